From an optimization exercise on the open Yosys and OpenROAD flow, aimed at a short achievable clock period and few clock cycles per item; shortcuts taken in it are not production practice.
In this exercise RTL edits were held to simulation tests only and were not proved equivalent to the original.
The runs stand in the order in which they began. Some may have run side by side, so a run need not build on the results above it, and the first need not be the original design.
Some runs may be left out. An edit can pass the tests and still lose a function that they never use.
The clock cells of runs 4 to 14 come from the design's own scripts or RTL, not from TritonCTS.
The clock input has no modelled driver; a real chip could not lean on it and would need a root buffer or a full tree.
Power figures rest on the tool's default switching activity, not on a simulated workload.

**flow/run.sh**
```bash
#!/bin/bash
# synth_recipe.tcl (not shown) runs the flow's synth.tcl, then flattens the netlist and writes it again
# the make line also repeats each setting of config.mk as NAME=value (left out here)
make -C /OpenROAD-flow-scripts/flow DESIGN_CONFIG=/design/flow/config.mk WORK_HOME=/design/flow/orfs CLKGATE_MAP_FILE= SYNTH_SCRIPT=/design/flow/synth_recipe.tcl finish
```
**flow/config.mk**
```make
export PLATFORM = sky130hd
export DESIGN_NAME = pipe3_fwd_core
export DESIGN_NICKNAME = pipe3_fwd_core
export VERILOG_FILES = /design/flow/design.v
export SDC_FILE = /design/flow/constraint.sdc
export NUM_CORES = 4
export LEC_CHECK = 0
export ABC_CLOCK_PERIOD_IN_PS = 1800
export CAP_MARGIN = 20
export CORE_MARGIN = 2
export CORE_UTILIZATION = 55
export SETUP_SLACK_MARGIN = 2.8
export SLEW_MARGIN = 20
```
**flow/constraint.sdc**
```tcl
create_clock -name core_clock -period 5.0 [get_ports {clk}]
set_input_delay 1.0000 -clock core_clock [delete_from_list [all_inputs] [get_ports {clk}]]
set_output_delay 1.0000 -clock core_clock [all_outputs]
set_load 0.01 [all_outputs]
```
**flow/design.v**
```verilog
`default_nettype none
module pipe3_fwd_core #(
    parameter int DW   = 32,
    parameter int NREG = 32
) (
    input  logic          clk,
    input  logic          rst,
    input  logic [31:0]   InstrIn,
    input  logic          in_valid,
    input  logic          stall,
    output logic          in_ready,
    output logic [DW-1:0] Out,
    output logic          out_valid,
    output logic [15:0]   retire_cnt
);
    localparam int c_QD = 5;
    localparam int HW   = DW / 2;
    logic            r_kValid;
    logic [31:0]     r_kIns;
    logic            r_dValid;
    logic [31:0]     r_dIns;
    logic [NREG-1:0] r_dRs1Oh;
    logic [NREG-1:0] r_dRs2Oh;
    logic            r_1Valid;
    logic            r_1We;
    logic [4:0]      r_1Wd;
    logic [7:0]      r_1Op;       
    logic            r_1FA1, r_1FB1;    
    logic            r_1FA2, r_1FB2;    
    logic [HW-1:0]   r_1Alo, r_1Ahi, r_1Blo, r_1Bhi;
    logic            r_2Valid;
    logic            r_2We;
    logic [4:0]      r_2Wd;
    logic [7:0]      r_2Op;
    logic            r_2FA1, r_2FB1;    
    logic [HW-1:0]   r_2Alo, r_2Ahi, r_2Bhi;
    logic [4:0]      r_2Sh;
    logic [HW-1:0]   r_xLo;             
    logic            r_xCy;             
    logic            r_3Valid;
    logic            r_3We;
    logic [4:0]      r_3Wd;
    logic [DW-1:0]   r_res;
    logic [DW-1:0]   r_qVal [c_QD];
    logic [c_QD-1:0] r_qV;
    logic [c_QD-1:0] r_qWe;
    logic [15:0]     r_retireCnt;
    logic [DW-1:0]   r_regs [1:NREG-1];
    logic            w_accept;
    logic            w_hold;
    logic            w_dIssue;
    logic [31:0]     w_nIns;
    logic            w_nValid;
    assign w_accept = in_valid && !stall && !r_kValid;
    assign w_nIns   = r_kValid ? r_kIns : InstrIn;
    assign w_nValid = r_kValid || w_accept;
    logic [2:0]      w_op;
    logic            w_ds, w_we;
    logic [4:0]      w_wd, w_rs1, w_rs2;
    logic [DW-1:0]   w_imm, w_rdA, w_rdB;
    logic            w_m1A, w_m1B, w_m2A, w_m2B, w_m3A, w_m3B;
    logic [HW-1:0]   w_dAlo, w_dAhi, w_dBlo, w_dBhi;
    assign w_op  = r_dIns[31:29];
    assign w_ds  = r_dIns[28];
    assign w_we  = r_dIns[27];
    assign w_wd  = r_dIns[25:21];
    assign w_rs1 = r_dIns[20:16];
    assign w_rs2 = r_dIns[15:11];
    assign w_imm = DW'($signed(r_dIns[15:0]));
    always_comb begin
        w_rdA = '0;
        w_rdB = '0;
        for (int i = 1; i < NREG; i++) begin
            w_rdA = w_rdA | (r_regs[i] & {DW{r_dRs1Oh[i]}});
            w_rdB = w_rdB | (r_regs[i] & {DW{r_dRs2Oh[i]}});
        end
    end
    assign w_m1A = (w_rs1 != 5'd0) && r_1Valid && r_1We && (r_1Wd == w_rs1);
    assign w_m2A = (w_rs1 != 5'd0) && r_2Valid && r_2We && (r_2Wd == w_rs1);
    assign w_m3A = (w_rs1 != 5'd0) && r_3Valid && r_3We && (r_3Wd == w_rs1);
    assign w_m1B = !w_ds && (w_rs2 != 5'd0) && r_1Valid && r_1We && (r_1Wd == w_rs2);
    assign w_m2B = !w_ds && (w_rs2 != 5'd0) && r_2Valid && r_2We && (r_2Wd == w_rs2);
    assign w_m3B = !w_ds && (w_rs2 != 5'd0) && r_3Valid && r_3We && (r_3Wd == w_rs2);
    assign w_dAlo = w_m2A ? r_xLo : (w_m3A ? r_res[HW-1:0] : w_rdA[HW-1:0]);
    assign w_dAhi = w_m3A ? r_res[DW-1:HW] : w_rdA[DW-1:HW];
    assign w_dBlo = w_ds ? w_imm[HW-1:0] :
                    (w_m2B ? r_xLo : (w_m3B ? r_res[HW-1:0] : w_rdB[HW-1:0]));
    assign w_dBhi = w_ds ? w_imm[DW-1:HW] :
                    (w_m3B ? r_res[DW-1:HW] : w_rdB[DW-1:HW]);
    assign w_hold   = r_dValid && (w_op == 3'd6) && w_m1A;
    assign w_dIssue = r_dValid && !w_hold;
    logic [HW-1:0]   w_aLo, w_bLo, w_aHi1, w_bHi1, w_lo;
    logic [4:0]      w_sh;
    logic [HW:0]     w_addLo, w_subLo;
    logic [DW-1:0]   w_shrLo;
    assign w_aLo  = r_1FA1 ? r_xLo : r_1Alo;
    assign w_bLo  = r_1FB1 ? r_xLo : r_1Blo;
    assign w_aHi1 = r_1FA2 ? r_res[DW-1:HW] : r_1Ahi;
    assign w_bHi1 = r_1FB2 ? r_res[DW-1:HW] : r_1Bhi;
    assign w_sh   = w_bLo[4:0];
    assign w_addLo = {1'b0, w_aLo} + {1'b0, w_bLo};
    assign w_subLo = {1'b0, w_aLo} + {1'b0, ~w_bLo} + (HW+1)'(1);
    assign w_shrLo = {w_aHi1, w_aLo} >> w_sh;
    always_comb begin
        w_lo = '0;
        if (r_1Op[0]) w_lo = w_lo | w_addLo[HW-1:0];
        if (r_1Op[1]) w_lo = w_lo | w_subLo[HW-1:0];
        if (r_1Op[2]) w_lo = w_lo | (w_aLo & w_bLo);
        if (r_1Op[3]) w_lo = w_lo | (w_aLo | w_bLo);
        if (r_1Op[4]) w_lo = w_lo | (w_aLo ^ w_bLo);
        if (r_1Op[5]) w_lo = w_lo | (w_aLo << w_sh);
        if (r_1Op[6]) w_lo = w_lo | w_shrLo[HW-1:0];
        if (r_1Op[7]) w_lo = w_lo | w_bLo;
    end
    logic [HW-1:0]   w_aHi, w_bHi, w_hi;
    logic [HW-1:0]   w_addHi, w_subHi;
    logic [DW-1:0]   w_shlHi;
    assign w_aHi = r_2FA1 ? r_res[DW-1:HW] : r_2Ahi;
    assign w_bHi = r_2FB1 ? r_res[DW-1:HW] : r_2Bhi;
    assign w_addHi = w_aHi + w_bHi + HW'(r_xCy);
    assign w_subHi = w_aHi + ~w_bHi + HW'(r_xCy);
    assign w_shlHi = {w_aHi, r_2Alo} << r_2Sh;
    always_comb begin
        w_hi = '0;
        if (r_2Op[0]) w_hi = w_hi | w_addHi;
        if (r_2Op[1]) w_hi = w_hi | w_subHi;
        if (r_2Op[2]) w_hi = w_hi | (w_aHi & w_bHi);
        if (r_2Op[3]) w_hi = w_hi | (w_aHi | w_bHi);
        if (r_2Op[4]) w_hi = w_hi | (w_aHi ^ w_bHi);
        if (r_2Op[5]) w_hi = w_hi | w_shlHi[DW-1:HW];
        if (r_2Op[6]) w_hi = w_hi | (w_aHi >> r_2Sh);
        if (r_2Op[7]) w_hi = w_hi | w_bHi;
    end
    logic            w_deliver;
    logic [DW-1:0]   w_sVal [c_QD];
    logic [c_QD-1:0] w_sV, w_sWe, w_nV, w_nWe;
    logic [DW-1:0]   w_nVal [c_QD];
    assign w_deliver = r_qV[0] && !stall;
    always_comb begin
        for (int k = 0; k < c_QD; k++) begin
            if (w_deliver) begin
                w_sVal[k] = (k + 1 < c_QD) ? r_qVal[(k + 1) % c_QD] : r_qVal[k];
                w_sV[k]   = (k + 1 < c_QD) ? r_qV[(k + 1) % c_QD] : 1'b0;
                w_sWe[k]  = (k + 1 < c_QD) ? r_qWe[(k + 1) % c_QD] : 1'b0;
            end else begin
                w_sVal[k] = r_qVal[k];
                w_sV[k]   = r_qV[k];
                w_sWe[k]  = r_qWe[k];
            end
        end
        for (int k = 0; k < c_QD; k++) begin
            w_nVal[k] = w_sVal[k];
            w_nV[k]   = w_sV[k];
            w_nWe[k]  = w_sWe[k];
            if (r_3Valid && !w_sV[k] && (k == 0 || w_sV[(k + c_QD - 1) % c_QD])) begin
                w_nVal[k] = r_res;
                w_nV[k]   = 1'b1;
                w_nWe[k]  = r_3We;
            end
        end
    end
    always_ff @(posedge clk or negedge rst) begin
        if (!rst) begin
            r_kValid    <= 1'b0;
            r_dValid    <= 1'b0;
            r_1Valid    <= 1'b0;
            r_2Valid    <= 1'b0;
            r_3Valid    <= 1'b0;
            r_qV        <= '0;
            r_qWe       <= '0;
            r_retireCnt <= '0;
        end else begin
            if (w_hold) begin
                r_kValid <= r_kValid || w_accept;
            end else begin
                r_kValid <= 1'b0;
                r_dValid <= w_nValid;
            end
            r_1Valid    <= w_dIssue;
            r_2Valid    <= r_1Valid;
            r_3Valid    <= r_2Valid;
            r_qV        <= w_nV;
            r_qWe       <= w_nWe;
            if (w_deliver && r_qWe[0])
                r_retireCnt <= r_retireCnt + 16'd1;
        end
    end
    always_ff @(posedge clk) begin
        if (w_accept)
            r_kIns <= InstrIn;
        if (!w_hold) begin
            r_dIns   <= w_nIns;
            r_dRs1Oh <= NREG'(1) << w_nIns[20:16];
            r_dRs2Oh <= NREG'(1) << w_nIns[15:11];
        end
        r_1We  <= w_we;
        r_1Wd  <= w_wd;
        r_1Op  <= 8'(1) << w_op;
        r_1FA1 <= w_m1A;
        r_1FB1 <= w_m1B;
        r_1FA2 <= w_m2A;
        r_1FB2 <= w_m2B;
        r_1Alo <= w_dAlo;
        r_1Ahi <= w_dAhi;
        r_1Blo <= w_dBlo;
        r_1Bhi <= w_dBhi;
        r_2We  <= r_1We;
        r_2Wd  <= r_1Wd;
        r_2Op  <= r_1Op;
        r_2FA1 <= r_1FA1;
        r_2FB1 <= r_1FB1;
        r_2Alo <= w_aLo;
        r_2Ahi <= w_aHi1;
        r_2Bhi <= w_bHi1;
        r_2Sh  <= w_sh;
        r_xLo  <= w_lo;
        r_xCy  <= r_1Op[1] ? w_subLo[HW] : w_addLo[HW];
        r_3We  <= r_2We;
        r_3Wd  <= r_2Wd;
        r_res  <= {w_hi, r_xLo};
        for (int k = 0; k < c_QD; k++)
            r_qVal[k] <= w_nVal[k];
    end
    always_ff @(posedge clk or negedge rst) begin
        if (!rst) begin
            for (int i = 1; i < NREG; i++)
                r_regs[i] <= '0;
        end else if (r_3Valid && r_3We) begin
            for (int i = 1; i < NREG; i++)
                if (r_3Wd == 5'(i))
                    r_regs[i] <= r_res;
        end
    end
    assign in_ready   = !r_kValid;
    assign Out        = r_qVal[0];
    assign out_valid  = r_qV[0];
    assign retire_cnt = r_retireCnt;
endmodule
`default_nettype wire
```
==> flow_metrics.tcl, run 1 <==
set metrics [dict create \
    power_frac_seq 0.455 \
    synth-seq-cells 1513 \
    arrival_ns 3.98 \
    synth.avg_cell_area_um2 12.0 \
    start_kind "flop" \
    ios 86 \
    worstPathBufferInverterCount 2 \
    yosysSeqAreaShare 0.511 \
    globalplace.congestion 0.969 \
    tns_ns 0 \
    worstSetupEndpointType "flop" \
    die_h_um 373 \
    r2r-start "r_2FB1" \
    finish.utilization 0.700 \
    relSlewSlack 0.238 \
    grt_usage 0.493 \
    synth_top_cell_area_share 0.342 \
    synth-async-reset-ratio 0.676 \
    regToRegSetupSlack_ns 1.69 \
    die_w_um 373 \
    hold_path.class "input pin to async pin" \
    dr_total_vias 67200 \
    max_freq_mhz 302 \
    path_delay_family "compound AO/OA/AOI/OAI gates" \
    antenna_found_initial 21 \
    clockPowerShare 0.391 \
    finalCritPeriodShare 0.663 \
    pwr-share-comb 0.154 \
    clkSlewWorstSetupHoldPaths_ns 0.06 \
    pre_cts_ws_ns 1.16 \
    power-per-cell-area_nw_per_um2 337 \
    cts_max_level 4 \
    cap_violations 0 \
    slowest_delay_ns 0.44 \
    io_buffers 84 \
    critPathRequiredTime_ns 5.66 \
    ys_types 80 \
    numCtsBuffers 162 \
    r2r_cells 13 \
    yosysWarnings 5 \
    cts-root-buf "clkbuf_16" \
    ir_worst_vdd_mv 0.321 \
    stdcell_count 8668 \
    grt-ovfl-total 0 \
    drtAntennaViolNets 0 \
    syn2layout_area_growth_pct 26.4 \
    skew_ns 0.0454 \
    worst-path-stages 13 \
    internal_power_mw 22.8 \
    dieArea_um2 139000 \
    fin_crit_ns 3.31 \
    yosysTopAreaCell "dfrtp_1" \
    grt_pass1_vias 62300 \
    finalSetupViolations 0 \
    total_power_mw 31.9 \
    hold_viol_final 0 \
    cts_sinks 1513 \
    p_switching_mw 9.17 \
    path_cells "mux2_4 > inv_4 > fa_2 > inv_2 > fa_2 > o21ba_4 > o2111ai_4 > o311ai_4 > o221ai_2 > a21oi_2 > o21bai_1 > mux2_2 > a221o_1" \
    placed_cells 7809 \
    grt_pass1_wl_um 485000 \
    status "complete, no violations" \
    hold_buffers 0 \
    syn_area_um2 74900 \
    worstSkewPairLatency_ns 0.82 \
    worstMarginPinSlew_ns 1.14 \
    initial_utilization 0.554 \
    swShare 0.287 \
    core.rowCount 135 \
    nets 6878 \
    drc 0 \
    slew_violations 0 \
    synth_area_leaders "dfrtp_1 34%, mux2_2 18%, edfxtp_1 11%, dfxtp_1 5.5%, a221oi_1 3.7%" \
    post-dp-hpwl_um 189000 \
    grt_setup_unrepaired "true" \
    wl_per_cell_um 42.0 \
    cts_tree "done" \
    core-area_um2 135000 \
    syn-instance-count 6268 \
    crit_type "flop to flop" \
    viasPerCell 7.75 \
    holdWs_ns 0.232 \
    synth_edf_count 284 \
    rr_endpoint "r_res[30]" \
    synth_flop_cell "dfrtp_1" \
    drive_gt1_frac 0.414 \
    fin_ws_ns 1.69 \
    drtIter0Drc 13100 \
    clock_path_buffers 3 \
    critPathSlowestCell "dfxtp_4" \
    drtPass1Iterations 12 \
    p_leak_nw 41.3 \
    place_area_um2 78900 \
    crit_top_cell "fa_2" \
    routed_wl_um 364000 \
    worstPathMaxFanout 6 \
    grt_max_degree 116 \
    final_area_um2 94700 \
]
[cells in the mapped netlist, drive strengths merged, types with 6 or more instances]
cell type	count
mux2	1219
dfrtp	1023
clkbuf	480
a22oi	328
a221oi	314
nand2	298
a22o	291
edfxtp	284
nor2	236
dfxtp	206
mux2i	182
o21ai	181
nand4	136
inv	119
a21oi	110
nand3	102
ha	96
buf	93
nor3	81
a222oi	64
xnor2	47
a211oi	31
and3	31
o22ai	28
o211ai	26
xor2	22
nand2b	21
a31oi	20
mux4	17
o221ai	16
a221o	15
and2	11
nor2b	11
o2111ai	10
or3	10
o31ai	9
nor4	7
a211o	6
a21o	6
fa	6
nor3b	6
o21a	6
o311ai	6
[power groups by stage]
stage / Sequential (mW) / Combinational [mW] / Clock, mW
after global placement: 14.7 / 3.92 / 0
final: 14.5 / 4.91 / 12.5
after global routing: 14.6 / 5.10 / 12.9
after floorplan: 14.4 / 2.55 / 0
after CTS: 14.5 / 4.42 / 12.4
after detailed placement: 14.7 / 3.99 / 0
[worst max-delay path by stage]
stage / start / end / slack [ns]
3_3_place_gp: r_2FA1 / r_res[30] / 1.15
2_1_floorplan: r_1FB1 / r_xLo[14] / 1.71
5_1_grt: r_2FB1 / r_res[30] / 1.62
3_5_place_dp: r_2FA1 / r_res[30] / 1.16
4_1_cts: r_2FB1 / r_res[30] / 1.69
6_report: r_2FB1 / r_res[30] / 1.69
[layout make-up]
cell class / instances / area, um2
Clock buffer: 237 / 4730
Fill cell: 9603 / 40600
Timing Repair inverter: 1 / 7.51
Multi-Input combinational cell: 4081 / 38300
Inverter: 122 / 497
Tap cell: 1781 / 2230
Sequential cell: 1513 / 38300
Clock inverter: 54 / 671
Antenna cell: 20 / 50.0
Timing Repair Buffer: 859 / 9850
[what timing repair did]
| action | CTS | global route |
|---|---|---|
| setup buffers | 288 | 194 |
| gates resized for setup | 907 | 465 |
| cloned | 41 | 25 |
| endpoints found under the setup margin | 1552 | 1086 |
| pin swaps | 163 | 199 |
[cells in the final DEF (no fill, tap or decap), types with 184 or more instances in the layout]
cell type / instances
edfxtp_1: 284
mux2_2: 1070
a22oi_1: 323
a221oi_1: 230
dfrtp_1: 1021
clkbuf_16: 184
buf_4: 429
dfxtp_1: 185
a22o_1: 291
nand2_1: 281
[sequential cells by signal, indices dropped and copies added, names as in the netlist, 5 cells and up]
signal	cells
r_retireCnt	16
r_dRs2Oh	31
r_2Ahi	16
r_regs	992
r_2Sh	5
r_3Wd	5
r_xLo	16
r_2Alo	16
r_1Ahi	16
r_qVal	160
r_dIns	31
r_1Bhi	16
r_2Bhi	16
r_1Op	8
r_1Wd	5
r_dRs1Oh	31
r_res	32
r_1Blo	16
r_qV	5
r_1Alo	16
r_qWe	5
r_2Op	8
r_2Wd	5
r_kIns	31
[layer usage]
layer,global-route usage,vias up,part of all wire
li1,-,25100,-
met1,0.635,33600,0.36
met2,0.653,6466,0.39
met3,0.231,1990,0.16
met4,0.332,40,0.091
met5,0.00978,-,0.0026
[cell families (layout without fill, tap and decap cells)]
kind of cell	after synthesis	in the layout	share of synthesized area
flops	1513	1513	0.511
buf+inv	695	1273	0.0358
fa+ha+maj	102	102	0.0176
xor+xnor	69	69	0.00807
other cells	0	20	0
compound gates	1506	1506	0.155
simple gates	965	986	0.0601
mux	1418	1418	0.213
Testbench counts, summed over its fixed seeds: cycles 33,003, instrs 32,000.
==> run 2: changes to the inputs <==
--- a/flow/design.v
+++ b/flow/design.v
@@ -15,3 +15,3 @@
 );
-    localparam int c_QD = 5;
+    localparam int c_QD = 4;
     localparam int HW   = DW / 2;
@@ -28,3 +28,2 @@
     logic            r_1FA1, r_1FB1;    
-    logic            r_1FA2, r_1FB2;    
     logic [HW-1:0]   r_1Alo, r_1Ahi, r_1Blo, r_1Bhi;
@@ -34,3 +33,2 @@
     logic [7:0]      r_2Op;
-    logic            r_2FA1, r_2FB1;    
     logic [HW-1:0]   r_2Alo, r_2Ahi, r_2Bhi;
@@ -43,5 +41,10 @@
     logic [DW-1:0]   r_res;
-    logic [DW-1:0]   r_qVal [c_QD];
-    logic [c_QD-1:0] r_qV;
-    logic [c_QD-1:0] r_qWe;
+    logic [DW-1:0]   r_fVal [c_QD];
+    logic [c_QD-1:0] r_fWe;
+    logic [1:0]      r_fRd, r_fWr;
+    logic [2:0]      r_fCnt;
+    logic            r_oValid;
+    logic            r_oWe;
+    logic [DW-1:0]   r_out;
+    logic [NREG-1:0] r_3WeOh;    
     logic [15:0]     r_retireCnt;
@@ -95,6 +98,6 @@
     logic [DW-1:0]   w_shrLo;
-    assign w_aLo  = r_1FA1 ? r_xLo : r_1Alo;
-    assign w_bLo  = r_1FB1 ? r_xLo : r_1Blo;
-    assign w_aHi1 = r_1FA2 ? r_res[DW-1:HW] : r_1Ahi;
-    assign w_bHi1 = r_1FB2 ? r_res[DW-1:HW] : r_1Bhi;
+    assign w_aLo  = r_1Alo;
+    assign w_bLo  = r_1Blo;
+    assign w_aHi1 = r_1Ahi;
+    assign w_bHi1 = r_1Bhi;
     assign w_sh   = w_bLo[4:0];
@@ -117,4 +120,4 @@
     logic [DW-1:0]   w_shlHi;
-    assign w_aHi = r_2FA1 ? r_res[DW-1:HW] : r_2Ahi;
-    assign w_bHi = r_2FB1 ? r_res[DW-1:HW] : r_2Bhi;
+    assign w_aHi = r_2Ahi;
+    assign w_bHi = r_2Bhi;
     assign w_addHi = w_aHi + w_bHi + HW'(r_xCy);
@@ -134,29 +137,11 @@
     logic            w_deliver;
-    logic [DW-1:0]   w_sVal [c_QD];
-    logic [c_QD-1:0] w_sV, w_sWe, w_nV, w_nWe;
-    logic [DW-1:0]   w_nVal [c_QD];
-    assign w_deliver = r_qV[0] && !stall;
-    always_comb begin
-        for (int k = 0; k < c_QD; k++) begin
-            if (w_deliver) begin
-                w_sVal[k] = (k + 1 < c_QD) ? r_qVal[(k + 1) % c_QD] : r_qVal[k];
-                w_sV[k]   = (k + 1 < c_QD) ? r_qV[(k + 1) % c_QD] : 1'b0;
-                w_sWe[k]  = (k + 1 < c_QD) ? r_qWe[(k + 1) % c_QD] : 1'b0;
-            end else begin
-                w_sVal[k] = r_qVal[k];
-                w_sV[k]   = r_qV[k];
-                w_sWe[k]  = r_qWe[k];
-            end
-        end
-        for (int k = 0; k < c_QD; k++) begin
-            w_nVal[k] = w_sVal[k];
-            w_nV[k]   = w_sV[k];
-            w_nWe[k]  = w_sWe[k];
-            if (r_3Valid && !w_sV[k] && (k == 0 || w_sV[(k + c_QD - 1) % c_QD])) begin
-                w_nVal[k] = r_res;
-                w_nV[k]   = 1'b1;
-                w_nWe[k]  = r_3We;
-            end
-        end
-    end
+    logic            w_load;
+    logic            w_take;
+    logic [DW-1:0]   w_next;
+    logic            w_nextWe;
+    assign w_deliver = r_oValid && !stall;
+    assign w_load    = w_deliver || !r_oValid;
+    assign w_take    = w_load && (r_fCnt != 3'd0 || r_3Valid);
+    assign w_next    = (r_fCnt != 3'd0) ? r_fVal[r_fRd] : r_res;
+    assign w_nextWe  = (r_fCnt != 3'd0) ? r_fWe[r_fRd] : r_3We;
     always_ff @(posedge clk or negedge rst) begin
@@ -168,4 +153,8 @@
             r_3Valid    <= 1'b0;
-            r_qV        <= '0;
-            r_qWe       <= '0;
+            r_fRd       <= '0;
+            r_fWr       <= '0;
+            r_fCnt      <= '0;
+            r_oValid    <= 1'b0;
+            r_oWe       <= 1'b0;
+            r_3WeOh     <= '0;
             r_retireCnt <= '0;
@@ -181,5 +170,14 @@
             r_3Valid    <= r_2Valid;
-            r_qV        <= w_nV;
-            r_qWe       <= w_nWe;
-            if (w_deliver && r_qWe[0])
+            for (int i = 0; i < NREG; i++)
+                r_3WeOh[i] <= r_2Valid && r_2We && (r_2Wd == 5'(i)) && (i != 0);
+            if (r_3Valid)
+                r_fWr <= r_fWr + 2'd1;
+            if (w_take)
+                r_fRd <= r_fRd + 2'd1;
+            r_fCnt <= r_fCnt + 3'(r_3Valid) - 3'(w_take);
+            if (w_load) begin
+                r_oValid <= w_take;
+                r_oWe    <= w_nextWe;
+            end
+            if (w_deliver && r_oWe)
                 r_retireCnt <= r_retireCnt + 16'd1;
@@ -200,8 +198,6 @@
         r_1FB1 <= w_m1B;
-        r_1FA2 <= w_m2A;
-        r_1FB2 <= w_m2B;
-        r_1Alo <= w_dAlo;
-        r_1Ahi <= w_dAhi;
-        r_1Blo <= w_dBlo;
-        r_1Bhi <= w_dBhi;
+        r_1Alo <= w_m1A ? w_lo : w_dAlo;
+        r_1Blo <= w_m1B ? w_lo : w_dBlo;
+        r_1Ahi <= w_m2A ? w_hi : w_dAhi;
+        r_1Bhi <= w_m2B ? w_hi : w_dBhi;
         r_2We  <= r_1We;
@@ -209,7 +205,5 @@
         r_2Op  <= r_1Op;
-        r_2FA1 <= r_1FA1;
-        r_2FB1 <= r_1FB1;
         r_2Alo <= w_aLo;
-        r_2Ahi <= w_aHi1;
-        r_2Bhi <= w_bHi1;
+        r_2Ahi <= r_1FA1 ? w_hi : w_aHi1;
+        r_2Bhi <= r_1FB1 ? w_hi : w_bHi1;
         r_2Sh  <= w_sh;
@@ -220,4 +214,8 @@
         r_res  <= {w_hi, r_xLo};
-        for (int k = 0; k < c_QD; k++)
-            r_qVal[k] <= w_nVal[k];
+        if (r_3Valid) begin
+            r_fVal[r_fWr] <= r_res;
+            r_fWe[r_fWr]  <= r_3We;
+        end
+        if (w_load)
+            r_out <= w_next;
     end
@@ -227,5 +225,5 @@
                 r_regs[i] <= '0;
-        end else if (r_3Valid && r_3We) begin
+        end else begin
             for (int i = 1; i < NREG; i++)
-                if (r_3Wd == 5'(i))
+                if (r_3WeOh[i])
                     r_regs[i] <= r_res;
@@ -234,4 +232,4 @@
     assign in_ready   = !r_kValid;
-    assign Out        = r_qVal[0];
-    assign out_valid  = r_qV[0];
+    assign Out        = r_out;
+    assign out_valid  = r_oValid;
     assign retire_cnt = r_retireCnt;
==> flow/flow/run.sh (new file) <==
#!/bin/bash
# Standard ORFS layout with two synthesis changes: no half/full-adder cell
# mapping (ADDER_MAP_FILE empty), and slow stacked/compound cells added to the
# don't-use list so ABC and the resizer build the logic from faster gates.
# Registers are mapped exactly as in the standard synthesis.
set -euo pipefail
PLAT_DU=$(awk '/export DONT_USE_CELLS \+= /{f=1} f{print} f && !/\\$/{exit}' \
    "$FLOW_HOME/platforms/sky130hd/config.mk" | grep -o 'sky130_fd_sc_hd__[a-z0-9_]*' | tr '\n' ' ')
SLOW=$(grep -o 'sky130_fd_sc_hd__[a-z0-9_*]*' flow/slow_cells.txt | tr '\n' ' ')
bash standard.sh ADDER_MAP_FILE= "DONT_USE_CELLS=$PLAT_DU $SLOW" finish > flow_make.log 2>&1
==> flow/flow/slow_cells.txt (new file) <==
sky130_fd_sc_hd__a2111o*
sky130_fd_sc_hd__o2111a*
sky130_fd_sc_hd__a2111oi*
sky130_fd_sc_hd__o2111ai*
sky130_fd_sc_hd__a311o*
sky130_fd_sc_hd__o311a*
sky130_fd_sc_hd__a311oi*
sky130_fd_sc_hd__o311ai*
sky130_fd_sc_hd__nor4*
sky130_fd_sc_hd__or4*
sky130_fd_sc_hd__a41o*
sky130_fd_sc_hd__o41a*
sky130_fd_sc_hd__a41oi*
sky130_fd_sc_hd__o41ai*
sky130_fd_sc_hd__nor3*
sky130_fd_sc_hd__or3*
sky130_fd_sc_hd__a32o*
sky130_fd_sc_hd__o32a*
sky130_fd_sc_hd__ha_*
sky130_fd_sc_hd__fa_*
sky130_fd_sc_hd__maj3*
sky130_fd_sc_hd__nand4*
sky130_fd_sc_hd__and4*
sky130_fd_sc_hd__a31o*
sky130_fd_sc_hd__o31a*
sky130_fd_sc_hd__a31oi*
sky130_fd_sc_hd__o31ai*
sky130_fd_sc_hd__a221o_*
sky130_fd_sc_hd__o221a_*
sky130_fd_sc_hd__a222oi*
sky130_fd_sc_hd__mux4*
sky130_fd_sc_hd__a2bb2o*
sky130_fd_sc_hd__o2bb2a*
sky130_fd_sc_hd__a32oi*
sky130_fd_sc_hd__o32ai*
sky130_fd_sc_hd__and4b*
sky130_fd_sc_hd__or4b*
sky130_fd_sc_hd__nor4b*
sky130_fd_sc_hd__nand4b*
==> flow/standard.sh (new file) <==
#!/bin/bash
# synth_recipe.tcl (not shown) runs the flow's synth.tcl, then flattens the netlist and writes it again
# the make line also repeats each setting of config.mk as NAME=value (left out here)
make -C /OpenROAD-flow-scripts/flow DESIGN_CONFIG=/design/flow/config.mk WORK_HOME=/design/flow/orfs CLKGATE_MAP_FILE= SYNTH_SCRIPT=/design/flow/synth_recipe.tcl "${@:-finish}"
removed: flow/run.sh
==> run 2 against run 1 <==
Against the previous run:
- still clean
- critical path depth down 1
- wire length decreased by 4.2%
- synthesized cell count up 8.1%
- non-clock buffer count is 172 lower
- final cell count is 3.3% higher
- utilization shrank 3.4 points
- combinational power fell by 3%
- largest cell class unchanged
- clock power about the same
- design area decreased by 3.4%
- clock skew is 0.0037 ns lower
- total power rose by 0.87%
- via count is 1.1% lower
==> flow_metrics.tcl, run 2 <==
set metrics [dict create \
    arrival_ns 3.45 \
    status "complete, no violations" \
    drc 0 \
    multiInputGateArea_um2 36900 \
    slowest_delay_ns 0.37 \
    largest_register_ff_count 992 \
    io_buffers 84 \
    endpoint "r_1Blo[10]" \
    worstPathMaxFanout 7 \
    ios 86 \
    clock_path_buffers 3 \
    synth_common_cells "1105 x mux2_2, 1053 x dfrtp_1, 478 x nor2_1, 434 x clkbuf_1, 417 x a22oi_1" \
    finalSetupViolations 0 \
    synth-async-reset-ratio 0.682 \
    initial_utilization 0.554 \
    relSlewSlack 0.158 \
    critPathRequiredTime_ns 5.70 \
    drtPass1Iterations 10 \
    dieArea_um2 141000 \
    globalplace.congestion 0.971 \
    yosysWarnings 2 \
    total_power_mw 32.2 \
    synth-seq-cells 1543 \
    regMostFlops "r_regs" \
    regToRegSetupSlack_ns 2.25 \
    max_freq_mhz 363 \
    die_w_um 376 \
    grt_pass1_wl_um 482000 \
    syn_area_um2 76200 \
    synth.avg_cell_area_um2 11.2 \
    drtIter0Drc 10900 \
    ff_latch_area_um2 39300 \
    yosysMostFrequentCell "mux2_2" \
    cts_sinks 1543 \
    cap_violations 0 \
    syn-instance-count 6776 \
    power-per-cell-area_nw_per_um2 352 \
    grt-ovfl-total 0 \
    crit_type "flop to flop" \
    fillers 10600 \
    critical_path.startpoint "r_1Blo[0]" \
    numCtsBuffers 163 \
    routed_wl_um 349000 \
    p_leak_nw 40.0 \
    synth_flop_cell "dfrtp_1" \
    antenna_found_initial 18 \
    r2r_cells 12 \
    cts-root-buf "clkbuf_16" \
    ys_types 55 \
    ir_worst_vdd_mv 0.361 \
    hold_viol_final 0 \
    slew_violations 0 \
    wl_per_cell_um 38.9 \
    tns_ns 0 \
    cts_max_level 4 \
    fin_crit_ns 2.75 \
    worstMarginPinSlew_ns 1.26 \
    viasPerCell 7.43 \
    grt_pass1_vias 62800 \
    grt_max_degree 147 \
    yosysTopAreaCell "dfrtp_1" \
    path_cells "buf_12 > buf_6 > buf_16 > mux2i_4 > mux2i_4 > mux2i_1 > mux2i_1 > o211ai_1 > o211ai_1 > a221oi_2 > o21ai_2 > mux2_2" \
    yosysSeqAreaShare 0.513 \
    grt_usage 0.482 \
    critPathSlowestCell "dfxtp_4" \
    clkSlewWorstSetupHoldPaths_ns 0.06 \
    drive_gt1_frac 0.354 \
    drtAntennaViolNets 0 \
    finalCritPeriodShare 0.551 \
    synth_area_leaders "dfrtp_1 35%, mux2_2 16%, edfxtp_1 11%, dfxtp_1 5.3%, a22oi_1 4.1%" \
    final_cell_mix "1079 x mux2_2, 1016 x dfrtp_1, 436 x nor2_1, 415 x a22oi_1, 391 x buf_4" \
    core.rowCount 136 \
    synth_edf_count 288 \
    hold_path.class "input pin to async pin" \
    post-dp-hpwl_um 203000 \
    cts_tree "done" \
    top_regs "r_regs x992, r_fVal x128" \
    die_h_um 376 \
    hold_buffers 0 \
    syn2layout_area_growth_pct 20.1 \
    worstSetupEndpointType "flop" \
    dr_total_vias 66500 \
    skew_ns 0.0416 \
    core-area_um2 137000 \
    worstSkewPairLatency_ns 0.85 \
    r2r-start "r_1Blo[0]" \
    grt_setup_unrepaired "true" \
    synth_top_cell_area_share 0.346 \
    nets 7047 \
    mostFrequentLayoutCell "mux2_2" \
    start_kind "flop" \
    rr_endpoint "r_1Blo[10]" \
]
==> run 2: layout make-up <==
class,count,share of cell area
antenna,11,0.000301
clock buffer,243,0.0515
clock inverter,60,0.00866
inverter,75,0.00328
multi-input combinational,4541,0.403
sequential,1543,0.429
tap,1794,0.0245
timing repair buffer,687,0.0797
==> run 2: per-layer routing <==
| metal | vias to the layer above | global-route usage | part of all wire |
|---|---|---|---|
| met3 | 1798 | 0.176 | 0.14 |
| met5 | - | 0.00206 | 0.00052 |
| li1 | 25900 | - | - |
| met1 | 33300 | 0.607 | 0.36 |
| met2 | 5517 | 0.683 | 0.41 |
| met4 | 16 | 0.348 | 0.092 |
==> run 2: power breakdown <==
part	internal (mW)	switching, mW	total (mW)
combinational	1.89	2.85	4.74
sequential	13.8	1.04	14.8
clock	7.21	5.43	12.6
total	22.9	9.32	32.2
==> run 2: timing repair <==
| item | in CTS | in global routing |
|---|---|---|
| pin swaps | 133 | 99 |
| setup endpoints to repair | 354 | 319 |
| gates cloned | 14 | 8 |
| setup buffers | 275 | 53 |
| gates resized for setup | 772 | 225 |
| endpoints found under the hold margin | 0 | 0 |
==> run 2: worst min path at each step <==
stage | startpoint | to | slack [ns] | cells past startpoint
global route | rst | r_regs[17][23] | 0.10 | 1
finish | rst | r_regs[3][29] | 0.09 | 1
floorplan | r_dIns[21] | r_1Wd[0] | 0.32 | 0
global placement | r_dIns[25] | r_1Wd[4] | 0.33 | 0
detailed placement | r_dIns[22] | r_1Wd[1] | 0.33 | 0
CTS | rst | r_regs[17][23] | 0.08 | 1
==> run 2: cells by family (layout without fill, tap and decap cells) <==
group           after synthesis  after routing  synth area share
compound gates             1732           1732             0.165
other cells                   0             11                 0
simple gates               1334           1341            0.0772
flops                      1543           1543             0.513
xor+xnor                    115            115            0.0132
mux                        1353           1353             0.196
buf+inv                     699           1065            0.0352
==> run 2: critical path, delay by kind of cell, from the launching register on <==
kind                   cells  cell delay, ns
AOI/OAI and AO/OA          4            0.91
buffers and inverters      3            0.34
DFF                        1            0.37
muxes                      5            0.99
==> run 2: through the flow <==
step                 util  worst slack (ns)  std cells  hold slack, ns  cell area [um2]
floorplan               -              2.37       6776           0.323            76500
global placement    0.577              1.20       8282           0.326            79300
detailed placement  0.578              1.25       8290           0.329            79500
CTS                 0.654              2.26       8882          0.0774            89900
global route        0.665              2.21       8945           0.101            91500
finish              0.665              2.25       8954          0.0885            91500
Testbench counts for the RTL of run 2, summed over its fixed seeds: cycles 33,003, instrs 32,000.
==> run 3: changes to the inputs <==
==> flow/design.v (replaced) <==
`default_nettype none
module pipe3_fwd_core #(
    parameter int DW   = 32,
    parameter int NREG = 32
) (
    input  logic          clk,
    input  logic          rst,
    input  logic [31:0]   InstrIn,
    input  logic          in_valid,
    input  logic          stall,
    output logic          in_ready,
    output logic [DW-1:0] Out,
    output logic          out_valid,
    output logic [15:0]   retire_cnt
);
    localparam int c_QD = 8;
    localparam int HW   = DW / 2;
    function automatic logic [HW:0] f_carry(input logic [HW-1:0] x, input logic [HW-1:0] y,
                                            input logic cin);
        logic [HW-1:0] gg, pp, g2, p2;
        gg = x & y;
        pp = x ^ y;
        gg[0] = gg[0] | (pp[0] & cin);
        for (int d = 1; d < HW; d = d * 2) begin
            g2 = gg;
            p2 = pp;
            for (int i = d; i < HW; i++) begin
                g2[i] = gg[i] | (pp[i] & gg[i - d]);
                p2[i] = pp[i] & pp[i - d];
            end
            gg = g2;
            pp = p2;
        end
        f_carry = {gg, cin};
    endfunction
    function automatic logic [DW-1:0] f_shl(input logic [DW-1:0] x, input logic [3:0] sa,
                                            input logic [3:0] sb, input logic s4);
        logic [DW-1:0] t1, t2;
        t1 = '0;
        t2 = '0;
        for (int i = 0; i < DW; i++)
            for (int k = 0; k < 4; k++)
                if (i - k >= 0) t1[i] = t1[i] | (sa[k] & x[i - k]);
        for (int i = 0; i < DW; i++)
            for (int k = 0; k < 4; k++)
                if (i - 4 * k >= 0) t2[i] = t2[i] | (sb[k] & t1[i - 4 * k]);
        f_shl = s4 ? (t2 << 16) : t2;
    endfunction
    function automatic logic [DW-1:0] f_shr(input logic [DW-1:0] x, input logic [3:0] sa,
                                            input logic [3:0] sb, input logic s4);
        logic [DW-1:0] t1, t2;
        t1 = '0;
        t2 = '0;
        for (int i = 0; i < DW; i++)
            for (int k = 0; k < 4; k++)
                if (i + k < DW) t1[i] = t1[i] | (sa[k] & x[i + k]);
        for (int i = 0; i < DW; i++)
            for (int k = 0; k < 4; k++)
                if (i + 4 * k < DW) t2[i] = t2[i] | (sb[k] & t1[i + 4 * k]);
        f_shr = s4 ? (t2 >> 16) : t2;
    endfunction
    logic            r_kValid;
    logic [31:0]     r_kIns;
    logic            r_iValid;
    logic [31:0]     r_iIns;
    logic [NREG-1:0] r_iRs1Oh;
    logic [NREG-1:0] r_iRs2Oh;
    logic            r_dValid;
    logic [31:0]     r_dIns;
    logic [DW-1:0]   r_dRfA;            
    logic [DW-1:0]   r_dRfB;            
    logic            r_1Valid;
    logic            r_1We;
    logic [4:0]      r_1Wd;
    logic [7:0]      r_1Op;             
    logic            r_1Arith;          
    logic            r_1FA1, r_1FB1;    
    logic [HW-1:0]   r_1Alo, r_1Ahi;
    logic [HW-1:0]   r_1Blo, r_1Bhi;    
    logic [3:0]      r_1ShA, r_1ShB;    
    logic            r_1Sh4;
    logic            r_2Valid;
    logic            r_2We;
    logic [4:0]      r_2Wd;
    logic [7:0]      r_2Op;
    logic            r_2Arith;
    logic [HW-1:0]   r_2Alo, r_2Ahi, r_2Bhi;
    logic [3:0]      r_2ShA, r_2ShB;
    logic            r_2Sh4;
    logic [HW-1:0]   r_xLo;             
    logic            r_xCy;             
    logic            r_3Valid;
    logic            r_3We;
    logic [4:0]      r_3Wd;
    logic [DW-1:0]   r_res;
    logic [NREG-1:0] r_3WeOh;           
    logic [DW-1:0]   r_fVal [c_QD];
    logic [c_QD-1:0] r_fWe;
    logic [2:0]      r_fRd, r_fWr;
    logic [3:0]      r_fCnt;
    logic            r_oValid;
    logic [DW-1:0]   r_out;
    logic [15:0]     r_retireCnt;
    logic [DW-1:0]   r_regs [1:NREG-1];
    logic            w_accept;
    logic            w_hold;
    logic            w_dIssue;
    logic [31:0]     w_nIns;
    logic            w_nValid;
    logic [4:0]      w_nRs1, w_nRs2;
    assign w_accept = in_valid && !stall && !r_kValid;
    assign w_nIns   = r_kValid ? r_kIns : InstrIn;
    assign w_nValid = r_kValid || w_accept;
    assign w_nRs1   = w_hold ? r_iIns[20:16] : w_nIns[20:16];
    assign w_nRs2   = w_hold ? r_iIns[15:11] : w_nIns[15:11];
    logic [DW-1:0]   w_rdA, w_rdB, w_iA, w_iB;
    logic [4:0]      w_iRs1, w_iRs2;
    assign w_iRs1 = r_iIns[20:16];
    assign w_iRs2 = r_iIns[15:11];
    always_comb begin
        w_rdA = '0;
        w_rdB = '0;
        for (int i = 1; i < NREG; i++) begin
            w_rdA = w_rdA | (r_regs[i] & {DW{r_iRs1Oh[i]}});
            w_rdB = w_rdB | (r_regs[i] & {DW{r_iRs2Oh[i]}});
        end
    end
    assign w_iA = (w_iRs1 != 5'd0 && r_3Valid && r_3We && r_3Wd == w_iRs1) ? r_res : w_rdA;
    assign w_iB = r_iIns[28] ? DW'($signed(r_iIns[15:0])) :
                  (w_iRs2 != 5'd0 && r_3Valid && r_3We && r_3Wd == w_iRs2) ? r_res : w_rdB;
    logic [2:0]      w_op;
    logic            w_ds, w_we, w_sub;
    logic [4:0]      w_wd, w_rs1, w_rs2;
    logic [DW-1:0]   w_imm;
    logic            w_m1A, w_m1B, w_m2A, w_m2B, w_m3A, w_m3B;
    logic [HW-1:0]   w_dAlo, w_dAhi, w_dBlo, w_dBhi;
    assign w_op  = r_dIns[31:29];
    assign w_ds  = r_dIns[28];
    assign w_we  = r_dIns[27];
    assign w_wd  = r_dIns[25:21];
    assign w_rs1 = r_dIns[20:16];
    assign w_rs2 = r_dIns[15:11];
    assign w_imm = DW'($signed(r_dIns[15:0]));
    assign w_sub = (w_op == 3'd1);
    assign w_m1A = (w_rs1 != 5'd0) && r_1Valid && r_1We && (r_1Wd == w_rs1);
    assign w_m2A = (w_rs1 != 5'd0) && r_2Valid && r_2We && (r_2Wd == w_rs1);
    assign w_m3A = (w_rs1 != 5'd0) && r_3Valid && r_3We && (r_3Wd == w_rs1);
    assign w_m1B = !w_ds && (w_rs2 != 5'd0) && r_1Valid && r_1We && (r_1Wd == w_rs2);
    assign w_m2B = !w_ds && (w_rs2 != 5'd0) && r_2Valid && r_2We && (r_2Wd == w_rs2);
    assign w_m3B = !w_ds && (w_rs2 != 5'd0) && r_3Valid && r_3We && (r_3Wd == w_rs2);
    assign w_dAlo = w_m2A ? r_xLo : (w_m3A ? r_res[HW-1:0] : r_dRfA[HW-1:0]);
    assign w_dAhi = w_m3A ? r_res[DW-1:HW] : r_dRfA[DW-1:HW];
    assign w_dBlo = w_m2B ? r_xLo : (w_m3B ? r_res[HW-1:0] : r_dRfB[HW-1:0]);
    assign w_dBhi = w_m3B ? r_res[DW-1:HW] : r_dRfB[DW-1:HW];
    assign w_hold   = r_dValid && (w_op == 3'd6) && w_m1A;
    assign w_dIssue = r_dValid && !w_hold;
    logic [HW:0]     w_c1;
    logic [HW-1:0]   w_p1, w_bLoT, w_other1, w_lo0, w_lo1, w_lo;
    logic [DW-1:0]   w_shl1, w_shr1;
    logic [4:0]      w_sNext;
    assign w_c1   = f_carry(r_1Alo, r_1Blo, r_1Op[1]);
    assign w_p1   = r_1Alo ^ r_1Blo;
    assign w_bLoT = r_1Blo;             
    assign w_shl1 = f_shl({HW'(0), r_1Alo}, r_1ShA, r_1ShB, r_1Sh4);
    assign w_shr1 = f_shr({r_1Ahi, r_1Alo}, r_1ShA, r_1ShB, r_1Sh4);
    always_comb begin
        w_other1 = '0;
        if (r_1Op[2]) w_other1 = w_other1 | (r_1Alo & w_bLoT);
        if (r_1Op[3]) w_other1 = w_other1 | (r_1Alo | w_bLoT);
        if (r_1Op[4]) w_other1 = w_other1 | (r_1Alo ^ w_bLoT);
        if (r_1Op[5]) w_other1 = w_other1 | w_shl1[HW-1:0];
        if (r_1Op[6]) w_other1 = w_other1 | w_shr1[HW-1:0];
        if (r_1Op[7]) w_other1 = w_other1 | w_bLoT;
    end
    assign w_lo0 = r_1Arith ? w_p1 : w_other1;
    assign w_lo1 = r_1Arith ? ~w_p1 : w_other1;
    assign w_lo  = (w_c1[HW-1:0] & w_lo1) | (~w_c1[HW-1:0] & w_lo0);
    assign w_sNext = w_m1B ? w_lo[4:0] : w_dBlo[4:0];
    logic [HW:0]     w_c2;
    logic [HW-1:0]   w_p2, w_other2, w_hi0, w_hi1, w_hi;
    logic [DW-1:0]   w_shl2, w_shr2;
    assign w_c2   = f_carry(r_2Ahi, r_2Bhi, r_xCy);
    assign w_p2   = r_2Ahi ^ r_2Bhi;
    assign w_shl2 = f_shl({r_2Ahi, r_2Alo}, r_2ShA, r_2ShB, r_2Sh4);
    assign w_shr2 = f_shr({HW'(0), r_2Ahi}, r_2ShA, r_2ShB, r_2Sh4);
    always_comb begin
        w_other2 = '0;
        if (r_2Op[2]) w_other2 = w_other2 | (r_2Ahi & r_2Bhi);
        if (r_2Op[3]) w_other2 = w_other2 | (r_2Ahi | r_2Bhi);
        if (r_2Op[4]) w_other2 = w_other2 | (r_2Ahi ^ r_2Bhi);
        if (r_2Op[5]) w_other2 = w_other2 | w_shl2[DW-1:HW];
        if (r_2Op[6]) w_other2 = w_other2 | w_shr2[HW-1:0];
        if (r_2Op[7]) w_other2 = w_other2 | r_2Bhi;
    end
    assign w_hi0 = r_2Arith ? w_p2 : w_other2;
    assign w_hi1 = r_2Arith ? ~w_p2 : w_other2;
    assign w_hi  = (w_c2[HW-1:0] & w_hi1) | (~w_c2[HW-1:0] & w_hi0);
    logic            w_deliver;
    logic [2:0]      w_rdNext;
    logic [DW-1:0]   w_head0, w_head1;
    logic [3:0]      w_cnt0;
    assign w_deliver = r_oValid && !stall;
    assign w_rdNext  = r_fRd + 3'd1;
    assign w_head0   = (r_3Valid && r_fWr == r_fRd) ? r_res : r_fVal[r_fRd];
    assign w_head1   = (r_3Valid && r_fWr == w_rdNext) ? r_res : r_fVal[w_rdNext];
    assign w_cnt0    = r_fCnt + 4'(r_3Valid);
    always_ff @(posedge clk or negedge rst) begin
        if (!rst) begin
            r_kValid    <= 1'b0;
            r_iValid    <= 1'b0;
            r_dValid    <= 1'b0;
            r_1Valid    <= 1'b0;
            r_2Valid    <= 1'b0;
            r_3Valid    <= 1'b0;
            r_3WeOh     <= '0;
            r_fRd       <= '0;
            r_fWr       <= '0;
            r_fCnt      <= '0;
            r_oValid    <= 1'b0;
            r_retireCnt <= '0;
        end else begin
            if (w_hold) begin
                r_kValid <= r_kValid || w_accept;
            end else begin
                r_kValid <= 1'b0;
                r_iValid <= w_nValid;
                r_dValid <= r_iValid;
            end
            r_1Valid <= w_dIssue;
            r_2Valid <= r_1Valid;
            r_3Valid <= r_2Valid;
            for (int i = 0; i < NREG; i++)
                r_3WeOh[i] <= r_2Valid && r_2We && (r_2Wd == 5'(i)) && (i != 0);
            if (r_3Valid)
                r_fWr <= r_fWr + 3'd1;
            if (w_deliver)
                r_fRd <= w_rdNext;
            r_fCnt   <= w_deliver ? w_cnt0 - 4'd1 : w_cnt0;
            r_oValid <= w_deliver ? (w_cnt0 > 4'd1) : (w_cnt0 != 4'd0);
            if (w_deliver && r_fWe[r_fRd])
                r_retireCnt <= r_retireCnt + 16'd1;
        end
    end
    always_ff @(posedge clk) begin
        if (w_accept)
            r_kIns <= InstrIn;
        r_iRs1Oh <= NREG'(1) << w_nRs1;
        r_iRs2Oh <= NREG'(1) << w_nRs2;
        if (!w_hold) begin
            r_iIns <= w_nIns;
            r_dIns <= r_iIns;
            r_dRfA <= w_iA;
            r_dRfB <= w_iB;
        end else begin
            if (w_m3A) r_dRfA <= r_res;
            if (w_m3B) r_dRfB <= r_res;
        end
        r_1We    <= w_we;
        r_1Wd    <= w_wd;
        r_1Op    <= 8'(1) << w_op;
        r_1Arith <= (w_op == 3'd0) || (w_op == 3'd1);
        r_1FA1   <= w_m1A;
        r_1FB1   <= w_m1B;
        r_1Alo   <= w_m1A ? w_lo : w_dAlo;
        r_1Blo   <= (w_m1B ? w_lo : w_dBlo) ^ {HW{w_sub}};
        r_1Ahi   <= w_m2A ? w_hi : w_dAhi;
        r_1Bhi   <= (w_m2B ? w_hi : w_dBhi) ^ {HW{w_sub}};
        r_1ShA   <= 4'(1) << w_sNext[1:0];
        r_1ShB   <= 4'(1) << w_sNext[3:2];
        r_1Sh4   <= w_sNext[4];
        r_2We    <= r_1We;
        r_2Wd    <= r_1Wd;
        r_2Op    <= r_1Op;
        r_2Arith <= r_1Arith;
        r_2Alo   <= r_1Alo;
        r_2Ahi   <= r_1FA1 ? w_hi : r_1Ahi;
        r_2Bhi   <= r_1FB1 ? (w_hi ^ {HW{r_1Op[1]}}) : r_1Bhi;
        r_2ShA   <= r_1ShA;
        r_2ShB   <= r_1ShB;
        r_2Sh4   <= r_1Sh4;
        r_xLo    <= w_lo;
        r_xCy    <= w_c1[HW];
        r_3We    <= r_2We;
        r_3Wd    <= r_2Wd;
        r_res    <= {w_hi, r_xLo};
        if (r_3Valid) begin
            r_fVal[r_fWr] <= r_res;
            r_fWe[r_fWr]  <= r_3We;
        end
        r_out <= w_deliver ? w_head1 : w_head0;
    end
    always_ff @(posedge clk or negedge rst) begin
        if (!rst) begin
            for (int i = 1; i < NREG; i++)
                r_regs[i] <= '0;
        end else begin
            for (int i = 1; i < NREG; i++)
                if (r_3WeOh[i])
                    r_regs[i] <= r_res;
        end
    end
    assign in_ready   = !r_kValid;
    assign Out        = r_out;
    assign out_valid  = r_oValid;
    assign retire_cnt = r_retireCnt;
endmodule
`default_nettype wire
==> run 3 against run 2 <==
Against the previous run:
- final cell count rose by 13%
- clock-buffer cell count rose by 37
- highest routed layer unchanged
- combinational power rose by 82%
- global-route usage fell by 0.61 points
- design area rose by 15%
- flip-flop and latch count rose by 231
- sequential power rose by 18%
- setup slack improved by 0.13 ns
==> flow_metrics.tcl, run 3 <==
set metrics [dict create \
    status "complete, no violations" \
    critPathRequiredTime_ns 5.65 \
    core.rowCount 144 \
    place_area_um2 88600 \
    synth_flop_cell "dfrtp_1" \
    ios 86 \
    dieArea_um2 159000 \
    worstPathBufferInverterCount 3 \
    p_leak_nw 44.6 \
    crit_type "flop to flop" \
    pre_cts_ws_ns 1.26 \
    regToRegSetupSlack_ns 2.37 \
    drtAntennaViolNets 0 \
    synth-seq-cells 1774 \
    critPathSlowestCell "dfxtp_4" \
    placed_cells 9257 \
    worstSetupEndpointType "flop" \
    path_cells "buf_6 > buf_16 > a22oi_2 > nand3_2 > buf_6 > a22oi_2 > nand2_1 > o211ai_1 > a22oi_2 > xnor2_1 > a21oi_1" \
    synth_top_cell_area_share 0.309 \
    numCtsBuffers 184 \
    globalplace.congestion 0.956 \
    worstPathMaxFanout 5 \
    grt-ovfl-total 0 \
    clock_path_buffers 3 \
    grt_pass1_vias 69500 \
    final_cell_mix "1024 x mux2_2, 1016 x dfrtp_1, 445 x a22oi_1, 410 x edfxtp_1, 390 x buf_4" \
    cts_max_level 4 \
    nets 7914 \
    synth-async-reset-ratio 0.595 \
    cts-root-buf "clkbuf_16" \
    finalSetupViolations 0 \
    yosysSeqAreaShare 0.526 \
    hold_path.class "input pin to async pin" \
    path_delay_family "compound AO/OA/AOI/OAI gates" \
    tns_ns 0 \
    slew_violations 0 \
    swShare 0.313 \
    antenna_found_initial 27 \
    crit_top_cell "a22oi_2" \
    drc 0 \
    slowest_delay_ns 0.39 \
    largest_register_ff_count 992 \
    cts_sinks 1774 \
    fin_crit_ns 2.63 \
    internal_power_mw 28.1 \
    cap_violations 0 \
    yosysWarnings 2 \
    synth_common_cells "1056 x dfrtp_1, 1044 x mux2_2, 563 x clkbuf_1, 537 x a22oi_1, 473 x nand2_1" \
    r2r_cells 11 \
    core-area_um2 154000 \
    mostFrequentLayoutCell "mux2_2" \
    yosysTopAreaCell "dfrtp_1" \
    skew_ns 0.0602 \
    syn2layout_area_growth_pct 23.6 \
    syn-instance-count 7638 \
    arrival_ns 3.28 \
    drtPass1Iterations 12 \
    ys_types 57 \
    p_switching_mw 12.8 \
    drtIter0Drc 12700 \
    final_area_um2 106000 \
    top_regs "r_regs x992, r_fVal x256" \
    power-per-cell-area_nw_per_um2 387 \
    fin_ws_ns 2.37 \
    wl_per_cell_um 38.6 \
    synth_edf_count 410 \
    finalCritPeriodShare 0.525 \
    die_w_um 398 \
    viasPerCell 7.41 \
    hold_viol_final 0 \
    power_frac_seq 0.429 \
    grt_usage 0.476 \
    worstMarginPinSlew_ns 1.25 \
    cts_tree "done" \
    io_buffers 84 \
    clkSlewWorstSetupHoldPaths_ns 0.06 \
    grt_setup_unrepaired "true" \
    stdcell_count 10100 \
    synth.avg_cell_area_um2 11.2 \
    drive_gt1_frac 0.374 \
    dr_total_vias 74900 \
    post-dp-hpwl_um 214000 \
    synth_area_leaders "dfrtp_1 31%, edfxtp_1 14%, mux2_2 14%, dfxtp_1 7.2%, a22oi_1 4.7%" \
    r2r-start "r_2ShA[2]" \
    relSlewSlack 0.164 \
    rr_endpoint "r_2Bhi[11]" \
    regMostFlops "r_regs" \
    grt_max_degree 104 \
    yosysMostFrequentCell "dfrtp_1" \
    start_kind "flop" \
    worstSkewPairLatency_ns 0.84 \
    ir_worst_vdd_mv 0.391 \
    syn_area_um2 85400 \
    initial_utilization 0.554 \
    max_freq_mhz 381 \
    hold_buffers 0 \
    die_h_um 398 \
    total_power_mw 40.9 \
    grt_pass1_wl_um 534000 \
    clockPowerShare 0.360 \
    routed_wl_um 389000 \
    pwr-share-comb 0.211 \
]
[run 3: cell count changes after synthesis, moves of 101 or more]
cell / change
edfxtp_1: +122
a21oi_1: +134
mux2i_1: -101
clkbuf_1: +129
dfxtp_1: +106
nand2_1: +130
a22oi_1: +120
[run 3: cell type report]
cell class / instances / area [um2]
Antenna cell: 17 / 42.5
Clock buffer: 280 / 5520
Clock inverter: 67 / 900
Fill cell: 11400 / 48600
Inverter: 55 / 221
Multi-Input combinational cell: 5075 / 41600
Sequential cell: 1774 / 45400
Tap cell: 2044 / 2560
Timing Repair Buffer: 787 / 9410
Timing Repair inverter: 1 / 7.51
[run 3: logic make-up (layout without fill, tap and decap cells)]
logic type | count (synthesis) | count (layout) | share of synthesized area
buffers and inverters | 802 | 1190 | 0.0357
flip-flops | 1774 | 1774 | 0.526
other | 0 | 17 | 0
AO/OA/AOI/OAI | 2208 | 2210 | 0.189
XOR/XNOR | 170 | 170 | 0.0175
multiplexers | 1171 | 1171 | 0.153
AND/OR/NAND/NOR | 1513 | 1524 | 0.0796
[run 3: metrics by stage]
| stage | utilization | hold slack, ns |
|---|---|---|
| floorplan | - | 0.323 |
| global placement | 0.575 | 0.327 |
| detailed placement | 0.575 | 0.327 |
| CTS | 0.664 | 0.146 |
| global route | 0.685 | 0.154 |
| finish | 0.685 | 0.132 |
[run 3: worst max-delay path by stage]
stage                       to      start  slack (ns)  depth (start not counted)
2_1_floorplan  r_retireCnt[12]      stall        2.28                         10
3_3_place_gp   r_retireCnt[15]      stall        1.28                          9
3_5_place_dp   r_retireCnt[12]      stall        1.26                          9
4_1_cts               in_ready   r_kValid        2.41                          3
5_1_grt              r_2Ahi[7]  r_2ShA[2]        2.30                         10
6_report            r_2Bhi[11]  r_2ShA[2]        2.37                         11
[run 3: repair_timing]
action | in CTS | in global routing
resized for setup | 1162 | 486
endpoints found under the hold margin | 0 | 0
setup buffers | 333 | 85
cloned | 45 | 16
setup endpoints to repair | 676 | 476
pin swaps | 294 | 377
[run 3: layer usage]
metal	up-vias	track usage	part of all wire
met5	-	0.0176	0.00066
met4	21	0.354	0.099
met3	2092	0.174	0.14
met2	6231	0.676	0.41
met1	37200	0.591	0.35
li1	29300	-	-
[run 3: power by group through the flow]
stage | clock network, mW | registers (mW) | logic (mW)
finish | 14.7 | 17.5 | 8.64
global route | 15.3 | 17.6 | 9.15
CTS | 14.7 | 17.4 | 7.96
detailed placement | 0 | 17.7 | 6.64
global placement | 0 | 17.7 | 6.53
floorplan | 0 | 16.8 | 4.79
[run 3: worst reg2reg max path, stage by stage (launching register included)]
cell	delay, ns
dfxtp_4	0.39
buf_6	0.15
buf_16	0.14
a22oi_2	0.34
nand3_2	0.21
buf_6	0.16
a22oi_2	0.14
nand2_1	0.06
o211ai_1	0.38
a22oi_2	0.25
xnor2_1	0.20
a21oi_1	0.08
Testbench counts for the RTL of run 3, summed over its fixed seeds: cycles 33,011, instrs 32,000.
==> run 4: changes to the inputs <==
--- a/flow/design.v
+++ b/flow/design.v
@@ -71,2 +71,4 @@
     logic [DW-1:0]   r_dRfB;            
+    logic            r_dIsShr;
+    logic            r_dM1A, r_dM2A, r_dM3A, r_dM1B, r_dM2B, r_dM3B;
     logic            r_1Valid;
@@ -101,4 +103,6 @@
     logic            r_oValid;
+    logic            r_oWe;             
     logic [DW-1:0]   r_out;
     logic [15:0]     r_retireCnt;
+    logic [15:0]     r_retireCntP1;     
     logic [DW-1:0]   r_regs [1:NREG-1];
@@ -127,2 +131,10 @@
     end
+    logic            w_iDs, w_cA1, w_cA2, w_cA3, w_cB1, w_cB2, w_cB3;
+    assign w_iDs = r_iIns[28];
+    assign w_cA1 = (w_iRs1 != 5'd0) && r_dValid && w_we && (w_wd == w_iRs1);
+    assign w_cA2 = (w_iRs1 != 5'd0) && r_1Valid && r_1We && (r_1Wd == w_iRs1);
+    assign w_cA3 = (w_iRs1 != 5'd0) && r_2Valid && r_2We && (r_2Wd == w_iRs1);
+    assign w_cB1 = !w_iDs && (w_iRs2 != 5'd0) && r_dValid && w_we && (w_wd == w_iRs2);
+    assign w_cB2 = !w_iDs && (w_iRs2 != 5'd0) && r_1Valid && r_1We && (r_1Wd == w_iRs2);
+    assign w_cB3 = !w_iDs && (w_iRs2 != 5'd0) && r_2Valid && r_2We && (r_2Wd == w_iRs2);
     assign w_iA = (w_iRs1 != 5'd0 && r_3Valid && r_3We && r_3Wd == w_iRs1) ? r_res : w_rdA;
@@ -144,8 +156,8 @@
     assign w_sub = (w_op == 3'd1);
-    assign w_m1A = (w_rs1 != 5'd0) && r_1Valid && r_1We && (r_1Wd == w_rs1);
-    assign w_m2A = (w_rs1 != 5'd0) && r_2Valid && r_2We && (r_2Wd == w_rs1);
-    assign w_m3A = (w_rs1 != 5'd0) && r_3Valid && r_3We && (r_3Wd == w_rs1);
-    assign w_m1B = !w_ds && (w_rs2 != 5'd0) && r_1Valid && r_1We && (r_1Wd == w_rs2);
-    assign w_m2B = !w_ds && (w_rs2 != 5'd0) && r_2Valid && r_2We && (r_2Wd == w_rs2);
-    assign w_m3B = !w_ds && (w_rs2 != 5'd0) && r_3Valid && r_3We && (r_3Wd == w_rs2);
+    assign w_m1A = r_dM1A;
+    assign w_m2A = r_dM2A;
+    assign w_m3A = r_dM3A;
+    assign w_m1B = r_dM1B;
+    assign w_m2B = r_dM2B;
+    assign w_m3B = r_dM3B;
     assign w_dAlo = w_m2A ? r_xLo : (w_m3A ? r_res[HW-1:0] : r_dRfA[HW-1:0]);
@@ -154,3 +166,3 @@
     assign w_dBhi = w_m3B ? r_res[DW-1:HW] : r_dRfB[DW-1:HW];
-    assign w_hold   = r_dValid && (w_op == 3'd6) && w_m1A;
+    assign w_hold   = r_dValid && r_dIsShr && w_m1A;
     assign w_dIssue = r_dValid && !w_hold;
@@ -200,2 +212,3 @@
     logic [DW-1:0]   w_head0, w_head1;
+    logic            w_we0, w_we1;
     logic [3:0]      w_cnt0;
@@ -205,2 +218,4 @@
     assign w_head1   = (r_3Valid && r_fWr == w_rdNext) ? r_res : r_fVal[w_rdNext];
+    assign w_we0     = (r_3Valid && r_fWr == r_fRd) ? r_3We : r_fWe[r_fRd];
+    assign w_we1     = (r_3Valid && r_fWr == w_rdNext) ? r_3We : r_fWe[w_rdNext];
     assign w_cnt0    = r_fCnt + 4'(r_3Valid);
@@ -220,2 +235,4 @@
             r_retireCnt <= '0;
+            r_retireCntP1 <= 16'd1;
+            r_oWe       <= 1'b0;
         end else begin
@@ -239,4 +256,7 @@
             r_oValid <= w_deliver ? (w_cnt0 > 4'd1) : (w_cnt0 != 4'd0);
-            if (w_deliver && r_fWe[r_fRd])
-                r_retireCnt <= r_retireCnt + 16'd1;
+            r_oWe    <= w_deliver ? w_we1 : w_we0;
+            if (w_deliver && r_oWe) begin
+                r_retireCnt   <= r_retireCntP1;
+                r_retireCntP1 <= r_retireCntP1 + 16'd1;
+            end
         end
@@ -253,2 +273,9 @@
             r_dRfB <= w_iB;
+            r_dIsShr <= (r_iIns[31:29] == 3'd6);
+            r_dM1A <= w_cA1;
+            r_dM2A <= w_cA2;
+            r_dM3A <= w_cA3;
+            r_dM1B <= w_cB1;
+            r_dM2B <= w_cB2;
+            r_dM3B <= w_cB3;
         end else begin
@@ -256,2 +283,8 @@
             if (w_m3B) r_dRfB <= r_res;
+            r_dM1A <= 1'b0;
+            r_dM2A <= r_dM1A;
+            r_dM3A <= r_dM2A;
+            r_dM1B <= 1'b0;
+            r_dM2B <= r_dM1B;
+            r_dM3B <= r_dM2B;
         end
==> flow/flow/run.sh (replaced) <==
#!/bin/bash
# Standard ORFS layout with these changes:
#  - synthesis maps no half/full-adder cells (ADDER_MAP_FILE empty), and slow
#    stacked/compound cells are on the don't-use list, so ABC and the resizer
#    build the logic from faster gates; registers map as in the standard flow;
#  - CTS is ORFS's own cts.tcl with clock_tree_synthesis replaced by a
#    two-level tree built by flow/mytree.tcl (4 root buffers on the clock
#    port, each driving balanced leaf buffers of at most 24 clock pins),
#    which has a lower insertion delay than the three-level H-tree.
# Each step's full output goes to a log file of its own in this folder.
set -euo pipefail
WORK=$PWD
PLAT_DU=$(awk '/export DONT_USE_CELLS \+= /{f=1} f{print} f && !/\\$/{exit}' \
    "$FLOW_HOME/platforms/sky130hd/config.mk" | grep -o 'sky130_fd_sc_hd__[a-z0-9_]*' | tr '\n' ' ')
SLOW=$(grep -o 'sky130_fd_sc_hd__[a-z0-9_*]*' flow/slow_cells.txt | tr '\n' ' ')
VARS=(ADDER_MAP_FILE= "DONT_USE_CELLS=$PLAT_DU $SLOW" MATCH_CELL_FOOTPRINT=0)

bash standard.sh "${VARS[@]}" place > "$WORK/log_1_place.log" 2>&1

# ORFS's cts.tcl with the tree builder in place of clock_tree_synthesis, and
# its timing repair run three times (one pass leaves easy fixes undone)
grep -q '^log_cmd clock_tree_synthesis {\*}\$cts_args$' "$FLOW_HOME/scripts/cts.tcl"
grep -q '^  repair_timing_helper$' "$FLOW_HOME/scripts/cts.tcl"
sed -e "s#^log_cmd clock_tree_synthesis {\*}\$cts_args\$#source $WORK/flow/mytree.tcl\nmytree_build clk 4 24 sky130_fd_sc_hd__clkbuf_16#" \
    -e "s#^  repair_timing_helper\$#  repair_timing_helper\n  repair_timing_helper\n  repair_timing_helper#" \
    "$FLOW_HOME/scripts/cts.tcl" > "$WORK/my_cts.tcl"
bash standard.sh "${VARS[@]}" run RUN_SCRIPT="$WORK/my_cts.tcl" RUN_LOG_NAME_STEM=4_1_cts \
    > "$WORK/log_2_cts.log" 2>&1

bash standard.sh "${VARS[@]}" finish > "$WORK/log_3_finish.log" 2>&1
==> flow/flow/mytree.tcl (new file) <==
# Builds a two-level clock tree by hand: the clock port drives NROOT root
# buffers, each root drives the leaf buffers of its region, and each leaf
# buffer drives a compact cluster of at most about LEAF_MAX clock pins.
# Sinks are clustered with k-means on their placed locations.
proc mytree_build { clk_port_name nroot leaf_max buf_master_name } {
  set db [ord::get_db]
  set block [ord::get_db_block]
  set master [$db findMaster $buf_master_name]
  set clk_net [[$block findBTerm $clk_port_name] getNet]

  # sinks: every instance pin on the clock net
  set sinks {}
  set sx {}
  set sy {}
  foreach it [$clk_net getITerms] {
    set box [[$it getInst] getBBox]
    lappend sinks $it
    lappend sx [expr {([$box xMin] + [$box xMax]) / 2.0}]
    lappend sy [expr {([$box yMin] + [$box yMax]) / 2.0}]
  }
  set n [llength $sinks]
  puts "mytree: $n sinks"

  # recursive bisection at the median along the longer side: first into
  # nroot regions (one per root), then each region into leaf clusters of at
  # most leaf_max pins
  set groups [mytree_split [lsearch -all [lrepeat $n x] x] $sx $sy $nroot]
  set lab [lrepeat $n 0]
  set cx {}
  set cy {}
  set rlab {}
  set rx {}
  set ry {}
  set c 0
  set r 0
  foreach g $groups {
    set nl [expr {int(ceil(double([llength $g]) / $leaf_max))}]
    set p $nl
    set lsum_x 0.0
    set lsum_y 0.0
    set leaves [mytree_split $g $sx $sy $p]
    foreach l $leaves {
      set ax 0.0
      set ay 0.0
      foreach i $l {
        lset lab $i $c
        set ax [expr {$ax + [lindex $sx $i]}]
        set ay [expr {$ay + [lindex $sy $i]}]
      }
      lappend cx [expr {$ax / [llength $l]}]
      lappend cy [expr {$ay / [llength $l]}]
      lappend rlab $r
      set lsum_x [expr {$lsum_x + $ax / [llength $l]}]
      set lsum_y [expr {$lsum_y + $ay / [llength $l]}]
      incr c
    }
    lappend rx [expr {$lsum_x / [llength $leaves]}]
    lappend ry [expr {$lsum_y / [llength $leaves]}]
    incr r
  }
  set k $c
  puts "mytree: [llength $groups] roots, $k leaves"

  set rnets {}
  for {set r 0} {$r < $nroot} {incr r} {
    set inst [odb::dbInst_create $block $master "clkroot_$r"]
    $inst setLocation [expr {int([lindex $rx $r])}] [expr {int([lindex $ry $r])}]
    $inst setPlacementStatus PLACED
    set net [odb::dbNet_create $block "clknet_root_$r"]
    $net setSigType CLOCK
    [$inst findITerm A] connect $clk_net
    [$inst findITerm X] connect $net
    lappend rnets $net
  }
  set lnets {}
  for {set c 0} {$c < $k} {incr c} {
    set inst [odb::dbInst_create $block $master "clkleaf_$c"]
    $inst setLocation [expr {int([lindex $cx $c])}] [expr {int([lindex $cy $c])}]
    $inst setPlacementStatus PLACED
    set net [odb::dbNet_create $block "clknet_leaf_$c"]
    $net setSigType CLOCK
    [$inst findITerm A] connect [lindex $rnets [lindex $rlab $c]]
    [$inst findITerm X] connect $net
    lappend lnets $net
  }
  for {set i 0} {$i < $n} {incr i} {
    set it [lindex $sinks $i]
    $it disconnect
    $it connect [lindex $lnets [lindex $lab $i]]
  }
  $clk_net setSigType CLOCK
  # as clock_tree_synthesis does: time the clock through the tree from now on
  set_propagated_clock [all_clocks]
}

# k-means on points (xs, ys) into k clusters; with cap > 0 a point goes to
# the nearest centre that still has room. Returns {labels cx cy}.
proc mytree_kmeans { xs ys k iters cap } {
  set n [llength $xs]
  # seed centres along a sorted sweep so they start spread out
  set order [lsort -integer -indices [lmap x $xs y $ys {expr {int($x + 3 * $y)}}]]
  set cx {}
  set cy {}
  for {set c 0} {$c < $k} {incr c} {
    set i [lindex $order [expr {int(($c + 0.5) * $n / $k)}]]
    lappend cx [lindex $xs $i]
    lappend cy [lindex $ys $i]
  }
  set lab [lrepeat $n 0]
  for {set it 0} {$it < $iters} {incr it} {
    set cnt [lrepeat $k 0]
    set newlab {}
    for {set i 0} {$i < $n} {incr i} {
      set x [lindex $xs $i]
      set y [lindex $ys $i]
      set d {}
      for {set c 0} {$c < $k} {incr c} {
        set dx [expr {$x - [lindex $cx $c]}]
        set dy [expr {$y - [lindex $cy $c]}]
        lappend d [expr {$dx * $dx + $dy * $dy}]
      }
      set best -1
      foreach c [lsort -real -indices $d] {
        if {$cap <= 0 || [lindex $cnt $c] < $cap} { set best $c; break }
      }
      if {$best < 0} { set best [lindex [lsort -real -indices $d] 0] }
      lset cnt $best [expr {[lindex $cnt $best] + 1}]
      lappend newlab $best
    }
    set lab $newlab
    set sx [lrepeat $k 0.0]
    set sy [lrepeat $k 0.0]
    for {set i 0} {$i < $n} {incr i} {
      set c [lindex $lab $i]
      lset sx $c [expr {[lindex $sx $c] + [lindex $xs $i]}]
      lset sy $c [expr {[lindex $sy $c] + [lindex $ys $i]}]
    }
    for {set c 0} {$c < $k} {incr c} {
      if {[lindex $cnt $c] > 0} {
        lset cx $c [expr {[lindex $sx $c] / [lindex $cnt $c]}]
        lset cy $c [expr {[lindex $sy $c] / [lindex $cnt $c]}]
      }
    }
  }
  return [list $lab $cx $cy]
}

# splits the point indices idx into parts groups of (nearly) equal
# size, halving at the median along the longer side of each group's box
proc mytree_split { idx xs ys parts } {
  if {$parts <= 1 || [llength $idx] < 2} { return [list $idx] }
  set xl [lmap i $idx {lindex $xs $i}]
  set yl [lmap i $idx {lindex $ys $i}]
  set w [expr {[tcl::mathfunc::max {*}$xl] - [tcl::mathfunc::min {*}$xl]}]
  set h [expr {[tcl::mathfunc::max {*}$yl] - [tcl::mathfunc::min {*}$yl]}]
  set key [expr {$w >= $h ? $xl : $yl}]
  set ord [lsort -real -indices $key]
  set pa [expr {$parts / 2}]
  set pb [expr {$parts - $pa}]
  set half [expr {int(round(double([llength $idx]) * $pa / $parts))}]
  set a [lmap j [lrange $ord 0 [expr {$half - 1}]] {lindex $idx $j}]
  set b [lmap j [lrange $ord $half end] {lindex $idx $j}]
  return [concat [mytree_split $a $xs $ys $pa] [mytree_split $b $xs $ys $pb]]
}
==> run 4 against run 3 <==
Against the previous run:
- still clean on timing, DRC and antenna
- worst hold slack improved by 0.24 ns
- utilization fell by 3.9 points
- fmax rose by 1.9%
- sequential power barely moved
- sequential share of layout area rose by 2.8 points
- die area rose by 0.27%
- synthesized cell count rose by 0.41%
- final cell count fell by 2.2%
- combinational power fell by 2%
- design area fell by 5.5%
- setup slack improved by 0.048 ns
- critical endpoint is now r_dRfB[25]
- largest power group unchanged
==> flow_metrics.tcl, run 4 <==
set metrics [dict create \
    regToRegSetupSlack_ns 2.42 \
    fin_crit_ns 2.58 \
    drc 0 \
    final_cell_mix "1035 x dfrtp_1, 1025 x mux2_2, 467 x buf_4, 442 x a22oi_1, 407 x nor2_1" \
    core.rowCount 144 \
    post-dp-hpwl_um 221000 \
    drive_gt1_frac 0.339 \
    synth_common_cells "1072 x dfrtp_1, 1041 x mux2_2, 541 x a22oi_1, 527 x clkbuf_1" \
    worstSkewPairLatency_ns 0.59 \
    die_h_um 399 \
    grt_setup_unrepaired "true" \
    nets 7852 \
    swShare 0.332 \
    stdcell_count 9879 \
    regMostFlops "r_regs" \
    synth_area_leaders "dfrtp_1 31%, edfxtp_1 14%, mux2_2 14%, dfxtp_1 7.3%, a22oi_1 4.7%" \
    holdWs_ns 0.369 \
    drtAntennaViolNets 0 \
    min_from "r_xLo[6]" \
    internal_power_mw 22.3 \
    rr_endpoint "r_dRfB[25]" \
    core-area_um2 154000 \
    finalSetupViolations 0 \
    pwr-share-comb 0.256 \
    start_kind "flop" \
    ys_types 54 \
    synth-seq-cells 1787 \
    ios 86 \
    antenna_found_initial 27 \
    synth.avg_cell_area_um2 11.2 \
    critPathRequiredTime_ns 5.32 \
    syn_area_um2 85700 \
    yosysTopAreaCell "dfrtp_1" \
    synth_top_cell_area_share 0.313 \
    r2r-start "r_iIns[14]" \
    power-per-cell-area_nw_per_um2 334 \
    worstSetupEndpointType "flop" \
    viasPerCell 7.51 \
    slew_violations 0 \
    ir_worst_vdd_mv 0.343 \
    fin_ws_ns 2.42 \
    grt_max_degree 103 \
    max_freq_mhz 388 \
    grt-ovfl-total 0 \
    drtPass1Iterations 7 \
    relSlewSlack 0.143 \
    hold_viol_final 0 \
    largest_register_ff_count 992 \
    grt_usage 0.468 \
    crit_type "flop to flop" \
    p_leak_nw 42.5 \
    tns_ns 0 \
    status "complete, no violations" \
    top_regs "r_regs x992, r_fVal x256" \
    cap_violations 0 \
    syn-instance-count 7669 \
    syn2layout_area_growth_pct 16.5 \
    routed_wl_um 386000 \
    globalplace.congestion 0.983 \
    dieArea_um2 159000 \
    yosysSeqAreaShare 0.527 \
    r2r_cells 10 \
    synth_flop_cell "dfrtp_1" \
    clockPowerShare 0.222 \
    whs_path_depth 0 \
    skew_ns 0.0441 \
    grt_pass1_wl_um 528000 \
    io_buffers 84 \
    dr_total_vias 74200 \
    synth_edf_count 400 \
    power_frac_seq 0.522 \
    synth-async-reset-ratio 0.600 \
    grt_pass1_vias 68600 \
    worstPathMaxFanout 8 \
    drtIter0Drc 12300 \
    arrival_ns 2.90 \
    clkSlewWorstSetupHoldPaths_ns 0.10 \
    mostFrequentLayoutCell "dfrtp_1" \
    die_w_um 399 \
    yosysWarnings 2 \
    worstMarginPinSlew_ns 1.29 \
    hold_path.class "flop to flop" \
    worstHoldEndpoint "r_res[6]" \
    placed_cells 9309 \
    finalCritPeriodShare 0.516 \
    pre_cts_ws_ns 1.45 \
    hold_buffers 0 \
    p_switching_mw 11.0 \
    yosysMostFrequentCell "dfrtp_1" \
    wl_per_cell_um 39.1 \
    initial_utilization 0.555 \
]
run 4: power groups by stage:
| stage | clock network (mW) | logic, mW | registers [mW] |
|---|---|---|---|
| global placement | 0 | 6.68 | 17.7 |
| detailed placement | 0 | 6.80 | 17.7 |
| CTS | 7.39 | 7.82 | 17.3 |
| global route | 7.86 | 9.04 | 17.4 |
| finish | 7.40 | 8.51 | 17.4 |
| floorplan | 0 | 4.78 | 16.9 |
run 4: metal layers:
| metal | wire (um) | vias up | GRT usage | part of all wire |
|---|---|---|---|---|
| li1 | - | 29000 | - | - |
| met1 | 136000 | 36700 | 0.587 | 0.35 |
| met2 | 158000 | 6234 | 0.666 | 0.41 |
| met3 | 50900 | 2170 | 0.149 | 0.13 |
| met4 | 41300 | 20 | 0.373 | 0.11 |
| met5 | 129 | - | 0 | 0.00033 |
run 4: how the worst max path moves through the flow:
| stage | endpoint | from | slack [ns] | depth (start not counted) |
|---|---|---|---|---|
| after floorplan | r_retireCntP1[15] | stall | 2.30 | 11 |
| after global placement | r_out[11] | stall | 1.42 | 8 |
| after detailed placement | r_out[8] | stall | 1.45 | 8 |
| after CTS | r_dRfB[17] | r_iIns[14] | 2.52 | 10 |
| after global routing | r_dRfB[25] | r_iIns[14] | 2.42 | 10 |
| final | r_dRfB[25] | r_iIns[14] | 2.42 | 10 |
run 4: logic make-up (layout without fill, tap and decap cells):
group / after synthesis / in the layout / share of synthesized area
xor+xnor: 171 / 171 / 0.0175
simple gates: 1468 / 1476 / 0.0765
buf+inv: 798 / 935 / 0.0357
mux: 1186 / 1186 / 0.154
compound gates: 2259 / 2259 / 0.189
flops: 1787 / 1787 / 0.527
other cells: 0 / 21 / 0
run 4: layout make-up:
type / count / area [um2]
well taps: 2044 / 2560
flip-flops and latches: 1787 / 45700
fillers: 12000 / 54600
diodes: 21 / 52.6
inverters: 47 / 211
repair buffers: 807 / 8530
plain buffers: 80 / 2000
multi-input cells: 5092 / 40700
repair inverters: 1 / 11.3
run 4: through the flow:
stage	area [um2]	total power [mW]	utilization
finish	99800	33.3	0.646
global placement	88900	24.4	0.576
floorplan	85800	21.7	-
global route	99700	34.4	0.646
detailed placement	88900	24.5	0.576
run 4: timing repair:
action	4_1_cts	5_1_grt
pin swaps	407	179
setup endpoints to repair	768	400
resized for setup	950	351
endpoints found under the hold margin	0	0
gates cloned	30	13
setup buffers	319	107
run 4: worst max-delay path: stages, from the launching register on:
cell      delay (ns)
edfxtp_1        0.51
nor2_1          0.09
a211o_1         0.29
a211o_4         0.37
buf_12          0.14
and2_4          0.18
buf_12          0.17
buf_4           0.18
o21ai_4         0.08
a21oi_2         0.08
a21o_1          0.19
Testbench counts for the RTL of run 4, summed over its fixed seeds: cycles 33,011, instrs 32,000.
==> run 5: changes to the inputs <==
--- a/flow/design.v
+++ b/flow/design.v
@@ -76,3 +76,4 @@
     logic [4:0]      r_1Wd;
-    logic [7:0]      r_1Op;             
+    logic            r_1Sub;
+    logic [3:0]      r_1Lut;            
     logic            r_1Arith;          
@@ -81,3 +82,3 @@
     logic [HW-1:0]   r_1Blo, r_1Bhi;    
-    logic [3:0]      r_1ShA, r_1ShB;    
+    logic [3:0]      r_1SlA, r_1SlB, r_1SrA, r_1SrB, r_1SrhA, r_1SrhB, r_1PA, r_1PB;
     logic            r_1Sh4;
@@ -86,7 +87,7 @@
     logic [4:0]      r_2Wd;
-    logic [7:0]      r_2Op;
+    logic [3:0]      r_2Lut;
     logic            r_2Arith;
     logic [HW-1:0]   r_2Alo, r_2Ahi, r_2Bhi;
-    logic [3:0]      r_2ShA, r_2ShB;
-    logic            r_2Sh4;
+    logic [3:0]      r_2SlA, r_2SlB, r_2SrA, r_2SrB;
+    logic [HW-1:0]   r_2ShlP;           
     logic [HW-1:0]   r_xLo;             
@@ -169,19 +170,13 @@
     logic [HW:0]     w_c1;
-    logic [HW-1:0]   w_p1, w_bLoT, w_other1, w_lo0, w_lo1, w_lo;
-    logic [DW-1:0]   w_shl1, w_shr1;
+    logic [HW-1:0]   w_p1, w_other1, w_lo0, w_lo1, w_lo;
+    logic [DW-1:0]   w_shl1, w_shr1, w_shlP;
     logic [4:0]      w_sNext;
-    assign w_c1   = f_carry(r_1Alo, r_1Blo, r_1Op[1]);
+    assign w_c1   = f_carry(r_1Alo, r_1Blo, r_1Sub);
     assign w_p1   = r_1Alo ^ r_1Blo;
-    assign w_bLoT = r_1Blo;             
-    assign w_shl1 = f_shl({HW'(0), r_1Alo}, r_1ShA, r_1ShB, r_1Sh4);
-    assign w_shr1 = f_shr({r_1Ahi, r_1Alo}, r_1ShA, r_1ShB, r_1Sh4);
-    always_comb begin
-        w_other1 = '0;
-        if (r_1Op[2]) w_other1 = w_other1 | (r_1Alo & w_bLoT);
-        if (r_1Op[3]) w_other1 = w_other1 | (r_1Alo | w_bLoT);
-        if (r_1Op[4]) w_other1 = w_other1 | (r_1Alo ^ w_bLoT);
-        if (r_1Op[5]) w_other1 = w_other1 | w_shl1[HW-1:0];
-        if (r_1Op[6]) w_other1 = w_other1 | w_shr1[HW-1:0];
-        if (r_1Op[7]) w_other1 = w_other1 | w_bLoT;
-    end
+    assign w_shl1 = f_shl({HW'(0), r_1Alo}, r_1SlA, r_1SlB, 1'b0);
+    assign w_shr1 = f_shr({r_1Ahi, r_1Alo}, r_1SrA, r_1SrB, r_1Sh4);
+    assign w_shlP = f_shl({HW'(0), r_1Alo}, r_1PA, r_1PB, r_1Sh4);
+    assign w_other1 = (r_1Alo & r_1Blo & {HW{r_1Lut[3]}}) | (r_1Alo & ~r_1Blo & {HW{r_1Lut[2]}}) |
+                      (~r_1Alo & r_1Blo & {HW{r_1Lut[1]}}) | (~r_1Alo & ~r_1Blo & {HW{r_1Lut[0]}}) |
+                      w_shl1[HW-1:0] | w_shr1[HW-1:0];
     assign w_lo0 = r_1Arith ? w_p1 : w_other1;
@@ -195,13 +190,7 @@
     assign w_p2   = r_2Ahi ^ r_2Bhi;
-    assign w_shl2 = f_shl({r_2Ahi, r_2Alo}, r_2ShA, r_2ShB, r_2Sh4);
-    assign w_shr2 = f_shr({HW'(0), r_2Ahi}, r_2ShA, r_2ShB, r_2Sh4);
-    always_comb begin
-        w_other2 = '0;
-        if (r_2Op[2]) w_other2 = w_other2 | (r_2Ahi & r_2Bhi);
-        if (r_2Op[3]) w_other2 = w_other2 | (r_2Ahi | r_2Bhi);
-        if (r_2Op[4]) w_other2 = w_other2 | (r_2Ahi ^ r_2Bhi);
-        if (r_2Op[5]) w_other2 = w_other2 | w_shl2[DW-1:HW];
-        if (r_2Op[6]) w_other2 = w_other2 | w_shr2[HW-1:0];
-        if (r_2Op[7]) w_other2 = w_other2 | r_2Bhi;
-    end
+    assign w_shl2 = f_shl({HW'(0), r_2Ahi}, r_2SlA, r_2SlB, 1'b0);
+    assign w_shr2 = f_shr({HW'(0), r_2Ahi}, r_2SrA, r_2SrB, 1'b0);
+    assign w_other2 = (r_2Ahi & r_2Bhi & {HW{r_2Lut[3]}}) | (r_2Ahi & ~r_2Bhi & {HW{r_2Lut[2]}}) |
+                      (~r_2Ahi & r_2Bhi & {HW{r_2Lut[1]}}) | (~r_2Ahi & ~r_2Bhi & {HW{r_2Lut[0]}}) |
+                      w_shl2[HW-1:0] | r_2ShlP | w_shr2[HW-1:0];
     assign w_hi0 = r_2Arith ? w_p2 : w_other2;
@@ -292,3 +281,10 @@
         r_1Wd    <= w_wd;
-        r_1Op    <= 8'(1) << w_op;
+        r_1Sub   <= w_sub;
+        case (w_op)
+            3'd2:    r_1Lut <= 4'b1000;
+            3'd3:    r_1Lut <= 4'b1110;
+            3'd4:    r_1Lut <= 4'b0110;
+            3'd7:    r_1Lut <= 4'b1010;
+            default: r_1Lut <= 4'b0000;
+        endcase
         r_1Arith <= (w_op == 3'd0) || (w_op == 3'd1);
@@ -296,8 +292,16 @@
         r_1FB1   <= w_m1B;
-        r_1Alo   <= w_m1A ? w_lo : w_dAlo;
-        r_1Blo   <= (w_m1B ? w_lo : w_dBlo) ^ {HW{w_sub}};
+        r_1Alo   <= (w_c1[HW-1:0] & (w_m1A ? w_lo1 : w_dAlo)) |
+                    (~w_c1[HW-1:0] & (w_m1A ? w_lo0 : w_dAlo));
+        r_1Blo   <= (w_c1[HW-1:0] & ((w_m1B ? w_lo1 : w_dBlo) ^ {HW{w_sub}})) |
+                    (~w_c1[HW-1:0] & ((w_m1B ? w_lo0 : w_dBlo) ^ {HW{w_sub}}));
         r_1Ahi   <= w_m2A ? w_hi : w_dAhi;
         r_1Bhi   <= (w_m2B ? w_hi : w_dBhi) ^ {HW{w_sub}};
-        r_1ShA   <= 4'(1) << w_sNext[1:0];
-        r_1ShB   <= 4'(1) << w_sNext[3:2];
+        r_1SlA   <= (4'(1) << w_sNext[1:0]) & {4{w_op == 3'd5 && !w_sNext[4]}};
+        r_1SlB   <= (4'(1) << w_sNext[3:2]) & {4{w_op == 3'd5 && !w_sNext[4]}};
+        r_1SrA   <= (4'(1) << w_sNext[1:0]) & {4{w_op == 3'd6}};
+        r_1SrB   <= (4'(1) << w_sNext[3:2]) & {4{w_op == 3'd6}};
+        r_1SrhA  <= (4'(1) << w_sNext[1:0]) & {4{w_op == 3'd6 && !w_sNext[4]}};
+        r_1SrhB  <= (4'(1) << w_sNext[3:2]) & {4{w_op == 3'd6 && !w_sNext[4]}};
+        r_1PA    <= (4'(1) << w_sNext[1:0]) & {4{w_op == 3'd5}};
+        r_1PB    <= (4'(1) << w_sNext[3:2]) & {4{w_op == 3'd5}};
         r_1Sh4   <= w_sNext[4];
@@ -305,3 +309,3 @@
         r_2Wd    <= r_1Wd;
-        r_2Op    <= r_1Op;
+        r_2Lut   <= r_1Lut;
         r_2Arith <= r_1Arith;
@@ -309,6 +313,8 @@
         r_2Ahi   <= r_1FA1 ? w_hi : r_1Ahi;
-        r_2Bhi   <= r_1FB1 ? (w_hi ^ {HW{r_1Op[1]}}) : r_1Bhi;
-        r_2ShA   <= r_1ShA;
-        r_2ShB   <= r_1ShB;
-        r_2Sh4   <= r_1Sh4;
+        r_2Bhi   <= r_1FB1 ? (w_hi ^ {HW{r_1Sub}}) : r_1Bhi;
+        r_2SlA   <= r_1SlA;
+        r_2SlB   <= r_1SlB;
+        r_2SrA   <= r_1SrhA;
+        r_2SrB   <= r_1SrhB;
+        r_2ShlP  <= w_shlP[DW-1:HW];
         r_xLo    <= w_lo;
--- a/flow/flow/slow_cells.txt
+++ b/flow/flow/slow_cells.txt
@@ -39 +39,15 @@
 sky130_fd_sc_hd__nand4b*
+sky130_fd_sc_hd__a211oi_*
+sky130_fd_sc_hd__o211ai_*
+sky130_fd_sc_hd__a221oi_*
+sky130_fd_sc_hd__o221ai_*
+sky130_fd_sc_hd__a211o_*
+sky130_fd_sc_hd__o211a_*
+sky130_fd_sc_hd__a221o_*
+sky130_fd_sc_hd__o221a_*
+sky130_fd_sc_hd__o21bai_*
+sky130_fd_sc_hd__a21boi_*
+sky130_fd_sc_hd__o21ba_*
+sky130_fd_sc_hd__a21bo_*
+sky130_fd_sc_hd__o22a_*
+sky130_fd_sc_hd__a22o_*
==> run 5 against run 4 <==
Against the previous run:
- design area shrank 2.5%
- highest routed layer unchanged
- critical path depth up 1
- total power up 0.26%
- first-iteration DRC count fell by 5.3%
- sequential power rose by 4%
- sequential share of layout area grew 1.6 points
- clock power hardly changed
==> flow_metrics.tcl, run 5 <==
set metrics [dict create \
    status "complete, no violations" \
    total_power_mw 33.4 \
    synth_common_cells "1131 x mux2_2, 1093 x a22oi_1, 1072 x dfrtp_1, 1017 x nand2_1, 617 x nor2_1" \
    rr_endpoint "r_2Bhi[13]" \
    cap_violations 0 \
    grt_usage 0.440 \
    drive_gt1_frac 0.275 \
    die_w_um 403 \
    regMostFlops "r_regs" \
    synth_top_cell_area_share 0.306 \
    slew_violations 0 \
    antenna_found_initial 21 \
    worstSkewPairLatency_ns 0.59 \
    ir_worst_vdd_mv 0.512 \
    global_route.usage.met1 0.558 \
    drc 0 \
    worstMarginPinSlew_ns 1.25 \
    grt_pass1_wl_um 513000 \
    mostFrequentLayoutCell "mux2_2" \
    internal_power_mw 22.4 \
    p_switching_mw 10.9 \
    skew_ns 0.0267 \
    fillers 13000 \
    power-per-cell-area_nw_per_um2 343 \
    syn_area_um2 87600 \
    finalCritPeriodShare 0.480 \
    regToRegSetupSlack_ns 2.60 \
    synth_area_leaders "dfrtp_1 31%, mux2_2 15%, edfxtp_1 14%, a22oi_1 9.4%, dfxtp_1 7.8%" \
    min_from "r_1SrhB[1]" \
    syn2layout_area_growth_pct 11.2 \
    p_leak_nw 42.2 \
    finalSetupViolations 0 \
    yosysWarnings 2 \
    io_buffers 84 \
    critPathSlowestCell "dfxtp_4" \
    dr_total_vias 72800 \
    synth_flop_cell "dfrtp_1" \
    final_cell_mix "1122 x mux2_2, 1052 x a22oi_1, 1034 x dfrtp_1, 986 x nand2_1, 564 x nor2_1" \
    dieArea_um2 162000 \
    wl_per_cell_um 35.8 \
    grt_pass1_vias 68400 \
    fin_ws_ns 2.60 \
    initial_utilization 0.554 \
    viasPerCell 7.02 \
    globalRouteMet2Util 0.648 \
    r2r-start "r_2Bhi[5]" \
    drtIter0Drc 11600 \
    nets 8323 \
    post-dp-hpwl_um 212000 \
    start_kind "flop" \
    max_freq_mhz 417 \
    holdWs_ns 0.341 \
    grt-ovfl-total 0 \
    synth_edf_count 400 \
    swShare 0.328 \
    worstPathMaxFanout 5 \
    arrival_ns 2.83 \
    top_regs "r_regs x992, r_fVal x256" \
    slowest_delay_ns 0.37 \
    tns_ns 0 \
    relSlewSlack 0.166 \
    routed_wl_um 371000 \
    core-area_um2 158000 \
    critical_path.startpoint "r_2Bhi[5]" \
    drtAntennaViolNets 0 \
    globalplace.congestion 0.959 \
    crit_type "flop to flop" \
    pwr-share-comb 0.236 \
    endpoint "r_2Bhi[13]" \
    grt_max_degree 102 \
    worstSetupEndpointType "flop" \
    ys_types 48 \
    synth.avg_cell_area_um2 10.5 \
    hold_viol_final 0 \
    grt_setup_unrepaired "true" \
    power_frac_seq 0.542 \
    hold_path.class "flop to flop" \
    whs_path_depth 0 \
    critPathRequiredTime_ns 5.43 \
    drtPass1Iterations 10 \
    synth-async-reset-ratio 0.592 \
    syn-instance-count 8377 \
    r2r_cells 11 \
    yosysMostFrequentCell "mux2_2" \
    ios 86 \
    clockPowerShare 0.222 \
    crit_top_cell "and3_4" \
    path_cells "xor2_2 > and3_4 > and3_4 > a21o_1 > o22ai_4 > nand3_2 > nand3_4 > xnor2_4 > a21oi_4 > xnor2_1 > a21oi_1" \
    die_h_um 403 \
    largest_register_ff_count 992 \
    busiest_layer "met2" \
    yosysSeqAreaShare 0.521 \
    pre_cts_ws_ns 1.29 \
    yosysTopAreaCell "dfrtp_1" \
    synth-seq-cells 1812 \
    clkSlewWorstSetupHoldPaths_ns 0.09 \
    core.rowCount 146 \
    grtUsageMet3 0.121 \
    fin_crit_ns 2.40 \
]
## run 5: cell types whose count changed after synthesis, moves of 149 or more
cell and delta:
a221oi_1 -312, a22oi_1 +552, nand2_1 +561, nor2_1 +173, a22o_1 -342, a211oi_1 -149
o21ai_0 +212
## run 5: layer usage
layer | part of all wire | vias to the layer above | routed length (um)
li1 | - | 29800 | -
met1 | 0.36 | 36000 | 134000
met2 | 0.42 | 5296 | 157000
met3 | 0.12 | 1635 | 45400
met4 | 0.093 | 24 | 34600
met5 | 0.00096 | - | 356
## run 5: power by group through the flow
stage | logic [mW] | clock network [mW] | registers [mW]
after detailed placement | 6.60 | 0 | 18.5
after global placement | 6.46 | 0 | 18.5
final | 7.88 | 7.41 | 18.1
after CTS | 7.50 | 7.46 | 18.0
after global routing | 8.46 | 7.93 | 18.2
after floorplan | 4.86 | 0 | 17.4
## run 5: how the worst min path moves through the flow
stage                      endpoint  slack (ns)
after floorplan           r_2SrA[0]        0.31
after global placement    r_2SrB[1]        0.31
after detailed placement  r_2SrB[1]        0.32
after CTS                 r_2SrB[1]        0.34
after global routing      r_2SrB[1]        0.35
final                     r_2SrB[1]        0.34
## run 5: metrics by stage
step / util / cell area, um2 / instances
floorplan: - / 87700 / 8377
global placement: 0.571 / 90300 / 9991
detailed placement: 0.571 / 90400 / 9993
global route: 0.615 / 97300 / 10400
finish: 0.615 / 97300 / 10400
## run 5: kinds of logic (layout without fill, tap and decap cells)
| group | after synthesis | in the layout | share of synthesized area |
|---|---|---|---|
| AOI/OAI and AO/OA | 2071 | 2072 | 0.153 |
| buffers and inverters | 806 | 709 | 0.0352 |
| xor gates and xnor gates | 165 | 165 | 0.0166 |
| and+or+nand+nor | 2222 | 2226 | 0.109 |
| DFF | 1812 | 1812 | 0.521 |
| muxes | 1301 | 1301 | 0.165 |
| other | 0 | 11 | 0 |
## run 5: final cells by class
| type | instances | area (um2) | area share |
|---|---|---|---|
| Sequential cell | 1812 | 46200 | 0.474 |
| Multi-Input combinational cell | 5764 | 40600 | 0.417 |
| Buffer | 80 | 2000 | 0.0206 |
| Timing Repair Buffer | 571 | 5690 | 0.0585 |
| Timing Repair inverter | 2 | 13.8 | 0.000141 |
| Antenna cell | 11 | 27.5 | 0.000283 |
| Inverter | 56 | 234 | 0.00240 |
| Tap cell | 2072 | 2590 | 0.0266 |
## run 5: what timing repair did
| item | CTS | global route |
|---|---|---|
| gates cloned | 8 | 3 |
| endpoints found under the setup margin | 724 | 261 |
| setup buffers | 184 | 89 |
| hold buffers | 0 | 0 |
| pin swaps | 176 | 105 |
| gates resized for setup | 523 | 266 |
## run 5: critical path: cells and delay by family (launching register included)
kind / cells / cell delay [ns]
XOR/XNOR: 3 / 0.42
AO/OA/AOI/OAI: 4 / 0.82
flip-flops: 1 / 0.37
AND/OR/NAND/NOR: 4 / 0.65
Testbench counts for the RTL of run 5, summed over its fixed seeds: cycles 33,011, instrs 32,000.
==> run 6: changes to the inputs <==
--- a/flow/design.v
+++ b/flow/design.v
@@ -17,20 +17,2 @@
     localparam int HW   = DW / 2;
-    function automatic logic [HW:0] f_carry(input logic [HW-1:0] x, input logic [HW-1:0] y,
-                                            input logic cin);
-        logic [HW-1:0] gg, pp, g2, p2;
-        gg = x & y;
-        pp = x ^ y;
-        gg[0] = gg[0] | (pp[0] & cin);
-        for (int d = 1; d < HW; d = d * 2) begin
-            g2 = gg;
-            p2 = pp;
-            for (int i = d; i < HW; i++) begin
-                g2[i] = gg[i] | (pp[i] & gg[i - d]);
-                p2[i] = pp[i] & pp[i - d];
-            end
-            gg = g2;
-            pp = p2;
-        end
-        f_carry = {gg, cin};
-    endfunction
     function automatic logic [DW-1:0] f_shl(input logic [DW-1:0] x, input logic [3:0] sa,
@@ -48,15 +30,2 @@
     endfunction
-    function automatic logic [DW-1:0] f_shr(input logic [DW-1:0] x, input logic [3:0] sa,
-                                            input logic [3:0] sb, input logic s4);
-        logic [DW-1:0] t1, t2;
-        t1 = '0;
-        t2 = '0;
-        for (int i = 0; i < DW; i++)
-            for (int k = 0; k < 4; k++)
-                if (i + k < DW) t1[i] = t1[i] | (sa[k] & x[i + k]);
-        for (int i = 0; i < DW; i++)
-            for (int k = 0; k < 4; k++)
-                if (i + 4 * k < DW) t2[i] = t2[i] | (sb[k] & t1[i + 4 * k]);
-        f_shr = s4 ? (t2 >> 16) : t2;
-    endfunction
     logic            r_kValid;
@@ -169,31 +138,18 @@
     assign w_dIssue = r_dValid && !w_hold;
-    logic [HW:0]     w_c1;
-    logic [HW-1:0]   w_p1, w_other1, w_lo0, w_lo1, w_lo;
-    logic [DW-1:0]   w_shl1, w_shr1, w_shlP;
+    logic [HW-1:0]   w_lo;
+    logic            w_cy1;
+    logic [DW-1:0]   w_shlP;
     logic [4:0]      w_sNext;
-    assign w_c1   = f_carry(r_1Alo, r_1Blo, r_1Sub);
-    assign w_p1   = r_1Alo ^ r_1Blo;
-    assign w_shl1 = f_shl({HW'(0), r_1Alo}, r_1SlA, r_1SlB, 1'b0);
-    assign w_shr1 = f_shr({r_1Ahi, r_1Alo}, r_1SrA, r_1SrB, r_1Sh4);
+    pipe3_fwd_core_alu #(.HW(HW), .HI(0)) u_alu1 (
+        .a(r_1Alo), .b(r_1Blo), .ahi(r_1Ahi), .cin(r_1Sub), .arith(r_1Arith), .lut(r_1Lut),
+        .sla(r_1SlA), .slb(r_1SlB), .sra(r_1SrA), .srb(r_1SrB), .sr4(r_1Sh4), .por(HW'(0)),
+        .res(w_lo), .cout(w_cy1));
     assign w_shlP = f_shl({HW'(0), r_1Alo}, r_1PA, r_1PB, r_1Sh4);
-    assign w_other1 = (r_1Alo & r_1Blo & {HW{r_1Lut[3]}}) | (r_1Alo & ~r_1Blo & {HW{r_1Lut[2]}}) |
-                      (~r_1Alo & r_1Blo & {HW{r_1Lut[1]}}) | (~r_1Alo & ~r_1Blo & {HW{r_1Lut[0]}}) |
-                      w_shl1[HW-1:0] | w_shr1[HW-1:0];
-    assign w_lo0 = r_1Arith ? w_p1 : w_other1;
-    assign w_lo1 = r_1Arith ? ~w_p1 : w_other1;
-    assign w_lo  = (w_c1[HW-1:0] & w_lo1) | (~w_c1[HW-1:0] & w_lo0);
     assign w_sNext = w_m1B ? w_lo[4:0] : w_dBlo[4:0];
-    logic [HW:0]     w_c2;
-    logic [HW-1:0]   w_p2, w_other2, w_hi0, w_hi1, w_hi;
-    logic [DW-1:0]   w_shl2, w_shr2;
-    assign w_c2   = f_carry(r_2Ahi, r_2Bhi, r_xCy);
-    assign w_p2   = r_2Ahi ^ r_2Bhi;
-    assign w_shl2 = f_shl({HW'(0), r_2Ahi}, r_2SlA, r_2SlB, 1'b0);
-    assign w_shr2 = f_shr({HW'(0), r_2Ahi}, r_2SrA, r_2SrB, 1'b0);
-    assign w_other2 = (r_2Ahi & r_2Bhi & {HW{r_2Lut[3]}}) | (r_2Ahi & ~r_2Bhi & {HW{r_2Lut[2]}}) |
-                      (~r_2Ahi & r_2Bhi & {HW{r_2Lut[1]}}) | (~r_2Ahi & ~r_2Bhi & {HW{r_2Lut[0]}}) |
-                      w_shl2[HW-1:0] | r_2ShlP | w_shr2[HW-1:0];
-    assign w_hi0 = r_2Arith ? w_p2 : w_other2;
-    assign w_hi1 = r_2Arith ? ~w_p2 : w_other2;
-    assign w_hi  = (w_c2[HW-1:0] & w_hi1) | (~w_c2[HW-1:0] & w_hi0);
+    logic [HW-1:0]   w_hi;
+    logic            w_cy2;
+    pipe3_fwd_core_alu #(.HW(HW), .HI(1)) u_alu2 (
+        .a(r_2Ahi), .b(r_2Bhi), .ahi(HW'(0)), .cin(r_xCy), .arith(r_2Arith), .lut(r_2Lut),
+        .sla(r_2SlA), .slb(r_2SlB), .sra(r_2SrA), .srb(r_2SrB), .sr4(1'b0), .por(r_2ShlP),
+        .res(w_hi), .cout(w_cy2));
     logic            w_deliver;
@@ -292,6 +248,4 @@
         r_1FB1   <= w_m1B;
-        r_1Alo   <= (w_c1[HW-1:0] & (w_m1A ? w_lo1 : w_dAlo)) |
-                    (~w_c1[HW-1:0] & (w_m1A ? w_lo0 : w_dAlo));
-        r_1Blo   <= (w_c1[HW-1:0] & ((w_m1B ? w_lo1 : w_dBlo) ^ {HW{w_sub}})) |
-                    (~w_c1[HW-1:0] & ((w_m1B ? w_lo0 : w_dBlo) ^ {HW{w_sub}}));
+        r_1Alo   <= w_m1A ? w_lo : w_dAlo;
+        r_1Blo   <= (w_m1B ? w_lo : w_dBlo) ^ {HW{w_sub}};
         r_1Ahi   <= w_m2A ? w_hi : w_dAhi;
@@ -320,3 +274,3 @@
         r_xLo    <= w_lo;
-        r_xCy    <= w_c1[HW];
+        r_xCy    <= w_cy1;
         r_3We    <= r_2We;
@@ -345,2 +299,81 @@
 endmodule
+module pipe3_fwd_core_alu #(
+    parameter int HW = 16,
+    parameter bit HI = 1'b0
+) (
+    input  logic [HW-1:0] a,
+    input  logic [HW-1:0] b,
+    input  logic [HW-1:0] ahi,
+    input  logic          cin,
+    input  logic          arith,
+    input  logic [3:0]    lut,
+    input  logic [3:0]    sla,
+    input  logic [3:0]    slb,
+    input  logic [3:0]    sra,
+    input  logic [3:0]    srb,
+    input  logic          sr4,
+    input  logic [HW-1:0] por,
+    output logic [HW-1:0] res,
+    output logic          cout
+);
+    localparam int DW = 2 * HW;
+    function automatic logic [HW:0] f_carry(input logic [HW-1:0] x, input logic [HW-1:0] y,
+                                            input logic cin);
+        logic [HW-1:0] gg, pp, g2, p2;
+        gg = x & y;
+        pp = x ^ y;
+        gg[0] = gg[0] | (pp[0] & cin);
+        for (int d = 1; d < HW; d = d * 2) begin
+            g2 = gg;
+            p2 = pp;
+            for (int i = d; i < HW; i++) begin
+                g2[i] = gg[i] | (pp[i] & gg[i - d]);
+                p2[i] = pp[i] & pp[i - d];
+            end
+            gg = g2;
+            pp = p2;
+        end
+        f_carry = {gg, cin};
+    endfunction
+    function automatic logic [DW-1:0] f_shl(input logic [DW-1:0] x, input logic [3:0] sa,
+                                            input logic [3:0] sb, input logic s4);
+        logic [DW-1:0] t1, t2;
+        t1 = '0;
+        t2 = '0;
+        for (int i = 0; i < DW; i++)
+            for (int k = 0; k < 4; k++)
+                if (i - k >= 0) t1[i] = t1[i] | (sa[k] & x[i - k]);
+        for (int i = 0; i < DW; i++)
+            for (int k = 0; k < 4; k++)
+                if (i - 4 * k >= 0) t2[i] = t2[i] | (sb[k] & t1[i - 4 * k]);
+        f_shl = s4 ? (t2 << 16) : t2;
+    endfunction
+    function automatic logic [DW-1:0] f_shr(input logic [DW-1:0] x, input logic [3:0] sa,
+                                            input logic [3:0] sb, input logic s4);
+        logic [DW-1:0] t1, t2;
+        t1 = '0;
+        t2 = '0;
+        for (int i = 0; i < DW; i++)
+            for (int k = 0; k < 4; k++)
+                if (i + k < DW) t1[i] = t1[i] | (sa[k] & x[i + k]);
+        for (int i = 0; i < DW; i++)
+            for (int k = 0; k < 4; k++)
+                if (i + 4 * k < DW) t2[i] = t2[i] | (sb[k] & t1[i + 4 * k]);
+        f_shr = s4 ? (t2 >> 16) : t2;
+    endfunction
+    logic [HW:0]     w_c;
+    logic [HW-1:0]   w_p, w_other, w_r0, w_r1;
+    logic [DW-1:0]   w_shl, w_shr;
+    assign w_c   = f_carry(a, b, cin);
+    assign w_p   = a ^ b;
+    assign w_shl = f_shl({HW'(0), a}, sla, slb, 1'b0);
+    assign w_shr = HI ? f_shr({HW'(0), a}, sra, srb, 1'b0) : f_shr({ahi, a}, sra, srb, sr4);
+    assign w_other = (a & b & {HW{lut[3]}}) | (a & ~b & {HW{lut[2]}}) |
+                     (~a & b & {HW{lut[1]}}) | (~a & ~b & {HW{lut[0]}}) |
+                     w_shl[HW-1:0] | w_shr[HW-1:0] | (HI ? por : HW'(0));
+    assign w_r0 = arith ? w_p : w_other;
+    assign w_r1 = arith ? ~w_p : w_other;
+    assign res  = (w_c[HW-1:0] & w_r1) | (~w_c[HW-1:0] & w_r0);
+    assign cout = w_c[HW];
+endmodule
 `default_nettype wire
--- a/flow/flow/run.sh
+++ b/flow/flow/run.sh
@@ -3,4 +3,7 @@
 #  - synthesis maps no half/full-adder cells (ADDER_MAP_FILE empty), and slow
-#    stacked/compound cells are on the don't-use list, so ABC and the resizer
-#    build the logic from faster gates; registers map as in the standard flow;
+#    stacked/compound cells are on the don't-use list (flow/slow_cells.txt),
+#    so ABC and the resizer build the logic from faster gates; registers map
+#    exactly as in the standard flow;
+#  - the resizer may swap a cell for any of the same function
+#    (MATCH_CELL_FOOTPRINT=0);
 #  - CTS is ORFS's own cts.tcl with clock_tree_synthesis replaced by a
@@ -8,3 +11,5 @@
 #    port, each driving balanced leaf buffers of at most 24 clock pins),
-#    which has a lower insertion delay than the three-level H-tree.
+#    which has a lower insertion delay than the three-level H-tree;
+#  - the timing repair after CTS and after global routing runs three times
+#    (one pass leaves easy fixes undone).
 # Each step's full output goes to a log file of its own in this folder.
@@ -19,4 +24,2 @@
 
-# ORFS's cts.tcl with the tree builder in place of clock_tree_synthesis, and
-# its timing repair run three times (one pass leaves easy fixes undone)
 grep -q '^log_cmd clock_tree_synthesis {\*}\$cts_args$' "$FLOW_HOME/scripts/cts.tcl"
@@ -28,3 +31,10 @@
     > "$WORK/log_2_cts.log" 2>&1
+bash standard.sh "${VARS[@]}" cts > "$WORK/log_3_cts_copy.log" 2>&1
 
-bash standard.sh "${VARS[@]}" finish > "$WORK/log_3_finish.log" 2>&1
+grep -q '^    repair_timing_helper$' "$FLOW_HOME/scripts/global_route.tcl"
+sed -e "s#^    repair_timing_helper\$#    repair_timing_helper\n    repair_timing_helper\n    repair_timing_helper#" \
+    "$FLOW_HOME/scripts/global_route.tcl" > "$WORK/my_grt.tcl"
+bash standard.sh "${VARS[@]}" run RUN_SCRIPT="$WORK/my_grt.tcl" RUN_LOG_NAME_STEM=5_1_grt \
+    > "$WORK/log_4_grt.log" 2>&1
+
+bash standard.sh "${VARS[@]}" finish > "$WORK/log_5_finish.log" 2>&1
--- a/flow/config.mk
+++ b/flow/config.mk
@@ -7,3 +7,2 @@
 export LEC_CHECK = 0
-export ABC_CLOCK_PERIOD_IN_PS = 1800
 export CAP_MARGIN = 20
@@ -13 +12,3 @@
 export SLEW_MARGIN = 20
+export SYNTH_HIERARCHICAL = 1
+export SYNTH_MINIMUM_KEEP_SIZE = 0
==> run 6 against run 5 <==
Against the previous run:
- register-to-register slack better by 0.03 ns
- wire length grew 4.9%
- first-iteration DRC count grew 2.6%
==> flow_metrics.tcl, run 6 <==
set metrics [dict create \
    p_leak_nw 42.9 \
    relSlewSlack 0.170 \
    status "complete, no violations" \
    critPathSlowestCell "dfxtp_4" \
    mostFrequentLayoutCell "nand2_1" \
    worstHoldEndpoint "r_2SrA[3]" \
    syn_area_um2 89100 \
    crit_top_cell "a22oi_2" \
    power-per-cell-area_nw_per_um2 361 \
    tns_ns 0 \
    max_freq_mhz 422 \
    min_from "r_1SrhA[3]" \
    worstSetupEndpointType "flop" \
    regMostFlops "r_regs" \
    die_w_um 407 \
    slew_violations 0 \
    wl_per_cell_um 36.5 \
    grt_pass1_vias 70400 \
    ir_worst_vdd_mv 0.376 \
    regToRegSetupSlack_ns 2.63 \
    grt_pass1_wl_um 535000 \
    dr_total_vias 75300 \
    worstMarginPinSlew_ns 1.25 \
    ios 86 \
    crit_type "flop to flop" \
    path_cells "buf_8 > a22oi_2 > nand2_2 > buf_4 > a22oi_2 > nand3_1 > o21ai_2 > and3_1 > a21oi_2 > mux2i_2 > buf_6 > nand2b_4 > nor2_1" \
    grt-ovfl-total 0 \
    worstSkewPairLatency_ns 0.60 \
    finalSetupViolations 0 \
    critical_path.startpoint "r_1SrA[2]" \
    io_buffers 84 \
    r2r_cells 13 \
    synth.avg_cell_area_um2 10.4 \
    grt_max_degree 128 \
    hold_path.class "flop to flop" \
    finalCritPeriodShare 0.474 \
    nets 8530 \
    start_kind "flop" \
    drive_gt1_frac 0.278 \
    die_h_um 407 \
    post-dp-hpwl_um 228000 \
    final_area_um2 99200 \
    hold_viol_final 0 \
    worstPathMaxFanout 8 \
    grt_usage 0.455 \
    core.rowCount 147 \
    skew_ns 0.0426 \
    critPathRequiredTime_ns 5.46 \
    drtIter0Drc 11900 \
    initial_utilization 0.554 \
    antenna_found_initial 25 \
    grt_setup_unrepaired "true" \
    cap_violations 0 \
    arrival_ns 2.84 \
    drtAntennaViolNets 0 \
    viasPerCell 7.06 \
    syn-instance-count 8546 \
    core-area_um2 161000 \
    clkSlewWorstSetupHoldPaths_ns 0.12 \
    top_regs "r_regs x992, r_fVal x256" \
    largest_register_ff_count 992 \
    drc 0 \
    whs_path_depth 0 \
    yosysWarnings 10 \
    slowest_delay_ns 0.42 \
    place_area_um2 91800 \
    syn2layout_area_growth_pct 11.3 \
    dieArea_um2 165000 \
    final_cell_mix "1152 x nand2_1, 1139 x a22oi_1, 1107 x mux2_2, 1032 x dfrtp_1, 610 x nor2_1" \
    total_power_mw 35.8 \
    rr_endpoint "r_1SrA[1]" \
    fin_crit_ns 2.37 \
    r2r-start "r_1SrA[2]" \
    globalplace.congestion 0.972 \
    routed_wl_um 389000 \
    drtPass1Iterations 8 \
]
run 6: cell count changes in the layout (fill, tap and decap cells not counted), sizes merged, moves of 29 or more:
cell / before / now
buf: 489 / 518
o21ai: 410 / 358
a21oi: 451 / 260
nand2b: 92 / 48
a22oi: 1095 / 1197
and2: 14 / 63
nand3: 295 / 254
mux2i: 170 / 256
nand2: 1018 / 1186
xnor2: 111 / 82
xor2: 54 / 88
nor2: 619 / 653
run 6: worst max-delay path, delay by kind of cell (launching register included):
kind / cells / cell delay, ns
AND/OR/NAND/NOR: 5 / 0.62
buffers and inverters: 3 / 0.50
multiplexers: 1 / 0.19
flip-flops: 1 / 0.42
AO/OA/AOI/OAI: 4 / 0.49
run 6: area by class of cell:
| type | instances | area (um2) |
|---|---|---|
| antenna | 16 | 40.0 |
| buffer | 80 | 2000 |
| fill | 13200 | 61600 |
| inverter | 57 | 228 |
| multi-input combinational | 5936 | 41900 |
| sequential | 1812 | 46200 |
| tap | 2160 | 2700 |
| timing repair buffer | 607 | 6010 |
run 6: timing repair:
item / CTS / global route
setup buffers: 170 / 96
pin swaps: 103 / 139
hold buffers: 0 / 0
setup endpoints to repair: 698 / 438
gates resized for setup: 580 / 342
cloned: 17 / 11
run 6: power by group:
group	leakage, nW	switching (mW)	internal, mW
combinational	20.6	5.42	3.82
clock	0.986	4.64	2.83
sequential	21.2	2.26	16.8
run 6: worst max path at each step:
stage	to	slack, ns	depth (start not counted)
floorplan	r_fVal[1][0]	2.57	3
global placement	r_out[3]	1.31	7
detailed placement	r_out[12]	1.22	7
CTS	r_1PB[2]	2.69	11
global route	r_1SlA[3]	2.55	12
finish	r_1SrA[1]	2.63	13
run 6: through the flow:
stage,hold slack (ns),worst slack (ns),instances,utilization
after global placement,0.340,1.31,10300,0.571
after detailed placement,0.350,1.22,10300,0.571
after floorplan,0.310,2.57,8559,-
final,0.330,2.63,10700,0.617
run 6: layer usage:
| metal | vias to the layer above | wire (um) | global-route usage |
|---|---|---|---|
| li1 | 30500 | - | - |
| met1 | 37200 | 139000 | 0.568 |
| met2 | 5835 | 163000 | 0.666 |
| met3 | 1830 | 49000 | 0.137 |
| met4 | 32 | 37100 | 0.338 |
| met5 | - | 400 | 0.00624 |
Testbench counts for the RTL of run 6, summed over its fixed seeds: cycles 33,011, instrs 32,000.
==> run 7: changes to the inputs <==
--- a/flow/design.v
+++ b/flow/design.v
@@ -70,3 +70,3 @@
     logic [c_QD-1:0] r_fWe;
-    logic [2:0]      r_fRd, r_fWr;
+    logic [c_QD-1:0] r_fRdOh, r_fWrOh;  
     logic [3:0]      r_fCnt;
@@ -142,2 +142,4 @@
     logic [4:0]      w_sNext;
+    logic [3:0]      w_sDecA, w_sDecB, w_loDecA, w_loDecB;
+    logic [3:0]      w_sDecA16, w_sDecB16, w_loDecA16, w_loDecB16;    
     pipe3_fwd_core_alu #(.HW(HW), .HI(0)) u_alu1 (
@@ -145,5 +147,10 @@
         .sla(r_1SlA), .slb(r_1SlB), .sra(r_1SrA), .srb(r_1SrB), .sr4(r_1Sh4), .por(HW'(0)),
-        .res(w_lo), .cout(w_cy1));
+        .res(w_lo), .cout(w_cy1), .dec_a(w_loDecA), .dec_b(w_loDecB),
+        .dec_a16(w_loDecA16), .dec_b16(w_loDecB16));
     assign w_shlP = f_shl({HW'(0), r_1Alo}, r_1PA, r_1PB, r_1Sh4);
     assign w_sNext = w_m1B ? w_lo[4:0] : w_dBlo[4:0];
+    assign w_sDecA = w_m1B ? w_loDecA : (4'(1) << w_dBlo[1:0]);
+    assign w_sDecB = w_m1B ? w_loDecB : (4'(1) << w_dBlo[3:2]);
+    assign w_sDecA16 = w_m1B ? w_loDecA16 : ((4'(1) << w_dBlo[1:0]) & {4{!w_dBlo[4]}});
+    assign w_sDecB16 = w_m1B ? w_loDecB16 : ((4'(1) << w_dBlo[3:2]) & {4{!w_dBlo[4]}});
     logic [HW-1:0]   w_hi;
@@ -153,14 +160,28 @@
         .sla(r_2SlA), .slb(r_2SlB), .sra(r_2SrA), .srb(r_2SrB), .sr4(1'b0), .por(r_2ShlP),
-        .res(w_hi), .cout(w_cy2));
+        .res(w_hi), .cout(w_cy2), .dec_a(), .dec_b(), .dec_a16(), .dec_b16());
     logic            w_deliver;
-    logic [2:0]      w_rdNext;
-    logic [DW-1:0]   w_head0, w_head1;
-    logic            w_we0, w_we1;
+    logic [c_QD-1:0] w_rd1Oh;
+    logic [DW-1:0]   w_head0, w_head1, w_mem0, w_mem1;
+    logic            w_we0, w_we1, w_memWe0, w_memWe1, w_eq0, w_eq1;
     logic [3:0]      w_cnt0;
     assign w_deliver = r_oValid && !stall;
-    assign w_rdNext  = r_fRd + 3'd1;
-    assign w_head0   = (r_3Valid && r_fWr == r_fRd) ? r_res : r_fVal[r_fRd];
-    assign w_head1   = (r_3Valid && r_fWr == w_rdNext) ? r_res : r_fVal[w_rdNext];
-    assign w_we0     = (r_3Valid && r_fWr == r_fRd) ? r_3We : r_fWe[r_fRd];
-    assign w_we1     = (r_3Valid && r_fWr == w_rdNext) ? r_3We : r_fWe[w_rdNext];
+    assign w_rd1Oh   = {r_fRdOh[c_QD-2:0], r_fRdOh[c_QD-1]};
+    assign w_eq0     = |(r_fWrOh & r_fRdOh);
+    assign w_eq1     = |(r_fWrOh & w_rd1Oh);
+    always_comb begin
+        w_mem0   = '0;
+        w_mem1   = '0;
+        w_memWe0 = 1'b0;
+        w_memWe1 = 1'b0;
+        for (int k = 0; k < c_QD; k++) begin
+            w_mem0   = w_mem0 | (r_fVal[k] & {DW{r_fRdOh[k]}});
+            w_mem1   = w_mem1 | (r_fVal[k] & {DW{w_rd1Oh[k]}});
+            w_memWe0 = w_memWe0 | (r_fWe[k] & r_fRdOh[k]);
+            w_memWe1 = w_memWe1 | (r_fWe[k] & w_rd1Oh[k]);
+        end
+    end
+    assign w_head0   = (r_3Valid && w_eq0) ? r_res : w_mem0;
+    assign w_head1   = (r_3Valid && w_eq1) ? r_res : w_mem1;
+    assign w_we0     = (r_3Valid && w_eq0) ? r_3We : w_memWe0;
+    assign w_we1     = (r_3Valid && w_eq1) ? r_3We : w_memWe1;
     assign w_cnt0    = r_fCnt + 4'(r_3Valid);
@@ -175,4 +196,4 @@
             r_3WeOh     <= '0;
-            r_fRd       <= '0;
-            r_fWr       <= '0;
+            r_fRdOh     <= c_QD'(1);
+            r_fWrOh     <= c_QD'(1);
             r_fCnt      <= '0;
@@ -196,5 +217,5 @@
             if (r_3Valid)
-                r_fWr <= r_fWr + 3'd1;
+                r_fWrOh <= {r_fWrOh[c_QD-2:0], r_fWrOh[c_QD-1]};
             if (w_deliver)
-                r_fRd <= w_rdNext;
+                r_fRdOh <= w_rd1Oh;
             r_fCnt   <= w_deliver ? w_cnt0 - 4'd1 : w_cnt0;
@@ -252,10 +273,10 @@
         r_1Bhi   <= (w_m2B ? w_hi : w_dBhi) ^ {HW{w_sub}};
-        r_1SlA   <= (4'(1) << w_sNext[1:0]) & {4{w_op == 3'd5 && !w_sNext[4]}};
-        r_1SlB   <= (4'(1) << w_sNext[3:2]) & {4{w_op == 3'd5 && !w_sNext[4]}};
-        r_1SrA   <= (4'(1) << w_sNext[1:0]) & {4{w_op == 3'd6}};
-        r_1SrB   <= (4'(1) << w_sNext[3:2]) & {4{w_op == 3'd6}};
-        r_1SrhA  <= (4'(1) << w_sNext[1:0]) & {4{w_op == 3'd6 && !w_sNext[4]}};
-        r_1SrhB  <= (4'(1) << w_sNext[3:2]) & {4{w_op == 3'd6 && !w_sNext[4]}};
-        r_1PA    <= (4'(1) << w_sNext[1:0]) & {4{w_op == 3'd5}};
-        r_1PB    <= (4'(1) << w_sNext[3:2]) & {4{w_op == 3'd5}};
+        r_1SlA   <= w_sDecA16 & {4{w_op == 3'd5}};
+        r_1SlB   <= w_sDecB16 & {4{w_op == 3'd5}};
+        r_1SrA   <= w_sDecA & {4{w_op == 3'd6}};
+        r_1SrB   <= w_sDecB & {4{w_op == 3'd6}};
+        r_1SrhA  <= w_sDecA16 & {4{w_op == 3'd6}};
+        r_1SrhB  <= w_sDecB16 & {4{w_op == 3'd6}};
+        r_1PA    <= w_sDecA & {4{w_op == 3'd5}};
+        r_1PB    <= w_sDecB & {4{w_op == 3'd5}};
         r_1Sh4   <= w_sNext[4];
@@ -278,5 +299,7 @@
         r_res    <= {w_hi, r_xLo};
-        if (r_3Valid) begin
-            r_fVal[r_fWr] <= r_res;
-            r_fWe[r_fWr]  <= r_3We;
+        for (int k = 0; k < c_QD; k++) begin
+            if (r_3Valid && r_fWrOh[k]) begin
+                r_fVal[k] <= r_res;
+                r_fWe[k]  <= r_3We;
+            end
         end
@@ -316,3 +339,7 @@
     output logic [HW-1:0] res,
-    output logic          cout
+    output logic          cout,
+    output logic [3:0]    dec_a,
+    output logic [3:0]    dec_b,
+    output logic [3:0]    dec_a16,
+    output logic [3:0]    dec_b16
 );
@@ -377,2 +404,6 @@
     assign cout = w_c[HW];
+    assign dec_a = HI ? 4'b0 : (4'(1) << res[1:0]);
+    assign dec_b = HI ? 4'b0 : (4'(1) << res[3:2]);
+    assign dec_a16 = HI ? 4'b0 : ((4'(1) << res[1:0]) & {4{!res[4]}});
+    assign dec_b16 = HI ? 4'b0 : ((4'(1) << res[3:2]) & {4{!res[4]}});
 endmodule
--- a/flow/config.mk
+++ b/flow/config.mk
@@ -10,3 +10,3 @@
 export CORE_UTILIZATION = 55
-export SETUP_SLACK_MARGIN = 2.8
+export SETUP_SLACK_MARGIN = 3.2
 export SLEW_MARGIN = 20
==> run 7 against run 6 <==
Against the previous run:
- still clean on timing, DRC and antenna
- global-route usage rose by 1.2 points
- total power fell by 15%
- wire length rose by 1.3%
- fmax rose by 1.9%
- via count barely moved
- register-to-register slack improved by 0.04 ns
- critical path depth rose by 1
- flip-flop and latch count rose by 10
- synthesized area fell by 1.4%
- clock power barely moved
- final cell count fell by 1.5%
- largest power group unchanged
==> flow_metrics.tcl, run 7 <==
set metrics [dict create \
    fillers 12300 \
    hold_viol_final 0 \
    worstSetupEndpointType "flop" \
    core.rowCount 146 \
    max_freq_mhz 429 \
    drtAntennaViolNets 0 \
    drc 0 \
    mostFrequentLayoutCell "a22oi_1" \
    stdcell_count 10500 \
    grt_pass1_wl_um 542000 \
    tns_ns 0 \
    worstMarginPinSlew_ns 1.24 \
    internal_power_mw 21.4 \
    grt_pass1_vias 70400 \
    critPathRequiredTime_ns 5.49 \
    core-area_um2 159000 \
    place_area_um2 90500 \
    nets 8453 \
    regMostFlops "r_regs" \
    routed_wl_um 394000 \
    antenna_found_initial 27 \
    dieArea_um2 163000 \
    hold_path.class "flop to flop" \
    drive_gt1_frac 0.357 \
    clkSlewWorstSetupHoldPaths_ns 0.11 \
    power-per-cell-area_nw_per_um2 295 \
    finalSetupViolations 0 \
    pwr-share-comb 0.157 \
    drtIter0Drc 12400 \
    crit_type "flop to flop" \
    wl_per_cell_um 37.5 \
    globalplace.congestion 0.960 \
    yosysWarnings 11 \
    cap_violations 0 \
    initial_utilization 0.554 \
    syn_area_um2 87900 \
    grt-ovfl-total 0 \
    hold_buffers 0 \
    swShare 0.298 \
    placed_cells 9868 \
    power_frac_seq 0.598 \
    status "complete, no violations" \
    worstSkewPairLatency_ns 0.60 \
    grt_setup_unrepaired "true" \
    clockPowerShare 0.245 \
    syn-instance-count 8237 \
    arrival_ns 2.82 \
    total_power_mw 30.5 \
    synth.avg_cell_area_um2 10.7 \
    fin_crit_ns 2.33 \
    grt_usage 0.467 \
    largest_register_ff_count 992 \
    finalCritPeriodShare 0.466 \
    io_buffers 84 \
    p_switching_mw 9.10 \
    viasPerCell 7.17 \
    start_kind "flop" \
    final_area_um2 104000 \
    p_leak_nw 44.5 \
    dr_total_vias 75400 \
    drtPass1Iterations 9 \
    relSlewSlack 0.176 \
    ios 86 \
    die_w_um 404 \
    slew_violations 0 \
    skew_ns 0.0448 \
    final_cell_mix "1293 x a22oi_1, 1064 x mux2_2, 1038 x dfrtp_1, 994 x nand2_1, 508 x nor2_1" \
    syn2layout_area_growth_pct 17.8 \
    die_h_um 404 \
    grt_max_degree 148 \
    top_regs "r_regs x992, r_fVal x256" \
    post-dp-hpwl_um 219000 \
    ir_worst_vdd_mv 0.401 \
    worstPathMaxFanout 8 \
]
-- run 7: cell count changes in the layout (fill, tap and decap cells not counted), moves of 58 or more --
cell / change
nand2_2: +58
nand2_1: -158
a22oi_1: +154
nand3_1: -77
nor2_1: -102
buf_6: +136
mux2i_1: -140
o21ai_0: -238
-- run 7: path summary, 6_finish.rpt --
path	startpoint	cells past startpoint	slack, ns	to
worst max register to register	r_1SrA[2]	14	2.67	r_1SrhB[3]
worst min-delay path	r_xLo[4]	0	0.35	r_res[4]
min in group asynchronous	rst	1	0.43	r_regs[10][6]
worst max-delay path	r_1SrA[2]	14	2.67	r_1SrhB[3]
max in group asynchronous	rst	2	3.31	r_regs[6][18]
worst min register to register	r_xLo[4]	0	0.35	r_res[4]
-- run 7: power groups by stage --
stage          Sequential [mW]  Clock (mW)  Combinational, mW
2_1_floorplan             17.4           0               2.74
3_3_place_gp              18.5           0               3.24
3_5_place_dp              18.6           0               3.32
4_1_cts                   18.1        7.49               4.27
5_1_grt                   18.3        7.94               5.02
6_report                  18.2        7.48               4.79
-- run 7: cell type report --
type / count / area, um2 / share of cell area
Tap cell: 2072 / 2590 / 0.0250
Buffer: 80 / 2000 / 0.0193
Timing Repair Buffer: 825 / 9430 / 0.0911
Antenna cell: 23 / 57.6 / 0.000556
Multi-Input combinational cell: 5626 / 42600 / 0.411
Inverter: 62 / 248 / 0.00239
Sequential cell: 1822 / 46600 / 0.450
-- run 7: per-stage QoR --
step / hold WS, ns / setup WS, ns / utilization
6_report: 0.355 / 2.67 / 0.653
3_5_place_dp: 0.339 / 1.55 / 0.571
3_3_place_gp: 0.336 / 1.58 / 0.571
2_1_floorplan: 0.310 / 2.93 / -
-- run 7: critical path, stage by stage, from the launching register on --
cell and delay (ns):
dfxtp_4 0.38, buf_6 0.12, buf_12 0.14, a22oi_1 0.20, nand2_2 0.12, nand2_1 0.10, nand3_2 0.13, a21oi_4 0.20
nand2_2 0.08, o21ai_4 0.19, inv_2 0.08, and2_4 0.17, and2_4 0.14, a21oi_4 0.12, nor2_1 0.05
-- run 7: metal layers --
metal  vias to the layer above  global-route usage  wire length [um]
li1                      30100                   -                 -
met1                     37400               0.574            137000
met2                      5953               0.677            166000
met3                      1871               0.147             50800
met4                        14               0.370             40700
met5                         -              0.0208               418
-- run 7: repair_timing --
action | in CTS | in global routing
pin swaps | 318 | 355
gates cloned | 45 | 10
setup buffers | 391 | 93
gates resized for setup | 1218 | 547
endpoints found under the setup margin | 1138 | 548
Testbench counts for the RTL of run 7, summed over its fixed seeds: cycles 33,011, instrs 32,000.
==> run 8: changes to the inputs <==
--- a/flow/design.v
+++ b/flow/design.v
@@ -390,2 +390,16 @@
     endfunction
+    function automatic logic [DW-1:0] f_shr_lo(input logic [DW-1:0] x, input logic [3:0] sa,
+                                               input logic [3:0] sb, input logic s4);
+        logic [DW-1:0] u, t2, t1;
+        u  = s4 ? (x >> 16) : x;
+        t2 = '0;
+        t1 = '0;
+        for (int j = 0; j < HW + 3; j++)
+            for (int k = 0; k < 4; k++)
+                if (j + 4 * k < DW) t2[j] = t2[j] | (sb[k] & u[j + 4 * k]);
+        for (int i = 0; i < HW; i++)
+            for (int k = 0; k < 4; k++)
+                t1[i] = t1[i] | (sa[k] & t2[i + k]);
+        f_shr_lo = t1;
+    endfunction
     logic [HW:0]     w_c;
@@ -396,3 +410,3 @@
     assign w_shl = f_shl({HW'(0), a}, sla, slb, 1'b0);
-    assign w_shr = HI ? f_shr({HW'(0), a}, sra, srb, 1'b0) : f_shr({ahi, a}, sra, srb, sr4);
+    assign w_shr = HI ? f_shr({HW'(0), a}, sra, srb, 1'b0) : f_shr_lo({ahi, a}, sra, srb, sr4);
     assign w_other = (a & b & {HW{lut[3]}}) | (a & ~b & {HW{lut[2]}}) |
--- a/flow/flow/run.sh
+++ b/flow/flow/run.sh
@@ -10,3 +10,3 @@
 #    two-level tree built by flow/mytree.tcl (4 root buffers on the clock
-#    port, each driving balanced leaf buffers of at most 24 clock pins),
+#    port, each driving balanced leaf buffers of at most 20 clock pins),
 #    which has a lower insertion delay than the three-level H-tree;
@@ -26,3 +26,3 @@
 grep -q '^  repair_timing_helper$' "$FLOW_HOME/scripts/cts.tcl"
-sed -e "s#^log_cmd clock_tree_synthesis {\*}\$cts_args\$#source $WORK/flow/mytree.tcl\nmytree_build clk 4 24 sky130_fd_sc_hd__clkbuf_16#" \
+sed -e "s#^log_cmd clock_tree_synthesis {\*}\$cts_args\$#source $WORK/flow/mytree.tcl\nmytree_build clk 4 20 sky130_fd_sc_hd__clkbuf_16#" \
     -e "s#^  repair_timing_helper\$#  repair_timing_helper\n  repair_timing_helper\n  repair_timing_helper#" \
==> run 8 against run 7 <==
Against the previous run:
- first-iteration DRC count decreased by 3.1%
- synthesized cell count decreased by 0.44%
- worst hold slack got worse by 0.0091 ns
- wire length about the same
==> flow_metrics.tcl, run 8 <==
set metrics [dict create \
    status "complete, no violations" \
    tns_ns 0 \
    critPathRequiredTime_ns 5.55 \
    initial_utilization 0.554 \
    total_power_mw 31.4 \
    io_buffers 84 \
    viasPerCell 7.14 \
    syn2layout_area_growth_pct 19.1 \
    ff_latch_area_um2 46700 \
    ios 86 \
    drc 0 \
    die_w_um 403 \
    start_kind "flop" \
    fin_crit_ns 2.41 \
    busiest_layer "met2" \
    p_leak_nw 45.0 \
    grtUsageMet3 0.165 \
    drive_gt1_frac 0.365 \
    drtAntennaViolNets 0 \
    finalCritPeriodShare 0.481 \
    dr_total_vias 75300 \
    syn-instance-count 8201 \
    grt_setup_unrepaired "true" \
    antenna_found_initial 20 \
    post-dp-hpwl_um 220000 \
    core-area_um2 158000 \
    globalplace.congestion 0.971 \
    grt_max_degree 109 \
    drtPass1Iterations 10 \
    worstMarginPinSlew_ns 1.28 \
    yosysWarnings 11 \
    power-per-cell-area_nw_per_um2 301 \
    relSlewSlack 0.146 \
    arrival_ns 2.95 \
    core.rowCount 146 \
    worstPathMaxFanout 7 \
    worstSkewPairLatency_ns 0.64 \
    finalSetupViolations 0 \
    hold_viol_final 0 \
    slew_violations 0 \
    routed_wl_um 394000 \
    drtIter0Drc 12000 \
    regMostFlops "r_regs" \
    globalRouteMet2Util 0.663 \
    dieArea_um2 163000 \
    cap_violations 0 \
    fillers 12100 \
    hold_path.class "flop to flop" \
    grt_pass1_vias 70500 \
    grt-ovfl-total 0 \
    wl_per_cell_um 37.3 \
    worstSetupEndpointType "flop" \
    hold_buffers 0 \
    skew_ns 0.0651 \
    multiInputGateArea_um2 42600 \
    top_regs "r_regs x992, r_fVal x256" \
    crit_type "flop to flop" \
    nets 8506 \
    max_freq_mhz 415 \
    die_h_um 403 \
    synth.avg_cell_area_um2 10.7 \
    final_cell_mix "1251 x a22oi_1, 1053 x mux2_2, 1038 x dfrtp_1, 1016 x nand2_1, 507 x nor2_1" \
    grt_usage 0.465 \
    global_route.usage.met1 0.572 \
    grt_pass1_wl_um 540000 \
    syn_area_um2 87700 \
    holdWs_ns 0.346 \
    mostFrequentLayoutCell "a22oi_1" \
    largest_register_ff_count 992 \
    ir_worst_vdd_mv 0.430 \
    clkSlewWorstSetupHoldPaths_ns 0.11 \
]
[run 8: cell type report]
class / instances / area share
diodes: 16 / 0.000383
plain buffers: 96 / 0.0230
inverters: 65 / 0.00247
multi-input cells: 5596 / 0.407
flip-flops and latches: 1822 / 0.447
well taps: 2072 / 0.0248
repair buffers: 888 / 0.0949
repair inverters: 1 / 0.0000479
[run 8: timing repair]
item / 4_1_cts / 5_1_grt
setup buffers: 437 / 113
gates resized for setup: 1264 / 550
cloned: 35 / 11
setup endpoints to repair: 1273 / 433
pin swaps: 358 / 326
[run 8: power by group]
part	switching, mW	internal, mW
sequential	1.81	16.4
clock	4.78	3.36
combinational	2.75	2.32
[run 8: through the flow]
stage / instance area, um2 / setup WS [ns] / utilization / cells
after floorplan: 88400 / 2.84 / - / 8214
final: 104000 / 2.59 / 0.660 / 10600
after global placement: 90400 / 1.45 / 0.571 / 9847
after detailed placement: 90400 / 1.48 / 0.571 / 9848
[run 8: path summary, 6_finish.rpt]
path	start	to	slack (ns)	cells past startpoint
max in group asynchronous	rst	r_regs[10][22]	3.42	3
worst max-delay path	r_1Sh4	r_1SlB[2]	2.59	13
worst min-delay path	r_xLo[4]	r_res[4]	0.35	0
min in group asynchronous	rst	r_3WeOh[8]	0.42	1
worst max register to register	r_1Sh4	r_1SlB[2]	2.59	13
worst min register to register	r_xLo[4]	r_res[4]	0.35	0
[run 8: worst max-delay path, stage by stage, from the launching register on]
cell and delay (ns):
dfxtp_4 0.42, buf_8 0.15, buf_6 0.11, mux2_4 0.30, a22oi_2 0.13, nand2_2 0.12, a22oi_2 0.19, nand3_2 0.16
buf_6 0.16, o22ai_4 0.18, nand2b_4 0.10, nor2_4 0.08, a22oi_2 0.09, nor2_1 0.14
[run 8: routing by layer]
| layer | vias to the layer above | routed length, um | part of all wire |
|---|---|---|---|
| met5 | - | 119 | 0.00030 |
| met1 | 37400 | 137000 | 0.35 |
| met3 | 1928 | 53200 | 0.14 |
| met4 | 10 | 40500 | 0.10 |
| li1 | 30100 | - | - |
| met2 | 5957 | 163000 | 0.41 |
Testbench counts for the RTL of run 8, summed over its fixed seeds: cycles 33,011, instrs 32,000.
==> run 9: changes to the inputs <==
--- a/flow/design.v
+++ b/flow/design.v
@@ -138,8 +138,12 @@
     assign w_dIssue = r_dValid && !w_hold;
-    logic [HW-1:0]   w_lo;
+    logic [HW-1:0]   w_lo, w_nAlo, w_nBlo;
     logic            w_cy1;
     logic [DW-1:0]   w_shlP;
-    logic [4:0]      w_sNext;
-    logic [3:0]      w_sDecA, w_sDecB, w_loDecA, w_loDecB;
-    logic [3:0]      w_sDecA16, w_sDecB16, w_loDecA16, w_loDecB16;    
+    logic [3:0]      w_dDecA, w_dDecB, w_dDecA16, w_dDecB16;
+    logic [3:0]      w_nSlA, w_nSlB, w_nSrA, w_nSrB, w_nSrhA, w_nSrhB, w_nPA, w_nPB;
+    logic            w_nSh4;
+    assign w_dDecA   = 4'(1) << w_dBlo[1:0];
+    assign w_dDecB   = 4'(1) << w_dBlo[3:2];
+    assign w_dDecA16 = w_dDecA & {4{!w_dBlo[4]}};
+    assign w_dDecB16 = w_dDecB & {4{!w_dBlo[4]}};
     pipe3_fwd_core_alu #(.HW(HW), .HI(0)) u_alu1 (
@@ -147,11 +151,14 @@
         .sla(r_1SlA), .slb(r_1SlB), .sra(r_1SrA), .srb(r_1SrB), .sr4(r_1Sh4), .por(HW'(0)),
-        .res(w_lo), .cout(w_cy1), .dec_a(w_loDecA), .dec_b(w_loDecB),
-        .dec_a16(w_loDecA16), .dec_b16(w_loDecB16));
+        .res(w_lo), .cout(w_cy1),
+        .sel_a(w_m1A), .alt_a(w_dAlo), .out_a(w_nAlo),
+        .sel_b(w_m1B), .alt_b(w_dBlo ^ {HW{w_sub}}), .inv_b(w_sub), .out_b(w_nBlo),
+        .sel_c(1'b0), .alt_c(HW'(0)), .out_c(),
+        .sel_d(1'b0), .alt_d(HW'(0)), .inv_d(1'b0), .out_d(),
+        .g_shl(w_op == 3'd5), .g_shr(w_op == 3'd6),
+        .d_deca(w_dDecA), .d_decb(w_dDecB), .d_deca16(w_dDecA16), .d_decb16(w_dDecB16),
+        .d_sh4(w_dBlo[4]),
+        .o_sla(w_nSlA), .o_slb(w_nSlB), .o_sra(w_nSrA), .o_srb(w_nSrB),
+        .o_srha(w_nSrhA), .o_srhb(w_nSrhB), .o_pa(w_nPA), .o_pb(w_nPB), .o_sh4(w_nSh4));
     assign w_shlP = f_shl({HW'(0), r_1Alo}, r_1PA, r_1PB, r_1Sh4);
-    assign w_sNext = w_m1B ? w_lo[4:0] : w_dBlo[4:0];
-    assign w_sDecA = w_m1B ? w_loDecA : (4'(1) << w_dBlo[1:0]);
-    assign w_sDecB = w_m1B ? w_loDecB : (4'(1) << w_dBlo[3:2]);
-    assign w_sDecA16 = w_m1B ? w_loDecA16 : ((4'(1) << w_dBlo[1:0]) & {4{!w_dBlo[4]}});
-    assign w_sDecB16 = w_m1B ? w_loDecB16 : ((4'(1) << w_dBlo[3:2]) & {4{!w_dBlo[4]}});
-    logic [HW-1:0]   w_hi;
+    logic [HW-1:0]   w_hi, w_n2Ahi, w_n2Bhi, w_n1Ahi, w_n1Bhi;
     logic            w_cy2;
@@ -160,3 +167,10 @@
         .sla(r_2SlA), .slb(r_2SlB), .sra(r_2SrA), .srb(r_2SrB), .sr4(1'b0), .por(r_2ShlP),
-        .res(w_hi), .cout(w_cy2), .dec_a(), .dec_b(), .dec_a16(), .dec_b16());
+        .res(w_hi), .cout(w_cy2),
+        .sel_a(r_1FA1), .alt_a(r_1Ahi), .out_a(w_n2Ahi),
+        .sel_b(r_1FB1), .alt_b(r_1Bhi), .inv_b(r_1Sub), .out_b(w_n2Bhi),
+        .sel_c(w_m2A), .alt_c(w_dAhi), .out_c(w_n1Ahi),
+        .sel_d(w_m2B), .alt_d(w_dBhi ^ {HW{w_sub}}), .inv_d(w_sub), .out_d(w_n1Bhi),
+        .g_shl(1'b0), .g_shr(1'b0),
+        .d_deca(4'b0), .d_decb(4'b0), .d_deca16(4'b0), .d_decb16(4'b0), .d_sh4(1'b0),
+        .o_sla(), .o_slb(), .o_sra(), .o_srb(), .o_srha(), .o_srhb(), .o_pa(), .o_pb(), .o_sh4());
     logic            w_deliver;
@@ -269,15 +283,15 @@
         r_1FB1   <= w_m1B;
-        r_1Alo   <= w_m1A ? w_lo : w_dAlo;
-        r_1Blo   <= (w_m1B ? w_lo : w_dBlo) ^ {HW{w_sub}};
-        r_1Ahi   <= w_m2A ? w_hi : w_dAhi;
-        r_1Bhi   <= (w_m2B ? w_hi : w_dBhi) ^ {HW{w_sub}};
-        r_1SlA   <= w_sDecA16 & {4{w_op == 3'd5}};
-        r_1SlB   <= w_sDecB16 & {4{w_op == 3'd5}};
-        r_1SrA   <= w_sDecA & {4{w_op == 3'd6}};
-        r_1SrB   <= w_sDecB & {4{w_op == 3'd6}};
-        r_1SrhA  <= w_sDecA16 & {4{w_op == 3'd6}};
-        r_1SrhB  <= w_sDecB16 & {4{w_op == 3'd6}};
-        r_1PA    <= w_sDecA & {4{w_op == 3'd5}};
-        r_1PB    <= w_sDecB & {4{w_op == 3'd5}};
-        r_1Sh4   <= w_sNext[4];
+        r_1Alo   <= w_nAlo;
+        r_1Blo   <= w_nBlo;
+        r_1Ahi   <= w_n1Ahi;
+        r_1Bhi   <= w_n1Bhi;
+        r_1SlA   <= w_nSlA;
+        r_1SlB   <= w_nSlB;
+        r_1SrA   <= w_nSrA;
+        r_1SrB   <= w_nSrB;
+        r_1SrhA  <= w_nSrhA;
+        r_1SrhB  <= w_nSrhB;
+        r_1PA    <= w_nPA;
+        r_1PB    <= w_nPB;
+        r_1Sh4   <= w_nSh4;
         r_2We    <= r_1We;
@@ -287,4 +301,4 @@
         r_2Alo   <= r_1Alo;
-        r_2Ahi   <= r_1FA1 ? w_hi : r_1Ahi;
-        r_2Bhi   <= r_1FB1 ? (w_hi ^ {HW{r_1Sub}}) : r_1Bhi;
+        r_2Ahi   <= w_n2Ahi;
+        r_2Bhi   <= w_n2Bhi;
         r_2SlA   <= r_1SlA;
@@ -340,6 +354,32 @@
     output logic          cout,
-    output logic [3:0]    dec_a,
-    output logic [3:0]    dec_b,
-    output logic [3:0]    dec_a16,
-    output logic [3:0]    dec_b16
+    input  logic          sel_a,
+    input  logic [HW-1:0] alt_a,
+    output logic [HW-1:0] out_a,
+    input  logic          sel_b,
+    input  logic [HW-1:0] alt_b,
+    input  logic          inv_b,
+    output logic [HW-1:0] out_b,
+    input  logic          sel_c,
+    input  logic [HW-1:0] alt_c,
+    output logic [HW-1:0] out_c,
+    input  logic          sel_d,
+    input  logic [HW-1:0] alt_d,
+    input  logic          inv_d,
+    output logic [HW-1:0] out_d,
+    input  logic          g_shl,
+    input  logic          g_shr,
+    input  logic [3:0]    d_deca,
+    input  logic [3:0]    d_decb,
+    input  logic [3:0]    d_deca16,
+    input  logic [3:0]    d_decb16,
+    input  logic          d_sh4,
+    output logic [3:0]    o_sla,
+    output logic [3:0]    o_slb,
+    output logic [3:0]    o_sra,
+    output logic [3:0]    o_srb,
+    output logic [3:0]    o_srha,
+    output logic [3:0]    o_srhb,
+    output logic [3:0]    o_pa,
+    output logic [3:0]    o_pb,
+    output logic          o_sh4
 );
@@ -418,6 +458,20 @@
     assign cout = w_c[HW];
-    assign dec_a = HI ? 4'b0 : (4'(1) << res[1:0]);
-    assign dec_b = HI ? 4'b0 : (4'(1) << res[3:2]);
-    assign dec_a16 = HI ? 4'b0 : ((4'(1) << res[1:0]) & {4{!res[4]}});
-    assign dec_b16 = HI ? 4'b0 : ((4'(1) << res[3:2]) & {4{!res[4]}});
+    assign out_a = sel_a ? res : alt_a;
+    assign out_b = sel_b ? (res ^ {HW{inv_b}}) : alt_b;
+    assign out_c = HI ? (sel_c ? res : alt_c) : HW'(0);
+    assign out_d = HI ? (sel_d ? (res ^ {HW{inv_d}}) : alt_d) : HW'(0);
+    logic [3:0] w_da, w_db, w_da16, w_db16;
+    assign w_da   = sel_b ? (4'(1) << res[1:0]) : d_deca;
+    assign w_db   = sel_b ? (4'(1) << res[3:2]) : d_decb;
+    assign w_da16 = sel_b ? ((4'(1) << res[1:0]) & {4{!res[4]}}) : d_deca16;
+    assign w_db16 = sel_b ? ((4'(1) << res[3:2]) & {4{!res[4]}}) : d_decb16;
+    assign o_sla  = HI ? 4'b0 : (w_da16 & {4{g_shl}});
+    assign o_slb  = HI ? 4'b0 : (w_db16 & {4{g_shl}});
+    assign o_sra  = HI ? 4'b0 : (w_da & {4{g_shr}});
+    assign o_srb  = HI ? 4'b0 : (w_db & {4{g_shr}});
+    assign o_srha = HI ? 4'b0 : (w_da16 & {4{g_shr}});
+    assign o_srhb = HI ? 4'b0 : (w_db16 & {4{g_shr}});
+    assign o_pa   = HI ? 4'b0 : (w_da & {4{g_shl}});
+    assign o_pb   = HI ? 4'b0 : (w_db & {4{g_shl}});
+    assign o_sh4  = HI ? 1'b0 : (sel_b ? res[4] : d_sh4);
 endmodule
==> run 9 against run 8 <==
Against the previous run:
- worst hold slack got worse by 0.0077 ns
- global-route usage decreased by 1.1 points
- clock skew decreased by 0.030 ns
- fmax is 1.3% higher
- flip-flop and latch count did not move
- synthesized cell count up 0.40%
- highest routed layer unchanged
==> flow_metrics.tcl, run 9 <==
set metrics [dict create \
    status "complete, no violations" \
    hold_buffers 0 \
    clkSlewWorstSetupHoldPaths_ns 0.08 \
    ir_worst_vdd_mv 0.428 \
    initial_utilization 0.552 \
    drive_gt1_frac 0.341 \
    regMostFlops "r_regs" \
    finalCritPeriodShare 0.475 \
    crit_type "flop to flop" \
    holdWs_ns 0.338 \
    max_freq_mhz 421 \
    die_h_um 405 \
    core-area_um2 160000 \
    wl_per_cell_um 37.2 \
    grt-ovfl-total 0 \
    globalplace.congestion 0.947 \
    finalSetupViolations 0 \
    grt_pass1_vias 70200 \
    grt_max_degree 115 \
    multiInputGateArea_um2 42400 \
    drtPass1Iterations 7 \
    dr_total_vias 74600 \
    hold_path.class "flop to flop" \
    fillers 12600 \
    drc 0 \
    drtIter0Drc 11700 \
    skew_ns 0.0350 \
    syn-instance-count 8234 \
    stdcell_count 10500 \
    antenna_found_initial 20 \
    hold_viol_final 0 \
    critPathRequiredTime_ns 5.51 \
    critical_path.startpoint "r_1Sh4" \
    ios 86 \
    syn2layout_area_growth_pct 16.9 \
    routed_wl_um 389000 \
    post-dp-hpwl_um 207000 \
    ff_latch_area_um2 46600 \
    min_from "r_1SrhA[2]" \
    r2r-start "r_1Sh4" \
    start_kind "flop" \
    io_buffers 84 \
    synth.avg_cell_area_um2 10.7 \
    p_leak_nw 44.3 \
    fin_crit_ns 2.38 \
    relSlewSlack 0.191 \
    cap_violations 0 \
    grt_usage 0.454 \
    power-per-cell-area_nw_per_um2 300 \
    core.rowCount 147 \
    grt_setup_unrepaired "true" \
    yosysWarnings 11 \
    slew_violations 0 \
    die_w_um 405 \
    total_power_mw 31.0 \
    top_regs "r_regs x992, r_fVal x256" \
    drtAntennaViolNets 0 \
    worstPathMaxFanout 8 \
    final_cell_mix "1267 x a22oi_1, 1097 x mux2_2, 1038 x dfrtp_1, 1037 x nand2_1, 518 x nor2_1" \
    largest_register_ff_count 992 \
    viasPerCell 7.14 \
    grt_pass1_wl_um 530000 \
    fin_ws_ns 2.62 \
    nets 8403 \
    placed_cells 9858 \
    arrival_ns 2.89 \
    pre_cts_ws_ns 1.71 \
    worstMarginPinSlew_ns 1.21 \
    dieArea_um2 164000 \
    mostFrequentLayoutCell "a22oi_1" \
    tns_ns 0 \
    worstSetupEndpointType "flop" \
    worstSkewPairLatency_ns 0.62 \
    syn_area_um2 88300 \
]
-- run 9: report_power, final --
group	total, mW	switching, mW	internal (mW)
combinational	4.81	2.66	2.15
clock	8.14	4.77	3.36
sequential	18.0	1.67	16.4
-- run 9: worst paths after layout --
| check | slack [ns] | cells after the start | end |
|---|---|---|---|
| hold / removal | 0.34 | 0 | r_2SrA[2] |
| min in group asynchronous | 0.43 | 1 | r_3WeOh[7] |
| max in group asynchronous | 3.33 | 2 | r_regs[14][8] |
| setup reg to reg | 2.62 | 11 | r_1SrhB[2] |
| hold reg to reg | 0.34 | 0 | r_2SrA[2] |
| setup / recovery | 2.62 | 11 | r_1SrhB[2] |
-- run 9: repair_timing --
item	in CTS	in global routing
setup endpoints to repair	1216	449
setup buffers	368	81
gates cloned	29	19
resized for setup	1098	425
pin swaps	264	348
-- run 9: layout make-up --
type / count / area share
Inverter: 66 / 0.00274
Buffer: 96 / 0.0233
Multi-Input combinational cell: 5636 / 0.411
Timing Repair Buffer: 743 / 0.0855
Antenna cell: 8 / 0.000194
Sequential cell: 1822 / 0.452
Timing Repair inverter: 2 / 0.000218
Tap cell: 2086 / 0.0253
-- run 9: per-stage QoR --
step	util	area, um2
2_1_floorplan	-	89000
3_3_place_gp	0.566	90600
3_5_place_dp	0.566	90600
6_report	0.645	103000
-- run 9: critical path, cell delays in order (launching register included) --
cell,delay (ns)
dfxtp_4,0.43
buf_6,0.15
mux2_4,0.32
a22oi_2,0.17
nand2_2,0.11
a22oi_2,0.18
nand3_1,0.10
mux2_4,0.31
and3b_1,0.18
nand2_1,0.07
o21ai_2,0.07
and2_1,0.17
-- run 9: metal layers --
metal,routed length [um],up-vias,global-route usage
met1,136000,37100,0.562
met3,49900,1828,0.143
met2,165000,5748,0.675
li1,-,29900,-
met4,37500,24,0.318
met5,425,-,0.0131
Testbench counts for the RTL of run 9, summed over its fixed seeds: cycles 33,011, instrs 32,000.
==> run 10: changes to the inputs <==
--- a/flow/design.v
+++ b/flow/design.v
@@ -430,16 +430,2 @@
     endfunction
-    function automatic logic [DW-1:0] f_shr_lo(input logic [DW-1:0] x, input logic [3:0] sa,
-                                               input logic [3:0] sb, input logic s4);
-        logic [DW-1:0] u, t2, t1;
-        u  = s4 ? (x >> 16) : x;
-        t2 = '0;
-        t1 = '0;
-        for (int j = 0; j < HW + 3; j++)
-            for (int k = 0; k < 4; k++)
-                if (j + 4 * k < DW) t2[j] = t2[j] | (sb[k] & u[j + 4 * k]);
-        for (int i = 0; i < HW; i++)
-            for (int k = 0; k < 4; k++)
-                t1[i] = t1[i] | (sa[k] & t2[i + k]);
-        f_shr_lo = t1;
-    endfunction
     logic [HW:0]     w_c;
@@ -450,3 +436,3 @@
     assign w_shl = f_shl({HW'(0), a}, sla, slb, 1'b0);
-    assign w_shr = HI ? f_shr({HW'(0), a}, sra, srb, 1'b0) : f_shr_lo({ahi, a}, sra, srb, sr4);
+    assign w_shr = HI ? f_shr({HW'(0), a}, sra, srb, 1'b0) : f_shr({ahi, a}, sra, srb, sr4);
     assign w_other = (a & b & {HW{lut[3]}}) | (a & ~b & {HW{lut[2]}}) |
--- a/flow/flow/run.sh
+++ b/flow/flow/run.sh
@@ -10,3 +10,3 @@
 #    two-level tree built by flow/mytree.tcl (4 root buffers on the clock
-#    port, each driving balanced leaf buffers of at most 20 clock pins),
+#    port, each driving balanced leaf buffers of at most 24 clock pins),
 #    which has a lower insertion delay than the three-level H-tree;
@@ -26,3 +26,3 @@
 grep -q '^  repair_timing_helper$' "$FLOW_HOME/scripts/cts.tcl"
-sed -e "s#^log_cmd clock_tree_synthesis {\*}\$cts_args\$#source $WORK/flow/mytree.tcl\nmytree_build clk 4 20 sky130_fd_sc_hd__clkbuf_16#" \
+sed -e "s#^log_cmd clock_tree_synthesis {\*}\$cts_args\$#source $WORK/flow/mytree.tcl\nmytree_build clk 4 24 sky130_fd_sc_hd__clkbuf_16#" \
     -e "s#^  repair_timing_helper\$#  repair_timing_helper\n  repair_timing_helper\n  repair_timing_helper#" \
==> run 10 against run 9 <==
Against the previous run:
- total power is 1.0% lower
- clock skew is 0.0032 ns higher
- synthesized area is 0.17% higher
- final cell count is 2.3% higher
- design area is 3.2% higher
- global-route usage is 1.3 points higher
- register-to-register slack worse by 0.06 ns
- combinational power is 5.6% higher
- sequential power hardly changed
- critical path depth is 1 lower
- flip-flop and latch count stayed put
==> flow_metrics.tcl, run 10 <==
set metrics [dict create \
    status "complete, no violations" \
    final_cell_mix "1203 x a22oi_1, 1090 x mux2_2, 1039 x dfrtp_1, 1021 x nand2_1, 464 x nor2_1" \
    holdWs_ns 0.281 \
    core.rowCount 147 \
    grt_setup_unrepaired "true" \
    placed_cells 9954 \
    r2r-start "r_1Alo[3]" \
    drtPass1Iterations 10 \
    synth.avg_cell_area_um2 10.7 \
    grt_pass1_vias 71300 \
    ios 86 \
    initial_utilization 0.552 \
    critPathSlowestCell "dfxtp_4" \
    fin_ws_ns 2.57 \
    routed_wl_um 402000 \
    die_h_um 405 \
    dieArea_um2 164000 \
    wl_per_cell_um 37.6 \
    slew_violations 0 \
    relSlewSlack 0.149 \
    worstSkewPairLatency_ns 0.60 \
    start_kind "flop" \
    die_w_um 405 \
    internal_power_mw 21.5 \
    p_switching_mw 9.18 \
    syn-instance-count 8272 \
    hold_viol_final 0 \
    critPathRequiredTime_ns 5.49 \
    r2r_cells 10 \
    drive_gt1_frac 0.382 \
    dr_total_vias 77000 \
    crit_top_cell "and3_4" \
    skew_ns 0.0382 \
    power_frac_seq 0.589 \
    ff_latch_area_um2 46600 \
    syn_area_um2 88400 \
    regMostFlops "r_regs" \
    stdcell_count 10700 \
    syn2layout_area_growth_pct 20.5 \
    cap_violations 0 \
    mostFrequentLayoutCell "a22oi_1" \
    crit_type "flop to flop" \
    hold_path.class "input pin to async pin" \
    drc 0 \
    place_area_um2 91300 \
    worstMarginPinSlew_ns 1.28 \
    slowest_delay_ns 0.36 \
    p_leak_nw 45.6 \
    grt_pass1_wl_um 545000 \
    clockPowerShare 0.245 \
    drtAntennaViolNets 0 \
    worstPathMaxFanout 5 \
    largest_register_ff_count 992 \
    nets 8632 \
    worstSetupEndpointType "flop" \
    critical_path.startpoint "r_1Alo[3]" \
    tns_ns 0 \
    finalSetupViolations 0 \
    pwr-share-comb 0.166 \
    arrival_ns 2.93 \
    path_delay_family "simple AND/OR/NAND/NOR gates" \
    max_freq_mhz 411 \
    grt_usage 0.467 \
    viasPerCell 7.20 \
    swShare 0.299 \
    finalCritPeriodShare 0.486 \
    yosysWarnings 11 \
    drtIter0Drc 13400 \
    path_cells "or2_4 > o21a_4 > a21o_4 > and3_4 > o21ai_4 > and3_4 > o21a_4 > nand3_4 > and3_4 > mux2_4" \
    antenna_found_initial 23 \
    final_area_um2 107000 \
    ir_worst_vdd_mv 0.342 \
    core-area_um2 160000 \
    worst-path-stages 10 \
    post-dp-hpwl_um 220000 \
    pre_cts_ws_ns 1.67 \
    fin_crit_ns 2.43 \
    multiInputGateArea_um2 43900 \
    io_buffers 84 \
    top_regs "r_regs x992, r_fVal x256" \
    grt-ovfl-total 0 \
    grt_max_degree 176 \
    power-per-cell-area_nw_per_um2 288 \
    worstPathBufferInverterCount 0 \
    globalplace.congestion 0.983 \
    clkSlewWorstSetupHoldPaths_ns 0.11 \
    fillers 12200 \
]
-- run 10: area by class of cell --
cell class / count / share of cell area
antenna: 18 / 0.000423
buffer: 80 / 0.0188
inverter: 59 / 0.00233
multi-input combinational: 5672 / 0.412
sequential: 1822 / 0.438
tap: 2086 / 0.0245
timing repair buffer: 960 / 0.104
timing repair inverter: 1 / 0.0000822
-- run 10: power by group through the flow --
stage                     combinational, mW  clock (mW)  sequential (mW)
after detailed placement               3.47           0             18.4
after global routing                   5.28        7.96             18.1
after CTS                              4.45        7.50             17.9
after floorplan                        2.73           0             17.4
final                                  5.08        7.52             18.1
after global placement                 3.40           0             18.3
-- run 10: timing repair --
item	in CTS	in global routing
cloned	29	21
setup buffers	464	132
resized for setup	1289	658
hold buffers	0	0
pin swaps	398	556
setup endpoints to repair	1144	459
-- run 10: stage by stage --
step / util / power (mW)
final: 0.666 / 30.7
after detailed placement: 0.571 / 21.8
after global placement: 0.571 / 21.7
after floorplan: - / 20.1
-- run 10: final timing paths --
path / endpoint / slack (ns)
max reg2reg: r_1Alo[15] / 2.57
min: r_regs[18][23] / 0.28
min reg2reg: r_res[11] / 0.37
max in group asynchronous: r_regs[13][20] / 3.27
min in group core_clock: r_res[11] / 0.37
max: r_1Alo[15] / 2.57
-- run 10: routing by layer --
layer / wire, um / up-vias / GRT usage
met5: 406 / - / 0
met4: 32500 / 34 / 0.277
met3: 62900 / 1704 / 0.195
met2: 161000 / 6307 / 0.644
met1: 146000 / 38400 / 0.612
li1: - / 30500 / -
Testbench counts for the RTL of run 10, summed over its fixed seeds: cycles 33,011, instrs 32,000.
==> run 11: changes to the inputs <==
--- a/flow/design.v
+++ b/flow/design.v
@@ -30,2 +30,15 @@
     endfunction
+    function automatic logic [DW-1:0] f_shr(input logic [DW-1:0] x, input logic [3:0] sa,
+                                            input logic [3:0] sb, input logic s4);
+        logic [DW-1:0] t1, t2;
+        t1 = '0;
+        t2 = '0;
+        for (int i = 0; i < DW; i++)
+            for (int k = 0; k < 4; k++)
+                if (i + k < DW) t1[i] = t1[i] | (sa[k] & x[i + k]);
+        for (int i = 0; i < DW; i++)
+            for (int k = 0; k < 4; k++)
+                if (i + 4 * k < DW) t2[i] = t2[i] | (sb[k] & t1[i + 4 * k]);
+        f_shr = s4 ? (t2 >> 16) : t2;
+    endfunction
     logic            r_kValid;
@@ -43,2 +56,3 @@
     logic            r_1Valid;
+    logic            r_1Late;           
     logic            r_1We;
@@ -54,2 +68,5 @@
     logic            r_2Valid;
+    logic            r_2Late;
+    logic [3:0]      r_2LSrA, r_2LSrB;  
+    logic            r_2LSh4;
     logic            r_2We;
@@ -132,18 +149,16 @@
     assign w_m3B = r_dM3B;
-    assign w_dAlo = w_m2A ? r_xLo : (w_m3A ? r_res[HW-1:0] : r_dRfA[HW-1:0]);
+    assign w_dAlo = w_m2A ? w_xLo : (w_m3A ? r_res[HW-1:0] : r_dRfA[HW-1:0]);
     assign w_dAhi = w_m3A ? r_res[DW-1:HW] : r_dRfA[DW-1:HW];
-    assign w_dBlo = w_m2B ? r_xLo : (w_m3B ? r_res[HW-1:0] : r_dRfB[HW-1:0]);
+    assign w_dBlo = w_m2B ? w_xLo : (w_m3B ? r_res[HW-1:0] : r_dRfB[HW-1:0]);
     assign w_dBhi = w_m3B ? r_res[DW-1:HW] : r_dRfB[DW-1:HW];
-    assign w_hold   = r_dValid && r_dIsShr && w_m1A;
+    logic            w_late;
+    assign w_hold   = r_dValid && r_1Late && (w_m1A || w_m1B);
     assign w_dIssue = r_dValid && !w_hold;
-    logic [HW-1:0]   w_lo, w_nAlo, w_nBlo;
+    assign w_late   = r_dIsShr && w_m1A;
+    logic [HW-1:0]   w_lo;
     logic            w_cy1;
     logic [DW-1:0]   w_shlP;
-    logic [3:0]      w_dDecA, w_dDecB, w_dDecA16, w_dDecB16;
-    logic [3:0]      w_nSlA, w_nSlB, w_nSrA, w_nSrB, w_nSrhA, w_nSrhB, w_nPA, w_nPB;
-    logic            w_nSh4;
-    assign w_dDecA   = 4'(1) << w_dBlo[1:0];
-    assign w_dDecB   = 4'(1) << w_dBlo[3:2];
-    assign w_dDecA16 = w_dDecA & {4{!w_dBlo[4]}};
-    assign w_dDecB16 = w_dDecB & {4{!w_dBlo[4]}};
+    logic [4:0]      w_sNext;
+    logic [3:0]      w_sDecA, w_sDecB, w_loDecA, w_loDecB;
+    logic [3:0]      w_sDecA16, w_sDecB16, w_loDecA16, w_loDecB16;    
     pipe3_fwd_core_alu #(.HW(HW), .HI(0)) u_alu1 (
@@ -151,14 +166,11 @@
         .sla(r_1SlA), .slb(r_1SlB), .sra(r_1SrA), .srb(r_1SrB), .sr4(r_1Sh4), .por(HW'(0)),
-        .res(w_lo), .cout(w_cy1),
-        .sel_a(w_m1A), .alt_a(w_dAlo), .out_a(w_nAlo),
-        .sel_b(w_m1B), .alt_b(w_dBlo ^ {HW{w_sub}}), .inv_b(w_sub), .out_b(w_nBlo),
-        .sel_c(1'b0), .alt_c(HW'(0)), .out_c(),
-        .sel_d(1'b0), .alt_d(HW'(0)), .inv_d(1'b0), .out_d(),
-        .g_shl(w_op == 3'd5), .g_shr(w_op == 3'd6),
-        .d_deca(w_dDecA), .d_decb(w_dDecB), .d_deca16(w_dDecA16), .d_decb16(w_dDecB16),
-        .d_sh4(w_dBlo[4]),
-        .o_sla(w_nSlA), .o_slb(w_nSlB), .o_sra(w_nSrA), .o_srb(w_nSrB),
-        .o_srha(w_nSrhA), .o_srhb(w_nSrhB), .o_pa(w_nPA), .o_pb(w_nPB), .o_sh4(w_nSh4));
+        .res(w_lo), .cout(w_cy1), .dec_a(w_loDecA), .dec_b(w_loDecB),
+        .dec_a16(w_loDecA16), .dec_b16(w_loDecB16));
     assign w_shlP = f_shl({HW'(0), r_1Alo}, r_1PA, r_1PB, r_1Sh4);
-    logic [HW-1:0]   w_hi, w_n2Ahi, w_n2Bhi, w_n1Ahi, w_n1Bhi;
+    assign w_sNext = w_m1B ? w_lo[4:0] : w_dBlo[4:0];
+    assign w_sDecA = w_m1B ? w_loDecA : (4'(1) << w_dBlo[1:0]);
+    assign w_sDecB = w_m1B ? w_loDecB : (4'(1) << w_dBlo[3:2]);
+    assign w_sDecA16 = w_m1B ? w_loDecA16 : ((4'(1) << w_dBlo[1:0]) & {4{!w_dBlo[4]}});
+    assign w_sDecB16 = w_m1B ? w_loDecB16 : ((4'(1) << w_dBlo[3:2]) & {4{!w_dBlo[4]}});
+    logic [HW-1:0]   w_hi;
     logic            w_cy2;
@@ -167,10 +179,7 @@
         .sla(r_2SlA), .slb(r_2SlB), .sra(r_2SrA), .srb(r_2SrB), .sr4(1'b0), .por(r_2ShlP),
-        .res(w_hi), .cout(w_cy2),
-        .sel_a(r_1FA1), .alt_a(r_1Ahi), .out_a(w_n2Ahi),
-        .sel_b(r_1FB1), .alt_b(r_1Bhi), .inv_b(r_1Sub), .out_b(w_n2Bhi),
-        .sel_c(w_m2A), .alt_c(w_dAhi), .out_c(w_n1Ahi),
-        .sel_d(w_m2B), .alt_d(w_dBhi ^ {HW{w_sub}}), .inv_d(w_sub), .out_d(w_n1Bhi),
-        .g_shl(1'b0), .g_shr(1'b0),
-        .d_deca(4'b0), .d_decb(4'b0), .d_deca16(4'b0), .d_decb16(4'b0), .d_sh4(1'b0),
-        .o_sla(), .o_slb(), .o_sra(), .o_srb(), .o_srha(), .o_srhb(), .o_pa(), .o_pb(), .o_sh4());
+        .res(w_hi), .cout(w_cy2), .dec_a(), .dec_b(), .dec_a16(), .dec_b16());
+    logic [HW-1:0]   w_xLo;
+    logic [DW-1:0]   w_lateShr;
+    assign w_lateShr = f_shr({r_2Ahi, r_2Alo}, r_2LSrA, r_2LSrB, r_2LSh4);
+    assign w_xLo     = r_2Late ? w_lateShr[HW-1:0] : r_xLo;
     logic            w_deliver;
@@ -207,2 +216,4 @@
             r_1Valid    <= 1'b0;
+            r_1Late     <= 1'b0;
+            r_2Late     <= 1'b0;
             r_2Valid    <= 1'b0;
@@ -226,3 +237,5 @@
             r_1Valid <= w_dIssue;
+            r_1Late  <= w_dIssue && w_late;
             r_2Valid <= r_1Valid;
+            r_2Late  <= r_1Late;
             r_3Valid <= r_2Valid;
@@ -283,15 +296,15 @@
         r_1FB1   <= w_m1B;
-        r_1Alo   <= w_nAlo;
-        r_1Blo   <= w_nBlo;
-        r_1Ahi   <= w_n1Ahi;
-        r_1Bhi   <= w_n1Bhi;
-        r_1SlA   <= w_nSlA;
-        r_1SlB   <= w_nSlB;
-        r_1SrA   <= w_nSrA;
-        r_1SrB   <= w_nSrB;
-        r_1SrhA  <= w_nSrhA;
-        r_1SrhB  <= w_nSrhB;
-        r_1PA    <= w_nPA;
-        r_1PB    <= w_nPB;
-        r_1Sh4   <= w_nSh4;
+        r_1Alo   <= w_m1A ? w_lo : w_dAlo;
+        r_1Blo   <= (w_m1B ? w_lo : w_dBlo) ^ {HW{w_sub}};
+        r_1Ahi   <= w_m2A ? w_hi : w_dAhi;
+        r_1Bhi   <= (w_m2B ? w_hi : w_dBhi) ^ {HW{w_sub}};
+        r_1SlA   <= w_sDecA16 & {4{w_op == 3'd5}};
+        r_1SlB   <= w_sDecB16 & {4{w_op == 3'd5}};
+        r_1SrA   <= w_sDecA & {4{w_op == 3'd6}};
+        r_1SrB   <= w_sDecB & {4{w_op == 3'd6}};
+        r_1SrhA  <= w_sDecA16 & {4{w_op == 3'd6}};
+        r_1SrhB  <= w_sDecB16 & {4{w_op == 3'd6}};
+        r_1PA    <= w_sDecA & {4{w_op == 3'd5}};
+        r_1PB    <= w_sDecB & {4{w_op == 3'd5}};
+        r_1Sh4   <= w_sNext[4];
         r_2We    <= r_1We;
@@ -301,4 +314,4 @@
         r_2Alo   <= r_1Alo;
-        r_2Ahi   <= w_n2Ahi;
-        r_2Bhi   <= w_n2Bhi;
+        r_2Ahi   <= r_1FA1 ? w_hi : r_1Ahi;
+        r_2Bhi   <= r_1FB1 ? (w_hi ^ {HW{r_1Sub}}) : r_1Bhi;
         r_2SlA   <= r_1SlA;
@@ -312,3 +325,6 @@
         r_3Wd    <= r_2Wd;
-        r_res    <= {w_hi, r_xLo};
+        r_res    <= {w_hi, w_xLo};
+        r_2LSrA  <= r_1SrA & {4{r_1Late}};
+        r_2LSrB  <= r_1SrB & {4{r_1Late}};
+        r_2LSh4  <= r_1Sh4 && r_1Late;
         for (int k = 0; k < c_QD; k++) begin
@@ -354,32 +370,6 @@
     output logic          cout,
-    input  logic          sel_a,
-    input  logic [HW-1:0] alt_a,
-    output logic [HW-1:0] out_a,
-    input  logic          sel_b,
-    input  logic [HW-1:0] alt_b,
-    input  logic          inv_b,
-    output logic [HW-1:0] out_b,
-    input  logic          sel_c,
-    input  logic [HW-1:0] alt_c,
-    output logic [HW-1:0] out_c,
-    input  logic          sel_d,
-    input  logic [HW-1:0] alt_d,
-    input  logic          inv_d,
-    output logic [HW-1:0] out_d,
-    input  logic          g_shl,
-    input  logic          g_shr,
-    input  logic [3:0]    d_deca,
-    input  logic [3:0]    d_decb,
-    input  logic [3:0]    d_deca16,
-    input  logic [3:0]    d_decb16,
-    input  logic          d_sh4,
-    output logic [3:0]    o_sla,
-    output logic [3:0]    o_slb,
-    output logic [3:0]    o_sra,
-    output logic [3:0]    o_srb,
-    output logic [3:0]    o_srha,
-    output logic [3:0]    o_srhb,
-    output logic [3:0]    o_pa,
-    output logic [3:0]    o_pb,
-    output logic          o_sh4
+    output logic [3:0]    dec_a,
+    output logic [3:0]    dec_b,
+    output logic [3:0]    dec_a16,
+    output logic [3:0]    dec_b16
 );
@@ -444,20 +434,6 @@
     assign cout = w_c[HW];
-    assign out_a = sel_a ? res : alt_a;
-    assign out_b = sel_b ? (res ^ {HW{inv_b}}) : alt_b;
-    assign out_c = HI ? (sel_c ? res : alt_c) : HW'(0);
-    assign out_d = HI ? (sel_d ? (res ^ {HW{inv_d}}) : alt_d) : HW'(0);
-    logic [3:0] w_da, w_db, w_da16, w_db16;
-    assign w_da   = sel_b ? (4'(1) << res[1:0]) : d_deca;
-    assign w_db   = sel_b ? (4'(1) << res[3:2]) : d_decb;
-    assign w_da16 = sel_b ? ((4'(1) << res[1:0]) & {4{!res[4]}}) : d_deca16;
-    assign w_db16 = sel_b ? ((4'(1) << res[3:2]) & {4{!res[4]}}) : d_decb16;
-    assign o_sla  = HI ? 4'b0 : (w_da16 & {4{g_shl}});
-    assign o_slb  = HI ? 4'b0 : (w_db16 & {4{g_shl}});
-    assign o_sra  = HI ? 4'b0 : (w_da & {4{g_shr}});
-    assign o_srb  = HI ? 4'b0 : (w_db & {4{g_shr}});
-    assign o_srha = HI ? 4'b0 : (w_da16 & {4{g_shr}});
-    assign o_srhb = HI ? 4'b0 : (w_db16 & {4{g_shr}});
-    assign o_pa   = HI ? 4'b0 : (w_da & {4{g_shl}});
-    assign o_pb   = HI ? 4'b0 : (w_db & {4{g_shl}});
-    assign o_sh4  = HI ? 1'b0 : (sel_b ? res[4] : d_sh4);
+    assign dec_a = HI ? 4'b0 : (4'(1) << res[1:0]);
+    assign dec_b = HI ? 4'b0 : (4'(1) << res[3:2]);
+    assign dec_a16 = HI ? 4'b0 : ((4'(1) << res[1:0]) & {4{!res[4]}});
+    assign dec_b16 = HI ? 4'b0 : ((4'(1) << res[3:2]) & {4{!res[4]}});
 endmodule
==> run 11 against run 10 <==
Against the previous run:
- sequential power is essentially flat
- register-to-register slack lost 0.08 ns
- still clean
- wire length increased by 7.6%
- clock skew up 0.027 ns
- design area rose by 1.7%
- die area increased by 1.4%
- via count rose by 4.6%
- highest routed layer unchanged
- clock power rose by 3.2%
- synthesized area grew 1.4%
- critical endpoint is now r_1SrhB[3]
==> flow_metrics.tcl, run 11 <==
set metrics [dict create \
    status "complete, no violations" \
    finish.utilization 0.668 \
    top_regs "r_regs x992, r_fVal x256" \
    critPathRequiredTime_ns 5.49 \
    syn_area_um2 89600 \
    clkSlewWorstSetupHoldPaths_ns 0.11 \
    wl_per_cell_um 39.1 \
    viasPerCell 7.28 \
    syn2layout_area_growth_pct 20.9 \
    die_w_um 408 \
    globalplace.congestion 0.965 \
    skew_ns 0.0648 \
    worstMarginPinSlew_ns 1.29 \
    hold_buffers 0 \
    globalRouteMet2Util 0.716 \
    mostFrequentLayoutCell "a22oi_1" \
    crit_type "flop to flop" \
    nets 8899 \
    finalSetupViolations 0 \
    start_kind "flop" \
    drc 0 \
    arrival_ns 3.00 \
    yosysWarnings 11 \
    dr_total_vias 80500 \
    tns_ns 0 \
    p_leak_nw 46.3 \
    grtUsageMet3 0.173 \
    post-dp-hpwl_um 232000 \
    hold_path.class "flop to flop" \
    largest_register_ff_count 992 \
    global_route.usage.met1 0.603 \
    grt-ovfl-total 0 \
    grt_usage 0.499 \
    placed_cells 10300 \
    max_freq_mhz 398 \
    synth.avg_cell_area_um2 10.5 \
    busiest_layer "met2" \
    grt_pass1_vias 74500 \
    cap_violations 0 \
    slew_violations 0 \
    ir_worst_vdd_mv 0.388 \
    drtPass1Iterations 9 \
    dieArea_um2 166000 \
    final_cell_mix "1271 x a22oi_1, 1060 x mux2_2, 1040 x dfrtp_1, 1026 x nand2_1, 460 x buf_4" \
    regMostFlops "r_regs" \
    initial_utilization 0.552 \
    grt_pass1_wl_um 588000 \
    io_buffers 84 \
    antenna_found_initial 30 \
    routed_wl_um 433000 \
    grt_max_degree 173 \
    worstSkewPairLatency_ns 0.65 \
    holdWs_ns 0.339 \
    stdcell_count 11100 \
    ios 86 \
    grt_setup_unrepaired "true" \
    drive_gt1_frac 0.371 \
    syn-instance-count 8552 \
    worstPathMaxFanout 8 \
    fin_crit_ns 2.51 \
    drtIter0Drc 13700 \
    drtAntennaViolNets 0 \
    core-area_um2 162000 \
    die_h_um 408 \
    fillers 12500 \
    relSlewSlack 0.143 \
    power-per-cell-area_nw_per_um2 289 \
    hold_viol_final 0 \
    core.rowCount 148 \
    worstSetupEndpointType "flop" \
    finalCritPeriodShare 0.502 \
]
[run 11: worst paths after layout]
kind / startpoint / to / slack [ns] / cells past startpoint
hold reg to reg: r_1SrhB[3] / r_2SrB[3] / 0.34 / 0
min in group asynchronous: rst / r_regs[6][4] / 0.42 / 1
setup / recovery: r_1SrA[0] / r_1SrhB[3] / 2.49 / 13
setup reg to reg: r_1SrA[0] / r_1SrhB[3] / 2.49 / 13
max in group asynchronous: rst / r_oValid / 3.34 / 2
hold / removal: r_1SrhB[3] / r_2SrB[3] / 0.34 / 0
[run 11: worst max-delay path, stage by stage, from the launching register on]
cell     delay [ns]
dfxtp_4        0.42
buf_12         0.17
a22oi_1        0.23
nand2_2        0.14
nand2_1        0.11
nand3_2        0.11
a21oi_4        0.21
nand2_1        0.08
o21ai_2        0.20
inv_2          0.08
and2_4         0.17
and2_4         0.13
a22oi_2        0.22
nor2_2         0.07
[run 11: area by class of cell]
type | count | area (um2) | area share
antenna | 24 | 60.1 | 0.000554
buffer | 84 | 2100 | 0.0194
inverter | 57 | 246 | 0.00227
multi-input combinational | 5897 | 44800 | 0.413
sequential | 1849 | 47200 | 0.435
tap | 2175 | 2720 | 0.0251
timing repair buffer | 974 | 11300 | 0.104
[run 11: where the power goes]
group	switching (mW)	internal [mW]
sequential	1.54	16.6
combinational	3.13	2.33
clock	4.79	2.96
total	9.47	21.9
[run 11: routing by layer]
metal  routed length [um]  part of all wire  vias up
li1                     -                 -    31600
met1               147000              0.34    39800
met2               178000              0.41     6849
met3                58400              0.13     2276
met4                49100              0.11       28
met5                  429           0.00099        -
[run 11: per-stage QoR]
step / cell area, um2 / worst slack, ns / power [mW]
2_1_floorplan: 90500 / 2.66 / 20.2
3_3_place_gp: 92800 / 1.50 / 22.0
3_5_place_dp: 92800 / 1.46 / 22.1
6_report: 108000 / 2.49 / 31.3
[run 11: timing repair]
action,in CTS,in global routing
setup buffers,516,108
pin swaps,416,392
endpoints found under the setup margin,1505,769
cloned,46,9
gates resized for setup,1402,608
hold endpoints to repair,0,0
Testbench counts for the RTL of run 11, summed over its fixed seeds: cycles 32,377, instrs 32,000.
==> run 12: changes to the inputs <==
==> flow/design.v: back to that of run 7 <==
--- a/flow/config.mk
+++ b/flow/config.mk
@@ -9,4 +9,4 @@
 export CORE_MARGIN = 2
-export CORE_UTILIZATION = 55
-export SETUP_SLACK_MARGIN = 3.2
+export CORE_UTILIZATION = 60
+export SETUP_SLACK_MARGIN = 3.6
 export SLEW_MARGIN = 20
==> run 12 against run 11 <==
Against the previous run:
- final cell count decreased by 4.8%
- still clean on timing, DRC and antenna
- clock skew decreased by 0.0045 ns
- critical endpoint is now r_dRfB[3]
- synthesized cell count decreased by 3.7%
- via count decreased by 2.6%
==> flow_metrics.tcl, run 12 <==
set metrics [dict create \
    regMostFlops "r_regs" \
    fillers 9926 \
    crit_type "flop to flop" \
    slowest_delay_ns 0.53 \
    top_regs "r_regs x992, r_fVal x256" \
    drtIter0Drc 13700 \
    start_kind "flop" \
    die_w_um 387 \
    fin_ws_ns 2.44 \
    yosysWarnings 11 \
    clkSlewWorstSetupHoldPaths_ns 0.11 \
    status "complete, no violations" \
    hold_path.class "flop to flop" \
    routed_wl_um 406000 \
    power-per-cell-area_nw_per_um2 289 \
    drtAntennaViolNets 0 \
    io_buffers 84 \
    worstSkewPairLatency_ns 0.62 \
    ir_worst_vdd_mv 0.343 \
    p_leak_nw 45.9 \
    crit_top_cell "buf_6" \
    critPathRequiredTime_ns 5.38 \
    regToRegSetupSlack_ns 2.44 \
    globalplace.congestion 0.970 \
    drive_gt1_frac 0.376 \
    syn2layout_area_growth_pct 21.4 \
    grt_max_degree 89 \
    grt_usage 0.512 \
    fin_crit_ns 2.56 \
    path_cells "buf_6 > xor2_1 > nor2_2 > and3_4 > a21oi_4 > buf_6 > buf_6 > buf_6 > clkbuf_16 > buf_12 > a21oi_2" \
    grt_setup_unrepaired "true" \
    antenna_found_initial 27 \
    arrival_ns 2.94 \
    syn-instance-count 8237 \
    dieArea_um2 150000 \
    drc 0 \
    critPathSlowestCell "xor2_1" \
    grt_pass1_vias 72200 \
    worstMarginPinSlew_ns 1.14 \
    cap_violations 0 \
    finalSetupViolations 0 \
    mostFrequentLayoutCell "a22oi_1" \
    viasPerCell 7.45 \
    post-dp-hpwl_um 211000 \
    synth.avg_cell_area_um2 10.7 \
    worstPathMaxFanout 7 \
    die_h_um 387 \
    core-area_um2 146000 \
    syn_area_um2 87900 \
    hold_buffers 0 \
    pre_cts_ws_ns 1.64 \
    largest_register_ff_count 992 \
    nets 8625 \
    max_freq_mhz 390 \
    finalCritPeriodShare 0.512 \
    worstSetupEndpointType "flop" \
    grt-ovfl-total 0 \
    grt_pass1_wl_um 547000 \
    slew_violations 0 \
    drtPass1Iterations 10 \
    dr_total_vias 78400 \
    hold_viol_final 0 \
    relSlewSlack 0.238 \
    tns_ns 0 \
    skew_ns 0.0603 \
    wl_per_cell_um 38.6 \
    initial_utilization 0.604 \
    core.rowCount 140 \
    final_cell_mix "1276 x a22oi_1, 1062 x mux2_2, 1038 x dfrtp_1, 993 x nand2_1, 513 x nor2_1" \
    ios 86 \
]
## run 12: area by class of cell
cell class / count / area (um2) / share of cell area
Sequential cell: 1822 / 46700 / 0.438
Multi-Input combinational cell: 5633 / 42900 / 0.403
Timing Repair Buffer: 989 / 12300 / 0.115
Tap cell: 1917 / 2400 / 0.0225
Buffer: 80 / 2000 / 0.0188
Inverter: 62 / 246 / 0.00231
Antenna cell: 20 / 50.0 / 0.000469
Timing Repair inverter: 1 / 5.00 / 0.0000469
## run 12: power by group
| part | internal (mW) | switching (mW) | total, mW |
|---|---|---|---|
| registers | 16.4 | 1.79 | 18.2 |
| clock network | 2.83 | 4.66 | 7.49 |
| logic | 2.34 | 2.84 | 5.17 |
## run 12: worst paths after layout
check,start,end,cells past startpoint
setup / recovery,r_iIns[14],r_dRfB[3],11
hold / removal,r_xLo[11],r_res[11],0
setup reg to reg,r_iIns[14],r_dRfB[3],11
hold reg to reg,r_xLo[11],r_res[11],0
max in group asynchronous,rst,r_regs[3][15],2
min in group asynchronous,rst,r_regs[6][4],1
## run 12: critical path, delay by kind of cell, from the launching register on
kind / cells / cell delay, ns
XOR/XNOR: 1 / 0.53
AND/OR/NAND/NOR: 2 / 0.36
buffers and inverters: 6 / 0.79
flip-flops: 1 / 0.41
AO/OA/AOI/OAI: 2 / 0.25
## run 12: what timing repair did
action / CTS / global route
pin swaps: 427 / 325
gates resized for setup: 1353 / 613
setup endpoints to repair: 2688 / 1197
setup buffers: 462 / 158
endpoints found under the hold margin: 0 / 0
cloned: 67 / 18
## run 12: routing by layer
layer | track usage | routed length [um] | part of all wire | vias to the layer above
met5 | 0.0127 | 453 | 0.0011 | -
met4 | 0.458 | 48600 | 0.12 | 24
met3 | 0.198 | 62700 | 0.15 | 2527
met2 | 0.711 | 164000 | 0.40 | 7434
met1 | 0.613 | 131000 | 0.32 | 37900
li1 | - | - | - | 30500
## run 12: stage by stage
step           power [mW]  area [um2]  std cells  utilization  hold slack (ns)
3_5_place_dp         21.9       90500       9719        0.622            0.337
2_1_floorplan        20.2       89100       8250            -            0.310
6_report             30.9      107000      10500        0.733            0.355
3_3_place_gp         21.8       90500       9719        0.622            0.339
Testbench counts for the RTL of run 12, summed over its fixed seeds: cycles 33,011, instrs 32,000.
==> run 13: changes to the inputs <==
--- a/flow/design.v
+++ b/flow/design.v
@@ -399,6 +399,6 @@
                      (~a & b & {HW{lut[1]}}) | (~a & ~b & {HW{lut[0]}}) |
-                     w_shl[HW-1:0] | w_shr[HW-1:0] | (HI ? por : HW'(0));
+                     w_shl[HW-1:0] | (HI ? por : HW'(0));
     assign w_r0 = arith ? w_p : w_other;
     assign w_r1 = arith ? ~w_p : w_other;
-    assign res  = (w_c[HW-1:0] & w_r1) | (~w_c[HW-1:0] & w_r0);
+    assign res  = (w_c[HW-1:0] & w_r1) | (~w_c[HW-1:0] & w_r0) | w_shr[HW-1:0];
     assign cout = w_c[HW];
--- a/flow/config.mk
+++ b/flow/config.mk
@@ -9,4 +9,4 @@
 export CORE_MARGIN = 2
-export CORE_UTILIZATION = 60
-export SETUP_SLACK_MARGIN = 3.6
+export CORE_UTILIZATION = 55
+export SETUP_SLACK_MARGIN = 3.2
 export SLEW_MARGIN = 20
==> run 13 against run 12 <==
Against the previous run:
- flip-flop and latch count stayed put
- final cell count rose by 0.54%
- sequential share of layout area grew 1.1 points
- clock power hardly changed
- largest power group unchanged
==> flow_metrics.tcl, run 13 <==
set metrics [dict create \
    worstPathBufferInverterCount 2 \
    relSlewSlack 0.164 \
    skew_ns 0.0531 \
    worstSkewPairLatency_ns 0.60 \
    antenna_found_initial 21 \
    critPathRequiredTime_ns 5.49 \
    path_delay_family "compound AO/OA/AOI/OAI gates" \
    power-per-cell-area_nw_per_um2 295 \
    crit_top_cell "a22oi_2" \
    grt_setup_unrepaired "true" \
    viasPerCell 7.14 \
    ir_worst_vdd_mv 0.394 \
    drtIter0Drc 11800 \
    syn_area_um2 88000 \
    grt_max_degree 150 \
    syn2layout_area_growth_pct 18.3 \
    grt_pass1_vias 70400 \
    drtAntennaViolNets 0 \
    placed_cells 9932 \
    drc 0 \
    regMostFlops "r_regs" \
    drtPass1Iterations 10 \
    total_power_mw 30.7 \
    wl_per_cell_um 37.3 \
    status "complete, no violations" \
    core.rowCount 146 \
    finalSetupViolations 0 \
    die_w_um 404 \
    slew_violations 0 \
    dr_total_vias 75500 \
    r2r_cells 11 \
    start_kind "flop" \
    grt_usage 0.467 \
    grt-ovfl-total 0 \
    post-dp-hpwl_um 229000 \
    globalplace.congestion 0.981 \
    final_cell_mix "1285 x a22oi_1, 1062 x mux2_2, 1039 x dfrtp_1, 1009 x nand2_1, 517 x nor2_1" \
    crit_type "flop to flop" \
    synth.avg_cell_area_um2 10.7 \
    worst-path-stages 11 \
    nets 8535 \
    stdcell_count 10600 \
    max_freq_mhz 425 \
    routed_wl_um 395000 \
    yosysWarnings 11 \
    mostFrequentLayoutCell "a22oi_1" \
    slowest_delay_ns 0.43 \
    top_regs "r_regs x992, r_fVal x256" \
    hold_viol_final 0 \
    worstSetupEndpointType "flop" \
    worstMarginPinSlew_ns 1.25 \
    finalCritPeriodShare 0.470 \
    core-area_um2 159000 \
    clkSlewWorstSetupHoldPaths_ns 0.10 \
    p_leak_nw 44.8 \
    path_cells "buf_12 > a22oi_2 > nand2_1 > a22oi_2 > nand3_2 > a22oi_2 > inv_2 > and2_4 > nor2b_4 > a21oi_2 > nor2_1" \
    io_buffers 84 \
    tns_ns 0 \
    critPathSlowestCell "dfxtp_4" \
    arrival_ns 2.84 \
    dieArea_um2 163000 \
    grt_pass1_wl_um 543000 \
    largest_register_ff_count 992 \
    syn-instance-count 8244 \
    drive_gt1_frac 0.362 \
    worstPathMaxFanout 8 \
    hold_path.class "input pin to async pin" \
    die_h_um 404 \
    fin_crit_ns 2.35 \
    ios 86 \
    initial_utilization 0.555 \
    cap_violations 0 \
]
## run 13: metal layers
layer	part of all wire	GRT usage	vias to the layer above
met3	0.13	0.158	1843
met1	0.35	0.577	37500
met2	0.41	0.670	5828
met5	0.0017	0.00862	-
li1	-	-	30300
met4	0.10	0.366	26
## run 13: timing repair
item                       4_1_cts  5_1_grt
hold buffers                     0        0
setup buffers                  414      107
resized for setup             1433      412
cloned                          27        9
setup endpoints to repair     1178      715
pin swaps                      435      253
## run 13: path summary, 6_finish.rpt
| path | start | endpoint | slack (ns) |
|---|---|---|---|
| setup / recovery | r_1SrA[3] | r_1SrhA[3] | 2.65 |
| hold / removal | rst | r_retireCnt[1] | 0.33 |
| setup reg to reg | r_1SrA[3] | r_1SrhA[3] | 2.65 |
| hold reg to reg | r_1SrhB[2] | r_2SrB[2] | 0.34 |
| max in group asynchronous | rst | r_regs[18][26] | 3.32 |
| min in group core_clock | r_1SrhB[2] | r_2SrB[2] | 0.34 |
## run 13: worst register-to-register path, delay by kind of cell, from the launching register on
kind / cells / cell delay (ns)
buffers and inverters: 2 / 0.29
AOI/OAI and AO/OA: 4 / 0.92
and+or+nand+nor: 5 / 0.62
DFF: 1 / 0.43
## run 13: cell type report
type / instances / area [um2]
sequential: 1822 / 46700
timing repair buffer: 899 / 9870
multi-input combinational: 5635 / 42700
tap: 2072 / 2590
antenna: 12 / 30.0
fill: 12300 / 54500
inverter: 61 / 246
buffer: 80 / 2000
## run 13: where the power goes
group / switching (mW) / internal [mW] / total, mW
Clock: 4.63 / 2.83 / 7.47
Combinational: 2.81 / 2.28 / 5.09
Sequential: 1.75 / 16.4 / 18.2
## run 13: per-stage QoR
| step | area (um2) | setup WS, ns | utilization | hold slack [ns] |
|---|---|---|---|---|
| floorplan | 88600 | 2.93 | - | 0.310 |
| detailed placement | 90900 | 1.52 | 0.573 | 0.319 |
| global placement | 90900 | 1.54 | 0.573 | 0.318 |
| finish | 104000 | 2.65 | 0.656 | 0.330 |
Testbench counts for the RTL of run 13, summed over its fixed seeds: cycles 33,011, instrs 32,000.
==> run 14: changes to the inputs <==
--- a/flow/config.mk
+++ b/flow/config.mk
@@ -10,3 +10,3 @@
 export CORE_UTILIZATION = 55
-export SETUP_SLACK_MARGIN = 3.2
+export SETUP_SLACK_MARGIN = 3.0
 export SLEW_MARGIN = 20
==> run 14 against run 13 <==
Against the previous run:
- utilization decreased by 1.8 points
- die area unchanged
- combinational power decreased by 7.7%
- clock power about the same
- flip-flop and latch count unchanged
- total power decreased by 0.82%
- sequential power about the same
- design area decreased by 2.8%
- critical endpoint is now r_1SrhB[3]
- largest cell class unchanged
==> flow_metrics.tcl, run 14 <==
set metrics [dict create \
    syn_area_um2 88000 \
    grt_pass1_wl_um 529000 \
    drtPass1Iterations 7 \
    cap_violations 0 \
    critPathRequiredTime_ns 5.49 \
    max_freq_mhz 423 \
    regMostFlops "r_regs" \
    grt_usage 0.452 \
    met1_length_um 136000 \
    critPathSlowestCell "dfxtp_4" \
    die_w_um 404 \
    whs_path_depth 0 \
    viasPerCell 7.13 \
    finalSetupViolations 0 \
    relSlewSlack 0.159 \
    grt_max_degree 107 \
    yosysWarnings 11 \
    core-area_um2 159000 \
    slew_violations 0 \
    die_h_um 404 \
    crit_top_cell "a22oi_2" \
    crit_type "flop to flop" \
    r2r-start "r_1SrA[1]" \
    r2r_cells 12 \
    routed.top_layer "met5" \
    grt_pass1_vias 69700 \
    place_area_um2 90500 \
    final_cell_mix "1284 x a22oi_1, 1067 x mux2_2, 1039 x dfrtp_1, 1029 x nand2_1, 546 x nor2_1" \
    path_cells "buf_12 > a22oi_2 > nand2_2 > a22oi_2 > nand2_2 > a22oi_2 > buf_4 > buf_6 > nand2_4 > and3b_1 > a21oi_2 > nor2_1" \
    arrival_ns 2.85 \
    clkSlewWorstSetupHoldPaths_ns 0.11 \
    synth.avg_cell_area_um2 10.7 \
    skew_ns 0.0565 \
    io_buffers 84 \
    ios 86 \
    worstPathMaxFanout 8 \
    worst-path-stages 12 \
    final_area_um2 101000 \
    fin_crit_ns 2.36 \
    initial_utilization 0.555 \
    met2_length_um 161000 \
    core.rowCount 146 \
    regToRegSetupSlack_ns 2.64 \
    slowest_delay_ns 0.42 \
    dieArea_um2 163000 \
    dr_total_vias 74400 \
    worstHoldEndpoint "r_2SrB[0]" \
    globalplace.congestion 0.980 \
    rr_endpoint "r_1SrhB[3]" \
    worstSetupEndpointType "flop" \
    worstPathBufferInverterCount 3 \
    grt_setup_unrepaired "true" \
    drtIter0Drc 11600 \
    nets 8397 \
    syn-instance-count 8244 \
    top_regs "r_regs x992, r_fVal x256" \
    worstMarginPinSlew_ns 1.26 \
    mostFrequentLayoutCell "a22oi_1" \
    p_leak_nw 43.3 \
    finalCritPeriodShare 0.473 \
    worstSkewPairLatency_ns 0.60 \
    path_delay_family "compound AO/OA/AOI/OAI gates" \
    antenna_found_initial 15 \
    tns_ns 0 \
    drc 0 \
    drive_gt1_frac 0.337 \
    hold_viol_final 0 \
    met3_wirelength_um 47000 \
    hold_path.class "flop to flop" \
    largest_register_ff_count 992 \
    status "complete, no violations" \
    hold_buffers 0 \
    routed_wl_um 383000 \
    grt-ovfl-total 0 \
    total_power_mw 30.5 \
    wl_per_cell_um 36.7 \
    syn2layout_area_growth_pct 15.0 \
    post-dp-hpwl_um 227000 \
    ir_worst_vdd_mv 0.404 \
    start_kind "flop" \
    drtAntennaViolNets 0 \
    min_from "r_1SrhB[0]" \
    power-per-cell-area_nw_per_um2 301 \
]
## run 14: cell types whose count changed in the layout (fill, tap and decap cells not counted), sizes merged
cell	delta
clkbuf	-8
dlymetal6s2s	-5
clkinvlp	-1
nand2	+1
inv	+1
buf	-131
or2	-1
nand3	+1
clkdlybuf4s50	+5
diode	-7
## run 14: worst max-delay path by stage
stage,start,endpoint,slack [ns]
5_1_grt,r_1SrA[0],r_1SlB[0],2.55
6_report,r_1SrA[1],r_1SrhB[3],2.64
3_5_place_dp,stall,r_out[9],1.52
2_1_floorplan,stall,r_retireCntP1[15],2.93
4_1_cts,r_oValid,out_valid,2.74
3_3_place_gp,stall,r_oWe,1.52
## run 14: final cells by class
type / count / area, um2
flip-flops and latches: 1822 / 46600
plain buffers: 80 / 2000
fillers: 12600 / 57400
diodes: 5 / 12.5
inverters: 61 / 240
multi-input cells: 5636 / 41900
well taps: 2072 / 2590
repair buffers: 760 / 7830
## run 14: metrics by stage
| stage | setup WS (ns) | util | cells | hold slack, ns |
|---|---|---|---|---|
| floorplan | 2.93 | - | 8257 | 0.310 |
| global placement | 1.52 | 0.571 | 9902 | 0.314 |
| detailed placement | 1.52 | 0.571 | 9902 | 0.316 |
| finish | 2.64 | 0.638 | 10400 | 0.334 |
## run 14: where the power goes
group	internal, mW	switching, mW	total [mW]
registers	16.4	1.90	18.3
clock network	2.83	4.63	7.46
logic	2.12	2.58	4.70
total	21.4	9.10	30.5
## run 14: metal layers
metal  up-vias  track usage
li1      30000            -
met1     36900        0.564
met2      5640        0.659
met3      1828        0.127
met4        18        0.361
met5         -      0.00922
## run 14: repair_timing
| action | 4_1_cts | 5_1_grt |
|---|---|---|
| cloned | 14 | 5 |
| pin swaps | 318 | 317 |
| resized for setup | 1077 | 468 |
| setup buffers | 309 | 121 |
| setup endpoints to repair | 893 | 452 |

-- what the ideal ports hide --
How much do the figures lean on ideal ports? The routed layouts below were timed once more, with nothing changed but the port constraints. Step 1 (the two cells are an assumption about what drives the block):
set clk [get_ports {clk}]
set_driving_cell -lib_cell sky130_fd_sc_hd__clkbuf_16 $clk
set_driving_cell -lib_cell sky130_fd_sc_hd__buf_2 [delete_from_list [all_inputs] $clk]
Step 2 also shifts input and output timing later by t, the mid clock arrival at the registers, as if the neighbouring blocks saw the same clock. Three values: no drivers, after step 1, after step 2; two values: the first two.
run	t (ns)	setup slack, ns	worst setup path after step 2	worst data-port slew with drivers (ns)
run 1	0.885	1.687 / 1.687 / 1.687	register to register	0.16
run 2	0.913	2.245 / 2.245 / 2.151	input to register	0.06
run 3	0.907	2.374 / 2.374 / 1.751	input to register	0.07
run 4	0.795	2.422 / 2.422 / 2.248	input to register	0.06
run 5	0.775	2.601 / 2.600 / 2.236	input to register	0.06
run 6	0.774	2.628 / 2.534 / 2.232	input to register	0.10
run 7	0.786	2.671 / 2.509 / 2.314	input to register	0.06
run 8	0.817	2.593 / 2.539 / 2.518	input to register	0.05
run 9	0.792	2.624 / 2.546 / 2.599	input to register	0.21
run 10	0.791	2.568 / 2.511 / 2.556	input to register	0.22
run 11	0.818	2.489 / 2.489 / 2.441	input to register	0.16
run 12	0.800	2.439 / 2.439 / 2.439	register to register	0.09
run 13	0.782	2.649 / 2.571 / 2.430	input to register	0.08
run 14	0.773	2.636 / 2.552 / 2.488	input to register	0.08
After both steps setup and hold are still met in every run listed. For run 3, which loses most, drivers alone change the setup slack by 0.000 ns; drivers and shift together by -0.623 ns.
